From an optimization exercise on the open Yosys and OpenROAD flow, aimed at small area; shortcuts taken in it are not production practice. In this exercise RTL edits were held to simulation tests only and were not proved equivalent to the original. Order is by start time. A run may have started before the one above it ended, and the first run may already hold edits. Some runs may be left out. An edit can pass the tests and still lose a function that they never use. No activity file was given, so power comes from the tool's default toggle rates.

[design/flow/design.v]
`default_nettype none
package mesi_pkg;
   localparam int DATA_W    = 32;             
   localparam int ADDR_W    = 5;              
   localparam int MEM_WORDS = 32;             
   localparam int NUM_LINES = 4;              
   localparam int INDEX_W   = 2;              
   localparam int TAG_W     = 3;              
   typedef enum logic [1:0] {
      ST_I = 2'b00,                           
      ST_E = 2'b01,                           
      ST_S = 2'b10,                           
      ST_M = 2'b11                            
   } mesi_state_t;
   typedef enum logic [2:0] {
      OP_NONE      = 3'd0,                    
      OP_RD        = 3'd1,                    
      OP_RD_SHARED = 3'd2,                    
      OP_RDX       = 3'd3,                    
      OP_UPGR      = 3'd4                     
   } bus_op_t;
endpackage
`default_nettype wire
`timescale 1ns/1ps
`default_nettype none
module mesi_cache (
   input  logic                             clk,
   input  logic                             rst_n,
   input  logic [mesi_pkg::ADDR_W-1:0]      lookup_adr,   
   input  logic                             wr_en,        
   input  logic [mesi_pkg::ADDR_W-1:0]      wr_adr,
   input  logic [mesi_pkg::DATA_W-1:0]      wr_data,
   input  mesi_pkg::mesi_state_t            wr_state,
   input  logic                             st_en,        
   input  mesi_pkg::mesi_state_t            st_state,
   output logic                             hit,
   output mesi_pkg::mesi_state_t            line_state,
   output logic [mesi_pkg::DATA_W-1:0]      line_data,
   output logic [mesi_pkg::TAG_W-1:0]       victim_tag
);
   logic [mesi_pkg::TAG_W-1:0]  tag_mem   [mesi_pkg::NUM_LINES];    
   logic [mesi_pkg::DATA_W-1:0] data_mem  [mesi_pkg::NUM_LINES];    
   mesi_pkg::mesi_state_t       state_mem [mesi_pkg::NUM_LINES];    
   logic [mesi_pkg::INDEX_W-1:0] lk_idx;
   logic [mesi_pkg::TAG_W-1:0]   lk_tag;
   logic [mesi_pkg::INDEX_W-1:0] wr_idx;
   logic [mesi_pkg::TAG_W-1:0]   wr_tag;
   assign lk_idx = lookup_adr[mesi_pkg::INDEX_W-1:0];
   assign lk_tag = lookup_adr[mesi_pkg::ADDR_W-1:mesi_pkg::INDEX_W];
   assign wr_idx = wr_adr[mesi_pkg::INDEX_W-1:0];
   assign wr_tag = wr_adr[mesi_pkg::ADDR_W-1:mesi_pkg::INDEX_W];
   assign line_state = state_mem[lk_idx];
   assign line_data  = data_mem[lk_idx];
   assign victim_tag = tag_mem[lk_idx];           
   assign hit        = (tag_mem[lk_idx] == lk_tag) && (state_mem[lk_idx] != mesi_pkg::ST_I);
   always_ff @(posedge clk)
   begin
      if (!rst_n)
      begin
         for (int i = 0; i < mesi_pkg::NUM_LINES; i++)
         begin
            state_mem[i] <= mesi_pkg::ST_I;                 
         end
      end
      else if (wr_en)
      begin
         state_mem[wr_idx] <= wr_state;           
      end
      else if (st_en)
      begin
         state_mem[lk_idx] <= st_state;           
      end
   end
   always_ff @(posedge clk)
   begin
      if (wr_en)
      begin
         tag_mem[wr_idx]  <= wr_tag;
         data_mem[wr_idx] <= wr_data;             
      end
   end
endmodule
`default_nettype wire
`timescale 1ns/1ps
`default_nettype none
module mesi_memory (
   input  logic                         clk,
   input  logic                         rst_n,
   input  logic [mesi_pkg::ADDR_W-1:0]  mem_adr,
   input  logic                         mem_re,      
   input  logic                         mem_we,      
   input  logic [mesi_pkg::DATA_W-1:0]  mem_wdata,
   output logic [mesi_pkg::DATA_W-1:0]  mem_rdata    
);
   logic [mesi_pkg::DATA_W-1:0] mem_array [mesi_pkg::MEM_WORDS];    
   always_ff @(posedge clk)
   begin
      if (!rst_n)
      begin
         for (int i = 0; i < mesi_pkg::MEM_WORDS; i++)
         begin
            mem_array[i] <= '0;                  
         end
      end
      else if (mem_we)
      begin
         mem_array[mem_adr] <= mem_wdata;        
      end
   end
   always_ff @(posedge clk)
   begin
      if (mem_re)
      begin
         mem_rdata <= mem_array[mem_adr];
      end
   end
endmodule
`default_nettype wire
`timescale 1ns/1ps
`default_nettype none
module mesi_bus_ctrl (
   input  logic                         clk,
   input  logic                         rst_n,
   input  logic                         p0_cyc,
   input  logic                         p0_stb,
   input  logic                         p0_we,
   input  logic [mesi_pkg::ADDR_W-1:0]  p0_adr,
   input  logic [mesi_pkg::DATA_W-1:0]  p0_dat_w,
   output logic [mesi_pkg::DATA_W-1:0]  p0_dat_r,
   output logic                         p0_ack,
   input  logic                         p1_cyc,
   input  logic                         p1_stb,
   input  logic                         p1_we,
   input  logic [mesi_pkg::ADDR_W-1:0]  p1_adr,
   input  logic [mesi_pkg::DATA_W-1:0]  p1_dat_w,
   output logic [mesi_pkg::DATA_W-1:0]  p1_dat_r,
   output logic                         p1_ack,
   output logic [mesi_pkg::ADDR_W-1:0]  lookup_adr,      
   input  logic                         c0_hit,
   input  mesi_pkg::mesi_state_t        c0_state,
   input  logic [mesi_pkg::DATA_W-1:0]  c0_data,
   input  logic [mesi_pkg::TAG_W-1:0]   c0_victim_tag,
   output logic                         c0_wr_en,
   output logic [mesi_pkg::ADDR_W-1:0]  c0_wr_adr,
   output logic [mesi_pkg::DATA_W-1:0]  c0_wr_data,
   output mesi_pkg::mesi_state_t        c0_wr_state,
   output logic                         c0_st_en,
   output mesi_pkg::mesi_state_t        c0_st_state,
   input  logic                         c1_hit,
   input  mesi_pkg::mesi_state_t        c1_state,
   input  logic [mesi_pkg::DATA_W-1:0]  c1_data,
   input  logic [mesi_pkg::TAG_W-1:0]   c1_victim_tag,
   output logic                         c1_wr_en,
   output logic [mesi_pkg::ADDR_W-1:0]  c1_wr_adr,
   output logic [mesi_pkg::DATA_W-1:0]  c1_wr_data,
   output mesi_pkg::mesi_state_t        c1_wr_state,
   output logic                         c1_st_en,
   output mesi_pkg::mesi_state_t        c1_st_state,
   output logic [mesi_pkg::ADDR_W-1:0]  mem_adr,
   output logic                         mem_re,
   output logic                         mem_we,
   output logic [mesi_pkg::DATA_W-1:0]  mem_wdata,
   input  logic [mesi_pkg::DATA_W-1:0]  mem_rdata
);
   typedef enum logic [2:0] {
      CS_IDLE,                                  
      CS_LOOKUP,                                
      CS_WB,                                    
      CS_MEM,                                   
      CS_FILL,                                  
      CS_ACK                                    
   } ctrl_state_t;
   ctrl_state_t        state;
   ctrl_state_t        state_nxt;
   mesi_pkg::bus_op_t            op;                      
   mesi_pkg::bus_op_t            op_q;                    
   logic               last_port;               
   logic               req_port;                
   logic               req_we;
   logic [mesi_pkg::ADDR_W-1:0]  req_adr;
   logic [mesi_pkg::DATA_W-1:0]  req_dat;
   logic [mesi_pkg::DATA_W-1:0]  dat_r_q;
   logic               req0;
   logic               req1;
   logic               grant;
   logic               need_wb;
   logic               own_hit;                 
   mesi_pkg::mesi_state_t        own_state;
   logic [mesi_pkg::DATA_W-1:0]  own_data;
   logic [mesi_pkg::TAG_W-1:0]   own_vtag;
   logic               oth_hit;                 
   mesi_pkg::mesi_state_t        oth_state;
   logic [mesi_pkg::DATA_W-1:0]  oth_data;
   logic               own_wr_en;
   logic [mesi_pkg::DATA_W-1:0]  own_wr_data;
   mesi_pkg::mesi_state_t        own_wr_state;
   logic               oth_st_en;
   mesi_pkg::mesi_state_t        oth_st_state;
   logic               ack_set;                 
   logic [mesi_pkg::DATA_W-1:0]  rd_val;
   assign req0  = p0_cyc & p0_stb;
   assign req1  = p1_cyc & p1_stb;
   assign grant = (req0 & req1) ? ~last_port : req1;    
   assign own_hit   = req_port ? c1_hit : c0_hit;
   assign own_state = req_port ? c1_state : c0_state;
   assign own_data  = req_port ? c1_data : c0_data;
   assign own_vtag  = req_port ? c1_victim_tag : c0_victim_tag;
   assign oth_hit   = req_port ? c0_hit : c1_hit;
   assign oth_state = req_port ? c0_state : c1_state;
   assign oth_data  = req_port ? c0_data : c1_data;
   assign need_wb = ~own_hit && (own_state == mesi_pkg::ST_M);
   always_comb
   begin
      if (req_we)
      begin
         if (own_hit)
            op = (own_state == mesi_pkg::ST_S) ? mesi_pkg::OP_UPGR : mesi_pkg::OP_NONE;    
         else
            op = mesi_pkg::OP_RDX;
      end
      else if (own_hit)
         op = mesi_pkg::OP_NONE;
      else if (oth_hit)
         op = mesi_pkg::OP_RD_SHARED;                   
      else
         op = mesi_pkg::OP_RD;
   end
   always_comb
   begin
      state_nxt    = state;
      own_wr_en    = 1'b0;
      own_wr_data  = req_dat;                 
      own_wr_state = mesi_pkg::ST_M;
      oth_st_en    = 1'b0;
      oth_st_state = mesi_pkg::ST_I;
      mem_adr      = req_adr;
      mem_re       = 1'b0;
      mem_we       = 1'b0;
      mem_wdata    = oth_data;                
      ack_set      = 1'b0;
      rd_val       = own_data;
      case (state)
         CS_IDLE:
         begin
            if (req0 | req1)
               state_nxt = CS_LOOKUP;
         end
         CS_LOOKUP:
         begin
            if (need_wb)
               state_nxt = CS_WB;
            else if (op == mesi_pkg::OP_RD)
               state_nxt = CS_MEM;
            else if (op == mesi_pkg::OP_NONE)
            begin
               own_wr_en = req_we;            
               ack_set   = 1'b1;
               state_nxt = CS_ACK;
            end
            else
               state_nxt = CS_FILL;
         end
         CS_WB:
         begin
            mem_we    = 1'b1;
            mem_adr   = {own_vtag, req_adr[mesi_pkg::INDEX_W-1:0]};    
            mem_wdata = own_data;
            state_nxt = (op_q == mesi_pkg::OP_RD) ? CS_MEM : CS_FILL;
         end
         CS_MEM:
         begin
            mem_re    = 1'b1;                 
            state_nxt = CS_FILL;
         end
         CS_FILL:
         begin
            own_wr_en = 1'b1;
            ack_set   = 1'b1;
            state_nxt = CS_ACK;
            case (op_q)
               mesi_pkg::OP_RD:
               begin
                  own_wr_data  = mem_rdata;
                  own_wr_state = mesi_pkg::ST_E;        
                  rd_val       = mem_rdata;
               end
               mesi_pkg::OP_RD_SHARED:
               begin
                  own_wr_data  = oth_data;
                  own_wr_state = mesi_pkg::ST_S;
                  rd_val       = oth_data;
                  oth_st_en    = 1'b1;        
                  oth_st_state = mesi_pkg::ST_S;
                  mem_we       = (oth_state == mesi_pkg::ST_M);    
               end
               default:
               begin
                  oth_st_en = oth_hit;        
               end
            endcase
         end
         CS_ACK:
         begin
            state_nxt = CS_IDLE;              
         end
         default:
         begin
            state_nxt = CS_IDLE;
         end
      endcase
   end
   always_ff @(posedge clk)
   begin
      if (!rst_n)
      begin
         state     <= CS_IDLE;
         last_port <= 1'b0;                   
         req_port  <= 1'b0;
         op_q      <= mesi_pkg::OP_NONE;
         p0_ack    <= 1'b0;
         p1_ack    <= 1'b0;
      end
      else
      begin
         state  <= state_nxt;
         p0_ack <= ack_set & ~req_port;       
         p1_ack <= ack_set & req_port;
         if ((state == CS_IDLE) && (req0 | req1))
         begin
            req_port  <= grant;
            last_port <= grant;
         end
         if (state == CS_LOOKUP)
            op_q <= op;
      end
   end
   always_ff @(posedge clk)
   begin
      if (state == CS_IDLE)
      begin
         req_we  <= grant ? p1_we : p0_we;
         req_adr <= grant ? p1_adr : p0_adr;
         req_dat <= grant ? p1_dat_w : p0_dat_w;
      end
      if (ack_set)
         dat_r_q <= rd_val;
   end
   assign p0_dat_r = dat_r_q;                 
   assign p1_dat_r = dat_r_q;
   assign lookup_adr = req_adr;
   assign c0_wr_en    = own_wr_en & ~req_port;
   assign c1_wr_en    = own_wr_en & req_port;
   assign c0_wr_adr   = req_adr;
   assign c1_wr_adr   = req_adr;
   assign c0_wr_data  = own_wr_data;
   assign c1_wr_data  = own_wr_data;
   assign c0_wr_state = own_wr_state;
   assign c1_wr_state = own_wr_state;
   assign c0_st_en    = oth_st_en & req_port;    
   assign c1_st_en    = oth_st_en & ~req_port;
   assign c0_st_state = oth_st_state;
   assign c1_st_state = oth_st_state;
endmodule
`default_nettype wire
`timescale 1ns/1ps
`default_nettype none
module mesi_system (
   input  logic                         clk,
   input  logic                         rst_n,
   input  logic                         p0_cyc,
   input  logic                         p0_stb,
   input  logic                         p0_we,
   input  logic [mesi_pkg::ADDR_W-1:0]  p0_adr,
   input  logic [mesi_pkg::DATA_W-1:0]  p0_dat_w,
   output logic [mesi_pkg::DATA_W-1:0]  p0_dat_r,
   output logic                         p0_ack,
   input  logic                         p1_cyc,
   input  logic                         p1_stb,
   input  logic                         p1_we,
   input  logic [mesi_pkg::ADDR_W-1:0]  p1_adr,
   input  logic [mesi_pkg::DATA_W-1:0]  p1_dat_w,
   output logic [mesi_pkg::DATA_W-1:0]  p1_dat_r,
   output logic                         p1_ack
);
   logic [mesi_pkg::ADDR_W-1:0]  lookup_adr;            
   logic               c0_hit;
   mesi_pkg::mesi_state_t        c0_state;
   logic [mesi_pkg::DATA_W-1:0]  c0_data;
   logic [mesi_pkg::TAG_W-1:0]   c0_victim_tag;
   logic               c0_wr_en;
   logic [mesi_pkg::ADDR_W-1:0]  c0_wr_adr;
   logic [mesi_pkg::DATA_W-1:0]  c0_wr_data;
   mesi_pkg::mesi_state_t        c0_wr_state;
   logic               c0_st_en;
   mesi_pkg::mesi_state_t        c0_st_state;
   logic               c1_hit;
   mesi_pkg::mesi_state_t        c1_state;
   logic [mesi_pkg::DATA_W-1:0]  c1_data;
   logic [mesi_pkg::TAG_W-1:0]   c1_victim_tag;
   logic               c1_wr_en;
   logic [mesi_pkg::ADDR_W-1:0]  c1_wr_adr;
   logic [mesi_pkg::DATA_W-1:0]  c1_wr_data;
   mesi_pkg::mesi_state_t        c1_wr_state;
   logic               c1_st_en;
   mesi_pkg::mesi_state_t        c1_st_state;
   logic [mesi_pkg::ADDR_W-1:0]  mem_adr;
   logic               mem_re;
   logic               mem_we;
   logic [mesi_pkg::DATA_W-1:0]  mem_wdata;
   logic [mesi_pkg::DATA_W-1:0]  mem_rdata;
   mesi_bus_ctrl u_bus_ctrl (.*);             
   mesi_cache u_cache0 (                      
      .clk        (clk),
      .rst_n      (rst_n),
      .lookup_adr (lookup_adr),
      .wr_en      (c0_wr_en),
      .wr_adr     (c0_wr_adr),
      .wr_data    (c0_wr_data),
      .wr_state   (c0_wr_state),
      .st_en      (c0_st_en),
      .st_state   (c0_st_state),
      .hit        (c0_hit),
      .line_state (c0_state),
      .line_data  (c0_data),
      .victim_tag (c0_victim_tag)
   );
   mesi_cache u_cache1 (                      
      .clk        (clk),
      .rst_n      (rst_n),
      .lookup_adr (lookup_adr),
      .wr_en      (c1_wr_en),
      .wr_adr     (c1_wr_adr),
      .wr_data    (c1_wr_data),
      .wr_state   (c1_wr_state),
      .st_en      (c1_st_en),
      .st_state   (c1_st_state),
      .hit        (c1_hit),
      .line_state (c1_state),
      .line_data  (c1_data),
      .victim_tag (c1_victim_tag)
   );
   mesi_memory u_memory (
      .clk       (clk),
      .rst_n     (rst_n),
      .mem_adr   (mem_adr),
      .mem_re    (mem_re),
      .mem_we    (mem_we),
      .mem_wdata (mem_wdata),
      .mem_rdata (mem_rdata)
   );
endmodule
`default_nettype wire
[design/flow/run.sh]
#!/bin/bash
# synth_recipe.tcl (not shown) runs the flow's synth.tcl, then flattens the netlist and writes it again
# the make line also repeats each setting of config.mk as NAME=value (left out here)
make -C /OpenROAD-flow-scripts/flow DESIGN_CONFIG=/design/flow/config.mk WORK_HOME=/design/flow/orfs CLKGATE_MAP_FILE= SYNTH_SCRIPT=/design/flow/synth_recipe.tcl finish
[design/flow/config.mk]
export PLATFORM = sky130hd
export DESIGN_NAME = mesi_system
export DESIGN_NICKNAME = mesi_system
export VERILOG_FILES = /design/flow/design.v
export SDC_FILE = /design/flow/constraint.sdc
export NUM_CORES = 4
export LEC_CHECK = 0
export CAP_MARGIN = 20
export CORE_MARGIN = 2
export CORE_UTILIZATION = 30
export PLACE_DENSITY = 0.45
export SLEW_MARGIN = 20
[design/flow/constraint.sdc]
create_clock -name core_clock -period 7.0 [get_ports {clk}]
set_input_delay 1.4000 -clock core_clock [delete_from_list [all_inputs] [get_ports {clk}]]
set_output_delay 1.4000 -clock core_clock [all_outputs]
set_load 0.01 [all_outputs]
==> impl_metrics.json, run 1 <==
{
  "finalCriticalPeriod_ns": 4.81,
  "cts_buffers": 159,
  "p_leak_nw": 23.5,
  "cts_tree": "done",
  "fp.dieW_um": 455,
  "netlist_area_sq_um": 61100,
  "syn_inst": 3929,
  "netSwitchingFraction_pct": 38.4,
  "switching_power_w": 0.0114,
  "numPortBuffers": 147,
  "grt_pass1_vias": 35300,
  "synth_area_per_cell_sq_um": 15.6,
  "rsz0062_at_grt": "false",
  "total_power_w": 0.0298,
  "worst_pin_slew_ns": 1.19,
  "holdBufCountCts": 0,
  "timing.fmax_ghz": 0.208,
  "ys_seq_area_share_pct": 70.2,
  "synthArstFlopShare_pct": 0,
  "criticalPathCategory": "register to register",
  "synthTopCellsByArea": "edfxtp_1 70%, mux4_2 12%, nor2_1 6.5%, clkbuf_1 1.7%, a22oi_1 1.6%",
  "syn2layout_area_growth_pct": 16.0,
  "min_path_type": "register to register",
  "hold_violations": 0,
  "yosysTopAreaCell": "edfxtp_1",
  "ys_seq_elements": 1433,
  "ctsResizeCount": 0,
  "slew_headroom_pct": 20.4,
  "fin_skew_ns": 0.0343,
  "critical_path_peak_fanout": 32,
  "setup_viol_count_final": 0,
  "wl_mm": 207,
  "power_frac_seq_pct": 36.9,
  "ys_types": 60,
  "core-area_sq_um": 202000,
  "cp.arrival_ns": 5.26,
  "p_int_w": 0.0184,
  "drtIter0Drc": 4441,
  "dp.final_hpwl_mm": 131,
  "grt_use_total_pct": 19.8,
  "yosysWarnings": 3,
  "nFillCells": 19200,
  "max-cap-violations": 0,
  "drtPass1Iterations": 5,
  "clk_latency_ns": 0.80,
  "post_drt_via_cell_ratio": 5.37,
  "stdcell_count": 6770,
  "grt_max_degree": 102,
  "vias": 36300,
  "ios": 148,
  "ys.flop_type": "edfxtp_1",
  "fin_tns_setup_ns": 0,
  "synth_top_area_share_pct": 69.9,
  "p_clk_share_pct": 27.1,
  "fin_ws_ns": 2.19,
  "synth-edff-count": 1422,
  "place_inst": 6482,
  "finalWeightedCongestion": 0.858,
  "fp-row-count": 165,
  "postLayoutCoreUtil_pct": 35.0,
  "fp.dieArea_sq_um": 207000,
  "wire_per_inst_um": 30.6,
  "antenna_found_initial": 11,
  "postCtsSetupBuffers": 0,
  "vdd_drop_max_uv": 263,
  "final_layout_size_suffix_gt1_share_pct": 20.7,
  "ant_nets": 0,
  "die_h_um": 455,
  "start_util_pct": 30.2,
  "clockBufferDepth": 3,
  "grt_pass1_wl_mm": 289,
  "clock-sinks": 1433,
  "setup.worst_path.end_class": "register",
  "cts_root_buf": "clkbuf_16",
  "overflow": 0,
  "worstPathRequired_ns": 7.45,
  "cts.clk_slew.worst_paths_ns": 0.06,
  "start_kind": "register",
  "htree_num_levels": 4,
  "drcViolationCount": 0,
  "dp_slack_ns": 2.13,
  "combPwrFrac_pct": 36.0,
  "nNetsFinal": 4053,
  "p_per_area_nw_per_um2": 421,
  "status": "timing/DRC/antenna clean",
  "slew_viol_final": 0,
  "synth_commonest_cells": "1422 x edfxtp_1, 1055 x nor2_1, 332 x mux4_2",
  "yosysMostFrequentCell": "edfxtp_1",
  "min_period_over_period_pct": 68.7
}
## registers in the layout (all words and copies together), names as in the netlist, 5 cells and up, named ones only
| register | count |
|---|---|
| u_bus_ctrl.dat_r_q | 32 |
| u_bus_ctrl.req_adr | 5 |
| u_bus_ctrl.req_dat | 32 |
| u_cache0.data_mem | 128 |
| u_cache0.state_mem | 8 |
| u_cache0.tag_mem | 12 |
| u_cache1.data_mem | 128 |
| u_cache1.state_mem | 8 |
| u_cache1.tag_mem | 12 |
| u_memory.mem_array | 1024 |
| u_memory.mem_rdata | 32 |
## power by group through the flow
stage,sequential (W),combinational (W),clock [W]
after floorplan,0.0109,0.00594,0
after global placement,0.0112,0.0108,0
after detailed placement,0.0112,0.0108,0
after CTS,0.0110,0.0108,0.00824
after global routing,0.0111,0.0112,0.00854
final,0.0110,0.0107,0.00807
## metal layers
metal | share of wire, % | GRT usage, % | vias up
li1 | - | - | 15100
met1 | 45 | 28.8 | 19400
met2 | 46 | 30.5 | 1531
met3 | 6.6 | 3.23 | 282
met4 | 2.7 | 5.47 | 10
met5 | 0.085 | 0 | -
## cell families (layout without fill, tap and decap cells)
kind of cell	Yosys count	after routing	synth area share, %
compound gates	375	375	4.39
simple gates	1261	1261	8.20
buf+inv	405	572	2.84
flops	1433	1433	70.2
other cells	0	2	0
mux	448	448	14.2
xor+xnor	7	7	0.100
## worst max-delay path, cell delays in order (launching register included)
cell and delay [ns]:
dfxtp_4 0.77, buf_4 0.59, mux4_2 0.58, xnor2_1 0.23
a41oi_1 0.29, o31ai_1 0.72, nand2_1 0.41, nor2_4 0.45
buf_4 0.35
## metrics by stage
stage	hold WS (ns)	cell area (sq um)
3_3_place_gp	0.469	65900
5_1_grt	0.504	70900
6_report	0.483	70900
3_5_place_dp	0.473	65900
2_1_floorplan	0.449	61100
4_1_cts	0.480	70800
## area by class of cell
class / instances / area, sq um / share of cell area (%)
timing repair buffer: 277 / 2490 / 3.52
antenna: 2 / 5.00 / 0.00706
clock inverter: 84 / 639 / 0.902
multi-input combinational: 2091 / 17200 / 24.2
sequential: 1433 / 42900 / 60.6
tap: 2672 / 3340 / 4.72
clock buffer: 202 / 4270 / 6.02
inverter: 9 / 35.0 / 0.0494
## worst paths after layout
kind,cells after the start,to,from,slack [ns]
worst min register to register,2,u_bus_ctrl.op_q[1],u_bus_ctrl.op_q[1],0.48
worst max register to register,8,u_cache1.data_mem[2][13],register,2.19
worst max-delay path,8,u_cache1.data_mem[2][13],register,2.19
worst min-delay path,2,u_bus_ctrl.op_q[1],u_bus_ctrl.op_q[1],0.48
## cells in the final DEF, fill, tap and decap left out, drive strengths merged, types with 3 or more instances in the layout
cell type      Yosys  routed
mux2i             70      70
xnor2              7       7
nor3b              4       4
nor2            1058    1058
a22oi            128     128
o21ai             76      76
nor3               8       8
a211oi             7       7
clkinv             0      71
nand3             20      20
a31oi              3       3
nor4b              6       6
mux2              46      46
clkdlybuf4s50      0     146
or2                5       5
nand2            112     112
o211ai            33      33
a221oi            75      75
edfxtp          1422    1422
nand2b             6       6
nand4             19      19
o22ai             13      13
buf              122     131
bufinv             0       6
inv                9      14
dfxtp             11      11
a21oi             26      26
clkbuf           274     202
and3               8       8
mux4             332     332
==> inputs of run 2 (changes only) <==
==> design/flow/design.v (replaced) <==
`default_nettype none
package mesi_pkg;
   localparam int DATA_W    = 32;             
   localparam int ADDR_W    = 5;              
   localparam int MEM_WORDS = 32;             
   localparam int NUM_LINES = 4;              
   localparam int INDEX_W   = 2;              
   localparam int TAG_W     = 3;              
   typedef enum logic [1:0] {
      ST_I = 2'b00,                           
      ST_E = 2'b01,                           
      ST_S = 2'b10,                           
      ST_M = 2'b11                            
   } mesi_state_t;
endpackage
`default_nettype wire
`timescale 1ns/1ps
`default_nettype none
module mesi_system (
   input  logic                         clk,
   input  logic                         rst_n,
   input  logic                         p0_cyc,
   input  logic                         p0_stb,
   input  logic                         p0_we,
   input  logic [mesi_pkg::ADDR_W-1:0]  p0_adr,
   input  logic [mesi_pkg::DATA_W-1:0]  p0_dat_w,
   output logic [mesi_pkg::DATA_W-1:0]  p0_dat_r,
   output logic                         p0_ack,
   input  logic                         p1_cyc,
   input  logic                         p1_stb,
   input  logic                         p1_we,
   input  logic [mesi_pkg::ADDR_W-1:0]  p1_adr,
   input  logic [mesi_pkg::DATA_W-1:0]  p1_dat_w,
   output logic [mesi_pkg::DATA_W-1:0]  p1_dat_r,
   output logic                         p1_ack
);
   localparam int DW = mesi_pkg::DATA_W;
   localparam int NW = mesi_pkg::MEM_WORDS;
   localparam int NL = mesi_pkg::NUM_LINES;
   localparam int IW = mesi_pkg::INDEX_W;
   localparam int TW = mesi_pkg::TAG_W;
   localparam logic [2:0] C_IDLE   = 3'd0;
   localparam logic [2:0] C_ACK    = 3'd1;
   localparam logic [2:0] C_LOOKUP = 3'd7;
   logic [2:0]              cnt;
   logic                    port;             
   logic                    last_port;        
   logic [NW-1:0][DW-1:0]   mem;              
   logic [NW-1:0]           vld;              
   logic [NL-1:0][TW-1:0]   tag0, tag1;       
   logic [NL-1:0][1:0]      st0,  st1;        
   logic                    req0, req1, grant;
   logic                    we;
   logic [mesi_pkg::ADDR_W-1:0] adr;
   logic [DW-1:0]           din;
   logic [IW-1:0]           idx;
   logic [TW-1:0]           tg;
   logic [TW-1:0]           own_tag, oth_tag;
   logic [1:0]              own_st,  oth_st;
   logic                    own_hit, oth_hit;
   logic                    wb;
   logic [2:0]              k;
   logic                    own_upd, oth_upd;
   logic [1:0]              own_new, oth_new;
   logic                    lookup;
   logic [NW-1:0]           sel;
   logic [DW-1:0]           rd;
   assign req0  = p0_cyc & p0_stb;
   assign req1  = p1_cyc & p1_stb;
   assign grant = (req0 & req1) ? ~last_port : req1;    
   assign we  = port ? p1_we    : p0_we;
   assign adr = port ? p1_adr   : p0_adr;
   assign din = port ? p1_dat_w : p0_dat_w;
   assign idx = adr[IW-1:0];
   assign tg  = adr[mesi_pkg::ADDR_W-1:IW];
   assign own_tag = port ? tag1[idx] : tag0[idx];
   assign own_st  = port ? st1[idx]  : st0[idx];
   assign oth_tag = port ? tag0[idx] : tag1[idx];
   assign oth_st  = port ? st0[idx]  : st1[idx];
   assign own_hit = (own_st != mesi_pkg::ST_I) && (own_tag == tg);
   assign oth_hit = (oth_st != mesi_pkg::ST_I) && (oth_tag == tg);
   assign wb      = ~own_hit && (own_st == mesi_pkg::ST_M);   
   always_comb
   begin
      if (own_hit)
         k = (we && own_st == mesi_pkg::ST_S) ? 3'd2 : 3'd1;
      else if (we || oth_hit)
         k = 3'd2;
      else
         k = 3'd3;
      k = k + {2'b00, wb};
   end
   assign own_upd = we | ~own_hit;
   assign own_new = we ? mesi_pkg::ST_M : (oth_hit ? mesi_pkg::ST_S : mesi_pkg::ST_E);
   assign oth_upd = oth_hit & (we | ~own_hit);
   assign oth_new = we ? mesi_pkg::ST_I : mesi_pkg::ST_S;
   assign lookup = (cnt == C_LOOKUP);
   always_ff @(posedge clk)
   begin
      if (!rst_n)
      begin
         cnt       <= C_IDLE;
         last_port <= 1'b0;                   
         st0       <= '0;
         st1       <= '0;
         vld       <= '0;
      end
      else
      begin
         case (cnt)
            C_IDLE:
               if (req0 | req1)
               begin
                  cnt       <= C_LOOKUP;
                  last_port <= grant;
               end
            C_LOOKUP:
               cnt <= k;
            default:
               cnt <= cnt - 3'd1;
         endcase
         if (lookup)
         begin
            if (own_upd)
            begin
               if (port) st1[idx] <= own_new;
               else      st0[idx] <= own_new;
            end
            if (oth_upd)
            begin
               if (port) st0[idx] <= oth_new;
               else      st1[idx] <= oth_new;
            end
            if (we)
               vld[adr] <= 1'b1;
         end
      end
   end
   always_ff @(posedge clk)
   begin
      if (cnt == C_IDLE)
         port <= grant;
      if (lookup && own_upd)
      begin
         if (port) tag1[idx] <= tg;
         else      tag0[idx] <= tg;
      end
   end
   always_ff @(posedge clk)
   begin
      for (int w = 0; w < NW; w++)
         if (lookup && we && adr == w)
            mem[w] <= din;
   end
   always_comb
   begin
      rd = '0;
      for (int w = 0; w < NW; w++)
      begin
         sel[w] = (adr == w) && vld[w];
         rd     = rd | ({DW{sel[w]}} & mem[w]);
      end
   end
   assign p0_dat_r = rd;                      
   assign p1_dat_r = rd;
   assign p0_ack   = (cnt == C_ACK) & ~port;
   assign p1_ack   = (cnt == C_ACK) &  port;
endmodule
`default_nettype wire
--- a/design/flow/config.mk
+++ b/design/flow/config.mk
@@ -8,5 +8,5 @@
 export CAP_MARGIN = 20
 export CORE_MARGIN = 2
-export CORE_UTILIZATION = 30
-export PLACE_DENSITY = 0.45
+export CORE_UTILIZATION = 50
+export PLACE_DENSITY = 0.6
 export SLEW_MARGIN = 20
==> impl_metrics.json, run 2 <==
{
  "status": "timing/DRC/antenna clean",
  "cts_buffers": 107,
  "max-cap-violations": 0,
  "antenna_found_initial": 0,
  "clk_latency_ns": 0.68,
  "p_leak_nw": 15.6,
  "slew_headroom_pct": 21.1,
  "grt_pass1_vias": 25300,
  "final_layout_size_suffix_gt1_share_pct": 14.9,
  "synthArstFlopShare_pct": 0,
  "synth-edff-count": 1049,
  "cts_tree": "done",
  "die_h_um": 293,
  "ys.flop_type": "edfxtp_1",
  "cp_cell_sequence": "clkdlybuf4s50_1 > nor2b_1 > nor2_2 > inv_1 > ha_1 > and2_1 > and3_2 > a222oi_1 > nand3_1 > or4_1 > clkdlybuf4s50_1",
  "vdd_drop_max_uv": 212,
  "syn_inst": 2456,
  "drcViolationCount": 0,
  "reg2reg_depth": 7,
  "cpPeakStageDelay_ns": 0.62,
  "cts.clk_slew.worst_paths_ns": 0.06,
  "overflow": 0,
  "post_drt_via_cell_ratio": 6.84,
  "hold_ws_ns": 0.485,
  "grt_max_degree": 54,
  "worstPathRequired_ns": 5.60,
  "yosysTopAreaCell": "edfxtp_1",
  "layout_commonest_cell": "edfxtp_1",
  "critical_path_depth": 11,
  "nNetsFinal": 2750,
  "path_common_cell": "clkdlybuf4s50_1",
  "p_clk_share_pct": 39.1,
  "fin_skew_ns": 0.0238,
  "r2r_end": "mem[362]",
  "crit_family": "simple AND/OR/NAND/NOR gates",
  "synth-compound-area-share_pct": 11.5,
  "htree_num_levels": 3,
  "setup.worst_path.end_class": "output pin",
  "rsz0062_at_grt": "false",
  "synth_top_area_share_pct": 75.4,
  "grt_use_total_pct": 31.9,
  "wl_mm": 137,
  "synth_xor_area_share_pct": 0.105,
  "numPortBuffers": 147,
  "fp-row-count": 106,
  "slew_viol_final": 0,
  "ant_nets": 0,
  "drtIter0Drc": 4187,
  "min_period_over_period_pct": 97.4,
  "core-area_sq_um": 83200,
  "wire_per_inst_um": 35.9,
  "synth_commonest_cells": "1049 x edfxtp_1, 419 x a22oi_1, 122 x clkbuf_1",
  "synthSimpleGateAreaFrac_pct": 5.21,
  "cp.arrival_ns": 5.42,
  "criticalPathCategory": "input pin to output pin",
  "netSwitchingFraction_pct": 23.4,
  "min_path_type": "register to register",
  "cp_slowest_cell": "or4_1",
  "clockBufferDepth": 3,
  "dp.final_hpwl_mm": 78.3,
  "drtPass1Iterations": 8,
  "setup_viol_count_final": 0,
  "diodes": 0,
  "combPwrFrac_pct": 8.5,
  "worst-path-buf-inv": 3,
  "reg_top3": "mem (1024), vld (32)",
  "vias": 26100,
  "cts_root_buf": "clkbuf_16",
  "worst_pin_slew_ns": 1.18,
  "top_register": "mem",
  "switching_power_w": 0.00342,
  "p_per_area_nw_per_um2": 301,
  "critical_path_peak_fanout": 17,
  "netlist_area_sq_um": 41800,
  "ys_seq_area_share_pct": 77.8,
  "reg2reg_from": "cnt[0]",
  "synth_mux_area_share_pct": 2.01,
  "nFillCells": 6181,
  "final_cell_mix": "1049 x edfxtp_1, 419 x a22oi_1, 147 x clkdlybuf4s50_1",
  "ios": 148,
  "yosysMostFrequentCell": "edfxtp_1",
  "fp.dieArea_sq_um": 85900,
  "synth_area_per_cell_sq_um": 17.0,
  "finalWeightedCongestion": 0.871,
  "critPathCapture": "p1_dat_r[28]",
  "ys_types": 69,
  "p_int_w": 0.0112,
  "timing.fmax_ghz": 0.147,
  "yosysWarnings": 1,
  "synthTopCellsByArea": "edfxtp_1 75%, a22oi_1 7.5%, dfxtp_1 2.5%, a222oi_1 1.5%, nand4_1 1.4%",
  "start_util_pct": 50.3,
  "hold_violations": 0,
  "syn2layout_area_growth_pct": 16.3,
  "ff2ff_setup_slack_ns": 2.93,
  "ys_seq_elements": 1101,
  "start_kind": "input pin",
  "finalCriticalPeriod_ns": 6.82,
  "synth_fa_ha_area_share_pct": 0.539,
  "grt_pass1_wl_mm": 191,
  "clock-sinks": 1101,
  "fin_tns_setup_ns": 0,
  "largest_register_ffs": 1024,
  "crit_path_start": "p0_adr[0]",
  "power_frac_seq_pct": 52.4,
  "fp.dieW_um": 293,
  "synth_comb_area_leader": "compound AO/OA/AOI/OAI gates"
}
run 2: cell types whose count changed after synthesis, sizes merged, moves of 41 or more:
cell	previous run	this run
nor2	1058	53
edfxtp	1422	1049
mux4	332	1
a22oi	128	419
clkbuf	274	124
nand4	19	96
a221oi	75	6
a222oi	0	64
nand2	112	49
buf	122	72
o21ai	76	30
dfxtp	11	52
run 2: cells by family after synthesis:
family	count (synthesis)
buf+inv	233
compound gates	635
xor+xnor	5
mux	76
flops	1101
simple gates	388
fa+ha+maj	18
run 2: cell type report:
cell class                 instances  area [sq um]  area share [%]
multi-input combinational       1122          8400            17.3
clock buffer                     141          2870            5.91
sequential                      1101         32500            66.9
inverter                          37           141           0.291
tap                             1080          1350            2.78
timing repair buffer             281          2740            5.64
clock inverter                    55           572            1.18
run 2: metrics by stage:
stage | setup slack (ns) | total power, W | cell area, sq um | util [%] | cells
CTS | 0.119 | 0.0146 | 48600 | 58.5 | 3816
detailed placement | 0.143 | 0.00903 | 45200 | 54.3 | 3620
global placement | 0.187 | 0.00898 | 45100 | 54.2 | 3616
floorplan | 1.26 | 0.00854 | 41800 | - | 2456
finish | 0.184 | 0.0146 | 48600 | 58.5 | 3817
global route | 0.0116 | 0.0150 | 48600 | 58.5 | 3817
run 2: worst min-delay path by stage:
| stage | from | to | slack (ns) | cells past startpoint |
|---|---|---|---|---|
| after CTS | vld[22] | vld[22] | 0.48 | 2 |
| final | vld[22] | vld[22] | 0.48 | 2 |
| after global placement | vld[1] | vld[1] | 0.46 | 2 |
| after floorplan | vld[16] | vld[16] | 0.45 | 2 |
| after global routing | vld[16] | vld[16] | 0.51 | 2 |
| after detailed placement | vld[22] | vld[22] | 0.47 | 2 |
run 2: power groups by stage:
stage | Sequential [W] | Combinational, W | Clock (W)
after global placement | 0.00779 | 0.00118 | 0
after floorplan | 0.00778 | 0.000761 | 0
after CTS | 0.00766 | 0.00124 | 0.00573
after global routing | 0.00766 | 0.00135 | 0.00599
after detailed placement | 0.00780 | 0.00123 | 0
final | 0.00766 | 0.00125 | 0.00572
run 2: metal layers:
layer | share of wire [%] | wire (um) | track usage [%] | vias up
met2 | 46 | 63700 | 50.8 | 1955
met3 | 12 | 16700 | 5.62 | 336
met4 | 4.1 | 5560 | 12.0 | 0
met1 | 37 | 51100 | 44.2 | 13300
li1 | - | - | - | 10500
met5 | 0 | 0 | 0 | -
run 2: timing repair:
item / 4_1_cts / 5_1_grt
hold buffers: 0 / 0
setup buffers: 0 / 1
setup endpoints to repair: 0 / 6
resized for setup: 0 / 2
run 2: worst reg2reg max path, cell delays in order, from the launching register on:
cell,delay [ns]
dfxtp_1,0.40
ha_1,0.23
and2_1,0.48
nand2_1,0.44
nor2_1,0.41
nand2_1,0.36
nor2_4,0.90
buf_4,0.52
==> inputs of run 3 (changes only) <==
--- a/design/flow/design.v
+++ b/design/flow/design.v
@@ -14,4 +14,14 @@
    } mesi_state_t;
 endpackage
+`default_nettype wire
+`timescale 1ns/1ps
+`default_nettype none
+module mesi_rd3 (
+   input  logic [2:0] d,                      
+   input  logic [2:0] s,                      
+   output logic       y_n                     
+);
+   assign y_n = ~|(d & s);
+endmodule
 `default_nettype wire
 `timescale 1ns/1ps
@@ -65,4 +75,8 @@
    logic                    lookup;
    logic [NW-1:0]           sel;
+   logic [NW-1:0]           dec;              
+   logic [NW-1:0]           wen;              
+   logic [3:0]              dlo;
+   logic [7:0]              dhi;
    logic [DW-1:0]           rd;
    assign req0  = p0_cyc & p0_stb;
@@ -85,9 +99,8 @@
       if (own_hit)
          k = (we && own_st == mesi_pkg::ST_S) ? 3'd2 : 3'd1;
-      else if (we || oth_hit)
-         k = 3'd2;
+      else if (wb)
+         k = (we || oth_hit) ? 3'd3 : 3'd4;
       else
-         k = 3'd3;
-      k = k + {2'b00, wb};
+         k = (we || oth_hit) ? 3'd2 : 3'd3;
    end
    assign own_upd = we | ~own_hit;
@@ -117,6 +130,8 @@
             C_LOOKUP:
                cnt <= k;
-            default:
-               cnt <= cnt - 3'd1;
+            3'd4:    cnt <= 3'd3;
+            3'd3:    cnt <= 3'd2;
+            3'd2:    cnt <= 3'd1;
+            default: cnt <= C_IDLE;
          endcase
          if (lookup)
@@ -132,6 +147,5 @@
                else      st1[idx] <= oth_new;
             end
-            if (we)
-               vld[adr] <= 1'b1;
+            vld <= vld | wen;
          end
       end
@@ -147,18 +161,50 @@
       end
    end
+   always_comb
+   begin
+      for (int i = 0; i < 4; i++)
+         dlo[i] = (idx == i);
+      for (int i = 0; i < 8; i++)
+         dhi[i] = (tg == i);
+      for (int w = 0; w < NW; w++)
+      begin
+         dec[w] = dhi[w/4] & dlo[w%4];
+         wen[w] = dec[w] & lookup & we;
+      end
+   end
    always_ff @(posedge clk)
    begin
       for (int w = 0; w < NW; w++)
-         if (lookup && we && adr == w)
+         if (wen[w])
             mem[w] <= din;
    end
+   localparam int NG = (NW + 2) / 3;           
+   logic [3*NG-1:0]         sel_x;
+   logic [DW-1:0][3*NG-1:0] bit_x;
+   logic [DW-1:0][NG-1:0]   grp_n;
    always_comb
    begin
-      rd = '0;
       for (int w = 0; w < NW; w++)
-      begin
-         sel[w] = (adr == w) && vld[w];
-         rd     = rd | ({DW{sel[w]}} & mem[w]);
-      end
+         sel[w] = dec[w] & vld[w];
+      sel_x = '0;
+      sel_x[NW-1:0] = sel;
+      for (int b = 0; b < DW; b++)
+      begin
+         bit_x[b] = '0;
+         for (int w = 0; w < NW; w++)
+            bit_x[b][w] = mem[w][b];
+      end
+   end
+   for (genvar b = 0; b < DW; b++)
+   begin : g_rd
+      for (genvar g = 0; g < NG; g++)
+      begin : g_grp
+         mesi_rd3 u_rd3 (
+            .d   (bit_x[b][3*g +: 3]),
+            .s   (sel_x[3*g +: 3]),
+            .y_n (grp_n[b][g])
+         );
+      end
+      assign rd[b] = ~&grp_n[b];
    end
    assign p0_dat_r = rd;                      
--- a/design/flow/config.mk
+++ b/design/flow/config.mk
@@ -8,5 +8,8 @@
 export CAP_MARGIN = 20
 export CORE_MARGIN = 2
-export CORE_UTILIZATION = 50
-export PLACE_DENSITY = 0.6
+export CORE_UTILIZATION = 60
+export CTS_BUF_LIST = sky130_fd_sc_hd__clkbuf_8
+export CTS_CLUSTER_SIZE = 30
+export PLACE_DENSITY = 0.7
 export SLEW_MARGIN = 20
+export SYNTH_HIERARCHICAL = 1
==> impl_metrics.json, run 3 <==
{
  "status": "timing/DRC/antenna clean",
  "wl_met2_mm": 51.5,
  "power_frac_seq_pct": 56.5,
  "finalWeightedCongestion": 0.908,
  "wl_mm": 106,
  "crit_path_start": "p1_adr[0]",
  "core-area_sq_um": 66000,
  "setup_viol_count_final": 0,
  "routed-wl-met3_mm": 12.3,
  "place_inst": 3184,
  "grt_max_degree": 46,
  "fp-row-count": 94,
  "cts_tree": "done",
  "rsz0062_at_grt": "false",
  "start_util_pct": 60.8,
  "layout_commonest_cell": "edfxtp_1",
  "yosysWarnings": 7,
  "postCtsSetupBuffers": 0,
  "regArea_sq_um": 32500,
  "cpPeakStageDelay_ns": 0.52,
  "post_drt_via_cell_ratio": 6.90,
  "cp_cell_sequence": "clkdlybuf4s50_1 > and2_1 > nor2_2 > inv_1 > ha_1 > and3_1 > buf_4 > a222oi_1 > nand4_1 > nor2_1 > nand4_1 > clkdlybuf4s50_1",
  "max-cap-violations": 0,
  "fp.dieArea_sq_um": 69000,
  "finalCriticalPeriod_ns": 6.71,
  "p_leak_nw": 15.1,
  "synthArstFlopShare_pct": 0,
  "synth_commonest_cells": "1049 x edfxtp_1, 352 x a222oi_1, 151 x nor2_1",
  "clock-sinks": 1101,
  "drtPass1Iterations": 10,
  "overflow": 0,
  "p_per_area_nw_per_um2": 286,
  "fin_skew_ns": 0.0212,
  "ys_types": 61,
  "ys.flop_type": "edfxtp_1",
  "largest_register_ffs": 1024,
  "dp.final_hpwl_mm": 61.4,
  "switching_power_w": 0.00307,
  "reg2reg_from": "port",
  "synth_comb_area_leader": "compound AO/OA/AOI/OAI gates",
  "cp_slowest_cell": "clkdlybuf4s50_1",
  "final_layout_size_suffix_gt1_share_pct": 14.1,
  "slew_headroom_pct": 23.5,
  "fin_ws_ns": 0.285,
  "clockBufferDepth": 3,
  "fin_tns_setup_ns": 0,
  "holdBufCountCts": 0,
  "grt_pass1_wl_mm": 155,
  "htree_num_levels": 4,
  "vias": 24000,
  "multi_input_area_sq_um": 7630,
  "hold_violations": 0,
  "ios": 148,
  "cts.clk_slew.worst_paths_ns": 0.06,
  "drcViolationCount": 0,
  "netlist_area_sq_um": 40100,
  "antenna_found_initial": 2,
  "nNetsFinal": 2580,
  "setup.worst_path.end_class": "output pin",
  "fin_area_sq_um": 46700,
  "top_register": "mem",
  "ys_seq_elements": 1101,
  "total_power_w": 0.0134,
  "p_clk_share_pct": 36.0,
  "yosysTopAreaCell": "edfxtp_1",
  "dp_slack_ns": 0.129,
  "clk_latency_ns": 0.82,
  "timing.fmax_ghz": 0.149,
  "min_path_type": "register to register",
  "m1WireLength_mm": 38.1,
  "nFillCells": 4011,
  "synth_mux_area_share_pct": 2.12,
  "fp.dieW_um": 263,
  "start_kind": "input pin",
  "netSwitchingFraction_pct": 22.9,
  "worstPathRequired_ns": 5.60,
  "yosysMostFrequentCell": "edfxtp_1",
  "syn2layout_area_growth_pct": 16.5,
  "place_area_sq_um": 43700,
  "vdd_drop_max_uv": 216,
  "ys_seq_area_share_pct": 81.1,
  "synth_area_per_cell_sq_um": 19.3,
  "synth-edff-count": 1049,
  "cts_root_buf": "clkbuf_8",
  "die_h_um": 263,
  "ff2ff_setup_slack_ns": 2.74,
  "cts_buffers": 166,
  "reg2reg_depth": 7,
  "wire_per_inst_um": 30.4,
  "p_int_w": 0.0103,
  "drtIter0Drc": 4023,
  "syn_inst": 2084,
  "grt_use_total_pct": 30.9,
  "criticalPathCategory": "input pin to output pin",
  "critical_path_peak_fanout": 32,
  "grt_pass1_vias": 24300,
  "cp.arrival_ns": 5.31,
  "synth-compound-area-share_pct": 11.0,
  "critPathCapture": "p1_dat_r[0]",
  "highest_layer": "met5",
  "numPortBuffers": 147,
  "synthTopCellsByArea": "edfxtp_1 79%, a222oi_1 8.8%, dfxtp_1 2.6%, nand4_1 1.5%, nor2_1 1.4%",
  "combPwrFrac_pct": 7.4,
  "synthSimpleGateAreaFrac_pct": 4.43,
  "worst_pin_slew_ns": 1.14,
  "final_cell_mix": "1049 x edfxtp_1, 352 x a222oi_1, 173 x clkbuf_8",
  "slew_viol_final": 0,
  "r2r_end": "mem[944]",
  "stdcell_count": 3477,
  "synth_top_area_share_pct": 78.5,
  "reg_top3": "mem (1024), vld (32)",
  "min_period_over_period_pct": 95.9,
  "synth_fa_ha_area_share_pct": 0.281,
  "ant_nets": 0,
  "synth_xor_area_share_pct": 0.0218
}
==> run 3: changes by cell type after synthesis, moves of 20 or more <==
cell / change
nor2_1: +101
nand3_1: -37
a22oi_1: -404
a21oi_1: -27
clkbuf_1: -104
inv_1: -28
a222oi_1: +288
nor2b_1: -33
or4_1: -32
nand2_1: -20
==> run 3: how the worst min path moves through the flow <==
stage,start,endpoint,slack [ns],depth (start not counted)
CTS,vld[11],vld[11],0.47,2
floorplan,vld[0],vld[0],0.43,2
global route,vld[17],vld[17],0.48,2
global placement,vld[10],vld[10],0.44,2
detailed placement,vld[2],vld[2],0.45,2
finish,vld[17],vld[17],0.46,2
==> run 3: modules after synthesis (local to each module, per instance) <==
module | flip-flops and latches | copies in the design | cells | cell area (sq um)
mesi_rd3 | 0 | 352 | 1 | 10.0
mesi_system | 1101 | 1 | 1732 | 36600
==> run 3: worst max-delay path: cells and delay by family <==
| kind | cells | cell delay (ns) |
|---|---|---|
| buf+inv | 4 | 1.44 |
| fa+ha+maj | 1 | 0.35 |
| simple gates | 6 | 1.72 |
| compound gates | 1 | 0.37 |
==> run 3: layer usage <==
metal,vias to the layer above,global-route usage (%)
met5,-,0
met4,2,12.8
met3,205,7.69
met2,1577,50.3
met1,12100,40.1
li1,10100,-
==> run 3: layout make-up <==
class                      count  share of cell area (%)
sequential                  1101                    69.6
antenna                        1                 0.00536
clock inverter               118                    1.40
clock buffer                 173                    5.10
timing repair buffer         236                    5.10
tap                          864                    2.31
multi-input combinational    972                    16.3
inverter                      12                  0.0964
==> run 3: kinds of logic (layout without fill, tap and decap cells) <==
group	Yosys count	in the layout
AO/OA/AOI/OAI	468	468
XOR/XNOR	1	1
adder cells (fa/ha/maj)	9	9
buffers and inverters	74	539
flip-flops	1101	1101
multiplexers	74	74
other	1	65
AND/OR/NAND/NOR	356	356
==> run 3: stage by stage <==
step | hold WS (ns) | util [%]
finish | 0.463 | 70.8
global route | 0.484 | 70.8
CTS | 0.467 | 70.8
detailed placement | 0.452 | 66.2
global placement | 0.441 | 65.9
floorplan | 0.432 | -
==> run 3: timing repair <==
| action | in CTS | in global routing |
|---|---|---|
| endpoints found under the hold margin | 0 | 0 |
| gates resized for setup | 0 | 1 |
| endpoints found under the setup margin | 0 | 16 |
==> run 3: power groups by stage <==
| stage | Clock (W) | Sequential [W] | Combinational (W) |
|---|---|---|---|
| floorplan | 0 | 0.00767 | 0.000570 |
| global route | 0.00517 | 0.00756 | 0.00107 |
| finish | 0.00482 | 0.00756 | 0.000994 |
| CTS | 0.00488 | 0.00756 | 0.000990 |
| global placement | 0 | 0.00769 | 0.000945 |
| detailed placement | 0 | 0.00769 | 0.000988 |
==> inputs of run 4 (changes only) <==
--- a/design/flow/design.v
+++ b/design/flow/design.v
@@ -84,5 +84,4 @@
    assign grant = (req0 & req1) ? ~last_port : req1;    
    assign we  = port ? p1_we    : p0_we;
-   assign adr = port ? p1_adr   : p0_adr;
    assign din = port ? p1_dat_w : p0_dat_w;
    assign idx = adr[IW-1:0];
@@ -154,5 +153,8 @@
    begin
       if (cnt == C_IDLE)
+      begin
          port <= grant;
+         adr  <= grant ? p1_adr : p0_adr;
+      end
       if (lookup && own_upd)
       begin
==> impl_metrics.json, run 4 <==
{
  "p_leak_nw": 15.1,
  "synthArstFlopShare_pct": 0,
  "start_util_pct": 60.9,
  "top_register": "mem",
  "reg_top3": "mem (1024), vld (32)",
  "max-cap-violations": 0,
  "ys.flop_type": "edfxtp_1",
  "yosysTopAreaCell": "edfxtp_1",
  "post_drt_via_cell_ratio": 6.98,
  "setup.worst_path.end_class": "output pin",
  "worst_pin_slew_ns": 1.17,
  "reg2reg_depth": 5,
  "synthSimpleGateAreaFrac_pct": 4.66,
  "nNetsFinal": 2593,
  "reg2reg_from": "adr[0]",
  "synth_xor_area_share_pct": 0.149,
  "drtPass1Iterations": 12,
  "final_cell_mix": "1054 x edfxtp_1, 352 x a222oi_1, 183 x clkbuf_8",
  "worstPathRequired_ns": 5.60,
  "r2r_end": "mem[671]",
  "synth_fa_ha_area_share_pct": 0.280,
  "htree_num_levels": 4,
  "postLayoutCoreUtil_pct": 70.6,
  "syn2layout_area_growth_pct": 15.8,
  "cts_tree": "done",
  "hold_ws_ns": 0.458,
  "fin_skew_ns": 0.0404,
  "hold_depth": 2,
  "netlist_area_sq_um": 40300,
  "grt_use_total_pct": 32.1,
  "vdd_drop_max_uv": 205,
  "die_h_um": 263,
  "min_period_over_period_pct": 91.8,
  "cp.arrival_ns": 5.03,
  "layout_commonest_cell": "edfxtp_1",
  "ios": 148,
  "fp-row-count": 94,
  "setup_viol_count_final": 0,
  "synth_mux_area_share_pct": 2.02,
  "status": "timing/DRC/antenna clean",
  "postCtsSetupBuffers": 0,
  "overflow": 0,
  "yosysMostFrequentCell": "edfxtp_1",
  "worstHoldEndpoint": "vld[27]",
  "fp.dieArea_sq_um": 69200,
  "clock-sinks": 1106,
  "synth-edff-count": 1054,
  "fin_tns_setup_ns": 0,
  "synth_area_per_cell_sq_um": 19.1,
  "grt_max_degree": 61,
  "clk_latency_ns": 0.84,
  "hold_violations": 0,
  "wl_mm": 110,
  "finalCriticalPeriod_ns": 6.43,
  "ff2ff_setup_slack_ns": 2.83,
  "drtIter0Drc": 4268,
  "fp.dieW_um": 263,
  "ys_types": 55,
  "antenna_found_initial": 5,
  "syn_inst": 2113,
  "wire_per_inst_um": 31.6,
  "finalWeightedCongestion": 0.879,
  "met2_usage_pct": 52.5,
  "synth_commonest_cells": "1054 x edfxtp_1, 352 x a222oi_1, 157 x nor2_1",
  "grt_pass1_wl_mm": 160,
  "timing.fmax_ghz": 0.156,
  "grt_use_met1_pct": 41.0,
  "drcViolationCount": 0,
  "vias": 24400,
  "yosysWarnings": 7,
  "numPortBuffers": 147,
  "fin_area_sq_um": 46600,
  "largest_register_ffs": 1024,
  "synth_top_area_share_pct": 78.6,
  "p_per_area_nw_per_um2": 291,
  "ctsResizeCount": 0,
  "grt_pass1_vias": 24500,
  "dp.final_hpwl_mm": 66.3,
  "synth-compound-area-share_pct": 10.4,
  "min_path_type": "register to register",
  "cts_root_buf": "clkbuf_8",
  "slew_headroom_pct": 22.0,
  "cts.clk_slew.worst_paths_ns": 0.06,
  "rsz0062_at_grt": "false",
  "criticalPathCategory": "register to output pin",
  "critical_path_peak_fanout": 19,
  "ys_seq_area_share_pct": 81.2,
  "synthTopCellsByArea": "edfxtp_1 79%, a222oi_1 8.7%, dfxtp_1 2.6%, nand4_1 1.6%, nor2_1 1.5%",
  "place_area_sq_um": 43500,
  "ant_nets": 0,
  "core-area_sq_um": 66100,
  "slew_viol_final": 0,
  "cts_buffers": 169,
  "start_kind": "register",
  "final_layout_size_suffix_gt1_share_pct": 14.6,
  "clockBufferDepth": 3,
  "holdCritStartpoint": "vld[27]",
  "grtUsageMet3_pct": 7.27,
  "top_usage_layer": "met2",
  "synth_comb_area_leader": "compound AO/OA/AOI/OAI gates",
  "holdBufCountCts": 0,
  "ys_seq_elements": 1106
}
[run 4: changes by cell type after synthesis, moves of 6 or more]
cell,change
mux2i_1,-18
a21oi_1,+10
nor2_1,+6
mux4_2,+6
o311ai_0,-7
a22oi_1,-9
a22o_1,-20
o2bb2ai_1,-7
o21a_1,-6
inv_1,+26
clkbuf_1,+9
nand2_1,+9
o21ai_0,+21
[run 4: report_power, final]
group | switching, W | internal (W)
combinational | 0.000770 | 0.000289
sequential | 0.0000527 | 0.00758
clock | 0.00239 | 0.00248
total | 0.00321 | 0.0104
[run 4: worst max-delay path by stage]
stage	from	endpoint	slack, ns
2_1_floorplan	adr[0]	p1_dat_r[0]	2.83
3_3_place_gp	adr[0]	p0_dat_r[30]	1.58
3_5_place_dp	adr[0]	p1_dat_r[20]	1.49
4_1_cts	adr[0]	p1_dat_r[20]	0.54
5_1_grt	adr[0]	p0_dat_r[0]	0.38
6_report	adr[0]	p1_dat_r[0]	0.57
[run 4: layout make-up]
type | count | area (sq um)
multi-input combinational | 968 | 7530
antenna | 2 | 5.00
fill | 4156 | 19500
clock inverter | 118 | 574
clock buffer | 183 | 2520
sequential | 1106 | 32700
tap | 864 | 1080
timing repair buffer | 223 | 2110
inverter | 34 | 128
[run 4: metrics by stage]
stage	setup slack, ns	power (W)	std cells
CTS	0.543	0.0136	3496
global route	0.376	0.0140	3498
floorplan	2.83	0.00839	2176
global placement	1.58	0.00878	3192
finish	0.573	0.0136	3498
detailed placement	1.49	0.00883	3195
[run 4: per-layer routing]
| layer | vias to the layer above | part of all wire, % |
|---|---|---|
| li1 | 10100 | - |
| met1 | 12300 | 35 |
| met2 | 1709 | 49 |
| met3 | 305 | 12 |
| met4 | 2 | 4.7 |
| met5 | - | 0.0054 |
[run 4: per-module statistics from Yosys (local to each module, per instance)]
| module | cells inside | times used |
|---|---|---|
| mesi_system | 1761 | 1 |
| mesi_rd3 | 1 | 352 |
[run 4: cells by family (layout without fill, tap and decap cells)]
group | Yosys count | in the layout
simple gates | 377 | 377
other cells | 1 | 66
buf+inv | 102 | 558
compound gates | 449 | 449
xor+xnor | 6 | 6
fa+ha+maj | 9 | 9
mux | 63 | 63
flops | 1106 | 1106
[run 4: critical path, cell delays in order (launching register included)]
cell and delay (ns):
edfxtp_1 0.74, inv_2 0.30, ha_1 0.54, and3_1 0.58
buf_4 0.36, a222oi_1 0.32, nand4_1 0.35, nor2_1 0.30
nand4_1 0.17, clkdlybuf4s50_1 0.52
==> inputs of run 5 (changes only) <==
--- a/design/flow/design.v
+++ b/design/flow/design.v
@@ -20,4 +20,13 @@
    input  logic [2:0] d,                      
    input  logic [2:0] s,                      
+   output logic       y_n                     
+);
+   assign y_n = ~|(d & s);
+endmodule
+`default_nettype wire
+`default_nettype none
+module mesi_rd2 (
+   input  logic [1:0] d,                      
+   input  logic [1:0] s,                      
    output logic       y_n                     
 );
@@ -181,20 +190,15 @@
             mem[w] <= din;
    end
-   localparam int NG = (NW + 2) / 3;           
-   logic [3*NG-1:0]         sel_x;
-   logic [DW-1:0][3*NG-1:0] bit_x;
-   logic [DW-1:0][NG-1:0]   grp_n;
+   localparam int NG = NW / 3;                 
+   localparam int NP = NW - 3 * NG;            
+   logic [DW-1:0][NW-1:0]   bit_x;
+   logic [DW-1:0][NG:0]     grp_n;
    always_comb
    begin
       for (int w = 0; w < NW; w++)
          sel[w] = dec[w] & vld[w];
-      sel_x = '0;
-      sel_x[NW-1:0] = sel;
       for (int b = 0; b < DW; b++)
-      begin
-         bit_x[b] = '0;
          for (int w = 0; w < NW; w++)
             bit_x[b][w] = mem[w][b];
-      end
    end
    for (genvar b = 0; b < DW; b++)
@@ -204,8 +208,13 @@
          mesi_rd3 u_rd3 (
             .d   (bit_x[b][3*g +: 3]),
-            .s   (sel_x[3*g +: 3]),
+            .s   (sel[3*g +: 3]),
             .y_n (grp_n[b][g])
          );
       end
+      mesi_rd2 u_rd2 (
+         .d   (bit_x[b][3*NG +: NP]),
+         .s   (sel[3*NG +: NP]),
+         .y_n (grp_n[b][NG])
+      );
       assign rd[b] = ~&grp_n[b];
    end
==> design/flow/flow/run.sh (new file) <==
#!/bin/bash
# Standard layout with two changes: the port buffers use the smallest
# buffer cell, and clock tree synthesis uses clkbuf_8 in clusters of up to
# 16 sinks, without dummy loads.
set -euo pipefail
cd "$(dirname "$0")/.."
export BUFFER_PORTS_ARGS="-buffer_cell sky130_fd_sc_hd__buf_1"
export CTS_ARGS="-sink_clustering_enable -repair_clock_nets -buf_list sky130_fd_sc_hd__clkbuf_8 -sink_clustering_size 16 -sink_clustering_max_diameter 60 -dont_use_dummy_load"
bash standard.sh > standard.log 2>&1
==> design/flow/standard.sh (new file) <==
#!/bin/bash
# synth_recipe.tcl (not shown) runs the flow's synth.tcl, then flattens the netlist and writes it again
# the make line also repeats each setting of config.mk as NAME=value (left out here)
make -C /OpenROAD-flow-scripts/flow DESIGN_CONFIG=/design/flow/config.mk WORK_HOME=/design/flow/orfs CLKGATE_MAP_FILE= SYNTH_SCRIPT=/design/flow/synth_recipe.tcl "${@:-finish}"
--- a/design/flow/config.mk
+++ b/design/flow/config.mk
@@ -9,6 +9,4 @@
 export CORE_MARGIN = 2
 export CORE_UTILIZATION = 60
-export CTS_BUF_LIST = sky130_fd_sc_hd__clkbuf_8
-export CTS_CLUSTER_SIZE = 30
 export PLACE_DENSITY = 0.7
 export SLEW_MARGIN = 20
removed: design/flow/run.sh
==> impl_metrics.json, run 5 <==
{
  "synthArstFlopShare_pct": 0,
  "reg_top3": "mem (1024), vld (32)",
  "clockBufferDepth": 3,
  "slew_headroom_pct": 19.3,
  "min_path_type": "register to register",
  "start_util_pct": 60.3,
  "netlist_area_sq_um": 40400,
  "cp.arrival_ns": 4.69,
  "start_kind": "register",
  "fin_tns_setup_ns": 0,
  "drcViolationCount": 0,
  "worst_pin_slew_ns": 1.21,
  "clock-sinks": 1106,
  "layout_commonest_cell": "edfxtp_1",
  "ctsResizeCount": 0,
  "hold_violations": 0,
  "fp-row-count": 95,
  "grt_max_degree": 60,
  "numPortBuffers": 147,
  "wire_per_inst_um": 32.5,
  "synthTopCellsByArea": "edfxtp_1 78%, a222oi_1 7.9%, dfxtp_1 2.6%, nand4_1 1.6%, nor2_1 1.5%",
  "clk_latency_ns": 0.72,
  "synth-edff-count": 1054,
  "cp_slowest_cell": "and3_1",
  "ys_types": 55,
  "slew_viol_final": 0,
  "core-area_sq_um": 66900,
  "cts_buffers": 81,
  "final_cell_mix": "1054 x edfxtp_1, 320 x a222oi_1, 147 x buf_1",
  "cp_cell_sequence": "inv_2 > ha_1 > and3_1 > buf_4 > a222oi_1 > nand4_1 > buf_1",
  "synth_commonest_cells": "1054 x edfxtp_1, 320 x a222oi_1, 157 x nor2_1",
  "syn2layout_area_growth_pct": 7.94,
  "reg2reg_from": "adr[0]",
  "post_drt_via_cell_ratio": 7.26,
  "htree_num_levels": 3,
  "final_layout_size_suffix_gt1_share_pct": 12.4,
  "crit_family": "simple AND/OR/NAND/NOR gates",
  "holdCritStartpoint": "vld[0]",
  "overflow": 0,
  "holdBufCountCts": 0,
  "yosysWarnings": 7,
  "setup_viol_count_final": 0,
  "cts_root_buf": "clkbuf_8",
  "grt_pass1_vias": 22800,
  "timing.fmax_ghz": 0.164,
  "syn_inst": 2112,
  "wl_mm": 104,
  "vdd_drop_max_uv": 222,
  "grt_pass1_wl_mm": 151,
  "ys_seq_elements": 1106,
  "fp.dieArea_sq_um": 69400,
  "largest_register_ffs": 1024,
  "ff2ff_setup_slack_ns": 2.67,
  "diodes": 0,
  "setup.worst_path.end_class": "output pin",
  "ys.flop_type": "edfxtp_1",
  "synth_area_per_cell_sq_um": 19.1,
  "crit_path_start": "adr[0]",
  "max-cap-violations": 0,
  "drtIter0Drc": 4233,
  "dp_slack_ns": 1.75,
  "postCtsSetupBuffers": 0,
  "postLayoutCoreUtil_pct": 65.1,
  "die_h_um": 263,
  "fin_skew_ns": 0.0866,
  "worst-path-buf-inv": 3,
  "status": "timing/DRC/antenna clean",
  "antenna_found_initial": 0,
  "critical_path_peak_fanout": 19,
  "finalWeightedCongestion": 0.849,
  "ios": 148,
  "ant_nets": 0,
  "p_per_area_nw_per_um2": 263,
  "yosysMostFrequentCell": "edfxtp_1",
  "finalCriticalPeriod_ns": 6.09,
  "top_register": "mem",
  "vias": 23300,
  "min_period_over_period_pct": 87.0,
  "ys_seq_area_share_pct": 81.0,
  "cpPeakStageDelay_ns": 0.84,
  "rsz0062_at_grt": "false",
  "synth_top_area_share_pct": 78.4,
  "drtPass1Iterations": 13,
  "cts_tree": "done",
  "grt_use_total_pct": 30.1,
  "yosysTopAreaCell": "edfxtp_1",
  "worstPathRequired_ns": 5.60,
  "dp.final_hpwl_mm": 58.5,
  "fp.dieW_um": 263,
  "fin_ws_ns": 0.912,
  "p_leak_nw": 13.3,
  "nNetsFinal": 2433,
  "criticalPathCategory": "register to output pin",
  "cts.clk_slew.worst_paths_ns": 0.09
}
## run 5: cell types whose count changed after synthesis, sizes merged
cell    delta
a222oi    -32
conb       -1
a22oi     +32
## run 5: routing by layer
layer	share of wire [%]	wire length (um)	vias up	track usage, %
met5	0	0	-	0
met4	3.2	3340	0	9.48
li1	-	-	9629	-
met3	13	13200	190	5.20
met2	48	50000	1707	48.4
met1	36	37900	11800	42.7
## run 5: cell type report
type	instances	area [sq um]
clock buffer	81	1110
fill	4464	23400
inverter	34	128
multi-input combinational	904	7390
sequential	1106	32700
tap	873	1090
timing repair buffer	215	1150
## run 5: cell families (layout without fill, tap and decap cells)
| kind of cell | Yosys count | in the layout | share of synthesized area (%) |
|---|---|---|---|
| DFF | 1106 | 1106 | 81.0 |
| AOI/OAI and AO/OA | 449 | 449 | 10.6 |
| and+or+nand+nor | 377 | 377 | 4.65 |
| buffers and inverters | 102 | 330 | 1.34 |
| muxes | 63 | 63 | 2.01 |
| adders and majority gates | 9 | 9 | 0.279 |
| xor gates and xnor gates | 6 | 6 | 0.149 |
## run 5: worst paths after layout
path,to,depth (start not counted)
max,p1_dat_r[10],7
min,vld[0],2
max reg2reg,mem[908],5
min reg2reg,vld[0],2
## run 5: worst min-delay path: stages, from the launching register on
cell,delay [ns]
dfxtp_1,0.33
nor2_1,0.05
nor2_1,0.07
## run 5: Yosys stat by module (local to each module, per instance)
module       cells inside  flip-flops and latches  area (sq um)  times used
mesi_rd2                1                       0          12.5          32
mesi_rd3                1                       0          10.0         320
mesi_system          1760                    1106         36800           1
## run 5: per-stage QoR
stage | std cells | area (sq um) | power (W) | hold slack (ns)
2_1_floorplan | 2112 | 40400 | 0.00834 | 0.432
3_3_place_gp | 3125 | 42300 | 0.00866 | 0.441
3_5_place_dp | 3131 | 42400 | 0.00871 | 0.449
4_1_cts | 3212 | 43500 | 0.0115 | 0.469
5_1_grt | 3213 | 43600 | 0.0118 | 0.491
6_report | 3213 | 43600 | 0.0115 | 0.470
## run 5: where the power goes
part,internal (W),switching (W)
Combinational,0.000210,0.000731
Clock,0.00104,0.00186
Sequential,0.00757,0.0000520
==> inputs of run 6 (changes only) <==
==> design/flow/run.sh (new file) <==
#!/bin/bash
# synth_recipe.tcl (not shown) runs the flow's synth.tcl, then flattens the netlist and writes it again
# the make line also repeats each setting of config.mk as NAME=value (left out here)
make -C /OpenROAD-flow-scripts/flow DESIGN_CONFIG=/design/flow/config.mk WORK_HOME=/design/flow/orfs CLKGATE_MAP_FILE= SYNTH_SCRIPT=/design/flow/synth_recipe.tcl finish
--- a/design/flow/config.mk
+++ b/design/flow/config.mk
@@ -9,4 +9,7 @@
 export CORE_MARGIN = 2
 export CORE_UTILIZATION = 60
+export CTS_BUF_LIST = sky130_fd_sc_hd__clkbuf_8
+export CTS_CLUSTER_DIAMETER = 60
+export CTS_CLUSTER_SIZE = 16
 export PLACE_DENSITY = 0.7
 export SLEW_MARGIN = 20
removed: design/flow/flow/run.sh
removed: design/flow/standard.sh
==> impl_metrics.json, run 6 <==
{
  "finalCriticalPeriod_ns": 6.47,
  "final_layout_size_suffix_gt1_share_pct": 12.5,
  "syn_inst": 2112,
  "rsz0062_at_grt": "false",
  "p_leak_nw": 13.9,
  "postCtsSetupBuffers": 0,
  "post_drt_via_cell_ratio": 7.15,
  "finalWeightedCongestion": 0.870,
  "min_period_over_period_pct": 92.4,
  "yosysWarnings": 7,
  "hold_violations": 0,
  "fp.dieArea_sq_um": 69400,
  "cts.clk_slew.worst_paths_ns": 0.10,
  "ios": 148,
  "ff2ff_setup_slack_ns": 2.71,
  "synthArstFlopShare_pct": 0,
  "crit_family": "buffers and inverters",
  "ys.flop_type": "edfxtp_1",
  "numPortBuffers": 147,
  "holdCritStartpoint": "vld[6]",
  "clock-sinks": 1106,
  "cp_cell_sequence": "inv_2 > ha_1 > and3_1 > buf_4 > a222oi_1 > nand4_1 > clkdlybuf4s50_1",
  "syn2layout_area_growth_pct": 10.9,
  "ys_seq_elements": 1106,
  "setup_viol_count_final": 0,
  "final_cell_mix": "1054 x edfxtp_1, 320 x a222oi_1, 147 x clkdlybuf4s50_1",
  "vias": 23200,
  "worst_pin_slew_ns": 1.18,
  "holdBufCountCts": 0,
  "synth-edff-count": 1054,
  "largest_register_ffs": 1024,
  "critical_path_peak_fanout": 19,
  "setup.worst_path.end_class": "output pin",
  "fin_skew_ns": 0.0285,
  "core-area_sq_um": 66900,
  "place_area_sq_um": 43400,
  "max-cap-violations": 0,
  "wl_mm": 104,
  "yosysTopAreaCell": "edfxtp_1",
  "fin_area_sq_um": 44800,
  "criticalPathCategory": "register to output pin",
  "wire_per_inst_um": 32.1,
  "synth_commonest_cells": "1054 x edfxtp_1, 320 x a222oi_1, 157 x nor2_1",
  "overflow": 0,
  "start_util_pct": 60.3,
  "fin_tns_setup_ns": 0,
  "cts_tree": "done",
  "synth_top_area_share_pct": 78.4,
  "fp.dieW_um": 263,
  "clockBufferDepth": 3,
  "timing.fmax_ghz": 0.155,
  "cp.arrival_ns": 5.07,
  "drtIter0Drc": 4122,
  "antenna_found_initial": 0,
  "die_h_um": 263,
  "slew_headroom_pct": 21.3,
  "drtPass1Iterations": 13,
  "grt_max_degree": 60,
  "slew_viol_final": 0,
  "reg_top3": "mem (1024), vld (32)",
  "reg2reg_depth": 5,
  "reg2reg_from": "adr[0]",
  "p_per_area_nw_per_um2": 262,
  "cts_buffers": 80,
  "vdd_drop_max_uv": 179,
  "nNetsFinal": 2435,
  "drcViolationCount": 0,
  "nFillCells": 4383,
  "r2r_end": "mem[775]",
  "synth_area_per_cell_sq_um": 19.1,
  "fp-row-count": 95,
  "yosysMostFrequentCell": "edfxtp_1",
  "clk_latency_ns": 0.72,
  "status": "timing/DRC/antenna clean",
  "ys_types": 55,
  "cpPeakStageDelay_ns": 1.07,
  "cp_slowest_cell": "and3_1",
  "ys_seq_area_share_pct": 81.0,
  "layout_commonest_cell": "edfxtp_1",
  "top_register": "mem",
  "worst-path-buf-inv": 3,
  "cts_root_buf": "clkbuf_8",
  "synthTopCellsByArea": "edfxtp_1 78%, a222oi_1 7.9%, dfxtp_1 2.6%, nand4_1 1.6%, nor2_1 1.5%",
  "hold_depth": 2,
  "htree_num_levels": 3,
  "grt_pass1_vias": 23100,
  "grt_pass1_wl_mm": 152,
  "worstPathRequired_ns": 5.60,
  "grt_use_total_pct": 30.2,
  "ctsResizeCount": 0,
  "worstHoldEndpoint": "vld[6]",
  "dp.final_hpwl_mm": 62.0,
  "ant_nets": 0,
  "start_kind": "register",
  "netlist_area_sq_um": 40400,
  "min_path_type": "register to register"
}
==> run 6: cell types whose count changed in the layout (fill, tap and decap cells not counted), moves of 4 or more <==
| cell | change |
|---|---|
| and3_2 | -4 |
| and3_1 | +4 |
| buf_1 | -147 |
| inv_1 | +24 |
| clkdlybuf4s50_1 | +147 |
==> run 6: metrics by stage <==
| stage | utilization (%) | total power [W] | setup slack, ns | instances | hold WS [ns] |
|---|---|---|---|---|---|
| floorplan | - | 0.00834 | 2.79 | 2112 | 0.432 |
| global placement | 64.6 | 0.00870 | 1.44 | 3128 | 0.440 |
| detailed placement | 64.8 | 0.00875 | 1.34 | 3133 | 0.450 |
| CTS | 66.8 | 0.0118 | 0.561 | 3249 | 0.473 |
| global route | 66.9 | 0.0121 | 0.328 | 3251 | 0.499 |
| finish | 66.9 | 0.0117 | 0.532 | 3252 | 0.471 |
==> run 6: logic make-up (layout without fill, tap and decap cells) <==
family | after synthesis | in the layout | synth area share (%)
other cells | 0 | 1 | 0
compound gates | 449 | 449 | 10.6
mux | 63 | 63 | 2.01
xor+xnor | 6 | 6 | 0.149
fa+ha+maj | 9 | 9 | 0.279
buf+inv | 102 | 368 | 1.34
flops | 1106 | 1106 | 81.0
simple gates | 377 | 377 | 4.65
==> run 6: where the power goes <==
group | switching [W] | leakage [nW] | internal, W
registers | 0.0000572 | 9.89 | 0.00757
logic | 0.000725 | 3.24 | 0.000243
clock network | 0.00192 | 0.793 | 0.00122
==> run 6: worst max path at each step <==
stage | endpoint | startpoint | depth (start not counted) | slack [ns]
after CTS | p1_dat_r[13] | adr[0] | 9 | 0.56
after detailed placement | p1_dat_r[13] | adr[0] | 9 | 1.34
after floorplan | p1_dat_r[0] | adr[0] | 9 | 2.79
after global routing | p0_dat_r[10] | adr[0] | 8 | 0.33
after global placement | p1_dat_r[21] | adr[0] | 9 | 1.44
final | p1_dat_r[30] | adr[0] | 7 | 0.53
==> run 6: per-module statistics from Yosys (local to each module, per instance) <==
| module | cell area (sq um) | cells inside | flip-flops and latches | times used |
|---|---|---|---|---|
| mesi_system | 36800 | 1760 | 1106 | 1 |
| mesi_rd2 | 12.5 | 1 | 0 | 32 |
| mesi_rd3 | 10.0 | 1 | 0 | 320 |
==> run 6: worst register-to-register path, delay by kind of cell, from the launching register on <==
kind	cells	cell delay [ns]
fa+ha+maj	1	0.79
flops	1	0.65
buf+inv	2	0.87
simple gates	2	1.63
==> run 6: cell type report <==
cell class	instances	area, sq um	area share [%]
inverters	34	128	0.285
flip-flops and latches	1106	32700	73.0
well taps	873	1090	2.44
multi-input cells	904	7370	16.5
repair buffers	218	2110	4.72
clock buffers	84	1160	2.58
clock inverters	32	221	0.495
diodes	1	2.50	0.00559
==> run 6: layer usage <==
layer | vias to the layer above | track usage [%] | wire, um
li1 | 9673 | - | -
met1 | 11800 | 41.5 | 37500
met2 | 1552 | 49.0 | 50700
met3 | 222 | 5.52 | 12100
met4 | 0 | 10.8 | 4030
met5 | - | 0 | 0
==> inputs of run 7 (changes only) <==
--- a/design/flow/design.v
+++ b/design/flow/design.v
@@ -26,10 +26,11 @@
 `default_nettype wire
 `default_nettype none
-module mesi_rd2 (
-   input  logic [1:0] d,                      
-   input  logic [1:0] s,                      
-   output logic       y_n                     
+module mesi_wmux (
+   input  logic wen_n,                        
+   input  logic din_n,                        
+   input  logic q,                            
+   output logic y
 );
-   assign y_n = ~|(d & s);
+   assign y = ~((wen_n | din_n) & ~(wen_n & q));
 endmodule
 `default_nettype wire
@@ -55,21 +56,31 @@
 );
    localparam int DW = mesi_pkg::DATA_W;
+   localparam int AW = mesi_pkg::ADDR_W;
    localparam int NW = mesi_pkg::MEM_WORDS;
    localparam int NL = mesi_pkg::NUM_LINES;
    localparam int IW = mesi_pkg::INDEX_W;
    localparam int TW = mesi_pkg::TAG_W;
+   localparam int NR = NW / 3;                
+   localparam int NP = NW - 3 * NR;           
    localparam logic [2:0] C_IDLE   = 3'd0;
    localparam logic [2:0] C_ACK    = 3'd1;
    localparam logic [2:0] C_LOOKUP = 3'd7;
    logic [2:0]              cnt;
+   logic                    post;             
    logic                    port;             
    logic                    last_port;        
-   logic [NW-1:0][DW-1:0]   mem;              
+   logic [AW-1:0]           adr;              
+   logic [NR-1:0][2:0][DW-1:0] ring3;         
+   logic [NP-1:0][DW-1:0]      ring2;         
+   logic [2:0]              ph3;              
+   logic                    ph2;              
    logic [NW-1:0]           vld;              
    logic [NL-1:0][TW-1:0]   tag0, tag1;       
    logic [NL-1:0][1:0]      st0,  st1;        
    logic                    req0, req1, grant;
+   logic                    idle, lookup;
+   logic                    psel;             
    logic                    we;
-   logic [mesi_pkg::ADDR_W-1:0] adr;
+   logic [AW-1:0]           wadr;             
    logic [DW-1:0]           din;
    logic [IW-1:0]           idx;
@@ -82,18 +93,28 @@
    logic                    own_upd, oth_upd;
    logic [1:0]              own_new, oth_new;
-   logic                    lookup;
-   logic [NW-1:0]           sel;
-   logic [NW-1:0]           dec;              
-   logic [NW-1:0]           wen;              
-   logic [3:0]              dlo;
-   logic [7:0]              dhi;
+   logic                    wr_now;           
+   logic [NR:0]             rdec_w, rdec_r;   
+   logic [2:0]              off_w,  off_r;    
+   logic [2:0]              m3_w,   m3_r;     
+   logic [1:0]              m2_w,   m2_r;     
+   logic                    vld_a;
+   logic [NR-1:0]           wen3;
+   logic                    wen2;
+   logic [NR-1:0][2:1]      sel3;             
+   logic                    sel2;             
+   logic                    use_cp;           
+   logic [DW-1:0]           rd_cp;            
    logic [DW-1:0]           rd;
-   assign req0  = p0_cyc & p0_stb;
-   assign req1  = p1_cyc & p1_stb;
-   assign grant = (req0 & req1) ? ~last_port : req1;    
-   assign we  = port ? p1_we    : p0_we;
-   assign din = port ? p1_dat_w : p0_dat_w;
+   assign req0   = p0_cyc & p0_stb;
+   assign req1   = p1_cyc & p1_stb;
+   assign grant  = (req0 & req1) ? ~last_port : req1;   
+   assign idle   = (cnt == C_IDLE);
+   assign lookup = (cnt == C_LOOKUP);
+   assign psel = idle ? grant : port;
+   assign we   = psel ? p1_we    : p0_we;
+   assign din  = psel ? p1_dat_w : p0_dat_w;
+   assign wadr = idle ? (grant ? p1_adr : p0_adr) : adr;
    assign idx = adr[IW-1:0];
-   assign tg  = adr[mesi_pkg::ADDR_W-1:IW];
+   assign tg  = adr[AW-1:IW];
    assign own_tag = port ? tag1[idx] : tag0[idx];
    assign own_st  = port ? st1[idx]  : st0[idx];
@@ -116,5 +137,4 @@
    assign oth_upd = oth_hit & (we | ~own_hit);
    assign oth_new = we ? mesi_pkg::ST_I : mesi_pkg::ST_S;
-   assign lookup = (cnt == C_LOOKUP);
    always_ff @(posedge clk)
    begin
@@ -122,5 +142,8 @@
       begin
          cnt       <= C_IDLE;
+         post      <= 1'b0;
          last_port <= 1'b0;                   
+         ph3       <= 3'b001;
+         ph2       <= 1'b0;
          st0       <= '0;
          st1       <= '0;
@@ -143,4 +166,7 @@
             default: cnt <= C_IDLE;
          endcase
+         post <= lookup;
+         ph3  <= {ph3[1:0], ph3[2]};
+         ph2  <= ~ph2;
          if (lookup)
          begin
@@ -155,5 +181,6 @@
                else      st1[idx] <= oth_new;
             end
-            vld <= vld | wen;
+            if (we)
+               vld[adr] <= 1'b1;
          end
       end
@@ -161,8 +188,8 @@
    always_ff @(posedge clk)
    begin
-      if (cnt == C_IDLE)
+      if (idle)
       begin
          port <= grant;
-         adr  <= grant ? p1_adr : p0_adr;
+         adr  <= wadr;
       end
       if (lookup && own_upd)
@@ -172,33 +199,90 @@
       end
    end
+   function automatic logic [NR+3:0] place(input logic [AW-1:0] a);
+      place = '0;                               
+      for (int w = 0; w < NW; w++)
+         if (a == w)
+         begin
+            place[3 + w / 3] = 1'b1;
+            place[w % 3]     = 1'b1;
+         end
+   endfunction
+   function automatic logic [2:0] slot3(input logic [2:0] of, input logic [2:0] ph);
+      for (int s = 0; s < 3; s++)
+         slot3[s] = (of[0] & ph[s]) | (of[1] & ph[(s + 2) % 3]) | (of[2] & ph[(s + 1) % 3]);
+   endfunction
+   assign {rdec_w, off_w} = place(wadr);
+   assign {rdec_r, off_r} = place(adr);
+   assign m3_w  = slot3(off_w, ph3);
+   assign m3_r  = slot3(off_r, ph3);
+   assign m2_w  = {off_w[0] ^ ph2, off_w[0] ~^ ph2};
+   assign m2_r  = {off_r[0] ^ ph2, off_r[0] ~^ ph2};
+   assign vld_a = vld[adr];
+   assign wr_now = we & ((idle & (req0 | req1)) | lookup | post);
    always_comb
    begin
-      for (int i = 0; i < 4; i++)
-         dlo[i] = (idx == i);
-      for (int i = 0; i < 8; i++)
-         dhi[i] = (tg == i);
-      for (int w = 0; w < NW; w++)
-      begin
-         dec[w] = dhi[w/4] & dlo[w%4];
-         wen[w] = dec[w] & lookup & we;
-      end
+      for (int r = 0; r < NR; r++)
+      begin
+         wen3[r]    = wr_now & rdec_w[r] & m3_w[2];
+         sel3[r][1] = rdec_r[r] & m3_r[1] & vld_a;
+         sel3[r][2] = rdec_r[r] & m3_r[2] & vld_a;
+      end
+      wen2   = wr_now & rdec_w[NR] & m2_w[1];
+      sel2   = rdec_r[NR] & m2_r[1] & vld_a;
+      use_cp = vld_a & (rdec_r[NR] ? m2_r[0] : m3_r[0]);
+   end
+   logic [NR-1:0][DW-1:0]   nxt3;
+   logic [DW-1:0]           nxt2;
+   for (genvar b = 0; b < DW; b++)
+   begin : g_wr
+      for (genvar r = 0; r < NR; r++)
+      begin : g_ring
+         mesi_wmux u_wmux (
+            .wen_n (~wen3[r]),
+            .din_n (~din[b]),
+            .q     (ring3[r][2][b]),
+            .y     (nxt3[r][b])
+         );
+      end
+      mesi_wmux u_wmux2 (
+         .wen_n (~wen2),
+         .din_n (~din[b]),
+         .q     (ring2[1][b]),
+         .y     (nxt2[b])
+      );
    end
    always_ff @(posedge clk)
    begin
-      for (int w = 0; w < NW; w++)
-         if (wen[w])
-            mem[w] <= din;
-   end
-   localparam int NG = NW / 3;                 
-   localparam int NP = NW - 3 * NG;            
-   logic [DW-1:0][NW-1:0]   bit_x;
-   logic [DW-1:0][NG:0]     grp_n;
+      for (int r = 0; r < NR; r++)
+      begin
+         ring3[r][0] <= nxt3[r];
+         ring3[r][1] <= ring3[r][0];
+         ring3[r][2] <= ring3[r][1];
+      end
+      ring2[0] <= nxt2;
+      ring2[1] <= ring2[0];
+   end
+   localparam int NT = 2 * NR + 1;            
+   localparam int NG = NT / 3;                
+   logic [NT-1:0]           tsel;
+   logic [DW-1:0][NT-1:0]   tdat;
+   logic [DW-1:0][NG-1:0]   grp_n;
    always_comb
    begin
-      for (int w = 0; w < NW; w++)
-         sel[w] = dec[w] & vld[w];
+      for (int r = 0; r < NR; r++)
+      begin
+         tsel[2*r]     = sel3[r][1];
+         tsel[2*r + 1] = sel3[r][2];
+      end
+      tsel[NT-1] = sel2;
       for (int b = 0; b < DW; b++)
-         for (int w = 0; w < NW; w++)
-            bit_x[b][w] = mem[w][b];
+      begin
+         for (int r = 0; r < NR; r++)
+         begin
+            tdat[b][2*r]     = ring3[r][1][b];
+            tdat[b][2*r + 1] = ring3[r][2][b];
+         end
+         tdat[b][NT-1] = ring2[1][b];
+      end
    end
    for (genvar b = 0; b < DW; b++)
@@ -207,15 +291,14 @@
       begin : g_grp
          mesi_rd3 u_rd3 (
-            .d   (bit_x[b][3*g +: 3]),
-            .s   (sel[3*g +: 3]),
+            .d   (tdat[b][3*g +: 3]),
+            .s   (tsel[3*g +: 3]),
             .y_n (grp_n[b][g])
          );
       end
-      mesi_rd2 u_rd2 (
-         .d   (bit_x[b][3*NG +: NP]),
-         .s   (sel[3*NG +: NP]),
-         .y_n (grp_n[b][NG])
-      );
-      assign rd[b] = ~&grp_n[b];
+      assign rd[b] = ~&grp_n[b] | (use_cp & rd_cp[b]);
+   end
+   always_ff @(posedge clk)
+   begin
+      rd_cp <= rd;
    end
    assign p0_dat_r = rd;                      
==> design/flow/flow/run.sh (new file) <==
#!/bin/bash
# Standard layout with two changes: the port buffers use the smallest
# buffer cell, and clock tree synthesis uses clkbuf_8 in clusters of up to
# 16 sinks, without dummy loads.
set -euo pipefail
cd "$(dirname "$0")/.."
export BUFFER_PORTS_ARGS="-buffer_cell sky130_fd_sc_hd__buf_1"
export CTS_ARGS="-sink_clustering_enable -repair_clock_nets -buf_list sky130_fd_sc_hd__clkbuf_8 -sink_clustering_size 16 -sink_clustering_max_diameter 60 -dont_use_dummy_load"
bash standard.sh > standard.log 2>&1
==> design/flow/standard.sh (new file) <==
#!/bin/bash
# synth_recipe.tcl (not shown) runs the flow's synth.tcl, then flattens the netlist and writes it again
# the make line also repeats each setting of config.mk as NAME=value (left out here)
make -C /OpenROAD-flow-scripts/flow DESIGN_CONFIG=/design/flow/config.mk WORK_HOME=/design/flow/orfs CLKGATE_MAP_FILE= SYNTH_SCRIPT=/design/flow/synth_recipe.tcl "${@:-finish}"
--- a/design/flow/config.mk
+++ b/design/flow/config.mk
@@ -9,7 +9,4 @@
 export CORE_MARGIN = 2
 export CORE_UTILIZATION = 60
-export CTS_BUF_LIST = sky130_fd_sc_hd__clkbuf_8
-export CTS_CLUSTER_DIAMETER = 60
-export CTS_CLUSTER_SIZE = 16
 export PLACE_DENSITY = 0.7
 export SLEW_MARGIN = 20
removed: design/flow/run.sh
==> impl_metrics.json, run 7 <==
{
  "ys_seq_area_share_pct": 68.5,
  "yosysMostFrequentCell": "dfxtp_1",
  "cts_buffers": 83,
  "r2r_end": "rd_cp[0]",
  "crit_path_start": "adr[0]",
  "drtIter0Drc": 2757,
  "yosysTopAreaCell": "dfxtp_1",
  "synth_top_area_share_pct": 66.0,
  "finalCriticalPeriod_ns": 6.64,
  "synthArstFlopShare_pct": 0,
  "htree_num_levels": 3,
  "clk_latency_ns": 0.71,
  "holdBufCountCts": 0,
  "setup.worst_path.end_class": "output pin",
  "status": "timing/DRC/antenna clean",
  "wl_mm": 84.1,
  "fp.dieW_um": 241,
  "setup_viol_count_final": 0,
  "max-cap-violations": 0,
  "dp_slack_ns": 1.07,
  "largest_register_ffs": 960,
  "ctsResizeCount": 0,
  "syn2layout_area_growth_pct": 8.14,
  "grt_pass1_wl_mm": 128,
  "final_cell_mix": "1114 x dfxtp_1, 404 x nand2_1, 357 x o21ai_1",
  "slew_headroom_pct": 25.8,
  "regArea_sq_um": 23200,
  "wire_per_inst_um": 22.1,
  "hold_violations": 0,
  "layout_commonest_cell": "dfxtp_1",
  "hold_ws_ns": 0.289,
  "cp.arrival_ns": 5.24,
  "min_path_type": "register to register",
  "start_util_pct": 60.3,
  "critical_path_peak_fanout": 30,
  "drtPass1Iterations": 9,
  "drcViolationCount": 0,
  "cts.clk_slew.worst_paths_ns": 0.10,
  "netlist_area_sq_um": 33800,
  "nFillCells": 4367,
  "postLayoutCoreUtil_pct": 65.2,
  "ys_types": 84,
  "ys.flop_type": "dfxtp_1",
  "rsz0062_at_grt": "false",
  "ant_nets": 0,
  "p_per_area_nw_per_um2": 385,
  "fin_ws_ns": 0.357,
  "ys_seq_elements": 1143,
  "reg2reg_from": "adr[0]",
  "cts_root_buf": "clkbuf_8",
  "cp_slowest_cell": "mux4_2",
  "synthTopCellsByArea": "dfxtp_1 66%, a222oi_1 6.7%, o21ai_1 5.3%, nand2_1 4.5%, edfxtp_1 2.6%",
  "fin_tns_setup_ns": 0,
  "diodes": 0,
  "vias": 23100,
  "core-area_sq_um": 56100,
  "timing.fmax_ghz": 0.151,
  "nNetsFinal": 3141,
  "cp_cell_sequence": "buf_4 > ha_1 > nor2_1 > a21oi_1 > mux4_2 > or2_1 > a222oi_1 > buf_4 > nor2_4 > buf_4 > a222oi_1 > nand4_1 > a211o_1 > buf_1",
  "grt_max_degree": 65,
  "synth-edff-count": 29,
  "syn_inst": 2845,
  "yosysWarnings": 7,
  "clock-sinks": 1143,
  "criticalPathCategory": "register to output pin",
  "min_period_over_period_pct": 94.9,
  "vdd_drop_max_uv": 293,
  "path_common_cell": "buf_4",
  "finalWeightedCongestion": 0.884,
  "reg2reg_depth": 13,
  "antenna_found_initial": 0,
  "top_register": "ring3",
  "multi_input_area_sq_um": 10100,
  "cts_tree": "done",
  "reg_top3": "ring3 (960), ring2 (64)",
  "grt_pass1_vias": 22500,
  "start_kind": "register",
  "critPathCapture": "p0_dat_r[0]",
  "slew_viol_final": 0,
  "fp.dieArea_sq_um": 58300,
  "numPortBuffers": 147,
  "postCtsSetupBuffers": 0,
  "clockBufferDepth": 3,
  "ios": 148,
  "worst_pin_slew_ns": 1.08,
  "ff2ff_setup_slack_ns": 2.46,
  "dp.final_hpwl_mm": 50.5,
  "post_drt_via_cell_ratio": 6.08,
  "fp-row-count": 87,
  "synth_area_per_cell_sq_um": 11.9,
  "grt_use_total_pct": 28.6,
  "die_h_um": 241,
  "fin_skew_ns": 0.0996,
  "worstPathRequired_ns": 5.60,
  "final_layout_size_suffix_gt1_share_pct": 7.79,
  "cpPeakStageDelay_ns": 0.50,
  "overflow": 0,
  "p_leak_nw": 13.4,
  "synth_commonest_cells": "1114 x dfxtp_1, 404 x nand2_1, 357 x o21ai_1"
}
==> run 7: how the worst min path moves through the flow <==
stage | startpoint | to | slack [ns] | cells after the start
3_5_place_dp | ring2[8] | ring2[40] | 0.31 | 0
2_1_floorplan | ring2[0] | ring2[32] | 0.31 | 0
5_1_grt | ring3[597] | ring3[629] | 0.29 | 0
3_3_place_gp | ring3[881] | ring3[913] | 0.31 | 0
6_report | ring3[597] | ring3[629] | 0.29 | 0
4_1_cts | ring3[597] | ring3[629] | 0.28 | 0
==> run 7: kinds of logic (layout without fill, tap and decap cells) <==
family / Yosys count / after routing / share of synthesized area (%)
AND/OR/NAND/NOR: 682 / 682 / 8.87
flip-flops: 1143 / 1143 / 68.5
AO/OA/AOI/OAI: 785 / 785 / 16.3
buffers and inverters: 131 / 330 / 2.31
XOR/XNOR: 10 / 10 / 0.281
multiplexers: 81 / 81 / 3.19
adder cells (fa/ha/maj): 13 / 13 / 0.481
==> run 7: final cells by class <==
| cell class | instances | area share [%] |
|---|---|---|
| Multi-Input combinational cell | 1571 | 27.6 |
| Inverter | 47 | 0.513 |
| Timing Repair Buffer | 200 | 2.80 |
| Sequential cell | 1143 | 63.4 |
| Tap cell | 756 | 2.59 |
| Clock buffer | 83 | 3.12 |
==> run 7: metrics by stage <==
stage	instances	instance area, sq um	total power (W)
after floorplan	2845	33800	0.0104
after global placement	3716	35400	0.0110
after detailed placement	3716	35400	0.0112
after CTS	3799	36500	0.0141
after global routing	3800	36600	0.0147
final	3800	36600	0.0141
==> run 7: worst max-delay path: cells and delay by family, from the launching register on <==
| family | cells | cell delay (ns) |
|---|---|---|
| buffers and inverters | 4 | 1.08 |
| multiplexers | 1 | 0.50 |
| AO/OA/AOI/OAI | 4 | 1.13 |
| AND/OR/NAND/NOR | 4 | 0.98 |
| flip-flops | 1 | 0.45 |
| adder cells (fa/ha/maj) | 1 | 0.46 |
==> run 7: power by group <==
group	switching (W)	leakage, nW	total [W]	internal (W)
combinational	0.00158	3.56	0.00238	0.000797
clock	0.00189	0.597	0.00295	0.00107
sequential	0.000719	9.27	0.00873	0.00801
==> run 7: per-layer routing <==
metal | up-vias | wire length [um] | GRT usage (%)
li1 | 10900 | - | -
met1 | 11100 | 36500 | 39.7
met2 | 958 | 38500 | 45.8
met3 | 136 | 7000 | 4.79
met4 | 0 | 2070 | 9.24
met5 | - | 0 | 0
==> run 7: per-module statistics from Yosys, one instance, submodules excluded <==
| module | area [sq um] | cells inside | flip-flops and latches | times used |
|---|---|---|---|---|
| mesi_wmux | 8.76 | 2 | 0 | 352 |
| mesi_system | 28500 | 1917 | 1143 | 1 |
| mesi_rd3 | 10.0 | 1 | 0 | 224 |
==> inputs of run 8 (changes only) <==
--- a/design/flow/design.v
+++ b/design/flow/design.v
@@ -98,5 +98,5 @@
    logic [2:0]              m3_w,   m3_r;     
    logic [1:0]              m2_w,   m2_r;     
-   logic                    vld_a;
+   logic                    vld_a;            
    logic [NR-1:0]           wen3;
    logic                    wen2;
@@ -190,6 +190,7 @@
       if (idle)
       begin
-         port <= grant;
-         adr  <= wadr;
+         port  <= grant;
+         adr   <= wadr;
+         vld_a <= vld[wadr];                  
       end
       if (lookup && own_upd)
@@ -218,5 +219,4 @@
    assign m2_w  = {off_w[0] ^ ph2, off_w[0] ~^ ph2};
    assign m2_r  = {off_r[0] ^ ph2, off_r[0] ~^ ph2};
-   assign vld_a = vld[adr];
    assign wr_now = we & ((idle & (req0 | req1)) | lookup | post);
    always_comb
==> impl_metrics.json, run 8 <==
{
  "clockBufferDepth": 3,
  "cts_buffers": 83,
  "start_util_pct": 60.8,
  "antenna_found_initial": 1,
  "vdd_drop_max_uv": 274,
  "ff2ff_setup_slack_ns": 2.09,
  "ys.flop_type": "dfxtp_1",
  "grt_use_total_pct": 28.7,
  "critical_path_peak_fanout": 16,
  "synth-edff-count": 30,
  "r2r_end": "ring3[887]",
  "holdBufCountCts": 0,
  "clk_latency_ns": 0.70,
  "p_leak_nw": 13.4,
  "core-area_sq_um": 55100,
  "stdcell_count": 3771,
  "cts_root_buf": "clkbuf_8",
  "place_inst": 3681,
  "ios": 148,
  "start_kind": "register",
  "finalCriticalPeriod_ns": 6.73,
  "grt_pass1_wl_mm": 129,
  "min_path_type": "register to register",
  "reg2reg_depth": 14,
  "synthTopCellsByArea": "dfxtp_1 67%, a222oi_1 6.8%, o21ai_1 5.3%, nand2_1 4.6%, edfxtp_1 2.7%",
  "wl_mm": 82.9,
  "status": "timing/DRC/antenna clean",
  "post_drt_via_cell_ratio": 6.10,
  "timing.fmax_ghz": 0.149,
  "grt_max_degree": 65,
  "fin_tns_setup_ns": 0,
  "yosysMostFrequentCell": "dfxtp_1",
  "drcViolationCount": 0,
  "layout_commonest_cell": "dfxtp_1",
  "yosysTopAreaCell": "dfxtp_1",
  "holdCritStartpoint": "ring3[581]",
  "setup.worst_path.end_class": "output pin",
  "synthArstFlopShare_pct": 0,
  "vias": 23000,
  "final_layout_size_suffix_gt1_share_pct": 7.21,
  "reg_top3": "ring3 (960), ring2 (64)",
  "drtIter0Drc": 2798,
  "overflow": 0,
  "worstPathRequired_ns": 5.60,
  "clock-sinks": 1144,
  "grt_pass1_vias": 22500,
  "worstHoldEndpoint": "ring3[613]",
  "nNetsFinal": 3119,
  "numPortBuffers": 147,
  "cp.arrival_ns": 5.33,
  "min_period_over_period_pct": 96.1,
  "final_cell_mix": "1114 x dfxtp_1, 408 x nand2_1, 352 x o21ai_1",
  "max-cap-violations": 0,
  "cts_tree": "done",
  "ant_nets": 0,
  "dp.final_hpwl_mm": 49.5,
  "top_register": "ring3",
  "reg2reg_from": "cnt[0]",
  "htree_num_levels": 3,
  "ys_types": 66,
  "p_per_area_nw_per_um2": 431,
  "drtPass1Iterations": 10,
  "fp.dieArea_sq_um": 57700,
  "syn2layout_area_growth_pct": 8.57,
  "postCtsSetupBuffers": 0,
  "setup_viol_count_final": 0,
  "finalWeightedCongestion": 0.847,
  "slew_viol_final": 0,
  "die_h_um": 240,
  "yosysWarnings": 7,
  "slew_headroom_pct": 16.1,
  "synth_area_per_cell_sq_um": 11.9,
  "synth_commonest_cells": "1114 x dfxtp_1, 411 x nand2_1, 352 x o21ai_1",
  "fp-row-count": 86,
  "criticalPathCategory": "register to output pin",
  "rsz0062_at_grt": "false",
  "ys_seq_elements": 1144,
  "ys_seq_area_share_pct": 69.3,
  "fin_skew_ns": 0.0556,
  "worst_pin_slew_ns": 1.26,
  "synth_top_area_share_pct": 66.6,
  "hold_depth": 0,
  "cts.clk_slew.worst_paths_ns": 0.09,
  "largest_register_ffs": 960,
  "netlist_area_sq_um": 33500,
  "fp.dieW_um": 240,
  "wire_per_inst_um": 22.0,
  "hold_violations": 0,
  "ctsResizeCount": 0,
  "syn_inst": 2818,
  "nFillCells": 4327
}
==> run 8: changes by cell type after synthesis, sizes merged, moves of 8 or more <==
cell | previous run | this run
mux2 | 12 | 4
a32o | 2 | 14
nor2 | 104 | 60
mux2i | 50 | 60
nor2b | 4 | 35
o22ai | 15 | 4
o21a | 0 | 8
a31oi | 13 | 5
nand4 | 50 | 40
nor3 | 19 | 31
a211oi | 4 | 14
==> run 8: worst max-delay path: stages (launching register included) <==
cell and delay [ns]:
edfxtp_1 0.38, inv_1 0.34, ha_1 0.73, nand2_1 0.18, and3b_1 0.22, a311oi_1 0.31
a21oi_1 0.08, nand2_1 0.17, a222oi_1 0.16, buf_4 0.26, nor2_2 0.97, a222oi_1 0.30
nand3_1 0.19, a211o_1 0.18, buf_1 0.17
==> run 8: cell type report <==
| cell class | count | area, sq um | share of cell area (%) |
|---|---|---|---|
| multi-input combinational | 1552 | 9910 | 27.3 |
| sequential | 1144 | 23200 | 63.8 |
| tap | 748 | 936 | 2.58 |
| antenna | 1 | 2.50 | 0.00689 |
| clock buffer | 83 | 1140 | 3.14 |
| timing repair buffer | 203 | 998 | 2.75 |
| inverter | 40 | 158 | 0.434 |
==> run 8: Yosys stat by module, one instance, submodules excluded <==
module | cells | area, sq um | flip-flops and latches
mesi_system | 1890 | 28200 | 1144
mesi_wmux | 2 | 8.76 | 0
mesi_rd3 | 1 | 10.0 | 0
==> run 8: metal layers <==
layer / wire length (um) / track usage, % / vias up
li1: - / - / 10800
met4: 2430 / 9.67 / 0
met2: 38100 / 46.0 / 884
met3: 6110 / 4.64 / 159
met5: 0 / 0 / -
met1: 36200 / 39.9 / 11100
==> run 8: cells by family after synthesis <==
family | count (synthesis) | share of synthesized area [%]
fa+ha+maj | 13 | 0.486
simple gates | 669 | 8.83
flops | 1144 | 69.3
compound gates | 779 | 16.2
buf+inv | 123 | 1.96
xor+xnor | 12 | 0.314
mux | 78 | 2.87
==> run 8: worst max-delay path by stage <==
stage	from	end	slack, ns	depth (start not counted)
finish	adr[1]	p0_dat_r[11]	0.27	14
global route	adr[1]	p1_dat_r[28]	0.01	15
CTS	adr[4]	p0_dat_r[18]	0.02	14
detailed placement	adr[4]	p0_dat_r[18]	0.80	14
global placement	adr[1]	p1_dat_r[31]	0.80	14
floorplan	adr[1]	p1_dat_r[30]	0.40	14
==> run 8: through the flow <==
step / hold slack, ns / area [sq um] / worst slack, ns / utilization [%] / total power, W
after floorplan: 0.310 / 33500 / 0.401 / - / 0.0114
after global placement: 0.310 / 35100 / 0.802 / 63.7 / 0.0126
after detailed placement: 0.312 / 35100 / 0.800 / 63.7 / 0.0127
after CTS: 0.296 / 36200 / 0.0206 / 65.8 / 0.0156
after global routing: 0.296 / 36300 / 0.0121 / 66.0 / 0.0165
final: 0.290 / 36300 / 0.272 / 66.0 / 0.0157
==> run 8: power breakdown <==
group	leakage [nW]	internal, W	switching [W]	total (W)
Combinational	3.56	0.00106	0.00232	0.00338
Sequential	9.28	0.00847	0.000863	0.00933
Clock	0.597	0.00107	0.00190	0.00297
Total	13.4	0.0106	0.00508	0.0157
==> inputs of run 9 (changes only) <==
--- a/design/flow/design.v
+++ b/design/flow/design.v
@@ -30,7 +30,8 @@
    input  logic din_n,                        
    input  logic q,                            
+   input  logic keep,                         
    output logic y
 );
-   assign y = ~((wen_n | din_n) & ~(wen_n & q));
+   assign y = ~((wen_n | din_n) & ~(wen_n & q & keep));
 endmodule
 `default_nettype wire
@@ -75,5 +76,5 @@
    logic [2:0]              ph3;              
    logic                    ph2;              
-   logic [NW-1:0]           vld;              
+   logic [1:0]              clr_q;            
    logic [NL-1:0][TW-1:0]   tag0, tag1;       
    logic [NL-1:0][1:0]      st0,  st1;        
@@ -98,5 +99,5 @@
    logic [2:0]              m3_w,   m3_r;     
    logic [1:0]              m2_w,   m2_r;     
-   logic                    vld_a;            
+   logic                    keep;             
    logic [NR-1:0]           wen3;
    logic                    wen2;
@@ -148,5 +149,4 @@
          st0       <= '0;
          st1       <= '0;
-         vld       <= '0;
       end
       else
@@ -181,6 +181,4 @@
                else      st1[idx] <= oth_new;
             end
-            if (we)
-               vld[adr] <= 1'b1;
          end
       end
@@ -192,5 +190,4 @@
          port  <= grant;
          adr   <= wadr;
-         vld_a <= vld[wadr];                  
       end
       if (lookup && own_upd)
@@ -219,5 +216,10 @@
    assign m2_w  = {off_w[0] ^ ph2, off_w[0] ~^ ph2};
    assign m2_r  = {off_r[0] ^ ph2, off_r[0] ~^ ph2};
-   assign wr_now = we & ((idle & (req0 | req1)) | lookup | post);
+   assign wr_now = rst_n & we & ((idle & (req0 | req1)) | lookup | post);
+   always_ff @(posedge clk)
+   begin
+      clr_q <= {clr_q[0], ~rst_n};
+   end
+   assign keep = rst_n & ~|clr_q;
    always_comb
    begin
@@ -225,10 +227,10 @@
       begin
          wen3[r]    = wr_now & rdec_w[r] & m3_w[2];
-         sel3[r][1] = rdec_r[r] & m3_r[1] & vld_a;
-         sel3[r][2] = rdec_r[r] & m3_r[2] & vld_a;
+         sel3[r][1] = rdec_r[r] & m3_r[1];
+         sel3[r][2] = rdec_r[r] & m3_r[2];
       end
       wen2   = wr_now & rdec_w[NR] & m2_w[1];
-      sel2   = rdec_r[NR] & m2_r[1] & vld_a;
-      use_cp = vld_a & (rdec_r[NR] ? m2_r[0] : m3_r[0]);
+      sel2   = rdec_r[NR] & m2_r[1];
+      use_cp = rdec_r[NR] ? m2_r[0] : m3_r[0];
    end
    logic [NR-1:0][DW-1:0]   nxt3;
@@ -242,4 +244,5 @@
             .din_n (~din[b]),
             .q     (ring3[r][2][b]),
+            .keep  (keep),
             .y     (nxt3[r][b])
          );
@@ -249,4 +252,5 @@
          .din_n (~din[b]),
          .q     (ring2[1][b]),
+         .keep  (keep),
          .y     (nxt2[b])
       );
==> impl_metrics.json, run 9 <==
{
  "status": "finished with violations",
  "failed_checks": "max-slew violations",
  "synthSimpleGateAreaFrac_pct": 9.50,
  "switching_power_w": 0.00383,
  "top_usage_layer": "met2",
  "synthArstFlopShare_pct": 0,
  "min_path_type": "register to register",
  "r2r_end": "ring3[480]",
  "synth_mux_area_share_pct": 2.56,
  "met2_usage_pct": 48.0,
  "final_layout_size_suffix_gt1_share_pct": 7.20,
  "postLayoutCoreUtil_pct": 65.9,
  "grt_pass1_wl_mm": 132,
  "holdCritStartpoint": "ring3[790]",
  "fin_skew_ns": 0.0601,
  "ant_nets": 0,
  "hold_ws_ns": 0.297,
  "cts_tree": "done",
  "htree_num_levels": 3,
  "antenna_found_initial": 1,
  "synth_fa_ha_area_share_pct": 0.344,
  "hold_depth": 0,
  "clock-sinks": 1113,
  "grt_use_total_pct": 29.8,
  "synth_commonest_cells": "1084 x dfxtp_1, 406 x nand3_1, 352 x o21ai_1",
  "final_cell_mix": "1084 x dfxtp_1, 397 x nand3_1, 352 x o21ai_1",
  "timing.fmax_ghz": 0.156,
  "grt_use_met1_pct": 41.3,
  "fp-row-count": 85,
  "fp.dieArea_sq_um": 56400,
  "grt_pass1_vias": 22900,
  "worst_pin_slew_ns": 1.58,
  "worstPathRequired_ns": 5.60,
  "nFillCells": 4211,
  "yosysMostFrequentCell": "dfxtp_1",
  "ctsResizeCount": 0,
  "yosysWarnings": 7,
  "netSwitchingFraction_pct": 32.0,
  "ys.flop_type": "dfxtp_1",
  "ff2ff_setup_slack_ns": 2.10,
  "p_int_w": 0.00813,
  "drtIter0Drc": 3414,
  "grt_max_degree": 233,
  "clk_latency_ns": 0.71,
  "synth_comb_area_leader": "compound AO/OA/AOI/OAI gates",
  "reg_top3": "ring3 (960), ring2 (64), rd_cp (32)",
  "cts.clk_slew.worst_paths_ns": 0.09,
  "reg2reg_from": "cnt[1]",
  "max-cap-violations": 0,
  "grtUsageMet3_pct": 4.95,
  "layout_commonest_cell": "dfxtp_1",
  "post_drt_via_cell_ratio": 6.50,
  "fp.dieW_um": 237,
  "rsz0062_at_grt": "false",
  "synthTopCellsByArea": "dfxtp_1 66%, a222oi_1 6.9%, nand3_1 6.2%, o21ai_1 5.4%, edfxtp_1 2.7%",
  "top_register": "ring3",
  "nNetsFinal": 2980,
  "synth_top_area_share_pct": 66.4,
  "netlist_area_sq_um": 32700,
  "ys_seq_area_share_pct": 69.0,
  "vdd_drop_max_uv": 260,
  "finalWeightedCongestion": 0.841,
  "clockBufferDepth": 3,
  "core-area_sq_um": 53800,
  "start_util_pct": 60.8,
  "p_per_area_nw_per_um2": 337,
  "yosysTopAreaCell": "dfxtp_1",
  "combPwrFrac_pct": 20.6,
  "fin_area_sq_um": 35500,
  "hold_violations": 0,
  "wl_mm": 85.9,
  "numPortBuffers": 147,
  "syn2layout_area_growth_pct": 8.48,
  "ys_types": 70,
  "synth-compound-area-share_pct": 16.2,
  "setup.worst_path.end_class": "output pin",
  "reg2reg_depth": 11,
  "largest_register_ffs": 960,
  "finalCriticalPeriod_ns": 6.41,
  "slew_viol_final": 67,
  "wire_per_inst_um": 24.0,
  "synth_xor_area_share_pct": 0.321,
  "die_h_um": 237,
  "ios": 148,
  "slew_headroom_pct": -5.15,
  "cts_root_buf": "clkbuf_8",
  "start_kind": "register",
  "critical_path_peak_fanout": 21,
  "synth_area_per_cell_sq_um": 12.2,
  "fin_tns_setup_ns": 0,
  "drcViolationCount": 0,
  "drtPass1Iterations": 10,
  "syn_inst": 2687,
  "criticalPathCategory": "register to output pin",
  "place_area_sq_um": 34300,
  "setup_viol_count_final": 0,
  "worstHoldEndpoint": "ring3[822]",
  "cp.arrival_ns": 5.01,
  "power_frac_seq_pct": 55.1,
  "ys_seq_elements": 1113,
  "min_period_over_period_pct": 91.6,
  "dp.final_hpwl_mm": 47.9,
  "p_leak_nw": 12.8,
  "synth-edff-count": 29,
  "p_clk_share_pct": 24.3,
  "cts_buffers": 81,
  "vias": 23300,
  "overflow": 0
}
run 9: cell types whose count changed after synthesis, sizes merged, moves of 10 or more:
cell,change
nor2,-19
nand3,+359
nand2,-365
mux2i,-10
a32o,-14
nor2b,-29
dfxtp,-30
a21oi,-29
run 9: power groups by stage:
| stage | clock, W | sequential, W | combinational, W |
|---|---|---|---|
| after floorplan | 0 | 0.00665 | 0.00149 |
| after global placement | 0 | 0.00674 | 0.00232 |
| after detailed placement | 0 | 0.00675 | 0.00237 |
| after CTS | 0.00295 | 0.00660 | 0.00238 |
| after global routing | 0.00318 | 0.00660 | 0.00259 |
| final | 0.00291 | 0.00659 | 0.00246 |
run 9: metrics by stage:
stage / power [W] / cells / setup slack [ns]
global route: 0.0124 / 3584 / 0.370
finish: 0.0120 / 3584 / 0.588
CTS: 0.0119 / 3580 / 0.260
floorplan: 0.00814 / 2687 / -0.904
global placement: 0.00906 / 3496 / 1.20
detailed placement: 0.00912 / 3499 / 0.967
run 9: how the worst max path moves through the flow:
stage,start,endpoint,slack [ns],cells past startpoint
global route,adr[1],p0_dat_r[22],0.37,13
floorplan,rst_n,ring3[192],-0.90,4
global placement,adr[0],p0_dat_r[22],1.20,13
CTS,adr[0],p0_dat_r[2],0.26,13
finish,adr[4],p1_dat_r[29],0.59,12
detailed placement,adr[0],p0_dat_r[2],0.97,13
run 9: per-layer routing:
layer  vias up  share of wire [%]
met4         0                2.8
met3       172                8.3
met5         -                  0
li1      10700                  -
met2      1014                 46
met1     11400                 43
run 9: kinds of logic (layout without fill, tap and decap cells):
logic type | Yosys count | in the layout
buffers and inverters | 122 | 322
DFF | 1113 | 1113
xor gates and xnor gates | 12 | 12
muxes | 68 | 68
and+or+nand+nor | 605 | 605
adders and majority gates | 9 | 9
other | 0 | 1
AOI/OAI and AO/OA | 758 | 758
run 9: timing repair:
action,4_1_cts,5_1_grt
setup endpoints to repair,0,64
hold endpoints to repair,0,0
hold buffers,0,0
setup buffers,0,2
run 9: worst max-delay path, stage by stage (launching register included):
cell	delay (ns)
edfxtp_1	0.95
nor2b_1	0.43
nand3b_1	0.11
o311ai_0	0.11
a221o_1	0.26
a222oi_1	0.09
buf_4	0.24
nor3_2	0.86
buf_4	0.52
a222oi_1	0.13
nand4_1	0.19
a211o_1	0.23
buf_1	0.18
run 9: final cells by class:
cell class	count	area, sq um	area share [%]
tap	696	871	2.45
antenna	1	2.50	0.00705
clock buffer	81	1110	3.14
timing repair buffer	197	950	2.68
sequential	1113	22600	63.6
multi-input combinational	1452	9800	27.6
inverter	44	166	0.469
run 9: Yosys stat by module, one instance, submodules excluded:
module       cells inside  cell area, sq um
mesi_rd3                1              10.0
mesi_system          1759             26900
mesi_wmux               2              10.0
==> inputs of run 10 (changes only) <==
--- a/design/flow/design.v
+++ b/design/flow/design.v
@@ -26,13 +26,18 @@
 `default_nettype wire
 `default_nettype none
+module mesi_wkeep (
+   input  logic hold,                         
+   input  logic q,                            
+   output logic y_n                           
+);
+   assign y_n = ~(hold & q);
+endmodule
 module mesi_wmux (
    input  logic wen_n,                        
    input  logic din_n,                        
-   input  logic q,                            
-   input  logic keep,                         
+   input  logic keep_n,                       
    output logic y
 );
-   assign y = ~((wen_n | din_n) & ~(wen_n & q & keep));
-endmodule
+   assign y = ~((wen_n | din_n) & keep_n);endmodule
 `default_nettype wire
 `timescale 1ns/1ps
@@ -87,6 +92,6 @@
    logic [IW-1:0]           idx;
    logic [TW-1:0]           tg;
-   logic [TW-1:0]           own_tag, oth_tag;
-   logic [1:0]              own_st,  oth_st;
+   logic                    hit0, hit1;
+   logic [1:0]              own_st;
    logic                    own_hit, oth_hit;
    logic                    wb;
@@ -118,10 +123,9 @@
    assign idx = adr[IW-1:0];
    assign tg  = adr[AW-1:IW];
-   assign own_tag = port ? tag1[idx] : tag0[idx];
-   assign own_st  = port ? st1[idx]  : st0[idx];
-   assign oth_tag = port ? tag0[idx] : tag1[idx];
-   assign oth_st  = port ? st0[idx]  : st1[idx];
-   assign own_hit = (own_st != mesi_pkg::ST_I) && (own_tag == tg);
-   assign oth_hit = (oth_st != mesi_pkg::ST_I) && (oth_tag == tg);
+   assign hit0    = (st0[idx] != mesi_pkg::ST_I) && (tag0[idx] == tg);
+   assign hit1    = (st1[idx] != mesi_pkg::ST_I) && (tag1[idx] == tg);
+   assign own_st  = port ? st1[idx] : st0[idx];
+   assign own_hit = port ? hit1 : hit0;
+   assign oth_hit = port ? hit0 : hit1;
    assign wb      = ~own_hit && (own_st == mesi_pkg::ST_M);   
    always_comb
@@ -240,18 +244,28 @@
       for (genvar r = 0; r < NR; r++)
       begin : g_ring
-         mesi_wmux u_wmux (
-            .wen_n (~wen3[r]),
-            .din_n (~din[b]),
+         logic keep_n;
+         mesi_wkeep u_wkeep (
+            .hold  (~wen3[r] & keep),
             .q     (ring3[r][2][b]),
-            .keep  (keep),
-            .y     (nxt3[r][b])
+            .y_n   (keep_n)
+         );
+         mesi_wmux u_wmux (
+            .wen_n  (~wen3[r]),
+            .din_n  (~din[b]),
+            .keep_n (keep_n),
+            .y      (nxt3[r][b])
          );
       end
-      mesi_wmux u_wmux2 (
-         .wen_n (~wen2),
-         .din_n (~din[b]),
+      logic keep2_n;
+      mesi_wkeep u_wkeep2 (
+         .hold  (~wen2 & keep),
          .q     (ring2[1][b]),
-         .keep  (keep),
-         .y     (nxt2[b])
+         .y_n   (keep2_n)
+      );
+      mesi_wmux u_wmux2 (
+         .wen_n  (~wen2),
+         .din_n  (~din[b]),
+         .keep_n (keep2_n),
+         .y      (nxt2[b])
       );
    end
==> impl_metrics.json, run 10 <==
{
  "status": "timing/DRC/antenna clean",
  "clockBufferDepth": 3,
  "p_per_area_nw_per_um2": 340,
  "wl_met2_mm": 39.8,
  "hold_depth": 0,
  "finalWeightedCongestion": 0.869,
  "fin_skew_ns": 0.0836,
  "fp.dieW_um": 236,
  "r2r_end": "rd_cp[19]",
  "synthTopCellsByArea": "dfxtp_1 67%, a222oi_1 7.0%, o21ai_1 5.7%, nand2_1 4.8%, edfxtp_1 2.7%",
  "critical_path_peak_fanout": 19,
  "setup.worst_path.end_class": "output pin",
  "worst_pin_slew_ns": 1.20,
  "ys_seq_elements": 1113,
  "synth_commonest_cells": "1084 x dfxtp_1, 410 x nand2_1, 365 x o21ai_1",
  "m1WireLength_mm": 36.9,
  "vdd_drop_max_uv": 230,
  "highest_layer": "met4",
  "fin_tns_setup_ns": 0,
  "cp.arrival_ns": 5.27,
  "clk_latency_ns": 0.71,
  "grt_max_degree": 35,
  "htree_num_levels": 3,
  "ys.flop_type": "dfxtp_1",
  "ios": 148,
  "rsz0062_at_grt": "false",
  "drtPass1Iterations": 12,
  "post_drt_via_cell_ratio": 6.30,
  "worstHoldEndpoint": "ring3[322]",
  "p_leak_nw": 12.7,
  "syn_inst": 2717,
  "finalCriticalPeriod_ns": 6.67,
  "grt_pass1_wl_mm": 132,
  "largest_register_ffs": 960,
  "reg2reg_depth": 13,
  "place_inst": 3509,
  "fp-row-count": 84,
  "grt_use_total_pct": 30.9,
  "ff2ff_setup_slack_ns": 2.40,
  "hold_ws_ns": 0.297,
  "holdBufCountCts": 0,
  "layout_commonest_cell": "dfxtp_1",
  "final_layout_size_suffix_gt1_share_pct": 7.84,
  "ant_nets": 0,
  "wire_per_inst_um": 24.2,
  "ys_types": 66,
  "yosysMostFrequentCell": "dfxtp_1",
  "cts_buffers": 81,
  "wl_mm": 87.2,
  "drtIter0Drc": 3470,
  "syn2layout_area_growth_pct": 8.84,
  "overflow": 0,
  "reg_top3": "ring3 (960), ring2 (64), rd_cp (32)",
  "dp.final_hpwl_mm": 50.5,
  "criticalPathCategory": "register to output pin",
  "stdcell_count": 3596,
  "postCtsSetupBuffers": 0,
  "top_register": "ring3",
  "grt_pass1_vias": 22400,
  "start_kind": "register",
  "fin_ws_ns": 0.325,
  "yosysWarnings": 7,
  "drcViolationCount": 0,
  "holdCritStartpoint": "ring3[290]",
  "min_path_type": "register to register",
  "fp.dieArea_sq_um": 55500,
  "synth_area_per_cell_sq_um": 11.8,
  "hold_violations": 0,
  "final_cell_mix": "1084 x dfxtp_1, 399 x nand2_1, 365 x o21ai_1",
  "cts_tree": "done",
  "clock-sinks": 1113,
  "postLayoutCoreUtil_pct": 66.4,
  "cts_root_buf": "clkbuf_8",
  "numPortBuffers": 147,
  "dp_slack_ns": 1.06,
  "vias": 22600,
  "ys_seq_area_share_pct": 70.1,
  "slew_headroom_pct": 19.6,
  "synth_top_area_share_pct": 67.4,
  "antenna_found_initial": 0,
  "nNetsFinal": 3001,
  "synth-edff-count": 29,
  "setup_viol_count_final": 0,
  "synthArstFlopShare_pct": 0,
  "die_h_um": 236,
  "yosysTopAreaCell": "dfxtp_1",
  "cts.clk_slew.worst_paths_ns": 0.09,
  "netlist_area_sq_um": 32200,
  "routed-wl-met3_mm": 7.62,
  "start_util_pct": 61.0,
  "timing.fmax_ghz": 0.150,
  "max-cap-violations": 0,
  "min_period_over_period_pct": 95.4,
  "worstPathRequired_ns": 5.60,
  "reg2reg_from": "adr[0]",
  "diodes": 0,
  "ctsResizeCount": 0,
  "core-area_sq_um": 52800,
  "slew_viol_final": 0,
  "nFillCells": 4156
}
==> run 10: cell count changes in the layout (fill, tap and decap cells not counted), sizes merged, moves of 8 or more <==
cell and change:
nand2 +364, nand3 -354, a21oi +31, mux2i -14
nor2 +14, a31oi -10, nor4 +10, o21ai +8
==> run 10: critical path: stages (launching register included) <==
cell      delay [ns]
edfxtp_1        0.32
buf_4           0.30
inv_1           0.21
ha_1            0.45
mux2_2          0.35
a221o_1         0.29
a221o_1         0.36
a222oi_1        0.29
buf_4           0.33
nor4_2          0.09
buf_4           0.28
a222oi_1        0.51
nand4_1         0.30
a211o_1         0.39
buf_1           0.14
==> run 10: cell type report <==
type                       count  area, sq um  area share (%)
sequential                  1113        22600            64.4
multi-input combinational   1475         9300            26.6
clock buffer                  81         1110            3.18
timing repair buffer         201         1040            2.96
tap                          688          861            2.46
inverter                      38          145           0.414
==> run 10: Yosys stat by module, one instance, submodules excluded <==
module	flops+latches	area [sq um]	cells inside	copies in the design
mesi_wkeep	0	3.75	1	352
mesi_system	1113	26900	1789	1
mesi_wmux	0	5.00	1	352
mesi_rd3	0	10.0	1	224
==> run 10: cells by family (layout without fill, tap and decap cells) <==
group	Yosys count	in the layout	share of synthesized area, %
buf+inv	129	320	2.07
fa+ha+maj	9	9	0.350
mux	49	49	1.96
xor+xnor	13	13	0.377
simple gates	634	634	8.72
flops	1113	1113	70.1
compound gates	770	770	16.4
==> run 10: metrics by stage <==
| step | power (W) | area [sq um] |
|---|---|---|
| 2_1_floorplan | 0.00808 | 32200 |
| 3_3_place_gp | 0.00899 | 33700 |
| 3_5_place_dp | 0.00906 | 33800 |
| 4_1_cts | 0.0119 | 34900 |
| 5_1_grt | 0.0123 | 35000 |
| 6_report | 0.0119 | 35000 |
==> run 10: layer usage <==
metal / GRT usage (%) / vias to the layer above
met1: 42.3 / 11000
met2: 49.8 / 1129
met4: 11.6 / 0
li1: - / 10400
met3: 4.97 / 192
met5: 0 / -
==> run 10: worst max path at each step <==
stage	startpoint	end	slack, ns	depth (start not counted)
2_1_floorplan	adr[0]	p1_dat_r[0]	0.25	16
3_3_place_gp	adr[0]	p1_dat_r[19]	1.18	14
3_5_place_dp	adr[0]	p1_dat_r[31]	1.06	14
4_1_cts	adr[0]	p1_dat_r[31]	0.34	14
5_1_grt	adr[0]	p1_dat_r[19]	0.08	14
6_report	adr[0]	p1_dat_r[19]	0.33	14
==> run 10: where the power goes <==
| part | switching, W | internal, W |
|---|---|---|
| combinational | 0.00182 | 0.000622 |
| sequential | 0.000104 | 0.00647 |
| clock | 0.00185 | 0.00104 |
| total | 0.00377 | 0.00813 |
==> inputs of run 11 (changes only) <==
--- a/design/flow/config.mk
+++ b/design/flow/config.mk
@@ -8,6 +8,6 @@
 export CAP_MARGIN = 20
 export CORE_MARGIN = 2
-export CORE_UTILIZATION = 60
-export PLACE_DENSITY = 0.7
+export CORE_UTILIZATION = 70
+export PLACE_DENSITY = 0.8
 export SLEW_MARGIN = 20
 export SYNTH_HIERARCHICAL = 1
==> impl_metrics.json, run 11 <==
{
  "drtIter0Drc": 3978,
  "ys.flop_type": "dfxtp_1",
  "criticalPathCategory": "register to output pin",
  "hold_ws_ns": 0.285,
  "layout_commonest_cell": "dfxtp_1",
  "wire_per_inst_um": 25.4,
  "p_leak_nw": 12.7,
  "yosysWarnings": 7,
  "antenna_found_initial": 0,
  "synth_commonest_cells": "1084 x dfxtp_1, 410 x nand2_1, 365 x o21ai_1",
  "yosysTopAreaCell": "dfxtp_1",
  "holdBufCountCts": 0,
  "clockBufferDepth": 3,
  "htree_num_levels": 3,
  "cts_root_buf": "clkbuf_8",
  "core-area_sq_um": 45400,
  "postLayoutCoreUtil_pct": 76.8,
  "overflow": 0,
  "drtPass1Iterations": 11,
  "timing.fmax_ghz": 0.151,
  "yosysMostFrequentCell": "dfxtp_1",
  "cts_buffers": 81,
  "max-cap-violations": 0,
  "ys_seq_area_share_pct": 70.1,
  "start_util_pct": 70.9,
  "cpPeakStageDelay_ns": 0.52,
  "crit_family": "compound AO/OA/AOI/OAI gates",
  "synthArstFlopShare_pct": 0,
  "fin_skew_ns": 0.0799,
  "vdd_drop_max_uv": 262,
  "critical_path_peak_fanout": 32,
  "worst-path-buf-inv": 4,
  "grt_pass1_vias": 23200,
  "diodes": 0,
  "nFillCells": 2957,
  "cts.clk_slew.worst_paths_ns": 0.09,
  "dp.final_hpwl_mm": 50.6,
  "start_kind": "register",
  "multi_input_area_sq_um": 9300,
  "synth_area_per_cell_sq_um": 11.8,
  "fp.dieW_um": 218,
  "fp-row-count": 78,
  "finalCriticalPeriod_ns": 6.64,
  "grt_max_degree": 35,
  "finalWeightedCongestion": 0.899,
  "synth-edff-count": 29,
  "netlist_area_sq_um": 32200,
  "clk_latency_ns": 0.71,
  "final_cell_mix": "1084 x dfxtp_1, 399 x nand2_1, 365 x o21ai_1",
  "dp_slack_ns": 1.15,
  "numPortBuffers": 147,
  "largest_register_ffs": 960,
  "power_frac_seq_pct": 55.1,
  "syn_inst": 2717,
  "drcViolationCount": 0,
  "min_path_type": "register to register",
  "cts_tree": "done",
  "min_period_over_period_pct": 94.8,
  "p_int_w": 0.00812,
  "worstPathRequired_ns": 5.60,
  "grt_pass1_wl_mm": 135,
  "ys_types": 66,
  "slew_viol_final": 0,
  "grt_use_total_pct": 37.1,
  "cp.arrival_ns": 5.24,
  "fp.dieArea_sq_um": 47700,
  "die_h_um": 218,
  "setup.worst_path.end_class": "output pin",
  "top_register": "ring3",
  "ios": 148,
  "vias": 23400,
  "switching_power_w": 0.00381,
  "netSwitchingFraction_pct": 32.0,
  "reg_top3": "ring3 (960), ring2 (64), rd_cp (32)",
  "synthTopCellsByArea": "dfxtp_1 67%, a222oi_1 7.0%, o21ai_1 5.7%, nand2_1 4.8%, edfxtp_1 2.7%",
  "worst_pin_slew_ns": 1.23,
  "setup_viol_count_final": 0,
  "fin_ws_ns": 0.362,
  "synth_top_area_share_pct": 67.4,
  "nNetsFinal": 2995,
  "regArea_sq_um": 22600,
  "final_layout_size_suffix_gt1_share_pct": 7.58,
  "combPwrFrac_pct": 20.5,
  "cp_cell_sequence": "buf_4 > inv_1 > ha_1 > mux2_2 > a221o_1 > a221o_1 > a222oi_1 > buf_4 > nor2_4 > a222oi_1 > nand4_1 > a211o_1 > buf_1",
  "status": "timing/DRC/antenna clean",
  "p_clk_share_pct": 24.4,
  "postCtsSetupBuffers": 0,
  "ant_nets": 0,
  "cp_slowest_cell": "a222oi_1",
  "syn2layout_area_growth_pct": 8.28,
  "fin_tns_setup_ns": 0,
  "post_drt_via_cell_ratio": 6.68,
  "rsz0062_at_grt": "false",
  "wl_mm": 89.0,
  "slew_headroom_pct": 17.6,
  "total_power_w": 0.0119,
  "hold_violations": 0,
  "ctsResizeCount": 0,
  "clock-sinks": 1113,
  "p_per_area_nw_per_um2": 342,
  "ys_seq_elements": 1113
}
run 11: cells by family (layout without fill, tap and decap cells):
family | Yosys count | after routing | share of synthesized area, %
and+or+nand+nor | 634 | 634 | 8.72
muxes | 49 | 49 | 1.96
DFF | 1113 | 1113 | 70.1
adders and majority gates | 9 | 9 | 0.350
buffers and inverters | 129 | 314 | 2.07
xor gates and xnor gates | 13 | 13 | 0.377
AOI/OAI and AO/OA | 770 | 770 | 16.4
run 11: final cells by class:
type	instances	share of cell area [%]
Sequential cell	1113	64.8
Timing Repair Buffer	195	2.79
Multi-Input combinational cell	1475	26.7
Inverter	38	0.416
Clock buffer	81	3.20
Tap cell	600	2.15
run 11: modules after synthesis (local to each module, per instance):
| module | times used | cells | area, sq um |
|---|---|---|---|
| mesi_rd3 | 224 | 1 | 10.0 |
| mesi_system | 1 | 1789 | 26900 |
| mesi_wkeep | 352 | 1 | 3.75 |
| mesi_wmux | 352 | 1 | 5.00 |
run 11: final timing paths:
path                            startpoint           end  slack (ns)  depth (start not counted)
worst min-delay path            ring3[578]    ring3[610]        0.28                          0
worst min register to register  ring3[578]    ring3[610]        0.28                          0
worst max register to register      cnt[0]    ring3[103]        2.18                         12
worst max-delay path                adr[0]  p0_dat_r[29]        0.36                         13
run 11: power by group through the flow:
stage | logic [W] | registers [W] | clock network (W)
after global routing | 0.00256 | 0.00658 | 0.00316
after floorplan | 0.00143 | 0.00665 | 0
after CTS | 0.00231 | 0.00658 | 0.00291
after global placement | 0.00225 | 0.00672 | 0
after detailed placement | 0.00230 | 0.00673 | 0
final | 0.00245 | 0.00657 | 0.00291
run 11: per-layer routing:
layer	track usage [%]	share of wire [%]
met1	49.4	39
met3	6.37	10
met2	59.9	47
met4	16.7	4.3
met5	0	0
run 11: per-stage QoR:
step	area (sq um)	std cells
6_report	34900	3502
2_1_floorplan	32200	2717
3_5_place_dp	33600	3417
3_3_place_gp	33600	3417
4_1_cts	34700	3498
5_1_grt	34900	3502
run 11: worst register-to-register path: stages (launching register included):
cell and delay (ns):
dfxtp_1 0.37, or3_4 0.46, inv_2 0.25, nor2_1 0.08, a31o_2 0.37, inv_2 0.27, xnor2_1 0.12, a211oi_1 0.25
a211oi_1 0.11, o211ai_1 0.84, buf_4 0.45, nand2_2 0.75, o21ai_1 0.41
==> inputs of run 12 (changes only) <==
--- a/design/flow/design.v
+++ b/design/flow/design.v
@@ -190,9 +190,6 @@
    always_ff @(posedge clk)
    begin
-      if (idle)
-      begin
-         port  <= grant;
-         adr   <= wadr;
-      end
+      port <= psel;                           
+      adr  <= wadr;                           
       if (lookup && own_upd)
       begin
--- a/design/flow/config.mk
+++ b/design/flow/config.mk
@@ -8,6 +8,6 @@
 export CAP_MARGIN = 20
 export CORE_MARGIN = 2
-export CORE_UTILIZATION = 70
-export PLACE_DENSITY = 0.8
+export CORE_UTILIZATION = 60
+export PLACE_DENSITY = 0.7
 export SLEW_MARGIN = 20
 export SYNTH_HIERARCHICAL = 1
==> impl_metrics.json, run 12 <==
{
  "numPortBuffers": 147,
  "syn2layout_area_growth_pct": 8.84,
  "min_path_type": "register to register",
  "htree_num_levels": 3,
  "vias": 22700,
  "p_per_area_nw_per_um2": 338,
  "wl_met2_mm": 40.3,
  "stdcell_count": 3583,
  "yosysMostFrequentCell": "dfxtp_1",
  "overflow": 0,
  "reg2reg_from": "cnt[2]",
  "timing.fmax_ghz": 0.152,
  "fin_ws_ns": 0.425,
  "nNetsFinal": 2987,
  "post_drt_via_cell_ratio": 6.34,
  "cts_tree": "done",
  "p_clk_share_pct": 24.4,
  "die_h_um": 235,
  "combPwrFrac_pct": 20.0,
  "start_util_pct": 60.7,
  "core-area_sq_um": 52700,
  "postCtsSetupBuffers": 0,
  "slew_viol_final": 0,
  "p_leak_nw": 12.7,
  "fp.dieArea_sq_um": 55200,
  "netSwitchingFraction_pct": 31.6,
  "fp-row-count": 84,
  "cts.clk_slew.worst_paths_ns": 0.10,
  "finalCriticalPeriod_ns": 6.57,
  "critical_path_peak_fanout": 24,
  "fp.dieW_um": 235,
  "drtIter0Drc": 3293,
  "slew_headroom_pct": 21.5,
  "r2r_end": "ring3[384]",
  "netlist_area_sq_um": 32000,
  "clock-sinks": 1113,
  "drcViolationCount": 0,
  "grt_max_degree": 35,
  "holdBufCountCts": 0,
  "max-cap-violations": 0,
  "antenna_found_initial": 0,
  "power_frac_seq_pct": 55.5,
  "start_kind": "register",
  "routed-wl-met3_mm": 8.16,
  "synthArstFlopShare_pct": 0,
  "min_period_over_period_pct": 93.9,
  "fin_skew_ns": 0.0978,
  "worstHoldEndpoint": "ring3[128]",
  "synth_area_per_cell_sq_um": 11.8,
  "cts_root_buf": "clkbuf_8",
  "hold_violations": 0,
  "holdCritStartpoint": "ring3[96]",
  "setup.worst_path.end_class": "output pin",
  "synthTopCellsByArea": "dfxtp_1 68%, a222oi_1 7.1%, o21ai_1 5.5%, nand2_1 5.0%, edfxtp_1 2.3%",
  "finalWeightedCongestion": 0.854,
  "place_area_sq_um": 33600,
  "grt_pass1_vias": 22200,
  "grt_pass1_wl_mm": 133,
  "wl_mm": 87.6,
  "worst_pin_slew_ns": 1.17,
  "ant_nets": 0,
  "setup_viol_count_final": 0,
  "clockBufferDepth": 3,
  "syn_inst": 2702,
  "ys_seq_elements": 1113,
  "grt_use_total_pct": 31.0,
  "reg_top3": "ring3 (960), ring2 (64), rd_cp (32)",
  "yosysWarnings": 7,
  "synth_top_area_share_pct": 68.2,
  "reg2reg_depth": 13,
  "worstPathRequired_ns": 5.60,
  "ys.flop_type": "dfxtp_1",
  "ys_seq_area_share_pct": 70.4,
  "switching_power_w": 0.00371,
  "top_register": "ring3",
  "drtPass1Iterations": 9,
  "layout_commonest_cell": "dfxtp_1",
  "ctsResizeCount": 0,
  "ys_types": 59,
  "synth-edff-count": 24,
  "highest_layer": "met4",
  "p_int_w": 0.00805,
  "wire_per_inst_um": 24.4,
  "cp.arrival_ns": 5.17,
  "fin_area_sq_um": 34800,
  "cts_buffers": 80,
  "rsz0062_at_grt": "false",
  "final_layout_size_suffix_gt1_share_pct": 7.05,
  "ios": 148,
  "dp_slack_ns": 1.23,
  "fin_tns_setup_ns": 0,
  "status": "timing/DRC/antenna clean",
  "place_inst": 3501,
  "largest_register_ffs": 960,
  "m1WireLength_mm": 36.6,
  "ff2ff_setup_slack_ns": 2.27,
  "criticalPathCategory": "register to output pin",
  "clk_latency_ns": 0.71,
  "vdd_drop_max_uv": 181,
  "hold_depth": 0,
  "yosysTopAreaCell": "dfxtp_1",
  "final_cell_mix": "1089 x dfxtp_1, 415 x nand2_1, 352 x o21ai_1",
  "dp.final_hpwl_mm": 51.9,
  "synth_commonest_cells": "1089 x dfxtp_1, 425 x nand2_1, 352 x o21ai_1"
}
==> run 12: worst max-delay path, stage by stage (launching register included) <==
cell      delay [ns]
dfxtp_1         0.31
buf_4           0.20
inv_1           0.14
ha_1            0.51
nor2_1          0.14
nor2_1          0.11
a21oi_1         0.05
o221a_2         0.27
o22ai_1         0.20
a222oi_1        0.15
buf_4           0.25
nor3_2          0.84
buf_4           0.54
a222oi_1        0.19
nand4_1         0.16
a211o_1         0.25
buf_1           0.18
==> run 12: power groups by stage <==
stage | Clock (W) | Combinational, W | Sequential (W)
floorplan | 0 | 0.00133 | 0.00663
global placement | 0 | 0.00222 | 0.00667
detailed placement | 0 | 0.00227 | 0.00668
CTS | 0.00292 | 0.00227 | 0.00653
global route | 0.00314 | 0.00247 | 0.00655
finish | 0.00287 | 0.00236 | 0.00653
==> run 12: kinds of logic (layout without fill, tap and decap cells) <==
logic type,after synthesis,after routing,share of synthesized area [%]
mux,51,51,2.09
simple gates,629,629,8.43
other cells,0,1,0
flops,1113,1113,70.4
xor+xnor,11,11,0.301
buf+inv,130,322,2.03
compound gates,759,759,16.4
fa+ha+maj,9,9,0.352
==> run 12: final cells by class <==
| class | count | area [sq um] |
|---|---|---|
| sequential | 1113 | 22500 |
| fill | 4038 | 17900 |
| timing repair buffer | 198 | 992 |
| inverter | 44 | 165 |
| tap | 688 | 861 |
| antenna | 1 | 2.50 |
| multi-input combinational | 1459 | 9160 |
| clock buffer | 80 | 1100 |
==> run 12: through the flow <==
| stage | utilization [%] | hold WS, ns | power, W |
|---|---|---|---|
| 2_1_floorplan | - | 0.310 | 0.00796 |
| 3_3_place_gp | 63.8 | 0.310 | 0.00889 |
| 3_5_place_dp | 63.9 | 0.312 | 0.00895 |
| 4_1_cts | 66.0 | 0.302 | 0.0117 |
| 5_1_grt | 66.1 | 0.307 | 0.0122 |
| 6_report | 66.1 | 0.304 | 0.0118 |
==> run 12: worst max path at each step <==
stage	from	cells past startpoint	endpoint	slack (ns)
4_1_cts	adr[1]	16	p0_dat_r[10]	0.48
2_1_floorplan	adr[0]	17	p1_dat_r[0]	0.47
6_report	adr[1]	16	p0_dat_r[21]	0.43
3_5_place_dp	adr[1]	16	p0_dat_r[10]	1.23
5_1_grt	adr[1]	16	p0_dat_r[10]	0.15
3_3_place_gp	adr[1]	16	p0_dat_r[21]	1.43
==> run 12: modules after synthesis, one instance, submodules excluded <==
module / flops+latches / cells inside / area (sq um) / times used
mesi_wmux: 0 / 1 / 5.00 / 352
mesi_rd3: 0 / 1 / 10.0 / 224
mesi_wkeep: 0 / 1 / 3.75 / 352
mesi_system: 1113 / 1774 / 26600 / 1
==> run 12: metal layers <==
metal	GRT usage, %	vias to the layer above
li1	-	10300
met1	42.6	11100
met2	49.7	1180
met3	5.39	195
met4	11.0	0
met5	0	-
==> inputs of run 13 (changes only) <==
--- a/design/flow/config.mk
+++ b/design/flow/config.mk
@@ -8,6 +8,6 @@
 export CAP_MARGIN = 20
 export CORE_MARGIN = 2
-export CORE_UTILIZATION = 60
-export PLACE_DENSITY = 0.7
+export CORE_UTILIZATION = 70
+export PLACE_DENSITY = 0.8
 export SLEW_MARGIN = 20
 export SYNTH_HIERARCHICAL = 1
==> impl_metrics.json, run 13 <==
{
  "p_leak_nw": 12.6,
  "finalCriticalPeriod_ns": 6.69,
  "start_util_pct": 70.8,
  "hold_depth": 0,
  "clock-sinks": 1113,
  "setup_viol_count_final": 0,
  "dp.final_hpwl_mm": 50.9,
  "cp.arrival_ns": 5.29,
  "synth_mux_area_share_pct": 2.09,
  "drtPass1Iterations": 8,
  "top_register": "ring3",
  "worstPathRequired_ns": 5.60,
  "fp-row-count": 78,
  "cts_tree": "done",
  "path_common_cell": "buf_4",
  "yosysWarnings": 7,
  "ff2ff_setup_slack_ns": 2.23,
  "synth_area_per_cell_sq_um": 11.8,
  "max-cap-violations": 0,
  "reg2reg_depth": 13,
  "setup.worst_path.end_class": "output pin",
  "overflow": 0,
  "start_kind": "register",
  "cts_root_buf": "clkbuf_8",
  "rsz0062_at_grt": "false",
  "yosysMostFrequentCell": "dfxtp_1",
  "layout_commonest_cell": "dfxtp_1",
  "min_period_over_period_pct": 95.5,
  "crit_path_start": "adr[1]",
  "grt_use_total_pct": 36.5,
  "drcViolationCount": 0,
  "clk_latency_ns": 0.69,
  "slew_headroom_pct": 15.5,
  "reg2reg_from": "cnt[2]",
  "numPortBuffers": 147,
  "min_path_type": "register to register",
  "fp.dieW_um": 218,
  "fp.dieArea_sq_um": 47400,
  "ios": 148,
  "die_h_um": 218,
  "ys_seq_elements": 1113,
  "final_layout_size_suffix_gt1_share_pct": 6.69,
  "synthArstFlopShare_pct": 0,
  "grt_pass1_vias": 22900,
  "criticalPathCategory": "register to output pin",
  "clockBufferDepth": 3,
  "synth_commonest_cells": "1089 x dfxtp_1, 425 x nand2_1, 352 x o21ai_1",
  "status": "timing/DRC/antenna clean",
  "post_drt_via_cell_ratio": 6.66,
  "synthTopCellsByArea": "dfxtp_1 68%, a222oi_1 7.1%, o21ai_1 5.5%, nand2_1 5.0%, edfxtp_1 2.3%",
  "grt_max_degree": 35,
  "fin_skew_ns": 0.0717,
  "final_cell_mix": "1089 x dfxtp_1, 415 x nand2_1, 352 x o21ai_1",
  "reg_top3": "ring3 (960), ring2 (64), rd_cp (32)",
  "synth-compound-area-share_pct": 16.4,
  "ctsResizeCount": 0,
  "largest_register_ffs": 960,
  "antenna_found_initial": 0,
  "yosysTopAreaCell": "dfxtp_1",
  "cp_slowest_cell": "nor4_2",
  "holdBufCountCts": 0,
  "synth_fa_ha_area_share_pct": 0.352,
  "synth_xor_area_share_pct": 0.301,
  "fin_tns_setup_ns": 0,
  "synthSimpleGateAreaFrac_pct": 8.43,
  "diodes": 0,
  "timing.fmax_ghz": 0.150,
  "netlist_area_sq_um": 32000,
  "total_power_w": 0.0117,
  "ant_nets": 0,
  "htree_num_levels": 3,
  "p_per_area_nw_per_um2": 339,
  "wl_mm": 87.3,
  "finalWeightedCongestion": 0.910,
  "cts.clk_slew.worst_paths_ns": 0.09,
  "cpPeakStageDelay_ns": 0.88,
  "vdd_drop_max_uv": 282,
  "syn_inst": 2702,
  "cp_cell_sequence": "buf_4 > inv_1 > ha_1 > nor2_1 > nor2_1 > a21oi_1 > o221a_2 > o22ai_1 > a222oi_1 > buf_4 > nor4_2 > buf_4 > a222oi_1 > nand4_1 > a211o_1 > buf_1",
  "grt_pass1_wl_mm": 132,
  "postCtsSetupBuffers": 0,
  "slew_viol_final": 0,
  "r2r_end": "ring3[388]",
  "syn2layout_area_growth_pct": 8.03,
  "synth-edff-count": 24,
  "cts_buffers": 80,
  "ys.flop_type": "dfxtp_1",
  "ys_seq_area_share_pct": 70.4,
  "critical_path_peak_fanout": 24,
  "ys_types": 59,
  "synth_comb_area_leader": "compound AO/OA/AOI/OAI gates",
  "wire_per_inst_um": 25.1,
  "drtIter0Drc": 3958,
  "hold_violations": 0,
  "synth_top_area_share_pct": 68.2,
  "core-area_sq_um": 45200,
  "worst_pin_slew_ns": 1.26,
  "critPathCapture": "p0_dat_r[11]",
  "nNetsFinal": 2976,
  "vias": 23200
}
run 13: changes by cell type in the layout (fill, tap and decap cells not counted), sizes merged:
cell / delta
buf: -11
diode: -1
run 13: metrics by stage:
step / setup WS, ns / cell area (sq um) / util, % / hold slack [ns] / instances
6_report: 0.315 / 34500 / 76.4 / 0.308 / 3483
5_1_grt: 0.0861 / 34500 / 76.4 / 0.310 / 3483
4_1_cts: 0.472 / 34500 / 76.4 / 0.308 / 3483
2_1_floorplan: 0.473 / 32000 / - / 0.310 / 2702
3_3_place_gp: 1.42 / 33400 / 73.9 / 0.310 / 3403
3_5_place_dp: 1.21 / 33400 / 74.0 / 0.312 / 3403
run 13: how the worst min path moves through the flow:
stage                     startpoint  slack (ns)         end
final                     ring3[876]        0.31  ring3[908]
after global routing       ring3[12]        0.31   ring3[44]
after CTS                 ring3[876]        0.31  ring3[908]
after detailed placement  ring3[102]        0.31  ring3[134]
after global placement    ring3[684]        0.31  ring3[716]
after floorplan             ring2[0]        0.31   ring2[32]
run 13: power by group:
group	switching (W)	total, W	leakage [nW]	internal [W]
combinational	0.00175	0.00229	3.06	0.000541
clock	0.00186	0.00289	0.575	0.00103
sequential	0.0000886	0.00654	8.99	0.00645
run 13: metal layers:
| metal | GRT usage (%) | up-vias | routed length (um) |
|---|---|---|---|
| li1 | - | 10300 | - |
| met4 | 14.2 | 0 | 3030 |
| met5 | 0 | - | 0 |
| met3 | 7.67 | 226 | 9640 |
| met1 | 50.0 | 11300 | 35100 |
| met2 | 57.3 | 1401 | 39500 |
run 13: kinds of logic (layout without fill, tap and decap cells):
kind of cell               after synthesis  count (layout)
DFF                                   1113            1113
AOI/OAI and AO/OA                      759             759
and+or+nand+nor                        629             629
buffers and inverters                  130             311
muxes                                   51              51
xor gates and xnor gates                11              11
adders and majority gates                9               9
run 13: layout make-up:
| type | count | area [sq um] |
|---|---|---|
| fillers | 2991 | 10600 |
| inverters | 44 | 165 |
| repair buffers | 187 | 852 |
| clock buffers | 80 | 1100 |
| multi-input cells | 1459 | 9150 |
| well taps | 600 | 751 |
| flip-flops and latches | 1113 | 22500 |
run 13: critical path, delay by kind of cell, from the launching register on:
kind,cells,cell delay (ns)
AO/OA/AOI/OAI,6,1.12
adder cells (fa/ha/maj),1,0.52
buffers and inverters,5,1.34
flip-flops,1,0.32
AND/OR/NAND/NOR,4,1.31
run 13: per-module statistics from Yosys, one instance, submodules excluded:
module / flops+latches / area, sq um / copies in the design
mesi_wkeep: 0 / 3.75 / 352
mesi_system: 1113 / 26600 / 1
mesi_rd3: 0 / 10.0 / 224
mesi_wmux: 0 / 5.00 / 352
==> inputs of run 14 (changes only) <==
==> design/flow/flow/run.sh (replaced) <==
#!/bin/bash
# Standard layout with two changes: the port buffers use the smallest
# buffer cell, and clock tree synthesis uses clkbuf_8 in clusters of up to
# 18 sinks, without dummy loads.
set -euo pipefail
cd "$(dirname "$0")/.."
export BUFFER_PORTS_ARGS="-buffer_cell sky130_fd_sc_hd__buf_1"
export CTS_ARGS="-sink_clustering_enable -repair_clock_nets -buf_list sky130_fd_sc_hd__clkbuf_8 -sink_clustering_size 18 -sink_clustering_max_diameter 60 -dont_use_dummy_load"
bash standard.sh > standard.log 2>&1
==> impl_metrics.json, run 14 <==
{
  "status": "timing/DRC/antenna clean",
  "holdBufCountCts": 0,
  "drcViolationCount": 0,
  "fp.dieW_um": 218,
  "overflow": 0,
  "fp-row-count": 78,
  "finalWeightedCongestion": 0.910,
  "dp.final_hpwl_mm": 50.9,
  "ff2ff_setup_slack_ns": 2.24,
  "clock-sinks": 1113,
  "power_frac_seq_pct": 56.3,
  "fp.dieArea_sq_um": 47400,
  "max-cap-violations": 0,
  "final_layout_size_suffix_gt1_share_pct": 6.50,
  "vias": 23100,
  "setup.worst_path.end_class": "output pin",
  "criticalPathCategory": "register to output pin",
  "syn_inst": 2702,
  "cp.arrival_ns": 5.26,
  "synth_top_area_share_pct": 68.2,
  "min_path_type": "register to register",
  "antenna_found_initial": 1,
  "p_leak_nw": 12.6,
  "hold_ws_ns": 0.303,
  "switching_power_w": 0.00367,
  "ant_nets": 0,
  "wire_per_inst_um": 25.0,
  "worstPathRequired_ns": 5.60,
  "worstHoldEndpoint": "ring3[621]",
  "grt_pass1_wl_mm": 131,
  "start_kind": "register",
  "ys_seq_elements": 1113,
  "hold_violations": 0,
  "ys_types": 59,
  "grt_max_degree": 35,
  "rsz0062_at_grt": "false",
  "synth_commonest_cells": "1089 x dfxtp_1, 425 x nand2_1, 352 x o21ai_1",
  "netlist_area_sq_um": 32000,
  "fin_tns_setup_ns": 0,
  "synth_area_per_cell_sq_um": 11.8,
  "holdCritStartpoint": "ring3[589]",
  "combPwrFrac_pct": 19.7,
  "cts_root_buf": "clkbuf_8",
  "clk_latency_ns": 0.72,
  "timing.fmax_ghz": 0.150,
  "min_period_over_period_pct": 95.2,
  "cts.clk_slew.worst_paths_ns": 0.10,
  "wl_mm": 86.8,
  "htree_num_levels": 3,
  "cts_buffers": 73,
  "yosysWarnings": 7,
  "highest_layer": "met4",
  "post_drt_via_cell_ratio": 6.65,
  "numPortBuffers": 147,
  "reg2reg_depth": 13,
  "die_h_um": 218,
  "final_cell_mix": "1089 x dfxtp_1, 415 x nand2_1, 352 x o21ai_1",
  "setup_viol_count_final": 0,
  "diodes": 0,
  "netSwitchingFraction_pct": 31.6,
  "critical_path_peak_fanout": 24,
  "drtIter0Drc": 3792,
  "postCtsSetupBuffers": 0,
  "largest_register_ffs": 960,
  "nNetsFinal": 2969,
  "p_per_area_nw_per_um2": 337,
  "finalCriticalPeriod_ns": 6.66,
  "hold_depth": 0,
  "vdd_drop_max_uv": 277,
  "top_register": "ring3",
  "syn2layout_area_growth_pct": 7.74,
  "m1WireLength_mm": 35.3,
  "yosysTopAreaCell": "dfxtp_1",
  "yosysMostFrequentCell": "dfxtp_1",
  "wl_met2_mm": 39.7,
  "fin_skew_ns": 0.0932,
  "worst_pin_slew_ns": 1.23,
  "ys_seq_area_share_pct": 70.4,
  "grt_pass1_vias": 22800,
  "p_int_w": 0.00794,
  "drtPass1Iterations": 10,
  "ys.flop_type": "dfxtp_1",
  "routed-wl-met3_mm": 9.06,
  "nFillCells": 3000,
  "synthArstFlopShare_pct": 0,
  "slew_viol_final": 0,
  "synth-edff-count": 24,
  "reg_top3": "ring3 (960), ring2 (64), rd_cp (32)",
  "clockBufferDepth": 3,
  "synthTopCellsByArea": "dfxtp_1 68%, a222oi_1 7.1%, o21ai_1 5.5%, nand2_1 5.0%, edfxtp_1 2.3%",
  "core-area_sq_um": 45200,
  "slew_headroom_pct": 17.9,
  "r2r_end": "ring3[388]",
  "ios": 148,
  "start_util_pct": 70.8,
  "reg2reg_from": "cnt[0]",
  "p_clk_share_pct": 23.9,
  "grt_use_total_pct": 36.2,
  "cts_tree": "done",
  "ctsResizeCount": 0,
  "layout_commonest_cell": "dfxtp_1"
}
run 14: cell counts after synthesis:
No cell type changed its count.
run 14: layout make-up:
cell class	instances	area [sq um]	area share [%]
Timing Repair Buffer	187	852	2.47
Sequential cell	1113	22500	65.4
Clock buffer	73	1000	2.92
Tap cell	600	751	2.18
Inverter	44	165	0.479
Multi-Input combinational cell	1459	9150	26.6
run 14: logic make-up after synthesis:
group	after synthesis	synth area share [%]
adders and majority gates	9	0.352
muxes	51	2.09
xor gates and xnor gates	11	0.301
AOI/OAI and AO/OA	759	16.4
buffers and inverters	130	2.03
DFF	1113	70.4
and+or+nand+nor	629	8.43
run 14: per-layer routing:
| layer | track usage (%) | vias to the layer above |
|---|---|---|
| met1 | 49.5 | 11200 |
| met2 | 57.1 | 1372 |
| met3 | 6.95 | 213 |
| li1 | - | 10300 |
| met4 | 14.7 | 0 |
| met5 | 0 | - |
run 14: worst max-delay path by stage:
stage                     cells after the start   start            to
after detailed placement                     16  adr[1]  p0_dat_r[11]
after global routing                         16  adr[1]  p1_dat_r[31]
after global placement                       16  adr[1]  p1_dat_r[31]
final                                        16  adr[1]  p0_dat_r[11]
after floorplan                              17  adr[0]   p1_dat_r[0]
after CTS                                    16  adr[1]  p0_dat_r[11]
run 14: per-stage QoR:
step | total power, W | instance area [sq um] | worst slack (ns) | instances | util, %
2_1_floorplan | 0.00796 | 32000 | 0.473 | 2702 | -
3_3_place_gp | 0.00883 | 33400 | 1.42 | 3403 | 73.9
3_5_place_dp | 0.00889 | 33400 | 1.21 | 3403 | 74.0
4_1_cts | 0.0115 | 34400 | 0.480 | 3476 | 76.2
5_1_grt | 0.0120 | 34400 | 0.0686 | 3476 | 76.2
6_report | 0.0116 | 34400 | 0.335 | 3476 | 76.2
run 14: worst max-delay path, cell delays in order, from the launching register on:
cell and delay, ns:
dfxtp_1 0.32, buf_4 0.20, inv_1 0.14, ha_1 0.52, nor2_1 0.15, nor2_1 0.12, a21oi_1 0.05, o221a_2 0.28
o22ai_1 0.19, a222oi_1 0.15, buf_4 0.25, nor4_2 0.86, buf_4 0.57, a222oi_1 0.20, nand4_1 0.16, a211o_1 0.23
buf_1 0.18
run 14: power by group through the flow:
stage / clock network [W] / registers, W / logic, W
final: 0.00278 / 0.00654 / 0.00229
after CTS: 0.00278 / 0.00654 / 0.00221
after detailed placement: 0 / 0.00669 / 0.00221
after floorplan: 0 / 0.00663 / 0.00133
after global placement: 0 / 0.00668 / 0.00215
after global routing: 0.00301 / 0.00656 / 0.00238
run 14: Yosys stat by module (local to each module, per instance):
module | times used | cell area, sq um | cells inside
mesi_wkeep | 352 | 3.75 | 1
mesi_rd3 | 224 | 10.0 | 1
mesi_wmux | 352 | 5.00 | 1
mesi_system | 1 | 26600 | 1774
==> inputs of run 15 (changes only) <==
==> design/flow/flow/run.sh (replaced) <==
#!/bin/bash
# Standard layout with two changes: the port buffers use the smallest
# buffer cell, and clock tree synthesis uses clkbuf_8 in clusters of up to
# 20 sinks, without dummy loads.
set -euo pipefail
cd "$(dirname "$0")/.."
export BUFFER_PORTS_ARGS="-buffer_cell sky130_fd_sc_hd__buf_1"
export CTS_ARGS="-sink_clustering_enable -repair_clock_nets -buf_list sky130_fd_sc_hd__clkbuf_8 -sink_clustering_size 20 -sink_clustering_max_diameter 60 -dont_use_dummy_load"
bash standard.sh > standard.log 2>&1
==> impl_metrics.json, run 15 <==
{
  "status": "timing/DRC/antenna clean",
  "worst-path-buf-inv": 5,
  "synth-edff-count": 24,
  "worstPathRequired_ns": 5.60,
  "stdcell_count": 3470,
  "htree_num_levels": 3,
  "yosysMostFrequentCell": "dfxtp_1",
  "ys.flop_type": "dfxtp_1",
  "max-cap-violations": 0,
  "wl_mm": 86.9,
  "postCtsSetupBuffers": 0,
  "largest_register_ffs": 960,
  "ys_seq_area_share_pct": 70.4,
  "worst_pin_slew_ns": 1.22,
  "start_kind": "register",
  "finalCriticalPeriod_ns": 6.68,
  "synth_commonest_cells": "1089 x dfxtp_1, 425 x nand2_1, 352 x o21ai_1",
  "setup.worst_path.end_class": "output pin",
  "vias": 23100,
  "cpPeakStageDelay_ns": 0.86,
  "crit_family": "buffers and inverters",
  "core-area_sq_um": 45200,
  "finalWeightedCongestion": 0.910,
  "syn_inst": 2702,
  "drtIter0Drc": 4083,
  "vdd_drop_max_uv": 283,
  "post_drt_via_cell_ratio": 6.67,
  "start_util_pct": 70.8,
  "met2_usage_pct": 57.1,
  "reg2reg_depth": 13,
  "cts_tree": "done",
  "top_register": "ring3",
  "p_per_area_nw_per_um2": 335,
  "drcViolationCount": 0,
  "yosysWarnings": 7,
  "grtUsageMet3_pct": 7.11,
  "criticalPathCategory": "register to output pin",
  "final_cell_mix": "1089 x dfxtp_1, 415 x nand2_1, 352 x o21ai_1",
  "fp.dieArea_sq_um": 47400,
  "synth_top_area_share_pct": 68.2,
  "grt_pass1_wl_mm": 131,
  "layout_commonest_cell": "dfxtp_1",
  "diodes": 0,
  "netlist_area_sq_um": 32000,
  "grt_use_total_pct": 36.2,
  "multi_input_area_sq_um": 9150,
  "path_common_cell": "buf_4",
  "setup_viol_count_final": 0,
  "min_path_type": "register to register",
  "ant_nets": 0,
  "syn2layout_area_growth_pct": 7.47,
  "cp_cell_sequence": "buf_4 > inv_1 > ha_1 > nor2_1 > nor2_1 > a21oi_1 > o221a_2 > o22ai_1 > a222oi_1 > buf_4 > nor4_2 > buf_4 > a222oi_1 > nand4_1 > a211o_1 > buf_1",
  "yosysTopAreaCell": "dfxtp_1",
  "fp.dieW_um": 218,
  "grt_max_degree": 35,
  "slew_viol_final": 0,
  "cp_slowest_cell": "nor4_2",
  "hold_violations": 0,
  "reg_top3": "ring3 (960), ring2 (64), rd_cp (32)",
  "numPortBuffers": 147,
  "ctsResizeCount": 0,
  "p_leak_nw": 12.5,
  "place_inst": 3403,
  "overflow": 0,
  "cts_root_buf": "clkbuf_8",
  "synth_area_per_cell_sq_um": 11.8,
  "cts_buffers": 67,
  "fin_tns_setup_ns": 0,
  "grt_pass1_vias": 22800,
  "clock-sinks": 1113,
  "drtPass1Iterations": 12,
  "dp.final_hpwl_mm": 50.9,
  "final_layout_size_suffix_gt1_share_pct": 6.27,
  "nFillCells": 3021,
  "cp.arrival_ns": 5.28,
  "synthTopCellsByArea": "dfxtp_1 68%, a222oi_1 7.1%, o21ai_1 5.5%, nand2_1 5.0%, edfxtp_1 2.3%",
  "critical_path_depth": 16,
  "cts.clk_slew.worst_paths_ns": 0.12,
  "die_h_um": 218,
  "timing.fmax_ghz": 0.150,
  "synthArstFlopShare_pct": 0,
  "ys_seq_elements": 1113,
  "top_usage_layer": "met2",
  "wire_per_inst_um": 25.1,
  "critical_path_peak_fanout": 24,
  "clk_latency_ns": 0.70,
  "clockBufferDepth": 3,
  "rsz0062_at_grt": "false",
  "holdBufCountCts": 0,
  "slew_headroom_pct": 18.5,
  "fin_skew_ns": 0.0575,
  "nNetsFinal": 2963,
  "grt_use_met1_pct": 49.4,
  "ios": 148,
  "min_period_over_period_pct": 95.4,
  "ys_types": 59,
  "hold_depth": 0,
  "regArea_sq_um": 22500,
  "fp-row-count": 78,
  "antenna_found_initial": 1
}
[run 15: cell counts after synthesis]
Identical to the previous run, type by type.
[run 15: layout make-up]
type                    count  share of cell area (%)
multi-input cells        1459                    26.6
repair buffers            187                    2.48
inverters                  44                   0.481
clock buffers              67                    2.68
flip-flops and latches   1113                    65.5
well taps                 600                    2.18
[run 15: kinds of logic (layout without fill, tap and decap cells)]
| kind of cell | after synthesis | count (layout) | synth area share, % |
|---|---|---|---|
| AO/OA/AOI/OAI | 759 | 759 | 16.4 |
| XOR/XNOR | 11 | 11 | 0.301 |
| adder cells (fa/ha/maj) | 9 | 9 | 0.352 |
| buffers and inverters | 130 | 298 | 2.03 |
| flip-flops | 1113 | 1113 | 70.4 |
| multiplexers | 51 | 51 | 2.09 |
| AND/OR/NAND/NOR | 629 | 629 | 8.43 |
[run 15: worst paths after layout]
path / to / from / slack, ns
setup reg to reg: ring3[388] / cnt[2] / 2.22
hold reg to reg: ring3[811] / ring3[779] / 0.31
hold / removal: ring3[811] / ring3[779] / 0.31
setup / recovery: p0_dat_r[11] / adr[1] / 0.32
[run 15: stage by stage]
| stage | total power (W) | area, sq um | hold slack (ns) | setup slack, ns | utilization (%) |
|---|---|---|---|---|---|
| finish | 0.0115 | 34400 | 0.307 | 0.323 | 76.0 |
| global route | 0.0119 | 34400 | 0.295 | 0.0821 | 76.0 |
| CTS | 0.0114 | 34300 | 0.300 | 0.498 | 76.0 |
| detailed placement | 0.00889 | 33400 | 0.312 | 1.21 | 74.0 |
| global placement | 0.00883 | 33400 | 0.310 | 1.42 | 73.9 |
| floorplan | 0.00796 | 32000 | 0.310 | 0.473 | - |
[run 15: modules after synthesis, one instance, submodules excluded]
module / area [sq um] / cells
mesi_system: 26600 / 1774
mesi_rd3: 10.0 / 1
mesi_wmux: 5.00 / 1
mesi_wkeep: 3.75 / 1
[run 15: metal layers]
metal / vias to the layer above / wire length [um]
li1: 10200 / -
met1: 11200 / 34800
met2: 1419 / 39400
met3: 234 / 9610
met4: 0 / 3160
met5: - / 0
[run 15: worst reg2reg max path, delay by kind of cell, from the launching register on]
kind / cells / cell delay [ns]
AOI/OAI and AO/OA: 6 / 2.11
xor gates and xnor gates: 1 / 0.19
buffers and inverters: 3 / 1.06
DFF: 1 / 0.39
and+or+nand+nor: 3 / 0.95
[run 15: report_power, final]
part | total (W) | internal, W | leakage [nW] | switching [W]
sequential | 0.00654 | 0.00646 | 8.99 | 0.0000884
clock | 0.00268 | 0.000871 | 0.482 | 0.00181
combinational | 0.00229 | 0.000541 | 3.06 | 0.00175
==> inputs of run 16 (changes only) <==
==> design/flow/flow/run.sh (replaced) <==
#!/bin/bash
# Standard layout with two changes: the port buffers use the smallest
# buffer cell, and clock tree synthesis uses clkbuf_8 in clusters of up to
# 18 sinks, without dummy loads.
set -euo pipefail
cd "$(dirname "$0")/.."
export BUFFER_PORTS_ARGS="-buffer_cell sky130_fd_sc_hd__buf_1"
export CTS_ARGS="-sink_clustering_enable -repair_clock_nets -buf_list sky130_fd_sc_hd__clkbuf_8 -sink_clustering_size 18 -sink_clustering_max_diameter 60 -dont_use_dummy_load"
bash standard.sh > standard.log 2>&1
--- a/design/flow/config.mk
+++ b/design/flow/config.mk
@@ -8,6 +8,6 @@
 export CAP_MARGIN = 20
 export CORE_MARGIN = 2
-export CORE_UTILIZATION = 70
-export PLACE_DENSITY = 0.8
+export CORE_UTILIZATION = 76
+export PLACE_DENSITY = 0.86
 export SLEW_MARGIN = 20
 export SYNTH_HIERARCHICAL = 1
==> impl_metrics.json, run 16 <==
{
  "fp.dieW_um": 209,
  "cts.clk_slew.worst_paths_ns": 0.11,
  "grt_pass1_wl_mm": 134,
  "antenna_found_initial": 1,
  "largest_register_ffs": 960,
  "synth_top_area_share_pct": 68.2,
  "p_per_area_nw_per_um2": 338,
  "wire_per_inst_um": 25.9,
  "nFillCells": 2306,
  "cts_root_buf": "clkbuf_8",
  "status": "timing/DRC/antenna clean",
  "criticalPathCategory": "register to output pin",
  "cp_cell_sequence": "buf_4 > inv_1 > ha_1 > nor2_1 > nor2_1 > a21oi_1 > o221a_2 > o22ai_1 > a222oi_1 > buf_4 > nor3_2 > buf_4 > a222oi_1 > nand4_1 > a211o_1 > buf_1",
  "cts_tree": "done",
  "rsz0062_at_grt": "false",
  "finalWeightedCongestion": 0.929,
  "yosysWarnings": 7,
  "grt_max_degree": 35,
  "top_register": "ring3",
  "reg2reg_depth": 14,
  "fp-row-count": 75,
  "min_period_over_period_pct": 98.0,
  "syn2layout_area_growth_pct": 7.92,
  "ff2ff_setup_slack_ns": 2.19,
  "cpPeakStageDelay_ns": 0.83,
  "worstPathRequired_ns": 5.60,
  "cts_buffers": 73,
  "dp.final_hpwl_mm": 50.8,
  "ys_types": 59,
  "ys.flop_type": "dfxtp_1",
  "ios": 148,
  "synth_commonest_cells": "1089 x dfxtp_1, 425 x nand2_1, 352 x o21ai_1",
  "hold_depth": 0,
  "yosysTopAreaCell": "dfxtp_1",
  "cp.arrival_ns": 5.46,
  "total_power_w": 0.0117,
  "overflow": 0,
  "multi_input_area_sq_um": 9130,
  "worstHoldEndpoint": "ring3[609]",
  "layout_commonest_cell": "dfxtp_1",
  "nNetsFinal": 2978,
  "synth-edff-count": 24,
  "vdd_drop_max_uv": 245,
  "r2r_end": "ring3[0]",
  "hold_violations": 0,
  "min_path_type": "register to register",
  "synthTopCellsByArea": "dfxtp_1 68%, a222oi_1 7.1%, o21ai_1 5.5%, nand2_1 5.0%, edfxtp_1 2.3%",
  "grt_use_total_pct": 39.8,
  "numPortBuffers": 147,
  "ys_seq_elements": 1113,
  "ctsResizeCount": 0,
  "regArea_sq_um": 22500,
  "holdBufCountCts": 0,
  "timing.fmax_ghz": 0.146,
  "start_kind": "register",
  "cp_slowest_cell": "nor3_2",
  "htree_num_levels": 3,
  "post_drt_via_cell_ratio": 6.90,
  "ant_nets": 0,
  "start_util_pct": 76.6,
  "final_cell_mix": "1089 x dfxtp_1, 421 x nand2_1, 352 x o21ai_1",
  "path_common_cell": "buf_4",
  "fp.dieArea_sq_um": 43700,
  "syn_inst": 2702,
  "wl_mm": 88.5,
  "critical_path_peak_fanout": 24,
  "slew_headroom_pct": 16.4,
  "die_h_um": 209,
  "setup_viol_count_final": 0,
  "setup.worst_path.end_class": "output pin",
  "drtPass1Iterations": 14,
  "synth_area_per_cell_sq_um": 11.8,
  "reg_top3": "ring3 (960), ring2 (64), rd_cp (32)",
  "clock-sinks": 1113,
  "slew_viol_final": 0,
  "postCtsSetupBuffers": 0,
  "synthArstFlopShare_pct": 0,
  "ys_seq_area_share_pct": 70.4,
  "final_layout_size_suffix_gt1_share_pct": 6.45,
  "clockBufferDepth": 3,
  "clk_latency_ns": 0.69,
  "fin_tns_setup_ns": 0,
  "core-area_sq_um": 41800,
  "vias": 23600,
  "max-cap-violations": 0,
  "worst_pin_slew_ns": 1.25,
  "p_leak_nw": 12.6,
  "yosysMostFrequentCell": "dfxtp_1",
  "reg2reg_from": "cnt[0]",
  "netlist_area_sq_um": 32000,
  "finalCriticalPeriod_ns": 6.86,
  "drtIter0Drc": 4143,
  "fin_skew_ns": 0.0655,
  "diodes": 0,
  "grt_pass1_vias": 23500,
  "drcViolationCount": 0,
  "holdCritStartpoint": "ring3[577]"
}
## run 16: cell counts after synthesis
Identical to the previous run, type by type.
## run 16: Yosys stat by module, one instance, submodules excluded
| module | times used | cells inside | flops+latches | cell area [sq um] |
|---|---|---|---|---|
| mesi_system | 1 | 1774 | 1113 | 26600 |
| mesi_wkeep | 352 | 1 | 0 | 3.75 |
| mesi_rd3 | 224 | 1 | 0 | 10.0 |
| mesi_wmux | 352 | 1 | 0 | 5.00 |
## run 16: stage by stage
| stage | instance area [sq um] | std cells | hold WS [ns] | setup WS, ns | util (%) |
|---|---|---|---|---|---|
| finish | 34500 | 3424 | 0.287 | 0.141 | 82.6 |
| global route | 34500 | 3424 | 0.304 | 0.100 | 82.6 |
| CTS | 34400 | 3419 | 0.293 | 0.210 | 82.3 |
| detailed placement | 33400 | 3346 | 0.312 | 0.969 | 79.9 |
| global placement | 33300 | 3344 | 0.310 | 1.45 | 79.8 |
| floorplan | 32000 | 2702 | 0.310 | 0.473 | - |
## run 16: cell families after synthesis
group           after synthesis  synth area share (%)
fa+ha+maj                     9                 0.352
flops                      1113                  70.4
xor+xnor                     11                 0.301
simple gates                629                  8.43
compound gates              759                  16.4
buf+inv                     130                  2.03
mux                          51                  2.09
## run 16: worst max-delay path by stage
stage                start  slack (ns)            to
finish              adr[1]        0.14  p1_dat_r[20]
global route        adr[1]         0.1  p1_dat_r[20]
CTS                 adr[1]        0.21  p0_dat_r[17]
detailed placement  adr[1]        0.97  p0_dat_r[17]
global placement    adr[1]        1.45  p1_dat_r[30]
floorplan           adr[0]        0.47   p1_dat_r[0]
## run 16: where the power goes
group | total, W | leakage [nW] | switching [W] | internal [W]
clock network | 0.00278 | 0.525 | 0.00183 | 0.000944
logic | 0.00237 | 3.12 | 0.00181 | 0.000558
registers | 0.00654 | 8.99 | 0.0000840 | 0.00645
total | 0.0117 | 12.6 | 0.00372 | 0.00795
## run 16: per-layer routing
metal | track usage [%] | routed length (um) | part of all wire, % | up-vias
met3 | 8.75 | 11000 | 12 | 283
met5 | 0 | 0 | 0 | -
met2 | 62.6 | 40600 | 46 | 1685
met4 | 18.0 | 3730 | 4.2 | 0
li1 | - | - | - | 10300
met1 | 53.3 | 33200 | 37 | 11400
## run 16: worst max-delay path: cells and delay by family (launching register included)
family / cells / cell delay, ns
buf+inv: 5 / 1.40
flops: 1 / 0.30
simple gates: 4 / 1.31
fa+ha+maj: 1 / 0.57
compound gates: 6 / 1.22
## run 16: layout make-up
cell class	instances	share of cell area, %
inverters	44	0.479
clock buffers	73	2.91
well taps	539	1.95
repair buffers	196	2.93
flip-flops and latches	1113	65.3
multi-input cells	1459	26.5
==> inputs of run 17 (changes only) <==
==> design/flow/flow/run.sh (replaced) <==
#!/bin/bash
# Standard layout with two changes: the port buffers use the smallest
# buffer cell, and clock tree synthesis uses clkbuf_8 in clusters of up to
# 20 sinks, without dummy loads.
set -euo pipefail
cd "$(dirname "$0")/.."
export BUFFER_PORTS_ARGS="-buffer_cell sky130_fd_sc_hd__buf_1"
export CTS_ARGS="-sink_clustering_enable -repair_clock_nets -buf_list sky130_fd_sc_hd__clkbuf_8 -sink_clustering_size 20 -sink_clustering_max_diameter 60 -dont_use_dummy_load"
bash standard.sh > standard.log 2>&1
==> impl_metrics.json, run 17 <==
{
  "status": "timing/DRC/antenna clean",
  "ios": 148,
  "core-area_sq_um": 41800,
  "setup.worst_path.end_class": "output pin",
  "postCtsSetupBuffers": 0,
  "ys_types": 59,
  "slew_headroom_pct": 15.6,
  "cp.arrival_ns": 5.39,
  "cpPeakStageDelay_ns": 0.86,
  "place_inst": 3346,
  "synth_area_per_cell_sq_um": 11.8,
  "cts_buffers": 68,
  "grt_use_total_pct": 39.4,
  "wire_per_inst_um": 25.7,
  "stdcell_count": 3417,
  "numPortBuffers": 147,
  "cts_tree": "done",
  "fp.dieArea_sq_um": 43700,
  "place_area_sq_um": 33400,
  "ctsResizeCount": 0,
  "yosysTopAreaCell": "dfxtp_1",
  "syn_inst": 2702,
  "regArea_sq_um": 22500,
  "synth-edff-count": 24,
  "worst_pin_slew_ns": 1.26,
  "fin_skew_ns": 0.0968,
  "cts_root_buf": "clkbuf_8",
  "ant_nets": 0,
  "worstPathRequired_ns": 5.60,
  "htree_num_levels": 3,
  "min_path_type": "register to register",
  "nFillCells": 2333,
  "drtPass1Iterations": 10,
  "die_h_um": 209,
  "grt_pass1_wl_mm": 133,
  "post_drt_via_cell_ratio": 6.88,
  "cp_slowest_cell": "nor3_2",
  "timing.fmax_ghz": 0.147,
  "cts.clk_slew.worst_paths_ns": 0.11,
  "vias": 23500,
  "final_layout_size_suffix_gt1_share_pct": 6.22,
  "slew_viol_final": 0,
  "overflow": 0,
  "clock-sinks": 1113,
  "drtIter0Drc": 4251,
  "dp.final_hpwl_mm": 50.8,
  "criticalPathCategory": "register to output pin",
  "ys_seq_area_share_pct": 70.4,
  "min_period_over_period_pct": 97.0,
  "synth_top_area_share_pct": 68.2,
  "finalCriticalPeriod_ns": 6.79,
  "ys_seq_elements": 1113,
  "multi_input_area_sq_um": 9140,
  "reg_top3": "ring3 (960), ring2 (64), rd_cp (32)",
  "yosysMostFrequentCell": "dfxtp_1",
  "drcViolationCount": 0,
  "synthTopCellsByArea": "dfxtp_1 68%, a222oi_1 7.1%, o21ai_1 5.5%, nand2_1 5.0%, edfxtp_1 2.3%",
  "max-cap-violations": 0,
  "holdBufCountCts": 0,
  "clk_latency_ns": 0.69,
  "fp-row-count": 75,
  "fin_tns_setup_ns": 0,
  "rsz0062_at_grt": "false",
  "p_leak_nw": 12.6,
  "clockBufferDepth": 3,
  "ys.flop_type": "dfxtp_1",
  "critical_path_peak_fanout": 24,
  "fin_area_sq_um": 34400,
  "top_register": "ring3",
  "p_per_area_nw_per_um2": 336,
  "wl_mm": 88.0,
  "hold_violations": 0,
  "synthArstFlopShare_pct": 0,
  "yosysWarnings": 7,
  "nNetsFinal": 2971,
  "start_kind": "register",
  "start_util_pct": 76.6,
  "path_common_cell": "buf_4",
  "antenna_found_initial": 1,
  "cp_cell_sequence": "buf_4 > inv_1 > ha_1 > nor2_1 > nor2_1 > a21oi_1 > o221a_2 > o22ai_1 > a222oi_1 > buf_4 > nor3_2 > buf_4 > a222oi_1 > nand4_1 > a211o_1 > buf_1",
  "fp.dieW_um": 209,
  "setup_viol_count_final": 0,
  "diodes": 0,
  "grt_max_degree": 35,
  "syn2layout_area_growth_pct": 7.53,
  "hold_ws_ns": 0.285,
  "finalWeightedCongestion": 0.929,
  "largest_register_ffs": 960,
  "layout_commonest_cell": "dfxtp_1",
  "final_cell_mix": "1089 x dfxtp_1, 421 x nand2_1, 352 x o21ai_1",
  "synth_commonest_cells": "1089 x dfxtp_1, 425 x nand2_1, 352 x o21ai_1",
  "grt_pass1_vias": 23500,
  "worst-path-buf-inv": 5,
  "netlist_area_sq_um": 32000,
  "crit_family": "buffers and inverters",
  "vdd_drop_max_uv": 245
}
## run 17: final cells by class
class	instances	share of cell area (%)
clock buffers	68	2.72
inverters	44	0.480
multi-input cells	1459	26.6
flip-flops and latches	1113	65.5
well taps	539	1.96
repair buffers	194	2.76
## run 17: routing by layer
layer	global-route usage (%)	part of all wire [%]	wire length, um
met1	52.2	38	33200
met2	62.6	45	39900
met3	8.55	12	11000
met4	17.9	4.4	3890
met5	0	0	0
## run 17: logic make-up (layout without fill, tap and decap cells)
family | after synthesis | in the layout | share of synthesized area [%]
buf+inv | 130 | 306 | 2.03
fa+ha+maj | 9 | 9 | 0.352
simple gates | 629 | 629 | 8.43
mux | 51 | 51 | 2.09
compound gates | 759 | 759 | 16.4
xor+xnor | 11 | 11 | 0.301
flops | 1113 | 1113 | 70.4
## run 17: final timing paths
path,start,depth (start not counted),slack [ns],to
setup / recovery,adr[1],16,0.21,p1_dat_r[20]
hold / removal,ring3[577],0,0.28,ring3[609]
setup reg to reg,cnt[0],14,2.16,ring3[7]
hold reg to reg,ring3[577],0,0.28,ring3[609]
## run 17: power breakdown
group / internal (W) / switching (W)
Combinational: 0.000550 / 0.00179
Sequential: 0.00646 / 0.0000823
Clock: 0.000883 / 0.00180
Total: 0.00789 / 0.00368
## run 17: worst reg2reg max path: stages, from the launching register on
cell and delay, ns:
dfxtp_1 0.40, nor3_1 0.59, buf_4 0.26, nor2_1 0.07
a31o_2 0.34, inv_1 0.37, xnor2_1 0.20, o311ai_0 0.17
a211oi_1 0.46, o211ai_1 0.14, buf_4 0.28, a21oi_4 0.79
buf_4 0.47, nand2_1 0.10, o21ai_1 0.08
## run 17: Yosys stat by module (local to each module, per instance)
module / flip-flops and latches / copies in the design
mesi_rd3: 0 / 224
mesi_wmux: 0 / 352
mesi_system: 1113 / 1
mesi_wkeep: 0 / 352
## run 17: per-stage QoR
stage / util (%) / total power (W) / setup WS, ns
6_report: 82.3 / 0.0116 / 0.207
5_1_grt: 82.3 / 0.0119 / 0.168
4_1_cts: 82.2 / 0.0114 / 0.262
3_5_place_dp: 79.9 / 0.00887 / 0.969
3_3_place_gp: 79.8 / 0.00877 / 1.45
2_1_floorplan: - / 0.00796 / 0.473

afterwards: timing with drivers on the ports:
Ports are ideal in the flow. The routed layouts listed here were re-timed in OpenROAD. Step 1 (the two cells are an assumption about what drives the block):
set clk [get_ports {clk}]
set_driving_cell -lib_cell sky130_fd_sc_hd__clkbuf_16 $clk
set_driving_cell -lib_cell sky130_fd_sc_hd__buf_2 [delete_from_list [all_inputs] $clk]
Step 2 also shifts input and output timing later by t, the mid clock arrival at the registers, as if the neighbouring blocks saw the same clock. Three values: ideal ports, drivers, drivers and shift; two values: the first two.
run	t (ns)	setup WS [ns]	worst register clock-pin slew, ns	worst slew at a driven data input, ns
run 1	0.869	2.194 / 2.194 / 2.194	0.07 / 0.07	0.08
run 2	0.728	0.184 / 0.158 / 0.158	0.07 / 0.07	0.06
run 3	0.873	0.285 / 0.261 / 0.261	0.07 / 0.07	0.05
run 4	0.880	0.573 / 0.512 / 1.392	0.07 / 0.07	0.04
run 5	0.735	0.912 / 0.852 / 1.587	0.10 / 0.10	0.05
run 6	0.760	0.532 / 0.472 / 1.232	0.11 / 0.11	0.05
run 7	0.717	0.357 / 0.298 / 1.015	0.10 / 0.10	0.03
run 8	0.730	0.272 / 0.212 / 0.942	0.10 / 0.10	0.04
run 9	0.735	0.588 / 0.535 / 1.168	0.10 / 0.10	0.05
run 10	0.722	0.325 / 0.268 / 0.990	0.11 / 0.11	0.04
run 11	0.733	0.362 / 0.304 / 1.037	0.10 / 0.10	0.04
run 12	0.722	0.425 / 0.367 / 1.089	0.10 / 0.10	0.06
run 13	0.713	0.315 / 0.260 / 0.973	0.10 / 0.10	0.04
run 14	0.731	0.335 / 0.280 / 1.010	0.11 / 0.11	0.04
run 15	0.718	0.323 / 0.266 / 0.984	0.12 / 0.12	0.04
run 16	0.706	0.141 / 0.083 / 0.789	0.11 / 0.11	0.04
run 17	0.686	0.207 / 0.153 / 0.839	0.12 / 0.12	0.04
The setup slack of run 2, which loses most, moves by -0.026 ns with the drivers and by -0.026 ns with both steps.
